This is an optimization exercise on Yosys and OpenROAD, whose aim is small area, not a production implementation. At most, simulation tests tie the RTL to the original design; equivalence was not proved. Order is by start time. A run may have started before the one above it ended, and the first run may already hold edits. Not every run is shown, and edits may drop behaviour that the tests do not exercise. Function not checked in run 9: the RTL went through the layout flow alone. Power and IR drop assume default switching activity.

--- flow/config.mk ---
export PLATFORM = sky130hd
export DESIGN_NAME = sidAudioPath
export DESIGN_NICKNAME = sidAudioPath
export VERILOG_FILES = /design/flow/design.v
export SDC_FILE = /design/flow/constraint.sdc
export NUM_CORES = 4
export LEC_CHECK = 0
export CAP_MARGIN = 20
export CORE_MARGIN = 2
export CORE_UTILIZATION = 40
export SLEW_MARGIN = 20
--- flow/constraint.sdc ---
create_clock -name core_clock -period 25.0 [get_ports {clk}]
set_input_delay 5.0000 -clock core_clock [delete_from_list [all_inputs] [get_ports {clk}]]
set_output_delay 5.0000 -clock core_clock [all_outputs]
set_load 0.01 [all_outputs]
--- flow/design.v ---
package sidPkg;
  typedef enum logic [1:0] {
    modeBypass   = 2'd0,   
    modeLowpass  = 2'd1,   
    modeHighpass = 2'd2    
  } filterMode_t;
  typedef logic signed [15:0] sample_t;   
  typedef logic signed [16:0] wide_t;     
  typedef logic signed [11:0] voice_t;    
  function automatic wide_t satWide(input logic signed [17:0] x);
    if (x[17] != x[16]) begin
      satWide = x[17] ? 17'h10000 : 17'h0ffff;   
    end else begin
      satWide = x[16:0];
    end
  endfunction
endpackage
`timescale 1ns/1ps
module clipper (
  input  sidPkg::wide_t   in,
  output sidPkg::sample_t out
);
  logic overflow;   
  assign overflow = in[16] ^ in[15];
  always_comb begin
    if (overflow) begin
      if (in[16]) begin
        out = 16'sh8000;   
      end else begin
        out = 16'sh7fff;   
      end
    end else begin
      out = in[15:0];   
    end
  end
endmodule
`timescale 1ns/1ps
module mult16x16 (
  input  sidPkg::wide_t   signal,
  input  logic [15:0]     coef,
  output sidPkg::sample_t out
);
  sidPkg::sample_t    clipped;   
  logic signed [32:0] product;   
  clipper clip0 (
    .in (signal),
    .out(clipped)
  );
  assign product = clipped * $signed({1'b0, coef});   
  assign out     = product[31:16];                    
endmodule
module mdac16x4 (
  input  logic            clk,
  input  sidPkg::sample_t voice,
  input  logic [3:0]      vol,
  output sidPkg::sample_t out
);
  logic signed [31:0] product;   
  assign product = voice * $signed({1'b0, vol});
  always_ff @(posedge clk) begin
    out <= product[19:4];   
  end
endmodule
module mdac12x8 (
  input  logic            clk,
  input  sidPkg::voice_t  voice,
  input  logic [7:0]      env,
  output sidPkg::sample_t out
);
  logic signed [15:0] voiceHigh;   
  logic signed [31:0] product;     
  assign voiceHigh = {voice, 4'b0000};
  assign product   = voiceHigh * $signed({1'b0, env});   
  always_ff @(posedge clk) begin
    out <= product[23:8];   
  end
endmodule
`timescale 1ns/1ps
module voiceMixer (
  input  logic                   clk,
  input  logic                   rst,
  input  logic                   sampleValid,
  input  sidPkg::voice_t         voice0,
  input  sidPkg::voice_t         voice1,
  input  sidPkg::voice_t         voice2,
  input  logic [7:0]             env0,
  input  logic [7:0]             env1,
  input  logic [7:0]             env2,
  input  logic [3-1:0] filterRoute,
  output sidPkg::wide_t          filtIn,
  output sidPkg::wide_t          directSum,
  output logic                   mixValid
);
  sidPkg::voice_t         voiceArr [3];   
  logic [7:0]             envArr   [3];
  sidPkg::sample_t        scaled   [3];   
  logic [3-1:0] routeReg;                 
  logic signed [17:0]     filtAcc;                  
  logic signed [17:0]     directAcc;
  assign voiceArr[0] = voice0;
  assign voiceArr[1] = voice1;
  assign voiceArr[2] = voice2;
  assign envArr[0]   = env0;
  assign envArr[1]   = env1;
  assign envArr[2]   = env2;
  for (genvar i = 0; i < 3; i++) begin : gMdac
    mdac12x8 mdac (
      .clk  (clk),
      .voice(voiceArr[i]),
      .env  (envArr[i]),
      .out  (scaled[i])
    );
  end
  always_ff @(posedge clk) begin
    routeReg <= filterRoute;   
    if (rst) begin
      mixValid <= 1'b0;
    end else begin
      mixValid <= sampleValid;
    end
  end
  always_comb begin
    filtAcc   = '0;
    directAcc = '0;
    for (int i = 0; i < 3; i++) begin
      if (routeReg[i]) begin
        filtAcc = filtAcc + 18'(scaled[i]);   
      end else begin
        directAcc = directAcc + 18'(scaled[i]);
      end
    end
  end
  assign filtIn    = sidPkg::satWide(filtAcc);
  assign directSum = sidPkg::satWide(directAcc);
endmodule
`timescale 1ns/1ps
module voiceFilter (
  input  logic                clk,
  input  logic                rst,
  input  logic                mixValid,
  input  sidPkg::wide_t       filtIn,
  input  sidPkg::wide_t       directSum,
  input  sidPkg::filterMode_t mode,
  input  logic [15:0]         coef,
  output sidPkg::sample_t     filtOut,
  output sidPkg::wide_t       directOut,
  output logic                filtValid
);
  sidPkg::sample_t    lp;         
  logic signed [17:0] diffFull;   
  sidPkg::wide_t      diffWide;   
  sidPkg::sample_t    diff;       
  sidPkg::sample_t    multOut;    
  sidPkg::wide_t      lpSum;      
  sidPkg::sample_t    lpNext;     
  sidPkg::sample_t    inClip;     
  sidPkg::sample_t    selOut;     
  assign diffFull = {filtIn[16], filtIn} - {{2{lp[15]}}, lp};
  assign diffWide = sidPkg::satWide(diffFull);
  clipper clipDiff (
    .in (diffWide),
    .out(diff)
  );
  mult16x16 mult0 (
    .signal(diffWide),   
    .coef  (coef),
    .out   (multOut)
  );
  assign lpSum = {lp[15], lp} + {multOut[15], multOut};
  clipper clipState (
    .in (lpSum),
    .out(lpNext)
  );
  clipper clipIn (
    .in (filtIn),
    .out(inClip)
  );
  always_comb begin
    case (mode)
      sidPkg::modeLowpass:  selOut = lpNext;
      sidPkg::modeHighpass: selOut = diff;
      default:              selOut = inClip;   
    endcase
  end
  always_ff @(posedge clk) begin
    if (rst) begin
      lp        <= '0;
      filtOut   <= '0;
      directOut <= '0;
      filtValid <= 1'b0;
    end else begin
      filtValid <= mixValid;
      if (mixValid) begin
        lp        <= lpNext;
        filtOut   <= selOut;
        directOut <= directSum;   
      end
    end
  end
endmodule
`timescale 1ns/1ps
module sidAudioPath (
  input  logic                   clk,
  input  logic                   rst,
  input  logic                   sampleValid,
  input  sidPkg::voice_t         voice0,
  input  sidPkg::voice_t         voice1,
  input  sidPkg::voice_t         voice2,
  input  logic [7:0]             env0,
  input  logic [7:0]             env1,
  input  logic [7:0]             env2,
  input  logic [3-1:0] filterRoute,
  input  sidPkg::filterMode_t    mode,
  input  logic [15:0]            coef,
  input  logic [3:0]             volume,
  output sidPkg::sample_t        audioOut,
  output logic                   audioValid
);
  sidPkg::wide_t      filtIn;      
  sidPkg::wide_t      directSum;
  logic               mixValid;
  sidPkg::sample_t    filtOut;     
  sidPkg::wide_t      directOut;
  logic               filtValid;
  logic signed [17:0] finalFull;   
  sidPkg::wide_t      finalWide;
  sidPkg::sample_t    finalMix;    
  voiceMixer mixer0 (
    .clk(clk), .rst(rst), .sampleValid(sampleValid),
    .voice0(voice0), .voice1(voice1), .voice2(voice2),
    .env0(env0), .env1(env1), .env2(env2), .filterRoute(filterRoute),
    .filtIn(filtIn), .directSum(directSum), .mixValid(mixValid)
  );
  voiceFilter filter0 (
    .clk(clk), .rst(rst), .mixValid(mixValid), .filtIn(filtIn),
    .directSum(directSum), .mode(mode), .coef(coef),
    .filtOut(filtOut), .directOut(directOut), .filtValid(filtValid)
  );
  assign finalFull = {{2{filtOut[15]}}, filtOut} + {directOut[16], directOut};
  assign finalWide = sidPkg::satWide(finalFull);
  clipper clipMix (
    .in (finalWide),
    .out(finalMix)
  );
  mdac16x4 volume0 (
    .clk  (clk),
    .voice(finalMix),
    .vol  (volume),
    .out  (audioOut)   
  );
  always_ff @(posedge clk) begin
    if (rst) begin
      audioValid <= 1'b0;
    end else begin
      audioValid <= filtValid;   
    end
  end
endmodule
--- flow/run.sh ---
#!/bin/bash
# synth_recipe.tcl (not shown) runs the flow's synth.tcl, then flattens the netlist and writes it again
# the make line also repeats each setting of config.mk as NAME=value (left out here)
make -C /OpenROAD-flow-scripts/flow DESIGN_CONFIG=/design/flow/config.mk WORK_HOME=/design/flow/orfs CLKGATE_MAP_FILE= SYNTH_SCRIPT=/design/flow/synth_recipe.tcl finish
==> results.tsv, run 1 <==
stage	metric	value	unit
layout	drive_above_1_share	3.27	%
yosys	synthCells	3832	
global_routing	grt_antenna_before_repair	1	
drt	ant_nets	0	
global_routing	grt-ovfl-total	0	
worst_setup_path	critPathMaxFanout	37	
yosys	yosysMostFrequentCell	inv_1	
timing	hold_violations	0	
worst_setup_path	end_kind	register	
yosys	ys.warnings.count	11	
layout	area_delta_synth_final	8.44	%
timing	slew_violations	0	
clock_network	path_clk_slew	0.06	ns
yosys	yosys.area.top_type_share	29.0	%
clock_network	ctsHoldBuffers	0	
placed_design	hpwl	66500	um
global_routing	grt_pass1_wl	134000	um
timing	skew	0.0152	ns
worst_setup_path	crit_slowest_cell	o21a_1	
clock_network	cts_resized	0	
yosys	syn_nets	4758	
floorplan	fp.dieArea	0.0814	mm^2
clock_network	post_cts_buffers	0	
timing	fin_crit_sh	80.1	%
hold_path	min-delay-start	filter0.filtValid	
yosys	yosysSeqAreaShare	7.52	%
worst_setup_path	critPathArrivalTime	20.39	ns
global_routing	grt_usage	20.3	%
worst_setup_path	reg2reg_from	mixer0.routeReg[0]	
timing	max_slew_margin	38.0	%
clock_network	cts-root-to-sink-buffers	2	
run	cap_viol_max_count	0	
drt	firstDrtPassIters	6	
clock_network	cts_buffers	17	
drt	num_vias	25300	
yosys	avgSynthCellArea	8.26	um^2
placed_design	io_buffers	104	
drt	wirelength	80200	um
yosys	netlist_area	0.0317	mm^2
worst_setup_path	r2r_slack	4.99	ns
yosys	ys.flop_type	dfxtp_1	
worst_setup_path	cpMostUsedCell	a21o_1	
worst_setup_path	setup.worst_path.start	mixer0.routeReg[0]	
worst_setup_path	crit_type	reg -> reg	
drt	routedWlPerCell	16.3	um
drt	drc	0	
clock_network	clkSinkCount	119	
floorplan	die_y	285	um
layout	n_fill_cell	7937	
timing	worst_pin_slew	0.918	ns
worst_setup_path	worst_setup_path_start_kind	register	
timing	fin_crit	20.01	ns
floorplan	rows	103	
floorplan	start_util	40.2	%
drt	drt_iter0_drc	1552	
worst_setup_path	critPathRequiredTime	25.37	ns
status	outcome	timing/DRC/antenna clean	
yosys	postSynth.asyncResetShare	0	%
floorplan	die_x	285	um
yosys	synthTopCellsByCount	inv_1, fa_1, nand2_1, ha_1, and2_1	
clock_network	cts_root_buffer	clkbuf_16	
yosys	synth.largest_area_cell	fa_1	
clock_network	cts_max_level	4	
worst_setup_path	slowest_delay	0.78	ns
timing	max_freq	0.0500	GHz
clock_network	clock_latency	0.48	ns
global_routing	grt_start_max_net_pins	63	
timing	setup_viol	0	
placed_design	place.gp.congestion	0.914	
layout	final_nets	4794	
yosys	synth_edf_count	0	
floorplan	io-pin-count	105	
timing	tns	0	ns
layout	antenna_cells	0	
global_routing	grt_pass1_vias	26000	
yosys	ys_ff_latch	119	
yosys	synth.distinct_cells	98	
hold_path	hp-class	reg -> reg	
timing	rsz0062_at_grt	false	
floorplan	core_area	0.0787	mm^2
clock_network	cts_tree	done	
drt	vias_per_cell	5.14	
yosys	synthTopCellsByArea	fa_1, ha_1, inv_1, dfxtp_1, and2_1	
==> per-layer routing <==
metal	global-route usage, %	routed length [um]
met2	35.6	39300
met3	2.19	2810
met4	4.99	1690
met5	0	11
met1	26.8	36400
==> registers in the layout, indices dropped and copies added, names as in the netlist <==
| signal | cells |
|---|---|
| mixer0.routeReg | 3 |
| mixer0.gMdac.mdac.out | 48 |
| volume0.out | 16 |
| mixer0.mixValid | 1 |
| filter0.filtOut | 16 |
| audioValid | 1 |
| filter0.directOut | 17 |
| filter0.lp | 16 |
| filter0.filtValid | 1 |
==> final cells by class <==
cell class | count | area, um^2 | share of cell area [%]
repair buffers | 129 | 1220 | 3.56
clock inverters | 14 | 144 | 0.419
multi-input cells | 2906 | 26200 | 76.4
flip-flops and latches | 119 | 2380 | 6.94
well taps | 1050 | 1310 | 3.83
clock buffers | 18 | 429 | 1.25
inverters | 695 | 2610 | 7.60
==> placed cells by master (no fill, tap or decap), types with 11 or more instances in the layout <==
cell,netlist,routed
a21boi_0,15,15
a21oi_1,160,159
maj3_1,18,18
nand3_1,37,37
mux2_2,11,11
or2_2,19,19
xor2_1,60,60
clkbuf_16,0,17
o211ai_1,16,16
nor2b_1,78,78
nand4_1,11,11
and2_1,319,319
a31oi_1,24,24
nor3_1,37,37
o31ai_1,14,14
fa_1,459,459
o21ai_0,118,117
nor2_1,217,217
o21a_1,30,30
clkdlybuf4s50_1,0,103
nand2_1,392,392
and3_1,18,18
o21ai_1,18,19
mux2i_1,13,13
or3_1,23,23
a211oi_1,48,48
nand2b_1,31,31
buf_4,1,25
xnor2_1,111,111
a221oi_1,11,11
ha_1,379,379
dfxtp_1,119,118
a21o_1,66,66
o21bai_1,15,15
inv_1,692,692
==> worst paths after layout <==
| check | end | depth (start not counted) |
|---|---|---|
| worst min-delay path | audioValid | 1 |
| worst max-delay path | filter0.filtOut[1] | 75 |
| worst min register to register | audioValid | 1 |
| worst max register to register | filter0.filtOut[1] | 75 |
==> per-stage QoR <==
| stage | cell area (um^2) | util, % | std cells | setup WS [ns] | hold slack, ns |
|---|---|---|---|---|---|
| after floorplan | 31700 | - | 3832 | 7.79 | 0.414 |
| after global placement | 33800 | 42.9 | 4899 | 5.75 | 0.458 |
| after detailed placement | 33800 | 42.9 | 4899 | 5.32 | 0.451 |
| after CTS | 34300 | 43.6 | 4931 | 5.24 | 0.460 |
| after global routing | 34300 | 43.6 | 4931 | 3.29 | 0.473 |
| final | 34300 | 43.6 | 4931 | 4.99 | 0.460 |
==> cells by family (layout without fill, tap and decap cells) <==
group | count (synthesis) | count (layout) | synth area share (%)
flops | 119 | 119 | 7.52
mux | 25 | 25 | 0.849
simple gates | 1209 | 1209 | 19.0
buf+inv | 807 | 856 | 9.63
compound gates | 644 | 644 | 13.6
xor+xnor | 172 | 172 | 4.82
fa+ha+maj | 856 | 856 | 44.6
==> critical path: cells and delay by family, from the launching register on <==
kind	cells	cell delay, ns
buffers and inverters	9	1.22
adder cells (fa/ha/maj)	14	6.03
XOR/XNOR	3	0.59
AO/OA/AOI/OAI	32	8.56
flip-flops	1	0.31
AND/OR/NAND/NOR	17	3.17
Power of run 1 is not shown: default switching activity piles up to over one toggle a cycle in this logic, so the estimate is an artifact.
==> run 2: changes to the inputs <==
==> flow/design.v (replaced) <==
package sidPkg;
  typedef enum logic [1:0] {
    modeBypass   = 2'd0,   
    modeLowpass  = 2'd1,   
    modeHighpass = 2'd2    
  } filterMode_t;
  typedef logic signed [15:0] sample_t;   
  typedef logic signed [16:0] wide_t;     
  typedef logic signed [11:0] voice_t;    
  function automatic wide_t satWide(input logic signed [17:0] x);
    if (x[17] != x[16]) begin
      satWide = x[17] ? 17'h10000 : 17'h0ffff;   
    end else begin
      satWide = x[16:0];
    end
  endfunction
endpackage
`timescale 1ns/1ps
module sidAudioPath (
  input  logic                   clk,
  input  logic                   rst,
  input  logic                   sampleValid,
  input  sidPkg::voice_t         voice0,
  input  sidPkg::voice_t         voice1,
  input  sidPkg::voice_t         voice2,
  input  logic [7:0]             env0,
  input  logic [7:0]             env1,
  input  logic [7:0]             env2,
  input  logic [3-1:0] filterRoute,
  input  sidPkg::filterMode_t    mode,
  input  logic [15:0]            coef,
  input  logic [3:0]             volume,
  output sidPkg::sample_t        audioOut,
  output logic                   audioValid
);
  logic [11:0] v0, v1, v2;
  logic [7:0]  e0, e1, e2;    
  logic [2:0]  route;
  logic        busy;
  logic [4:0]  step;
  logic signed [15:0] H;      
  logic signed [17:0] acc;    
  logic signed [15:0] lp;     
  logic [1:0] nF;             
  logic [4:0] xStep, pStep, dRel;
  logic       inF, inFilt, isP, inD, inVol, isVoice;
  logic       opFirst, accStep, filtLast, cStep;
  logic [1:0] ord;            
  logic [2:0] grp;            
  logic [1:0] vIdx;
  logic [2:0] filtPair;
  assign nF      = {1'b0, route[0]} + {1'b0, route[1]} + {1'b0, route[2]};
  assign xStep   = {1'b0, nF, 2'b00};
  assign pStep   = xStep + 5'd9;
  assign dRel    = step - xStep - 5'd10;
  assign inF     = step < xStep;
  assign inFilt  = (step > xStep) && (step < pStep);
  assign isP     = step == pStep;
  assign inD     = (step > pStep) && (step < 5'd22);
  assign inVol   = step >= 5'd22;
  assign isVoice = inF | inD;
  assign cStep   = step == pStep + 5'd1;
  assign filtLast = step == pStep - 5'd1;
  assign accStep = ((step[1:0] == 2'd0) && (step != 5'd0) && (step <= xStep)) ||
                   ((dRel[1:0] == 2'd0) && (step >= pStep + 5'd5) && (step <= 5'd22));
  assign ord     = inF ? step[3:2] : dRel[3:2];
  assign grp     = inF ? route : ~route;
  assign opFirst = (inF & (step[1:0] == 2'd0)) | (inD & (dRel[1:0] == 2'd0)) |
                   (step == xStep + 5'd1) | (step == 5'd22);
  assign filtPair = step[2:0] - 3'd1 - {nF[0], 2'b00};   
  always_comb begin
    case (ord)
      2'd0:    vIdx = grp[0] ? 2'd0 : (grp[1] ? 2'd1 : 2'd2);
      2'd1:    vIdx = (grp[0] & grp[1]) ? 2'd1 : 2'd2;
      default: vIdx = 2'd2;
    endcase
  end
  logic signed [17:0] aOp, bOp, sum;
  logic               cin;
  logic signed [15:0] clip;
  always_comb begin
    aOp = isP ? {{2{lp[15]}}, lp} : acc;
    bOp = '0;
    cin = 1'b0;
    if (accStep | isP) begin
      bOp = {{2{H[15]}}, H};
    end else if (inFilt) begin
      bOp = ~{{2{lp[15]}}, lp};
      cin = 1'b1;
    end
  end
  rca #(18) aluAdd (.a(aOp), .b(bOp), .cin(cin), .s(sum));
  always_comb begin
    if (!sum[17] && (sum[16] || sum[15]))      clip = 16'sh7fff;
    else if (sum[17] && !(sum[16] && sum[15])) clip = 16'sh8000;
    else                                       clip = sum[15:0];
  end
  logic [11:0]        vSel;
  logic [7:0]         eSel;
  logic signed [15:0] M;
  logic [1:0]         bits;
  logic signed [15:0] hEff;
  logic signed [17:0] mExt, row1, engSum;
  logic signed [15:0] engOut;
  always_comb begin
    case (vIdx)
      2'd0:    begin vSel = v0; eSel = e0; end
      2'd1:    begin vSel = v1; eSel = e1; end
      default: begin vSel = v2; eSel = e2; end
    endcase
  end
  always_comb begin
    if (inF)         bits = eSel[1:0];
    else if (inD)    bits = eSel[5:4];            
    else if (inFilt) bits = coef[2*filtPair +: 2];
    else if (inVol)  bits = step[0] ? volume[3:2] : volume[1:0];
    else             bits = 2'b00;
  end
  assign M      = isVoice ? {vSel, 4'b0000} : clip;
  assign hEff   = opFirst ? 16'sd0 : H;
  assign mExt   = {{2{M[15]}}, M};
  rca #(18) engAdd1 (.a({{2{hEff[15]}}, hEff}), .b(bits[0] ? mExt : 18'sd0), .cin(1'b0), .s(row1));
  rca #(18) engAdd2 (.a(row1), .b(bits[1] ? {mExt[16:0], 1'b0} : 18'sd0), .cin(1'b0), .s(engSum));
  assign engOut = engSum[17:2];
  always_ff @(posedge clk) begin
    if (sampleValid) begin
      v0    <= voice0;
      v1    <= voice1;
      v2    <= voice2;
      route <= filterRoute;
    end
    if (sampleValid) begin
      e0 <= env0;
      e1 <= env1;
      e2 <= env2;
    end else begin
      e0 <= {e0[1:0], e0[7:2]};
      e1 <= {e1[1:0], e1[7:2]};
      e2 <= {e2[1:0], e2[7:2]};
    end
    H <= engOut;
  end
  always_ff @(posedge clk) begin
    if (sampleValid) begin
      acc <= '0;
    end else if (accStep) begin
      acc <= sum;
    end else if ((filtLast & (mode == 2'd2)) | (isP & (mode == 2'd1)) |
                 (cStep & (mode[0] == mode[1]))) begin
      acc <= {{2{clip[15]}}, clip};
    end
  end
  always_ff @(posedge clk) begin
    if (rst) begin
      busy       <= 1'b0;
      step       <= '0;
      audioValid <= 1'b0;
      lp         <= '0;
    end else begin
      audioValid <= busy & (step == 5'd22);
      if (sampleValid) begin
        busy <= 1'b1;
        step <= '0;
      end else if (busy) begin
        step <= step + 5'd1;
        if (step == 5'd23) busy <= 1'b0;
      end
      if (busy & isP) lp <= clip;
    end
  end
  assign audioOut = engOut;
endmodule
module rca #(parameter int W = 16) (
  input  logic [W-1:0] a,
  input  logic [W-1:0] b,
  input  logic         cin,
  output logic [W-1:0] s
);
  logic [W:0] c;
  assign c[0] = cin;
  for (genvar i = 0; i < W; i++) begin : gBit
    assign s[i]   = a[i] ^ b[i] ^ c[i];
    assign c[i+1] = (a[i] & b[i]) | (a[i] & c[i]) | (b[i] & c[i]);
  end
endmodule
==> results.tsv, run 2 <==
stage	metric	value	unit
status	outcome	timing/DRC/antenna clean	
worst_setup_path	slowest_delay	0.61	ns
layout	antenna_cells	0	
global_routing	grt_start_max_net_pins	69	
yosys	synth_compound_area_share	14.6	%
yosys	yosysMostFrequentCell	nand2_1	
drt	wirelength	19200	um
yosys	yosysSeqAreaShare	39.2	%
clock_network	cts_root_buffer	clkbuf_16	
layout	reg.largest.list	acc: 18 flops, H: 16 flops, lp: 16 flops	
yosys	synth_mux_area_share	6.05	%
hold_path	hp-class	reg -> reg	
drt	vias_per_cell	5.47	
yosys	ys.warnings.count	1	
clock_network	clkSinkCount	120	
clock_network	cts_resized	0	
drt	routedWlPerCell	18.3	um
worst_setup_path	critPathMaxFanout	16	
worst_setup_path	worst_setup_path_start_kind	register	
layout	layout_common_cells	nand2_1, clkdlybuf4s50_1, dfxtp_1, fa_1, nor2_1	
placed_design	io_buffers	104	
yosys	synthCells	715	
hold_path	holdPathStages	1	
yosys	syn_nets	871	
worst_setup_path	cpMostUsedCell	fa_1	
floorplan	io-pin-count	105	
yosys	synthTopCellsByCount	nand2_1, dfxtp_1, fa_1, nor2_1, edfxtp_1	
global_routing	grt_antenna_before_repair	0	
power_and_ir_drop	p_leak	3.43	nW
worst_setup_path	critPathArrivalTime	18.99	ns
floorplan	start_util	41.0	%
global_routing	grt_pass1_vias	6011	
global_routing	busiest_layer	met2	
yosys	synth_comb_area_leader	adder cells	
drt	ant_nets	0	
yosys	synth_edf_count	39	
clock_network	post_cts_buffers	0	
layout	largest-register	acc	
drt	num_vias	5739	
layout	drive_above_1_share	13.2	%
clock_network	cts-root-to-sink-buffers	2	
hold_path	min-delay-start	e2[3]	
global_routing	grt_usage	21.5	%
layout	largest_register_ffs	18	
global_routing	grt_use_met3	5.52	%
timing	setup_viol	0	
worst_setup_path	r2r_slack	6.90	ns
global_routing	grt_pass1_wl	30800	um
timing	rsz0062_at_grt	false	
yosys	synth.distinct_cells	67	
placed_design	place.gp.congestion	0.964	
layout	fin_area	0.00895	mm^2
global_routing	met1_usage	25.9	%
layout	n_fill_cell	1580	
worst_setup_path	crit_slowest_cell	fa_1	
worst_setup_path	critPathRequiredTime	20.00	ns
yosys	synthXorXnorAreaFrac	1.48	%
worst_setup_path	reg2regPathDepth	52	
timing	hold_violations	0	
power_and_ir_drop	p_per_area	91.8	mW/mm^2
drt	drt_iter0_drc	337	
worst_setup_path	crit_type	reg -> out	
layout	final_common_cell	nand2_1	
floorplan	fp.dieArea	0.0189	mm^2
placed_design	hpwl	14300	um
yosys	yosys.area.top_type_share	22.8	%
yosys	synthAdderAreaFrac	17.1	%
yosys	avgSynthCellArea	9.95	um^2
layout	final_nets	967	
layout	area_delta_synth_final	25.8	%
timing	skew	0.00912	ns
yosys	synth.largest_area_cell	dfxtp_1	
worst_setup_path	regToRegEndpoint	H[15]	
floorplan	core_area	0.0174	mm^2
timing	fin_crit	23.99	ns
clock_network	path_clk_slew	0.06	ns
clock_network	cts_buffers	17	
global_routing	grt-ovfl-total	0	
power_and_ir_drop	ir_drop	0.0565	mV
worst_setup_path	end_kind	output port	
timing	slew_violations	0	
timing	max_freq	0.0417	GHz
yosys	postSynth.asyncResetShare	0	%
placed_design	place_area	0.00838	mm^2
floorplan	rows	48	
floorplan	die_x	137	um
drt	drc	0	
clock_network	cts_max_level	4	
timing	worst_pin_slew	1.05	ns
clock_network	ctsHoldBuffers	0	
timing	tns	0	ns
yosys	netlist_area	0.00712	mm^2
global_routing	met2_usage	36.6	%
yosys	ys_ff_latch	120	
clock_network	cts_tree	done	
run	cap_viol_max_count	0	
worst_setup_path	reg2reg_from	route[0]	
timing	max_slew_margin	29.6	%
floorplan	die_y	137	um
yosys	ys.flop_type	dfxtp_1	
yosys	synthSimpleGateAreaFrac	17.1	%
hold_path	whs_endpoint	e2[1]	
yosys	synthTopCellsByArea	dfxtp_1, edfxtp_1, fa_1, nand2_1, mux2_2	
drt	firstDrtPassIters	5	
timing	fin_crit_sh	96.0	%
clock_network	clock_latency	0.42	ns
run 2: cell types whose count changed in the layout (fill, tap and decap cells not counted), moves of 169 or more:
cell,delta
inv_1,-662
fa_1,-410
ha_1,-360
and2_1,-314
nand2_1,-280
nor2_1,-169
run 2: how the worst max path moves through the flow:
stage / startpoint / endpoint / slack, ns / cells past startpoint
6_report: route[0] / audioOut[15] / 1.01 / 53
5_1_grt: route[0] / audioOut[15] / 0.27 / 53
4_1_cts: route[0] / audioOut[15] / 1.02 / 53
3_5_place_dp: route[0] / audioOut[15] / 1.46 / 53
3_3_place_gp: route[0] / audioOut[15] / 1.78 / 53
2_1_floorplan: route[0] / audioOut[15] / 2.68 / 55
run 2: final cells by class:
class / instances / area (um^2) / area share (%)
Clock buffer: 20 / 457 / 5.10
Clock inverter: 12 / 118 / 1.31
Inverter: 30 / 113 / 1.26
Multi-Input combinational cell: 520 / 4020 / 44.9
Sequential cell: 120 / 2790 / 31.2
Tap cell: 225 / 282 / 3.14
Timing Repair Buffer: 122 / 1170 / 13.1
run 2: where the power goes:
| group | switching (mW) | total, mW | internal (mW) |
|---|---|---|---|
| sequential | 0.0138 | 0.243 | 0.229 |
| clock | 0.0951 | 0.238 | 0.143 |
| combinational | 0.176 | 0.341 | 0.165 |
| total | 0.285 | 0.822 | 0.537 |
run 2: worst max-delay path: cells and delay by family (launching register included):
family                     cells  cell delay (ns)
xor gates and xnor gates       3             0.50
DFF                            1             0.51
adders and majority gates     37            14.21
and+or+nand+nor                5             1.50
AOI/OAI and AO/OA              4             1.14
buffers and inverters          4             0.74
run 2: metrics by stage:
step,std cells,setup WS (ns),total power [mW],hold slack (ns),util [%]
2_1_floorplan,715,2.68,0.441,0.434,-
3_3_place_gp,1017,1.78,0.586,0.437,48.3
3_5_place_dp,1017,1.46,0.592,0.445,48.3
4_1_cts,1049,1.02,0.832,0.456,51.6
5_1_grt,1049,0.272,0.874,0.464,51.6
6_report,1049,1.01,0.822,0.456,51.6
run 2: cell families (layout without fill, tap and decap cells):
family / count (synthesis) / count (layout)
multiplexers: 35 / 35
flip-flops: 120 / 120
XOR/XNOR: 12 / 12
AO/OA/AOI/OAI: 142 / 142
adder cells (fa/ha/maj): 68 / 68
AND/OR/NAND/NOR: 263 / 263
buffers and inverters: 75 / 184
run 2: layer usage:
metal | routed length [um] | vias to the layer above | share of wire [%]
met1 | 8120 | 2781 | 42
met5 | 0 | - | 0
met4 | 531 | 0 | 2.8
met2 | 9310 | 194 | 48
met3 | 1230 | 42 | 6.4
li1 | - | 2722 | -
==> run 3: changes to the inputs <==
--- a/flow/config.mk
+++ b/flow/config.mk
@@ -8,4 +8,5 @@
 export CAP_MARGIN = 20
 export CORE_MARGIN = 2
-export CORE_UTILIZATION = 40
+export CORE_UTILIZATION = 75
+export PLACE_DENSITY = 0.85
 export SLEW_MARGIN = 20
==> results.tsv, run 3 <==
stage	metric	value	unit
yosys	netlist_area	0.00712	mm^2
yosys	synth.largest_area_cell	dfxtp_1	
yosys	synth_edf_count	39	
yosys	synthCells	715	
timing	crit_endpoint	audioOut[14]	
clock_network	cts_max_level	4	
global_routing	grt_usage	77.6	%
clock_network	cts_root_buffer	clkbuf_8	
yosys	postSynth.asyncResetShare	0	%
floorplan	rows	35	
placed_design	place.gp.congestion	1.03	
yosys	ys.flop_type	dfxtp_1	
timing	worstEndpointType	primary output	
status	lastStage	global routing (5_1_grt)	
clock_network	cts_buffers	17	
yosys	synth.distinct_cells	67	
floorplan	io-pin-count	105	
placed_design	io_buffers	104	
floorplan	die_x	101	um
yosys	avgSynthCellArea	9.95	um^2
clock_network	clkSinkCount	120	
yosys	syn_nets	871	
yosys	yosys.area.top_type_share	22.8	%
clock_network	cts-root-to-sink-buffers	2	
yosys	yosysSeqAreaShare	39.2	%
placed_design	place_worst_setup_slack	1.17	ns
global_routing	grt-ovfl-total	60	
yosys	synthTopCellsByArea	dfxtp_1, edfxtp_1, fa_1, nand2_1, mux2_2	
floorplan	die_y	101	um
yosys	yosysMostFrequentCell	nand2_1	
yosys	ys_ff_latch	120	
yosys	synthTopCellsByCount	nand2_1, dfxtp_1, fa_1, nor2_1, edfxtp_1	
clock_network	ctsHoldBuffers	0	
yosys	ys.warnings.count	1	
status	outcome	stopped before the end	
placed_design	hpwl	14800	um
status	firstError	[ERROR GRT-0232] Routing congestion too high. Check the congestion heatmap in the GUI.	
floorplan	start_util	77.0	%
global_routing	grt_start_max_net_pins	84	
[run 3: cell counts after synthesis]
Identical to the previous run, type by type.
[run 3: how the worst min path moves through the flow]
stage / start / to / slack (ns) / cells after the start
after floorplan: e0[7] / e0[5] / 0.43 / 1
after global placement: e1[6] / e1[4] / 0.44 / 1
after detailed placement: e2[6] / e2[4] / 0.44 / 1
after CTS: e0[3] / e0[1] / 0.47 / 1
[run 3: logic make-up after synthesis]
logic type / after synthesis / synth area share (%)
adders and majority gates: 68 / 17.1
AOI/OAI and AO/OA: 142 / 14.6
muxes: 35 / 6.05
xor gates and xnor gates: 12 / 1.48
and+or+nand+nor: 263 / 17.1
buffers and inverters: 75 / 4.36
DFF: 120 / 39.2
[run 3: per-layer routing]
metal / global-route usage [%] / GRT overflow
met5: 13.5 / 0
met2: 93.6 / 26
met3: 63.6 / 3
met1: 76.3 / 1
met4: 82.5 / 30
[run 3: what timing repair did]
item	4_1_cts
gates resized for setup	2
pin swaps	1
setup endpoints to repair	1
setup buffers	1
[run 3: stage by stage]
stage | std cells | cell area [um^2] | hold slack, ns
after floorplan | 715 | 7120 | 0.434
after CTS | 947 | 8780 | 0.466
after detailed placement | 914 | 8200 | 0.442
after global placement | 914 | 8200 | 0.437
==> run 4: changes to the inputs <==
--- a/flow/config.mk
+++ b/flow/config.mk
@@ -8,5 +8,6 @@
 export CAP_MARGIN = 20
 export CORE_MARGIN = 2
-export CORE_UTILIZATION = 75
-export PLACE_DENSITY = 0.85
+export CORE_UTILIZATION = 40
+export CTS_BUF_LIST = sky130_fd_sc_hd__clkbuf_4
+export CTS_CLUSTER_SIZE = 30
 export SLEW_MARGIN = 20
==> results.tsv, run 4 <==
stage	metric	value	unit
status	outcome	timing/DRC/antenna clean	
drt	drc	0	
yosys	yosysMostFrequentCell	nand2_1	
drt	num_vias	5720	
hold_path	holdPathStages	1	
timing	fin_crit_sh	96.6	%
worst_setup_path	end_kind	output port	
floorplan	start_util	41.0	%
floorplan	die_x	137	um
hold_path	hp-class	reg -> reg	
worst_setup_path	reg2regPathDepth	52	
power_and_ir_drop	comb_power_share	47.6	%
yosys	synth.largest_area_cell	dfxtp_1	
drt	firstDrtPassIters	5	
clock_network	cts_resized	0	
power_and_ir_drop	p_per_area	82.8	mW/mm^2
worst_setup_path	crit_slowest_cell	fa_1	
floorplan	die_y	137	um
worst_setup_path	slowest_delay	0.61	ns
layout	layoutNonFillerInstCount	1049	
clock_network	clkSinkCount	120	
drt	vias_per_cell	5.45	
layout	final_common_cell	nand2_1	
worst_setup_path	critPathMaxFanout	16	
layout	post-route-util	49.8	%
layout	final_nets	967	
timing	setup_viol	0	
power_and_ir_drop	finalPower	0.715	mW
placed_design	io_buffers	104	
clock_network	clock_latency	0.55	ns
drt	ant_nets	0	
placed_design	dpl.cell_count	1017	
drt	routedWlPerCell	18.1	um
power_and_ir_drop	clockPowerShare	18.5	%
layout	reg.largest.list	acc: 18 flops, H: 16 flops, lp: 16 flops	
clock_network	cts_buffers	17	
floorplan	rows	48	
timing	max_slew_margin	31.0	%
layout	largest_register_ffs	18	
floorplan	fp.dieArea	0.0189	mm^2
drt	drt_iter0_drc	370	
yosys	synth.distinct_cells	67	
placed_design	place_worst_setup_slack	1.46	ns
power_and_ir_drop	p_int	0.444	mW
hold_path	min-delay-start	e2[7]	
layout	layout_common_cells	nand2_1, clkdlybuf4s50_1, dfxtp_1, fa_1, nor2_1	
worst_setup_path	cp_num_cells	53	
power_and_ir_drop	p_leak	3.30	nW
power_and_ir_drop	seqPwrFrac	33.9	%
power_and_ir_drop	switching_share	37.9	%
yosys	ys.flop_type	dfxtp_1	
timing	setup_ws	0.855	ns
layout	antenna_cells	0	
floorplan	core_area	0.0174	mm^2
yosys	ys.warnings.count	1	
clock_network	cts_tree	done	
clock_network	cts_root_buffer	clkbuf_4	
global_routing	grt-ovfl-total	0	
clock_network	cts_max_level	4	
yosys	yosys.area.top_type_share	22.8	%
global_routing	grt_antenna_before_repair	0	
worst_setup_path	crit_family	adder cells	
placed_design	hpwl	14300	um
yosys	synthTopCellsByArea	dfxtp_1, edfxtp_1, fa_1, nand2_1, mux2_2	
layout	area_delta_synth_final	21.4	%
yosys	ys_ff_latch	120	
hold_path	whs_endpoint	e2[5]	
worst_setup_path	cpMostUsedCell	fa_1	
timing	hold_ws	0.465	ns
placed_design	place_area	0.00838	mm^2
timing	max_freq	0.0414	GHz
layout	n_fill_cell	1621	
yosys	synth_edf_count	39	
global_routing	grt_start_max_net_pins	69	
layout	drive_above_1_share	13.2	%
worst_setup_path	reg2reg_from	route[0]	
power_and_ir_drop	p_switching	0.271	mW
timing	slew_violations	0	
timing	worst_pin_slew	1.03	ns
timing	skew	0.0211	ns
worst_setup_path	critPathRequiredTime	20.00	ns
layout	largest-register	acc	
yosys	yosysSeqAreaShare	39.2	%
yosys	synthTopCellsByCount	nand2_1, dfxtp_1, fa_1, nor2_1, edfxtp_1	
timing	hold_violations	0	
global_routing	grt_pass1_vias	5964	
worst_setup_path	regToRegEndpoint	H[15]	
power_and_ir_drop	ir_drop	0.0557	mV
clock_network	cts-root-to-sink-buffers	2	
worst_setup_path	worst_setup_path_start_kind	register	
clock_network	ctsHoldBuffers	0	
layout	fin_area	0.00864	mm^2
yosys	postSynth.asyncResetShare	0	%
drt	wirelength	19000	um
worst_setup_path	crit_type	reg -> out	
worst_setup_path	critPathBufInv	4	
run	cap_viol_max_count	0	
floorplan	io-pin-count	105	
worst_setup_path	critPathArrivalTime	19.15	ns
global_routing	grt_usage	21.2	%
global_routing	grt_pass1_wl	30300	um
worst_setup_path	r2r_slack	6.88	ns
clock_network	post_cts_buffers	0	
timing	fin_crit	24.15	ns
placed_design	place.gp.congestion	0.964	
yosys	synthCells	715	
timing	tns	0	ns
yosys	syn_nets	871	
yosys	netlist_area	0.00712	mm^2
clock_network	path_clk_slew	0.11	ns
yosys	avgSynthCellArea	9.95	um^2
timing	rsz0062_at_grt	false	
run 4: cell counts after synthesis:
No cell type changed its count.
run 4: layout make-up:
| cell class | count | area [um^2] | area share, % |
|---|---|---|---|
| repair buffers | 122 | 1170 | 13.6 |
| clock buffers | 18 | 135 | 1.56 |
| inverters | 30 | 113 | 1.30 |
| well taps | 225 | 282 | 3.26 |
| clock inverters | 14 | 125 | 1.45 |
| flip-flops and latches | 120 | 2790 | 32.3 |
| multi-input cells | 520 | 4020 | 46.5 |
run 4: kinds of logic (layout without fill, tap and decap cells):
kind of cell    after synthesis  in the layout  share of synthesized area (%)
fa+ha+maj                    68             68                           17.1
flops                       120            120                           39.2
buf+inv                      75            184                           4.36
xor+xnor                     12             12                           1.48
simple gates                263            263                           17.1
compound gates              142            142                           14.6
mux                          35             35                           6.05
run 4: worst max path at each step:
| stage | from | to |
|---|---|---|
| after floorplan | route[0] | audioOut[15] |
| after global placement | route[0] | audioOut[15] |
| after detailed placement | route[0] | audioOut[15] |
| after CTS | route[0] | audioOut[15] |
| after global routing | route[0] | audioOut[15] |
| final | route[0] | audioOut[15] |
run 4: power by group through the flow:
stage	combinational, mW	sequential, mW	clock, mW
3_3_place_gp	0.339	0.247	0
3_5_place_dp	0.345	0.248	0
6_report	0.340	0.242	0.132
5_1_grt	0.378	0.245	0.143
2_1_floorplan	0.200	0.241	0
4_1_cts	0.346	0.243	0.136
run 4: layer usage:
metal  track usage (%)  part of all wire, %  vias up
li1                  -                    -     2731
met1              26.0                   42     2777
met2              36.0                   49      177
met3              4.67                  6.4       35
met4              8.93                  2.6        0
met5                 0                    0        -
run 4: worst register-to-register path: cells and delay by family, from the launching register on:
family                     cells  cell delay [ns]
xor gates and xnor gates       3             0.47
adders and majority gates     37            14.17
buffers and inverters          3             0.18
and+or+nand+nor                5             1.50
AOI/OAI and AO/OA              4             1.15
DFF                            1             0.53
==> run 5: changes to the inputs <==
--- a/flow/config.mk
+++ b/flow/config.mk
@@ -6,8 +6,7 @@
 export NUM_CORES = 4
 export LEC_CHECK = 0
-export CAP_MARGIN = 20
+export CAP_MARGIN = 0
 export CORE_MARGIN = 2
 export CORE_UTILIZATION = 40
 export CTS_BUF_LIST = sky130_fd_sc_hd__clkbuf_4
-export CTS_CLUSTER_SIZE = 30
-export SLEW_MARGIN = 20
+export SLEW_MARGIN = 0
==> results.tsv, run 5 <==
stage	metric	value	unit
power_and_ir_drop	comb_power_share	47.6	%
floorplan	die_y	137	um
worst_setup_path	regToRegEndpoint	H[15]	
drt	routedWlPerCell	18.1	um
drt	vias_per_cell	5.45	
placed_design	place.gp.congestion	0.964	
layout	register_area	0.00279	mm^2
yosys	netlist_area	0.00712	mm^2
global_routing	grt_antenna_before_repair	0	
worst_setup_path	critPathArrivalTime	19.15	ns
yosys	yosysSeqAreaShare	39.2	%
floorplan	rows	48	
power_and_ir_drop	p_per_area	82.8	mW/mm^2
clock_network	clkSinkCount	120	
drt	ant_nets	0	
worst_setup_path	critPathMaxFanout	16	
clock_network	path_clk_slew	0.11	ns
hold_path	min-delay-start	e2[7]	
timing	setup_viol	0	
timing	max_freq	0.0414	GHz
timing	skew	0.0211	ns
floorplan	core_area	0.0174	mm^2
drt	firstDrtPassIters	5	
power_and_ir_drop	clockPowerShare	18.5	%
clock_network	cts_max_level	4	
global_routing	grt_pass1_vias	5964	
timing	worst_pin_slew	1.03	ns
placed_design	io_buffers	104	
power_and_ir_drop	switching_share	37.9	%
layout	area_delta_synth_final	21.4	%
power_and_ir_drop	p_leak	3.30	nW
clock_network	ctsHoldBuffers	0	
worst_setup_path	reg2regPathDepth	52	
worst_setup_path	reg2reg_from	route[0]	
timing	slew_violations	0	
timing	fin_crit	24.15	ns
power_and_ir_drop	seqPwrFrac	33.9	%
timing	max_slew_margin	31.0	%
yosys	yosysMostFrequentCell	nand2_1	
layout	layout_common_cells	nand2_1, clkdlybuf4s50_1, dfxtp_1, fa_1, nor2_1	
yosys	ys.flop_type	dfxtp_1	
clock_network	cts_root_buffer	clkbuf_4	
yosys	synthCells	715	
clock_network	cts-root-to-sink-buffers	2	
worst_setup_path	crit_slowest_cell	fa_1	
drt	wirelength	19000	um
layout	largest-register	acc	
layout	final_common_cell	nand2_1	
layout	multi_input_area	0.00402	mm^2
global_routing	grt_pass1_wl	30300	um
clock_network	clock_latency	0.55	ns
status	outcome	timing/DRC/antenna clean	
timing	hold_violations	0	
layout	reg.largest.list	acc: 18 flops, H: 16 flops, lp: 16 flops	
floorplan	start_util	41.0	%
worst_setup_path	cpMostUsedCell	fa_1	
yosys	avgSynthCellArea	9.95	um^2
clock_network	cts_resized	0	
yosys	synthTopCellsByCount	nand2_1, dfxtp_1, fa_1, nor2_1, edfxtp_1	
run	cap_viol_max_count	0	
yosys	synth_edf_count	39	
drt	num_vias	5720	
yosys	ys.warnings.count	1	
hold_path	whs_endpoint	e2[5]	
layout	n_fill_cell	1621	
layout	largest_register_ffs	18	
floorplan	io-pin-count	105	
yosys	synth.distinct_cells	67	
floorplan	die_x	137	um
worst_setup_path	end_kind	output port	
global_routing	grt_start_max_net_pins	69	
worst_setup_path	critPathRequiredTime	20.00	ns
yosys	yosys.area.top_type_share	22.8	%
drt	drc	0	
placed_design	place_area	0.00838	mm^2
yosys	synth.largest_area_cell	dfxtp_1	
yosys	syn_nets	871	
timing	fin_crit_sh	96.6	%
placed_design	hpwl	14300	um
worst_setup_path	r2r_slack	6.88	ns
power_and_ir_drop	p_switching	0.271	mW
clock_network	cts_tree	done	
timing	rsz0062_at_grt	false	
yosys	postSynth.asyncResetShare	0	%
global_routing	grt_usage	21.2	%
worst_setup_path	slowest_delay	0.61	ns
clock_network	cts_buffers	17	
drt	drt_iter0_drc	370	
yosys	synthTopCellsByArea	dfxtp_1, edfxtp_1, fa_1, nand2_1, mux2_2	
layout	antenna_cells	0	
timing	tns	0	ns
worst_setup_path	crit_type	reg -> out	
yosys	ys_ff_latch	120	
placed_design	place_worst_setup_slack	1.46	ns
clock_network	post_cts_buffers	0	
hold_path	holdPathStages	1	
layout	fin_area	0.00864	mm^2
power_and_ir_drop	p_int	0.444	mW
layout	final_nets	967	
global_routing	grt-ovfl-total	0	
floorplan	fp.dieArea	0.0189	mm^2
hold_path	hp-class	reg -> reg	
worst_setup_path	worst_setup_path_start_kind	register	
layout	drive_above_1_share	13.2	%
power_and_ir_drop	ir_drop	0.0557	mV
timing	setup_ws	0.855	ns
[run 5: cell counts in the layout (fill, tap and decap cells not counted)]
Identical to the previous run, type by type.
[run 5: cell type report]
class                           instances  share of cell area [%]
Sequential cell                       120                    32.3
Inverter                               30                    1.30
Clock inverter                         14                    1.45
Clock buffer                           18                    1.56
Tap cell                              225                    3.26
Timing Repair Buffer                  122                    13.6
Multi-Input combinational cell        520                    46.5
[run 5: kinds of logic after synthesis]
family          count (synthesis)  share of synthesized area [%]
compound gates                142                           14.6
xor+xnor                       12                           1.48
fa+ha+maj                      68                           17.1
buf+inv                        75                           4.36
flops                         120                           39.2
mux                            35                           6.05
simple gates                  263                           17.1
[run 5: critical path, delay by kind of cell (launching register included)]
family	cells	cell delay, ns
buffers and inverters	4	0.74
xor gates and xnor gates	3	0.50
and+or+nand+nor	5	1.50
DFF	1	0.53
AOI/OAI and AO/OA	4	1.15
adders and majority gates	37	14.16
[run 5: worst max path at each step]
stage	slack, ns	cells past startpoint	to	start
floorplan	2.68	55	audioOut[15]	route[0]
global placement	1.78	53	audioOut[15]	route[0]
detailed placement	1.46	53	audioOut[15]	route[0]
CTS	0.85	53	audioOut[15]	route[0]
global route	0.08	53	audioOut[15]	route[0]
finish	0.85	53	audioOut[15]	route[0]
[run 5: per-stage QoR]
stage | cells | utilization [%] | hold slack (ns) | total power [mW]
after CTS | 1049 | 49.8 | 0.473 | 0.726
after global placement | 1017 | 48.3 | 0.437 | 0.586
final | 1049 | 49.8 | 0.465 | 0.715
after global routing | 1049 | 49.8 | 0.480 | 0.767
after detailed placement | 1017 | 48.3 | 0.445 | 0.592
after floorplan | 715 | - | 0.434 | 0.441
[run 5: power groups by stage]
stage / logic, mW / clock network, mW / registers [mW]
floorplan: 0.200 / 0 / 0.241
CTS: 0.346 / 0.136 / 0.243
detailed placement: 0.345 / 0 / 0.248
global placement: 0.339 / 0 / 0.247
global route: 0.378 / 0.143 / 0.245
finish: 0.340 / 0.132 / 0.242
[run 5: layer usage]
layer | up-vias | track usage, % | routed length (um)
met5 | - | 0 | 0
met4 | 0 | 8.93 | 493
met3 | 35 | 4.67 | 1210
met2 | 177 | 36.0 | 9250
met1 | 2777 | 26.0 | 8030
li1 | 2731 | - | -
==> run 6: changes to the inputs <==
==> flow/flow/run.sh (new file) <==
#!/bin/bash
# Standard ORFS layout (standard.sh) with two placement/CTS arguments changed:
#  - port buffers use the smallest buffer, sky130_fd_sc_hd__buf_1 (every port is still buffered)
#  - clock tree synthesis with clkbuf_4 and without dummy loads
set -euo pipefail
export BUFFER_PORTS_ARGS="-buffer_cell sky130_fd_sc_hd__buf_1"
export CTS_ARGS="-sink_clustering_enable -repair_clock_nets -buf_list sky130_fd_sc_hd__clkbuf_4 -dont_use_dummy_load"
bash standard.sh finish > flow_make.log 2>&1
==> flow/standard.sh (new file) <==
#!/bin/bash
# synth_recipe.tcl (not shown) runs the flow's synth.tcl, then flattens the netlist and writes it again
# the make line also repeats each setting of config.mk as NAME=value (left out here)
make -C /OpenROAD-flow-scripts/flow DESIGN_CONFIG=/design/flow/config.mk WORK_HOME=/design/flow/orfs CLKGATE_MAP_FILE= SYNTH_SCRIPT=/design/flow/synth_recipe.tcl "${@:-finish}"
removed: flow/run.sh
==> results.tsv, run 6 <==
stage	metric	value	unit
status	outcome	timing/DRC/antenna clean	
placed_design	place_area	0.00771	mm^2
global_routing	grt_antenna_before_repair	2	
placed_design	hpwl	13200	um
floorplan	core_area	0.0174	mm^2
yosys	avgSynthCellArea	9.95	um^2
timing	max_freq	0.0420	GHz
timing	hold_ws	0.462	ns
yosys	synth_edf_count	39	
floorplan	io-pin-count	105	
yosys	ys_ff_latch	120	
timing	worst_pin_slew	1.09	ns
layout	reg.largest.list	acc: 18 flops, H: 16 flops, lp: 16 flops	
yosys	synth.distinct_cells	67	
yosys	synthTopCellsByArea	dfxtp_1, edfxtp_1, fa_1, nand2_1, mux2_2	
worst_setup_path	cpMostUsedCell	fa_1	
clock_network	ctsHoldBuffers	0	
worst_setup_path	worst_setup_path_start_kind	register	
layout	layout_common_cells	nand2_1, buf_1, dfxtp_1, fa_1, nor2_1	
layout	area_delta_synth_final	10.3	%
timing	max_slew_margin	27.2	%
drt	firstDrtPassIters	5	
floorplan	die_y	137	um
yosys	ys.warnings.count	1	
power_and_ir_drop	clockPowerShare	15.1	%
clock_network	cts-root-to-sink-buffers	2	
yosys	syn_nets	871	
floorplan	fp.dieArea	0.0189	mm^2
power_and_ir_drop	p_int	0.367	mW
timing	rsz0062_at_grt	false	
power_and_ir_drop	seqPwrFrac	39.8	%
worst_setup_path	crit_family	adder cells	
timing	slew_violations	0	
drt	num_vias	5527	
floorplan	die_x	137	um
layout	drive_above_1_share	11.4	%
clock_network	post_cts_buffers	0	
yosys	ys.flop_type	dfxtp_1	
clock_network	clock_latency	0.54	ns
clock_network	clkSinkCount	120	
timing	fin_crit_sh	95.3	%
drt	vias_per_cell	5.35	
layout	final_common_cell	nand2_1	
power_and_ir_drop	p_switching	0.247	mW
yosys	synthAdderAreaFrac	17.1	%
global_routing	grt_pass1_wl	28300	um
drt	ant_nets	0	
layout	post-route-util	45.2	%
yosys	netlist_area	0.00712	mm^2
hold_path	holdPathStages	1	
worst_setup_path	crit_type	reg -> out	
layout	n_fill_cell	1716	
clock_network	cts_root_buffer	clkbuf_4	
layout	largest-register	acc	
worst_setup_path	critPathRequiredTime	20.00	ns
clock_network	cts_resized	0	
clock_network	path_clk_slew	0.11	ns
worst_setup_path	cp_num_cells	55	
global_routing	grt-ovfl-total	0	
placed_design	place.gp.congestion	0.865	
yosys	synthCells	715	
yosys	yosys.area.top_type_share	22.8	%
power_and_ir_drop	ir_drop	0.0372	mV
hold_path	hp-class	reg -> reg	
layout	largest_register_ffs	18	
worst_setup_path	critPathMaxFanout	30	
clock_network	cts_buffers	17	
drt	drc	0	
layout	final_nets	965	
placed_design	io_buffers	104	
clock_network	cts_max_level	4	
drt	wirelength	17500	um
drt	routedWlPerCell	16.9	um
timing	skew	0.0478	ns
clock_network	cts_tree	done	
floorplan	rows	48	
power_and_ir_drop	switching_share	40.3	%
timing	fin_crit	23.81	ns
floorplan	start_util	41.0	%
yosys	synth_mux_area_share	6.05	%
yosys	synthSimpleGateAreaFrac	17.1	%
yosys	yosysMostFrequentCell	nand2_1	
yosys	synth_comb_area_leader	adder cells	
worst_setup_path	end_kind	output port	
power_and_ir_drop	p_leak	2.94	nW
global_routing	grt_usage	19.9	%
layout	fin_area	0.00785	mm^2
global_routing	grt_start_max_net_pins	84	
global_routing	grt_pass1_vias	5478	
yosys	postSynth.asyncResetShare	0	%
yosys	synthXorXnorAreaFrac	1.48	%
yosys	synthTopCellsByCount	nand2_1, dfxtp_1, fa_1, nor2_1, edfxtp_1	
drt	drt_iter0_drc	470	
worst_setup_path	critPathArrivalTime	18.81	ns
timing	setup_viol	0	
yosys	synth.largest_area_cell	dfxtp_1	
timing	hold_violations	0	
worst_setup_path	crit_slowest_cell	fa_1	
worst_setup_path	critPathBufInv	6	
power_and_ir_drop	p_per_area	78.3	mW/mm^2
worst_setup_path	reg2regPathDepth	54	
power_and_ir_drop	comb_power_share	45.2	%
yosys	yosysSeqAreaShare	39.2	%
run	cap_viol_max_count	0	
yosys	synth_compound_area_share	14.6	%
timing	tns	0	ns
worst_setup_path	slowest_delay	0.63	ns
[run 6: cell counts after synthesis]
No cell type changed its count.
[run 6: worst register-to-register path, delay by kind of cell, from the launching register on]
| kind | cells | cell delay, ns |
|---|---|---|
| AO/OA/AOI/OAI | 4 | 1.13 |
| XOR/XNOR | 3 | 0.46 |
| adder cells (fa/ha/maj) | 37 | 14.17 |
| buffers and inverters | 5 | 0.60 |
| flip-flops | 1 | 0.52 |
| AND/OR/NAND/NOR | 5 | 1.21 |
[run 6: cell type report]
class	instances	area (um^2)	area share [%]
diodes	2	5.00	0.0638
well taps	225	282	3.59
inverters	30	113	1.43
repair buffers	120	514	6.55
multi-input cells	520	4010	51.1
clock buffers	17	128	1.63
flip-flops and latches	120	2790	35.6
[run 6: power by group through the flow]
stage | sequential, mW | clock (mW) | combinational (mW)
3_5_place_dp | 0.249 | 0 | 0.282
6_report | 0.244 | 0.0926 | 0.277
2_1_floorplan | 0.241 | 0 | 0.200
5_1_grt | 0.247 | 0.105 | 0.318
4_1_cts | 0.245 | 0.0972 | 0.284
3_3_place_gp | 0.249 | 0 | 0.281
[run 6: logic make-up (layout without fill, tap and decap cells)]
family,after synthesis,after routing
other,0,2
adder cells (fa/ha/maj),68,68
buffers and inverters,75,167
multiplexers,35,35
AO/OA/AOI/OAI,142,142
XOR/XNOR,12,12
AND/OR/NAND/NOR,263,263
flip-flops,120,120
[run 6: path summary, 6_finish.rpt]
kind	end	start	slack (ns)
setup / recovery	audioOut[15]	route[0]	1.19
hold / removal	e0[2]	e0[4]	0.46
setup reg to reg	H[15]	route[0]	6.78
hold reg to reg	e0[2]	e0[4]	0.46
[run 6: metrics by stage]
step / power [mW] / setup slack [ns] / instances
finish: 0.614 / 1.19 / 1034
global route: 0.671 / 0.407 / 1034
CTS: 0.626 / 1.14 / 1032
detailed placement: 0.532 / 1.73 / 1015
global placement: 0.531 / 2.02 / 1015
floorplan: 0.441 / 2.68 / 715
[run 6: per-layer routing]
| metal | track usage [%] | wire [um] | vias to the layer above |
|---|---|---|---|
| met5 | 0 | 0 | - |
| met4 | 7.10 | 293 | 0 |
| met3 | 4.75 | 1030 | 18 |
| met2 | 31.8 | 8170 | 170 |
| met1 | 26.4 | 8000 | 2625 |
| li1 | - | - | 2714 |
==> run 7: changes to the inputs <==
--- a/flow/design.v
+++ b/flow/design.v
@@ -76,24 +76,27 @@
     endcase
   end
-  logic signed [17:0] aOp, bOp, sum;
-  logic               cin;
+  logic signed [17:0] aOp, bOp, sum, res;
+  logic               cin, zero, clipOn;
   logic signed [15:0] clip;
+  assign zero   = rst | sampleValid;
+  assign clipOn = ~accStep | inVol;
   always_comb begin
-    aOp = isP ? {{2{lp[15]}}, lp} : acc;
+    aOp = (isP | zero) ? {{2{lp[15]}}, lp} : acc;
     bOp = '0;
     cin = 1'b0;
-    if (accStep | isP) begin
-      bOp = {{2{H[15]}}, H};
-    end else if (inFilt) begin
+    if (zero | inFilt) begin
       bOp = ~{{2{lp[15]}}, lp};
       cin = 1'b1;
+    end else if (accStep | isP) begin
+      bOp = {{2{H[15]}}, H};
     end
   end
   rca #(18) aluAdd (.a(aOp), .b(bOp), .cin(cin), .s(sum));
   always_comb begin
-    if (!sum[17] && (sum[16] || sum[15]))      clip = 16'sh7fff;
-    else if (sum[17] && !(sum[16] && sum[15])) clip = 16'sh8000;
-    else                                       clip = sum[15:0];
+    if (clipOn && !sum[17] && (sum[16] || sum[15]))      res = 18'sh07fff;
+    else if (clipOn && sum[17] && !(sum[16] && sum[15])) res = -18'sh08000;
+    else                                                 res = sum;
   end
+  assign clip = res[15:0];
   logic [11:0]        vSel;
   logic [7:0]         eSel;
@@ -142,11 +145,7 @@
   end
   always_ff @(posedge clk) begin
-    if (sampleValid) begin
-      acc <= '0;
-    end else if (accStep) begin
-      acc <= sum;
-    end else if ((filtLast & (mode == 2'd2)) | (isP & (mode == 2'd1)) |
-                 (cStep & (mode[0] == mode[1]))) begin
-      acc <= {{2{clip[15]}}, clip};
+    if (sampleValid | accStep | (filtLast & (mode == 2'd2)) | (isP & (mode == 2'd1)) |
+        (cStep & (mode[0] == mode[1]))) begin
+      acc <= res;
     end
   end
@@ -156,5 +155,4 @@
       step       <= '0;
       audioValid <= 1'b0;
-      lp         <= '0;
     end else begin
       audioValid <= busy & (step == 5'd22);
@@ -166,6 +164,8 @@
         if (step == 5'd23) busy <= 1'b0;
       end
-      if (busy & isP) lp <= clip;
     end
+  end
+  always_ff @(posedge clk) begin
+    if (rst | (busy & isP)) lp <= clip;
   end
   assign audioOut = engOut;
==> results.tsv, run 7 <==
stage	metric	value	unit
layout	drive_above_1_share	18.9	%
clock_network	clkSinkCount	120	
yosys	netlist_area	0.00687	mm^2
drt	wirelength	15700	um
global_routing	grt_antenna_before_repair	2	
timing	max_slew_margin	28.7	%
floorplan	die_y	135	um
floorplan	core_area	0.0167	mm^2
layout	layout_common_cells	buf_1, edfxtp_1, dfxtp_1, mux2_2, inv_1	
yosys	avgSynthCellArea	12.2	um^2
drt	routedWlPerCell	17.3	um
layout	multi_input_area	0.00353	mm^2
placed_design	place.gp.congestion	0.863	
yosys	yosysSeqAreaShare	45.6	%
placed_design	dpl.cell_count	885	
layout	area_delta_synth_final	13.8	%
yosys	synth_edf_count	73	
timing	slew_violations	0	
placed_design	io_buffers	104	
worst_setup_path	crit_slowest_cell	fa_1	
placed_design	hpwl	11800	um
worst_setup_path	critPathRequiredTime	20.00	ns
timing	hold_violations	0	
yosys	synth.distinct_cells	66	
worst_setup_path	end_kind	output port	
layout	final_nets	841	
floorplan	die_x	135	um
clock_network	path_clk_slew	0.07	ns
yosys	synthTopCellsByCount	edfxtp_1, fa_1, dfxtp_1, mux2_2, inv_1	
drt	vias_per_cell	5.30	
hold_path	hp-class	reg -> reg	
floorplan	start_util	41.1	%
layout	reg.largest.list	acc: 18 flops, H: 16 flops, lp: 16 flops	
clock_network	clock_latency	0.51	ns
layout	final_common_cell	buf_1	
global_routing	grt_usage	18.4	%
status	outcome	timing/DRC/antenna clean	
worst_setup_path	cpMostUsedCell	fa_2	
yosys	synth.largest_area_cell	edfxtp_1	
timing	skew	0.0371	ns
global_routing	grt-ovfl-total	0	
clock_network	ctsHoldBuffers	0	
placed_design	place_worst_setup_slack	-0.477	ns
timing	fin_crit	24.50	ns
drt	firstDrtPassIters	4	
timing	fin_crit_sh	98.0	%
layout	largest_register_ffs	18	
drt	num_vias	4790	
layout	n_fill_cell	1612	
timing	setup_ws	0.501	ns
worst_setup_path	critPathMaxFanout	4	
clock_network	cts-root-to-sink-buffers	2	
yosys	ys.flop_type	edfxtp_1	
yosys	ys.warnings.count	1	
drt	drt_iter0_drc	303	
yosys	synthTopCellsByArea	edfxtp_1, fa_1, dfxtp_1, mux2_2, ha_1	
global_routing	grt_pass1_wl	26000	um
global_routing	grt_start_max_net_pins	67	
yosys	yosysMostFrequentCell	edfxtp_1	
global_routing	grt_pass1_vias	5102	
yosys	syn_nets	719	
floorplan	fp.dieArea	0.0182	mm^2
clock_network	cts_buffers	17	
layout	layoutNonFillerInstCount	904	
timing	worst_pin_slew	1.07	ns
yosys	synthCells	563	
layout	register_area	0.00313	mm^2
timing	setup_viol	0	
yosys	yosys.area.top_type_share	31.9	%
yosys	postSynth.asyncResetShare	0	%
drt	drc	0	
worst_setup_path	slowest_delay	0.42	ns
worst_setup_path	worst_setup_path_start_kind	primary input	
yosys	ys_ff_latch	120	
drt	ant_nets	0	
floorplan	rows	47	
layout	largest-register	acc	
worst_setup_path	crit_type	in -> out	
worst_setup_path	critPathArrivalTime	19.50	ns
clock_network	cts_tree	done	
clock_network	cts_root_buffer	clkbuf_4	
clock_network	cts_max_level	4	
run	cap_viol_max_count	0	
timing	max_freq	0.0408	GHz
floorplan	io-pin-count	105	
run 7: layout make-up:
type / count / area share (%)
Timing Repair Buffer: 133 / 7.91
Sequential cell: 120 / 40.1
Antenna cell: 1 / 0.0320
Inverter: 36 / 1.73
Clock buffer: 17 / 1.63
Tap cell: 220 / 3.52
Multi-Input combinational cell: 377 / 45.1
run 7: per-stage QoR:
stage	hold slack (ns)	util, %	setup TNS [ns]	cell area [um^2]
floorplan	0.434	-	0	6910
global placement	0.436	45.6	-0.258	7610
detailed placement	0.440	45.6	-0.692	7610
CTS	0.463	46.5	0	7770
global route	0.471	46.8	-0.0348	7820
finish	0.459	46.8	0	7820
run 7: path summary, 6_finish.rpt:
| path | slack, ns | startpoint | cells after the start | end |
|---|---|---|---|---|
| max | 0.50 | sampleValid | 52 | audioOut[15] |
| min | 0.46 | e1[6] | 1 | e1[4] |
| max reg2reg | 8.26 | route[0] | 55 | H[15] |
| min reg2reg | 0.46 | e1[6] | 1 | e1[4] |
run 7: kinds of logic (layout without fill, tap and decap cells):
family          after synthesis  in the layout  synth area share, %
flops                       120            120                 45.6
simple gates                130            130                 9.67
other cells                   0              1                    0
xor+xnor                     10             10                 1.49
buf+inv                      66            186                 4.24
mux                          51             51                 8.89
fa+ha+maj                    68             68                 17.7
compound gates              118            118                 12.3
run 7: worst max-delay path, delay by kind of cell:
| family | cells | cell delay [ns] |
|---|---|---|
| adder cells (fa/ha/maj) | 34 | 11.73 |
| XOR/XNOR | 3 | 0.55 |
| AO/OA/AOI/OAI | 3 | 0.52 |
| buffers and inverters | 7 | 0.68 |
| AND/OR/NAND/NOR | 5 | 1.00 |
run 7: per-layer routing:
| metal | vias up | wire length, um | global-route usage, % |
|---|---|---|---|
| li1 | 2276 | - | - |
| met2 | 135 | 7430 | 29.3 |
| met3 | 13 | 763 | 3.75 |
| met5 | - | 0 | 0 |
| met4 | 0 | 171 | 5.44 |
| met1 | 2366 | 7300 | 25.5 |
run 7: timing repair:
action / CTS / global route
setup endpoints to repair: 2 / 2
resized for setup: 11 / 16
pin swaps: 1 / 2
setup buffers: 1 / 0
Power of run 7 is not shown: the default activity estimate is doubtful for this run.
==> run 8: changes to the inputs <==
--- a/flow/config.mk
+++ b/flow/config.mk
@@ -6,7 +6,8 @@
 export NUM_CORES = 4
 export LEC_CHECK = 0
-export CAP_MARGIN = 0
+export CAP_MARGIN = 20
 export CORE_MARGIN = 2
 export CORE_UTILIZATION = 40
 export CTS_BUF_LIST = sky130_fd_sc_hd__clkbuf_4
-export SLEW_MARGIN = 0
+export GPL_TIMING_DRIVEN = 0
+export SLEW_MARGIN = 20
==> results.tsv, run 8 <==
stage	metric	value	unit
layout	layout_common_cells	buf_1, edfxtp_1, dfxtp_1, mux2_2, fa_2	
yosys	synthTopCellsByCount	edfxtp_1, fa_1, dfxtp_1, mux2_2, inv_1	
layout	drive_above_1_share	20.7	%
global_routing	grt_pass1_vias	5222	
drt	routedWlPerCell	18.3	um
clock_network	cts_buffers	17	
layout	largest-register	acc	
placed_design	io_buffers	104	
worst_setup_path	critPathRequiredTime	20.00	ns
floorplan	fp.dieArea	0.0182	mm^2
worst_setup_path	r2r_slack	8.15	ns
worst_setup_path	worst_setup_path_start_kind	primary input	
floorplan	core_area	0.0167	mm^2
yosys	synthCells	563	
yosys	netlist_area	0.00687	mm^2
yosys	synth.distinct_cells	66	
drt	firstDrtPassIters	4	
layout	fin_area	0.00798	mm^2
clock_network	cts_max_level	4	
timing	max_freq	0.0406	GHz
worst_setup_path	critPathArrivalTime	19.62	ns
drt	wirelength	16700	um
yosys	synth.largest_area_cell	edfxtp_1	
layout	final_nets	848	
worst_setup_path	crit_slowest_cell	fa_2	
yosys	synthTopCellsByArea	edfxtp_1, fa_1, dfxtp_1, mux2_2, ha_1	
yosys	synth_edf_count	73	
layout	final_common_cell	buf_1	
clock_network	cts-root-to-sink-buffers	2	
yosys	ys_ff_latch	120	
drt	ant_nets	0	
clock_network	ctsHoldBuffers	0	
status	outcome	timing/DRC/antenna clean	
hold_path	holdPathStages	1	
timing	hold_violations	0	
global_routing	grt_pass1_wl	27100	um
global_routing	grt_antenna_before_repair	1	
timing	fin_crit	24.62	ns
layout	largest_register_ffs	18	
clock_network	clock_latency	0.53	ns
placed_design	place_area	0.00760	mm^2
drt	num_vias	4842	
drt	vias_per_cell	5.32	
clock_network	cts_root_buffer	clkbuf_4	
worst_setup_path	crit_type	in -> out	
drt	drc	0	
yosys	yosysMostFrequentCell	edfxtp_1	
timing	rsz0062_at_grt	true	
worst_setup_path	critPathBufInv	10	
clock_network	cts_tree	done	
yosys	ys.flop_type	edfxtp_1	
worst_setup_path	slowest_delay	0.41	ns
placed_design	hpwl	12400	um
global_routing	grt_start_max_net_pins	19	
hold_path	hp-class	reg -> reg	
worst_setup_path	end_kind	output port	
global_routing	grt_usage	19.2	%
floorplan	die_y	135	um
timing	fin_crit_sh	98.5	%
timing	worst_pin_slew	0.881	ns
yosys	ys.warnings.count	1	
worst_setup_path	critPathMaxFanout	14	
timing	skew	0.0353	ns
yosys	postSynth.asyncResetShare	0	%
drt	drt_iter0_drc	343	
placed_design	place.gp.congestion	0.930	
floorplan	die_x	135	um
worst_setup_path	cpMostUsedCell	fa_2	
yosys	yosys.area.top_type_share	31.9	%
worst_setup_path	cp_num_cells	54	
run	cap_viol_max_count	0	
worst_setup_path	crit_family	adder cells	
floorplan	io-pin-count	105	
global_routing	grt-ovfl-total	0	
timing	max_slew_margin	40.8	%
floorplan	start_util	41.1	%
layout	area_delta_synth_final	16.2	%
timing	slew_violations	0	
timing	setup_viol	0	
clock_network	clkSinkCount	120	
floorplan	rows	47	
worst_setup_path	reg2regPathDepth	56	
layout	reg.largest.list	acc: 18 flops, H: 16 flops, lp: 16 flops	
yosys	yosysSeqAreaShare	45.6	%
clock_network	path_clk_slew	0.10	ns
yosys	avgSynthCellArea	12.2	um^2
yosys	syn_nets	719	
## run 8: cells by family after synthesis
family          after synthesis  share of synthesized area (%)
compound gates              118                           12.3
xor+xnor                     10                           1.49
fa+ha+maj                    68                           17.7
buf+inv                      66                           4.24
flops                       120                           45.6
mux                          51                           8.89
simple gates                130                           9.67
## run 8: per-layer routing
layer  up-vias  GRT usage (%)  wire length [um]
met3        17           4.35               784
met1      2406           26.1              7650
li1       2292              -                 -
met4         0           5.09               227
met2       127           31.4              8010
met5         -              0                 0
## run 8: final cells by class
class	instances	area (um^2)
fillers	1573	8720
multi-input cells	377	3600
flip-flops and latches	120	3130
repair buffers	115	556
well taps	220	275
plain buffers	25	159
inverters	36	135
clock buffers	17	128
diodes	1	2.50
## run 8: final timing paths
| path | startpoint | end |
|---|---|---|
| hold reg to reg | e2[3] | e2[1] |
| hold / removal | e2[3] | e2[1] |
| setup / recovery | sampleValid | audioOut[15] |
| setup reg to reg | route[0] | H[15] |
## run 8: what timing repair did
action	4_1_cts	5_1_grt
endpoints found under the setup margin	6	3
setup buffers	3	3
gates cloned	2	0
gates resized for setup	42	17
pin swaps	7	9
## run 8: stage by stage
step           util (%)  setup slack (ns)  TNS, ns  cells  hold slack (ns)
6_report           47.8             0.375        0    911            0.464
5_1_grt            47.8           -0.0648  -0.0648    911            0.481
4_1_cts            47.2           0.00904        0    905            0.467
3_5_place_dp       45.5             -1.89    -6.08    888            0.444
3_3_place_gp       45.4             -2.85   -12.90    887            0.436
2_1_floorplan         -            0.0234        0    563            0.434
Power of run 8 is not shown: the default activity estimate is doubtful for this run.
==> run 9: changes to the inputs <==
--- a/flow/design.v
+++ b/flow/design.v
@@ -50,5 +50,7 @@
   logic [1:0] vIdx;
   logic [2:0] filtPair;
-  assign nF      = {1'b0, route[0]} + {1'b0, route[1]} + {1'b0, route[2]};
+  logic [2:0] rt;             
+  assign rt      = sampleValid ? filterRoute : route;
+  assign nF      = {1'b0, rt[0]} + {1'b0, rt[1]} + {1'b0, rt[2]};
   assign xStep   = {1'b0, nF, 2'b00};
   assign pStep   = xStep + 5'd9;
@@ -65,5 +67,5 @@
                    ((dRel[1:0] == 2'd0) && (step >= pStep + 5'd5) && (step <= 5'd22));
   assign ord     = inF ? step[3:2] : dRel[3:2];
-  assign grp     = inF ? route : ~route;
+  assign grp     = inF ? rt : ~rt;
   assign opFirst = (inF & (step[1:0] == 2'd0)) | (inD & (dRel[1:0] == 2'd0)) |
                    (step == xStep + 5'd1) | (step == 5'd22);
@@ -106,9 +108,17 @@
   logic signed [17:0] mExt, row1, engSum;
   logic signed [15:0] engOut;
+  logic [11:0] v0n, v1n, v2n;
+  logic [1:0]  e0n, e1n, e2n;
+  assign v0n = (voice0 & {12{sampleValid}}) | (v0 & {12{~sampleValid}});
+  assign v1n = (voice1 & {12{sampleValid}}) | (v1 & {12{~sampleValid}});
+  assign v2n = (voice2 & {12{sampleValid}}) | (v2 & {12{~sampleValid}});
+  assign e0n = sampleValid ? env0[1:0] : e0[1:0];
+  assign e1n = sampleValid ? env1[1:0] : e1[1:0];
+  assign e2n = sampleValid ? env2[1:0] : e2[1:0];
   always_comb begin
     case (vIdx)
-      2'd0:    begin vSel = v0; eSel = e0; end
-      2'd1:    begin vSel = v1; eSel = e1; end
-      default: begin vSel = v2; eSel = e2; end
+      2'd0:    begin vSel = v0n; eSel = {e0[7:2], e0n}; end
+      2'd1:    begin vSel = v1n; eSel = {e1[7:2], e1n}; end
+      default: begin vSel = v2n; eSel = {e2[7:2], e2n}; end
     endcase
   end
@@ -127,14 +137,12 @@
   assign engOut = engSum[17:2];
   always_ff @(posedge clk) begin
+    v0 <= v0n;
+    v1 <= v1n;
+    v2 <= v2n;
     if (sampleValid) begin
-      v0    <= voice0;
-      v1    <= voice1;
-      v2    <= voice2;
       route <= filterRoute;
-    end
-    if (sampleValid) begin
-      e0 <= env0;
-      e1 <= env1;
-      e2 <= env2;
+      e0    <= {env0[1:0], env0[7:2]};   
+      e1    <= {env1[1:0], env1[7:2]};
+      e2    <= {env2[1:0], env2[7:2]};
     end else begin
       e0 <= {e0[1:0], e0[7:2]};
@@ -156,11 +164,15 @@
       audioValid <= 1'b0;
     end else begin
-      audioValid <= busy & (step == 5'd22);
+      audioValid <= busy & (step == 5'd23);
       if (sampleValid) begin
         busy <= 1'b1;
-        step <= '0;
+        step <= 5'd1;
       end else if (busy) begin
-        step <= step + 5'd1;
-        if (step == 5'd23) busy <= 1'b0;
+        if (step == 5'd23) begin
+          busy <= 1'b0;
+          step <= '0;
+        end else begin
+          step <= step + 5'd1;
+        end
       end
     end
@@ -169,5 +181,5 @@
     if (rst | (busy & isP)) lp <= clip;
   end
-  assign audioOut = engOut;
+  assign audioOut = H;
 endmodule
 module rca #(parameter int W = 16) (
--- a/flow/config.mk
+++ b/flow/config.mk
@@ -6,8 +6,7 @@
 export NUM_CORES = 4
 export LEC_CHECK = 0
-export CAP_MARGIN = 20
+export CAP_MARGIN = 0
 export CORE_MARGIN = 2
 export CORE_UTILIZATION = 40
 export CTS_BUF_LIST = sky130_fd_sc_hd__clkbuf_4
-export GPL_TIMING_DRIVEN = 0
-export SLEW_MARGIN = 20
+export SLEW_MARGIN = 0
==> results.tsv, run 9 <==
stage	metric	value	unit
floorplan	die_x	137	um
yosys	synthTopCellsByCount	dfxtp_1, mux2_2, nand2_1, inv_1, a21oi_1	
floorplan	rows	48	
drt	drc	0	
run	cap_viol_max_count	0	
power_and_ir_drop	p_leak	3.08	nW
drt	routedWlPerCell	17.0	um
yosys	synthTopCellsByArea	dfxtp_1, edfxtp_1, fa_1, mux2_2, a21oi_1	
timing	setup_viol	0	
yosys	yosysSeqAreaShare	38.8	%
layout	drive_above_1_share	14.6	%
power_and_ir_drop	finalPower	1.06	mW
clock_network	cts_tree	done	
worst_setup_path	reg2regPathDepth	56	
power_and_ir_drop	seqPwrFrac	32.5	%
layout	layout_common_cells	buf_1, dfxtp_1, mux2_2, nand2_1, inv_1	
floorplan	die_y	137	um
layout	layoutNonFillerInstCount	977	
power_and_ir_drop	switching_share	44.5	%
timing	skew	0.0310	ns
timing	tns	0	ns
global_routing	grt-ovfl-total	0	
clock_network	ctsHoldBuffers	0	
clock_network	clock_latency	0.52	ns
placed_design	hpwl	13100	um
layout	reg.largest.list	acc: 18 flops, H: 16 flops, lp: 16 flops	
placed_design	io_buffers	104	
placed_design	place.gp.congestion	0.881	
layout	final_common_cell	buf_1	
worst_setup_path	endpoint	H[15]	
yosys	syn_nets	809	
placed_design	dpl.cell_count	959	
layout	largest-register	acc	
layout	area_delta_synth_final	9.67	%
hold_path	holdPathStages	1	
yosys	synth.distinct_cells	68	
yosys	postSynth.asyncResetShare	0	%
worst_setup_path	worst_setup_path_start_kind	primary input	
clock_network	path_clk_slew	0.10	ns
drt	firstDrtPassIters	4	
layout	largest_register_ffs	18	
worst_setup_path	end_kind	register	
yosys	ys.warnings.count	1	
clock_network	cts_buffers	17	
worst_setup_path	crit_type	in -> reg	
global_routing	grt_usage	18.8	%
clock_network	clkSinkCount	120	
status	outcome	timing/DRC/antenna clean	
power_and_ir_drop	clockPowerShare	8.6	%
power_and_ir_drop	p_int	0.589	mW
yosys	ys.flop_type	dfxtp_1	
floorplan	fp.dieArea	0.0188	mm^2
timing	fin_crit	23.19	ns
drt	num_vias	5043	
layout	post-route-util	44.9	%
yosys	ys_ff_latch	120	
power_and_ir_drop	p_switching	0.473	mW
clock_network	post_cts_buffers	0	
yosys	netlist_area	0.00708	mm^2
layout	final_nets	909	
worst_setup_path	critPathMaxFanout	19	
timing	slew_violations	0	
hold_path	hp-class	reg -> reg	
timing	hold_violations	0	
power_and_ir_drop	comb_power_share	58.8	%
yosys	synthCells	653	
yosys	avgSynthCellArea	10.8	um^2
timing	max_slew_margin	31.4	%
worst_setup_path	regToRegEndpoint	H[15]	
drt	drt_iter0_drc	224	
power_and_ir_drop	p_per_area	137	mW/mm^2
clock_network	cts-root-to-sink-buffers	2	
worst_setup_path	r2r_slack	6.50	ns
clock_network	cts_root_buffer	clkbuf_4	
drt	wirelength	16600	um
worst_setup_path	setup.worst_path.start	sampleValid	
floorplan	io-pin-count	105	
floorplan	start_util	40.9	%
worst_setup_path	critPathArrivalTime	23.61	ns
global_routing	grt_start_max_net_pins	53	
timing	fin_crit_sh	92.8	%
drt	ant_nets	0	
global_routing	grt_pass1_vias	5332	
drt	vias_per_cell	5.16	
worst_setup_path	reg2reg_from	route[0]	
power_and_ir_drop	ir_drop	0.0786	mV
yosys	synth_edf_count	34	
worst_setup_path	cpMostUsedCell	fa_1	
worst_setup_path	slowest_delay	0.78	ns
clock_network	cts_resized	0	
yosys	yosysMostFrequentCell	dfxtp_1	
floorplan	core_area	0.0173	mm^2
global_routing	grt_pass1_wl	26800	um
yosys	synth.largest_area_cell	dfxtp_1	
clock_network	cts_max_level	4	
timing	worst_pin_slew	1.02	ns
worst_setup_path	crit_slowest_cell	nor4_1	
yosys	yosys.area.top_type_share	24.3	%
timing	max_freq	0.0431	GHz
worst_setup_path	critPathRequiredTime	25.42	ns
global_routing	grt_antenna_before_repair	1	
timing	rsz0062_at_grt	false	
==> run 9: how the worst min path moves through the flow <==
stage                         to  startpoint
after floorplan            v1[0]       v1[0]
after global placement     e2[0]       e2[2]
after detailed placement  v1[10]      v1[10]
final                      e0[1]       e0[3]
after global routing       e0[1]       e0[3]
after CTS                  e0[1]       e0[3]
==> run 9: worst max-delay path, delay by kind of cell <==
kind	cells	cell delay [ns]
XOR/XNOR	1	0.24
multiplexers	1	0.62
buffers and inverters	7	0.77
adder cells (fa/ha/maj)	36	13.55
AND/OR/NAND/NOR	5	1.64
AO/OA/AOI/OAI	7	1.73
==> run 9: metrics by stage <==
stage | instance area [um^2] | hold slack (ns) | setup slack [ns]
finish | 7760 | 0.427 | 1.81
global route | 7760 | 0.451 | 0.748
CTS | 7760 | 0.445 | 1.79
detailed placement | 7630 | 0.446 | 1.23
global placement | 7630 | 0.439 | 1.92
floorplan | 7080 | 0.425 | 1.65
==> run 9: power by group through the flow <==
stage                     sequential (mW)  combinational (mW)  clock [mW]
after global placement              0.349               0.602           0
after floorplan                     0.337               0.467           0
final                               0.346               0.625      0.0917
after global routing                0.351               0.719       0.104
after CTS                           0.347               0.632      0.0949
after detailed placement            0.351               0.631           0
==> run 9: per-layer routing <==
| layer | global-route usage [%] | share of wire, % | up-vias |
|---|---|---|---|
| met2 | 33.5 | 52 | 102 |
| li1 | - | - | 2438 |
| met4 | 4.35 | 1.1 | 0 |
| met1 | 23.1 | 43 | 2490 |
| met3 | 4.41 | 3.9 | 13 |
| met5 | 0 | 0 | - |
==> run 9: kinds of logic (layout without fill, tap and decap cells) <==
logic type | after synthesis | after routing | share of synthesized area (%)
multiplexers | 92 | 92 | 15.0
buffers and inverters | 86 | 184 | 5.34
AND/OR/NAND/NOR | 168 | 168 | 12.4
AO/OA/AOI/OAI | 110 | 110 | 9.99
adder cells (fa/ha/maj) | 68 | 68 | 17.2
other | 0 | 1 | 0
XOR/XNOR | 9 | 9 | 1.31
flip-flops | 120 | 120 | 38.8
==> run 9: area by class of cell <==
cell class                 instances  area, um^2
fill                            1692        9540
clock buffer                      17         128
multi-input combinational        447        3960
inverter                          57         214
timing repair buffer             110         437
antenna                            1        2.50
tap                              225         282
sequential                       120        2740
==> run 10: changes to the inputs <==
--- a/flow/design.v
+++ b/flow/design.v
@@ -51,5 +51,5 @@
   logic [2:0] filtPair;
   logic [2:0] rt;             
-  assign rt      = sampleValid ? filterRoute : route;
+  assign rt      = (filterRoute & {3{sampleValid}}) | (route & {3{~sampleValid}});
   assign nF      = {1'b0, rt[0]} + {1'b0, rt[1]} + {1'b0, rt[2]};
   assign xStep   = {1'b0, nF, 2'b00};
@@ -109,21 +109,21 @@
   logic signed [15:0] engOut;
   logic [11:0] v0n, v1n, v2n;
-  logic [1:0]  e0n, e1n, e2n;
+  logic [7:0]  e0n, e1n, e2n;
   assign v0n = (voice0 & {12{sampleValid}}) | (v0 & {12{~sampleValid}});
   assign v1n = (voice1 & {12{sampleValid}}) | (v1 & {12{~sampleValid}});
   assign v2n = (voice2 & {12{sampleValid}}) | (v2 & {12{~sampleValid}});
-  assign e0n = sampleValid ? env0[1:0] : e0[1:0];
-  assign e1n = sampleValid ? env1[1:0] : e1[1:0];
-  assign e2n = sampleValid ? env2[1:0] : e2[1:0];
+  assign e0n = sampleValid ? {env0[1:0], env0[7:2]} : {e0[1:0], e0[7:2]};
+  assign e1n = sampleValid ? {env1[1:0], env1[7:2]} : {e1[1:0], e1[7:2]};
+  assign e2n = sampleValid ? {env2[1:0], env2[7:2]} : {e2[1:0], e2[7:2]};
   always_comb begin
     case (vIdx)
-      2'd0:    begin vSel = v0n; eSel = {e0[7:2], e0n}; end
-      2'd1:    begin vSel = v1n; eSel = {e1[7:2], e1n}; end
-      default: begin vSel = v2n; eSel = {e2[7:2], e2n}; end
+      2'd0:    begin vSel = v0n; eSel = e0n; end
+      2'd1:    begin vSel = v1n; eSel = e1n; end
+      default: begin vSel = v2n; eSel = e2n; end
     endcase
   end
   always_comb begin
-    if (inF)         bits = eSel[1:0];
-    else if (inD)    bits = eSel[5:4];            
+    if (inF)         bits = eSel[7:6];
+    else if (inD)    bits = eSel[3:2];            
     else if (inFilt) bits = coef[2*filtPair +: 2];
     else if (inVol)  bits = step[0] ? volume[3:2] : volume[1:0];
@@ -137,17 +137,11 @@
   assign engOut = engSum[17:2];
   always_ff @(posedge clk) begin
-    v0 <= v0n;
-    v1 <= v1n;
-    v2 <= v2n;
-    if (sampleValid) begin
-      route <= filterRoute;
-      e0    <= {env0[1:0], env0[7:2]};   
-      e1    <= {env1[1:0], env1[7:2]};
-      e2    <= {env2[1:0], env2[7:2]};
-    end else begin
-      e0 <= {e0[1:0], e0[7:2]};
-      e1 <= {e1[1:0], e1[7:2]};
-      e2 <= {e2[1:0], e2[7:2]};
-    end
+    v0    <= v0n;
+    v1    <= v1n;
+    v2    <= v2n;
+    route <= rt;
+    e0    <= e0n;
+    e1    <= e1n;
+    e2    <= e2n;
     H <= engOut;
   end
--- a/flow/flow/run.sh
+++ b/flow/flow/run.sh
@@ -5,4 +5,4 @@
 set -euo pipefail
 export BUFFER_PORTS_ARGS="-buffer_cell sky130_fd_sc_hd__buf_1"
-export CTS_ARGS="-sink_clustering_enable -repair_clock_nets -buf_list sky130_fd_sc_hd__clkbuf_4 -dont_use_dummy_load"
+export CTS_ARGS="-sink_clustering_enable -repair_clock_nets -buf_list {sky130_fd_sc_hd__clkbuf_4 sky130_fd_sc_hd__clkbuf_8} -dont_use_dummy_load"
 bash standard.sh finish > flow_make.log 2>&1
==> results.tsv, run 10 <==
stage	metric	value	unit
status	outcome	timing/DRC/antenna clean	
timing	worst_pin_slew	0.962	ns
layout	largest_register_ffs	18	
worst_setup_path	reg2reg_from	route[1]	
worst_setup_path	critPathMaxFanout	21	
global_routing	grt_use_met3	5.19	%
drt	routedWlPerCell	16.8	um
worst_setup_path	critPathArrivalTime	22.90	ns
global_routing	met2_usage	31.1	%
yosys	yosysMostFrequentCell	dfxtp_1	
timing	skew	0.0269	ns
power_and_ir_drop	finalPower	1.08	mW
clock_network	path_clk_slew	0.07	ns
layout	drive_above_1_share	16.5	%
timing	fin_crit	22.60	ns
clock_network	post_cts_buffers	0	
floorplan	rows	48	
worst_setup_path	crit_slowest_cell	fa_1	
clock_network	cts_root_buffer	clkbuf_8	
drt	ant_nets	0	
layout	final_common_cell	buf_1	
yosys	synth.largest_area_cell	dfxtp_1	
drt	firstDrtPassIters	5	
global_routing	grt_antenna_before_repair	0	
worst_setup_path	worst_setup_path_start_kind	primary input	
hold_path	hp-class	reg -> reg	
timing	rsz0062_at_grt	false	
drt	vias_per_cell	5.15	
drt	drc	0	
layout	reg.largest.list	acc: 18 flops, H: 16 flops, lp: 16 flops	
yosys	ys_ff_latch	120	
hold_path	whs_endpoint	e1[4]	
layout	area_delta_synth_final	11.4	%
timing	max_freq	0.0443	GHz
yosys	syn_nets	797	
timing	setup_viol	0	
clock_network	ctsHoldBuffers	0	
placed_design	place.gp.congestion	0.873	
clock_network	cts_buffers	17	
timing	tns	0	ns
floorplan	io-pin-count	105	
hold_path	min-delay-start	e1[6]	
clock_network	cts_tree	done	
global_routing	grt_pass1_wl	26400	um
placed_design	io_buffers	104	
global_routing	met1_usage	23.3	%
clock_network	cts_max_level	4	
yosys	yosysSeqAreaShare	38.8	%
layout	post-route-util	45.5	%
yosys	yosys.area.top_type_share	24.4	%
global_routing	grt_usage	18.5	%
floorplan	core_area	0.0173	mm^2
clock_network	clkSinkCount	120	
yosys	postSynth.asyncResetShare	0	%
drt	wirelength	16200	um
layout	largest-register	acc	
global_routing	grt_pass1_vias	5309	
yosys	avgSynthCellArea	11.0	um^2
global_routing	busiest_layer	met2	
yosys	ys.flop_type	dfxtp_1	
worst_setup_path	end_kind	register	
timing	setup_ws	2.40	ns
yosys	synth.distinct_cells	74	
floorplan	die_x	137	um
placed_design	place_worst_setup_slack	2.03	ns
timing	hold_violations	0	
worst_setup_path	reg2regPathDepth	56	
yosys	synthTopCellsByArea	dfxtp_1, edfxtp_1, fa_1, mux2_2, nand2_1	
clock_network	cts_resized	0	
clock_network	clock_latency	0.43	ns
global_routing	grt_start_max_net_pins	61	
layout	layout_common_cells	buf_1, dfxtp_1, nand2_1, mux2_2, inv_1	
hold_path	holdPathStages	1	
floorplan	fp.dieArea	0.0187	mm^2
worst_setup_path	regToRegEndpoint	H[15]	
yosys	synthTopCellsByCount	dfxtp_1, nand2_1, mux2_2, inv_1, fa_1	
worst_setup_path	critPathRequiredTime	25.31	ns
worst_setup_path	r2r_slack	6.94	ns
drt	num_vias	4974	
worst_setup_path	slowest_delay	0.63	ns
layout	final_nets	899	
power_and_ir_drop	p_per_area	137	mW/mm^2
timing	max_slew_margin	35.2	%
floorplan	start_util	40.8	%
power_and_ir_drop	p_leak	3.11	nW
drt	drt_iter0_drc	266	
yosys	netlist_area	0.00706	mm^2
placed_design	hpwl	12700	um
worst_setup_path	cpMostUsedCell	fa_1	
yosys	ys.warnings.count	1	
worst_setup_path	crit_type	in -> reg	
run	cap_viol_max_count	0	
timing	slew_violations	0	
yosys	synth_edf_count	34	
power_and_ir_drop	ir_drop	0.0687	mV
timing	fin_crit_sh	90.4	%
yosys	synthCells	641	
layout	antenna_cells	0	
global_routing	grt-ovfl-total	0	
floorplan	die_y	137	um
clock_network	cts-root-to-sink-buffers	2	
run 10: cell count changes after synthesis, moves of 4 or more:
cell / change
clkbuf_1: -6
nand3_1: +6
o21ai_1: -4
nor3_1: -10
nor2_1: -9
nand2b_1: +4
nand2_1: +16
or3b_1: -10
a21oi_1: -5
buf_2: +8
inv_1: -4
or3_1: -10
run 10: worst max path at each step:
stage / from / end / slack, ns / cells after the start
2_1_floorplan: sampleValid / H[15] / 2.49 / 61
3_3_place_gp: sampleValid / H[15] / 2.53 / 57
3_5_place_dp: sampleValid / H[15] / 2.03 / 57
4_1_cts: sampleValid / H[15] / 2.48 / 57
5_1_grt: sampleValid / H[15] / 1.63 / 57
6_report: sampleValid / H[15] / 2.40 / 57
run 10: stage by stage:
| step | hold WS, ns | area [um^2] | std cells |
|---|---|---|---|
| 2_1_floorplan | 0.421 | 7060 | 641 |
| 3_5_place_dp | 0.444 | 7630 | 949 |
| 3_3_place_gp | 0.438 | 7630 | 949 |
| 4_1_cts | 0.455 | 7870 | 966 |
| 6_report | 0.457 | 7870 | 966 |
| 5_1_grt | 0.469 | 7870 | 966 |
run 10: critical path, delay by kind of cell:
kind	cells	cell delay (ns)
compound gates	7	2.15
xor+xnor	3	0.43
fa+ha+maj	36	13.86
buf+inv	8	0.83
mux	1	0.35
simple gates	2	0.28
run 10: cell type report:
cell class,count,area [um^2]
fillers,1667,9430
clock buffers,17,234
flip-flops and latches,120,2740
well taps,225,282
repair buffers,112,452
inverters,53,201
multi-input cells,439,3960
run 10: cell families (layout without fill, tap and decap cells):
kind of cell	after synthesis	after routing	share of synthesized area [%]
buf+inv	82	182	5.10
flops	120	120	38.8
simple gates	160	160	11.1
compound gates	107	107	10.7
fa+ha+maj	68	68	17.3
xor+xnor	9	9	1.44
mux	95	95	15.6
run 10: per-layer routing:
layer	up-vias	wire, um
li1	2396	-
met2	114	8070
met4	0	128
met3	10	909
met1	2454	7110
met5	-	0
run 10: power breakdown:
| part | switching (mW) | total [mW] | internal [mW] |
|---|---|---|---|
| Combinational | 0.373 | 0.612 | 0.239 |
| Clock | 0.0655 | 0.125 | 0.0596 |
| Sequential | 0.0310 | 0.342 | 0.311 |
==> run 11: changes to the inputs <==
--- a/flow/flow/run.sh
+++ b/flow/flow/run.sh
@@ -5,4 +5,4 @@
 set -euo pipefail
 export BUFFER_PORTS_ARGS="-buffer_cell sky130_fd_sc_hd__buf_1"
-export CTS_ARGS="-sink_clustering_enable -repair_clock_nets -buf_list {sky130_fd_sc_hd__clkbuf_4 sky130_fd_sc_hd__clkbuf_8} -dont_use_dummy_load"
+export CTS_ARGS="-sink_clustering_enable -repair_clock_nets -buf_list sky130_fd_sc_hd__clkbuf_8 -dont_use_dummy_load"
 bash standard.sh finish > flow_make.log 2>&1
==> results.tsv, run 11 <==
stage	metric	value	unit
global_routing	grt_antenna_before_repair	0	
placed_design	place_area	0.00763	mm^2
timing	slew_violations	0	
placed_design	dpl.cell_count	949	
floorplan	die_x	137	um
timing	hold_violations	0	
drt	wirelength	16200	um
layout	fin_area	0.00787	mm^2
placed_design	place.gp.congestion	0.873	
layout	layoutNonFillerInstCount	966	
yosys	yosysSeqAreaShare	38.8	%
drt	drc	0	
clock_network	cts_tree	done	
drt	ant_nets	0	
layout	largest_register_ffs	18	
clock_network	post_cts_buffers	0	
layout	layout_common_cells	buf_1, dfxtp_1, nand2_1, mux2_2, inv_1	
worst_setup_path	end_kind	register	
power_and_ir_drop	p_per_area	137	mW/mm^2
power_and_ir_drop	p_switching	0.470	mW
clock_network	cts_max_level	4	
power_and_ir_drop	clockPowerShare	11.6	%
floorplan	io-pin-count	105	
layout	final_nets	899	
global_routing	grt_pass1_vias	5309	
hold_path	min-delay-start	e1[6]	
layout	drive_above_1_share	16.5	%
floorplan	die_y	137	um
floorplan	core_area	0.0173	mm^2
placed_design	hpwl	12700	um
hold_path	hp-class	reg -> reg	
clock_network	cts-root-to-sink-buffers	2	
yosys	ys.flop_type	dfxtp_1	
drt	drt_iter0_drc	266	
clock_network	clock_latency	0.43	ns
layout	reg.largest.list	acc: 18 flops, H: 16 flops, lp: 16 flops	
drt	routedWlPerCell	16.8	um
power_and_ir_drop	switching_share	43.5	%
hold_path	holdPathStages	1	
yosys	avgSynthCellArea	11.0	um^2
floorplan	fp.dieArea	0.0187	mm^2
clock_network	clkSinkCount	120	
worst_setup_path	reg2reg_from	route[1]	
layout	final_common_cell	buf_1	
timing	fin_crit	22.60	ns
placed_design	io_buffers	104	
worst_setup_path	critPathArrivalTime	22.90	ns
yosys	syn_nets	797	
timing	tns	0	ns
power_and_ir_drop	comb_power_share	56.7	%
yosys	synth.distinct_cells	74	
yosys	ys_ff_latch	120	
timing	setup_viol	0	
timing	skew	0.0269	ns
layout	post-route-util	45.5	%
power_and_ir_drop	ir_drop	0.0687	mV
clock_network	cts_root_buffer	clkbuf_8	
yosys	synthCells	641	
yosys	netlist_area	0.00706	mm^2
worst_setup_path	cpMostUsedCell	fa_1	
worst_setup_path	r2r_slack	6.94	ns
yosys	synthTopCellsByCount	dfxtp_1, nand2_1, mux2_2, inv_1, fa_1	
drt	vias_per_cell	5.15	
worst_setup_path	worst_setup_path_start_kind	primary input	
yosys	synth.largest_area_cell	dfxtp_1	
power_and_ir_drop	p_int	0.610	mW
run	cap_viol_max_count	0	
timing	rsz0062_at_grt	false	
timing	hold_ws	0.457	ns
worst_setup_path	critPathRequiredTime	25.31	ns
clock_network	ctsHoldBuffers	0	
worst_setup_path	regToRegEndpoint	H[15]	
worst_setup_path	crit_slowest_cell	fa_1	
yosys	synthTopCellsByArea	dfxtp_1, edfxtp_1, fa_1, mux2_2, nand2_1	
yosys	ys.warnings.count	1	
layout	area_delta_synth_final	11.4	%
yosys	postSynth.asyncResetShare	0	%
worst_setup_path	reg2regPathDepth	56	
worst_setup_path	slowest_delay	0.63	ns
layout	antenna_cells	0	
global_routing	grt_usage	18.5	%
power_and_ir_drop	seqPwrFrac	31.7	%
timing	worst_pin_slew	0.962	ns
status	outcome	timing/DRC/antenna clean	
worst_setup_path	critPathMaxFanout	21	
floorplan	rows	48	
layout	largest-register	acc	
worst_setup_path	crit_type	in -> reg	
timing	fin_crit_sh	90.4	%
layout	n_fill_cell	1667	
drt	num_vias	4974	
clock_network	cts_resized	0	
timing	max_slew_margin	35.2	%
floorplan	start_util	40.8	%
global_routing	grt-ovfl-total	0	
hold_path	whs_endpoint	e1[4]	
timing	max_freq	0.0443	GHz
clock_network	cts_buffers	17	
global_routing	grt_pass1_wl	26400	um
yosys	synth_edf_count	34	
clock_network	path_clk_slew	0.07	ns
power_and_ir_drop	p_leak	3.11	nW
drt	firstDrtPassIters	5	
yosys	yosysMostFrequentCell	dfxtp_1	
yosys	yosys.area.top_type_share	24.4	%
global_routing	grt_start_max_net_pins	61	
## run 11: critical path: cells and delay by family
kind,cells,cell delay [ns]
adders and majority gates,36,13.86
buffers and inverters,8,0.83
AOI/OAI and AO/OA,7,2.15
xor gates and xnor gates,3,0.43
and+or+nand+nor,2,0.28
muxes,1,0.35
## run 11: power groups by stage
stage                     logic (mW)  clock network, mW  registers [mW]
final                          0.612              0.125           0.342
after detailed placement       0.618                  0           0.347
after floorplan                0.465                  0           0.339
after global placement         0.590                  0           0.346
after global routing           0.705              0.137           0.349
after CTS                      0.622              0.130           0.344
## run 11: worst max path at each step
stage	startpoint	to	slack, ns	cells after the start
2_1_floorplan	sampleValid	H[15]	2.49	61
3_3_place_gp	sampleValid	H[15]	2.53	57
3_5_place_dp	sampleValid	H[15]	2.03	57
4_1_cts	sampleValid	H[15]	2.48	57
5_1_grt	sampleValid	H[15]	1.63	57
6_report	sampleValid	H[15]	2.40	57
## run 11: logic make-up (layout without fill, tap and decap cells)
logic type / count (synthesis) / in the layout / synth area share (%)
simple gates: 160 / 160 / 11.1
mux: 95 / 95 / 15.6
compound gates: 107 / 107 / 10.7
fa+ha+maj: 68 / 68 / 17.3
flops: 120 / 120 / 38.8
xor+xnor: 9 / 9 / 1.44
buf+inv: 82 / 182 / 5.10
## run 11: through the flow
step / setup slack [ns] / power [mW]
detailed placement: 2.03 / 0.965
CTS: 2.48 / 1.09
global placement: 2.53 / 0.936
global route: 1.63 / 1.19
finish: 2.40 / 1.08
floorplan: 2.49 / 0.804
## run 11: cell type report
cell class	count	area (um^2)	area share [%]
clock buffers	17	234	2.97
inverters	53	201	2.56
multi-input cells	439	3960	50.3
flip-flops and latches	120	2740	34.9
well taps	225	282	3.58
repair buffers	112	452	5.74
## run 11: layer usage
metal | vias up | wire [um] | global-route usage [%]
met3 | 10 | 909 | 5.19
li1 | 2396 | - | -
met2 | 114 | 8070 | 31.1
met1 | 2454 | 7110 | 23.3
met5 | - | 0 | 0
met4 | 0 | 128 | 5.10
==> run 12: changes to the inputs <==
--- a/flow/design.v
+++ b/flow/design.v
@@ -37,44 +37,64 @@
   logic [7:0]  e0, e1, e2;    
   logic [2:0]  route;
-  logic        busy;
-  logic [4:0]  step;
   logic signed [15:0] H;      
   logic signed [17:0] acc;    
   logic signed [15:0] lp;     
-  logic [1:0] nF;             
-  logic [4:0] xStep, pStep, dRel;
-  logic       inF, inFilt, isP, inD, inVol, isVoice;
-  logic       opFirst, accStep, filtLast, cStep;
-  logic [1:0] ord;            
-  logic [2:0] grp;            
+  logic [4:0] c, ce;          
+  logic       half, busy, accPend, cPend;
+  logic [2:0] rt;             
+  logic [1:0] nDin, nF;
+  logic [2:0] grp;
   logic [1:0] vIdx;
+  logic       inF, isX, inFilt, isP, inD, inVol, isVoice;
+  logic       opFirst, voiceLast, accStep, filtLast, cStep;
   logic [2:0] filtPair;
-  logic [2:0] rt;             
   assign rt      = (filterRoute & {3{sampleValid}}) | (route & {3{~sampleValid}});
-  assign nF      = {1'b0, rt[0]} + {1'b0, rt[1]} + {1'b0, rt[2]};
-  assign xStep   = {1'b0, nF, 2'b00};
-  assign pStep   = xStep + 5'd9;
-  assign dRel    = step - xStep - 5'd10;
-  assign inF     = step < xStep;
-  assign inFilt  = (step > xStep) && (step < pStep);
-  assign isP     = step == pStep;
-  assign inD     = (step > pStep) && (step < 5'd22);
-  assign inVol   = step >= 5'd22;
+  assign nDin    = {1'b0, ~filterRoute[0]} + {1'b0, ~filterRoute[1]} + {1'b0, ~filterRoute[2]};
+  assign nF      = {1'b0, route[0]} + {1'b0, route[1]} + {1'b0, route[2]};
+  assign ce      = {c[4], c[3:2] | (nDin & {2{sampleValid}}), c[1:0]};
+  assign inF     = ~half & ~ce[4] & ~(ce[3] & ce[2]);
+  assign isX     = ~half & (ce == 5'd12);
+  assign inFilt  = ~half & (ce >= 5'd13) & (ce <= 5'd20);
+  assign isP     = ~half & (ce == 5'd21);
+  assign inD     = half & ~(ce[4] & ce[3] & ce[2]);
+  assign inVol   = half & ce[4] & ce[3] & ce[2];
   assign isVoice = inF | inD;
-  assign cStep   = step == pStep + 5'd1;
-  assign filtLast = step == pStep - 5'd1;
-  assign accStep = ((step[1:0] == 2'd0) && (step != 5'd0) && (step <= xStep)) ||
-                   ((dRel[1:0] == 2'd0) && (step >= pStep + 5'd5) && (step <= 5'd22));
-  assign ord     = inF ? step[3:2] : dRel[3:2];
-  assign grp     = inF ? rt : ~rt;
-  assign opFirst = (inF & (step[1:0] == 2'd0)) | (inD & (dRel[1:0] == 2'd0)) |
-                   (step == xStep + 5'd1) | (step == 5'd22);
-  assign filtPair = step[2:0] - 3'd1 - {nF[0], 2'b00};   
+  assign opFirst = (isVoice & (ce[1:0] == 2'd0)) | (~half & (ce == 5'd13)) | (half & (ce == 5'd28));
+  assign voiceLast = isVoice & (ce[1:0] == 2'd3);
+  assign accStep = accPend;
+  assign cStep   = cPend;
+  assign filtLast = ~half & (ce == 5'd20);
+  assign filtPair = ce[2:0] + 3'd3;    
+  assign grp = half ? ~route : rt;
   always_comb begin
-    case (ord)
-      2'd0:    vIdx = grp[0] ? 2'd0 : (grp[1] ? 2'd1 : 2'd2);
-      2'd1:    vIdx = (grp[0] & grp[1]) ? 2'd1 : 2'd2;
-      default: vIdx = 2'd2;
+    case (ce[3:2])
+      2'd2:    vIdx = grp[2] ? 2'd2 : (grp[1] ? 2'd1 : 2'd0);
+      2'd1:    vIdx = (grp[2] & grp[1]) ? 2'd1 : 2'd0;
+      default: vIdx = 2'd0;
     endcase
+  end
+  always_ff @(posedge clk) begin
+    if (rst) begin
+      c    <= '0;
+      half <= 1'b0;
+      busy <= 1'b0;
+    end else if (busy | sampleValid) begin
+      busy <= 1'b1;
+      c    <= ce + 5'd1;
+      if (isP) begin
+        c    <= {1'b1, nF, 2'b00};
+        half <= 1'b1;
+      end
+      if (half & (ce == 5'd29)) begin
+        c    <= '0;
+        half <= 1'b0;
+        busy <= 1'b0;
+      end
+    end
+  end
+  always_ff @(posedge clk) begin
+    accPend    <= voiceLast;
+    cPend      <= isP;
+    audioValid <= ~rst & busy & half & (ce == 5'd29);
   end
   logic signed [17:0] aOp, bOp, sum, res;
@@ -127,5 +147,5 @@
     else if (inD)    bits = eSel[3:2];            
     else if (inFilt) bits = coef[2*filtPair +: 2];
-    else if (inVol)  bits = step[0] ? volume[3:2] : volume[1:0];
+    else if (inVol)  bits = ce[0] ? volume[3:2] : volume[1:0];
     else             bits = 2'b00;
   end
@@ -153,25 +173,5 @@
   end
   always_ff @(posedge clk) begin
-    if (rst) begin
-      busy       <= 1'b0;
-      step       <= '0;
-      audioValid <= 1'b0;
-    end else begin
-      audioValid <= busy & (step == 5'd23);
-      if (sampleValid) begin
-        busy <= 1'b1;
-        step <= 5'd1;
-      end else if (busy) begin
-        if (step == 5'd23) begin
-          busy <= 1'b0;
-          step <= '0;
-        end else begin
-          step <= step + 5'd1;
-        end
-      end
-    end
-  end
-  always_ff @(posedge clk) begin
-    if (rst | (busy & isP)) lp <= clip;
+    if (rst | isP) lp <= clip;
   end
   assign audioOut = H;
==> flow/flow/run.sh (replaced) <==
#!/bin/bash
# Standard ORFS layout (standard.sh) with two placement/CTS arguments changed:
#  - port buffers use the smallest buffer, sky130_fd_sc_hd__buf_1 (every port is still buffered)
#  - clock tree synthesis with a clkbuf_8 root, clkbuf_4 leaves and no dummy loads
set -euo pipefail
export BUFFER_PORTS_ARGS="-buffer_cell sky130_fd_sc_hd__buf_1"
export CTS_ARGS="-sink_clustering_enable -repair_clock_nets -root_buf sky130_fd_sc_hd__clkbuf_8 -buf_list sky130_fd_sc_hd__clkbuf_4 -dont_use_dummy_load"
bash standard.sh finish > flow_make.log 2>&1
==> results.tsv, run 12 <==
stage	metric	value	unit
status	outcome	timing/DRC/antenna clean	
global_routing	grt_usage	19.1	%
drt	drt_iter0_drc	400	
yosys	avgSynthCellArea	10.6	um^2
layout	largest_register_ffs	18	
clock_network	ctsHoldBuffers	0	
yosys	synthTopCellsByArea	dfxtp_1, edfxtp_1, fa_1, mux2_2, o21ai_0	
power_and_ir_drop	finalPower	0.987	mW
worst_setup_path	cpMostUsedCell	fa_1	
yosys	synthXorXnorAreaFrac	1.01	%
timing	hold_violations	0	
yosys	yosys.area.top_type_share	25.0	%
drt	firstDrtPassIters	5	
worst_setup_path	end_kind	register	
clock_network	cts-root-to-sink-buffers	2	
yosys	synthSimpleGateAreaFrac	10.7	%
drt	vias_per_cell	5.34	
timing	setup_ws	2.21	ns
yosys	synthCells	662	
global_routing	grt_antenna_before_repair	0	
drt	ant_nets	0	
power_and_ir_drop	p_leak	2.95	nW
placed_design	place_worst_setup_slack	1.67	ns
yosys	ys.warnings.count	1	
yosys	postSynth.asyncResetShare	0	%
yosys	syn_nets	808	
yosys	synth_comb_area_leader	adder cells	
worst_setup_path	critPathRequiredTime	25.34	ns
floorplan	die_y	137	um
clock_network	cts_buffers	17	
worst_setup_path	regToRegEndpoint	H[15]	
timing	hold_ws	0.440	ns
timing	slew_violations	0	
layout	antenna_cells	0	
layout	drive_above_1_share	13.7	%
clock_network	clkSinkCount	123	
yosys	ys.flop_type	dfxtp_1	
clock_network	cts_resized	0	
worst_setup_path	crit_type	in -> reg	
timing	max_freq	0.0439	GHz
yosys	yosysSeqAreaShare	39.9	%
layout	reg.largest.list	acc: 18 flops, H: 16 flops, lp: 16 flops	
yosys	ys_ff_latch	123	
timing	rsz0062_at_grt	false	
layout	final_nets	905	
yosys	synth.largest_area_cell	dfxtp_1	
placed_design	io_buffers	104	
clock_network	cts_root_buffer	clkbuf_8	
timing	max_slew_margin	30.9	%
drt	drc	0	
clock_network	cts_tree	done	
floorplan	core_area	0.0172	mm^2
floorplan	io-pin-count	105	
clock_network	clock_latency	0.43	ns
worst_setup_path	critPathMaxFanout	31	
yosys	synth_mux_area_share	14.1	%
clock_network	path_clk_slew	0.11	ns
yosys	yosysMostFrequentCell	dfxtp_1	
timing	fin_crit	22.79	ns
placed_design	place.gp.congestion	0.865	
yosys	synth_edf_count	35	
floorplan	start_util	40.9	%
hold_path	hp-class	reg -> reg	
floorplan	rows	48	
hold_path	holdPathStages	1	
run	cap_viol_max_count	0	
floorplan	die_x	137	um
worst_setup_path	r2r_slack	7.01	ns
layout	largest-register	acc	
hold_path	min-delay-start	e2[6]	
drt	routedWlPerCell	17.1	um
drt	wirelength	16800	um
yosys	synth.distinct_cells	61	
clock_network	post_cts_buffers	0	
yosys	netlist_area	0.00705	mm^2
timing	tns	0	ns
timing	fin_crit_sh	91.1	%
hold_path	whs_endpoint	e2[4]	
worst_setup_path	reg2regPathDepth	54	
worst_setup_path	slowest_delay	0.57	ns
global_routing	grt_pass1_wl	27600	um
yosys	synth_compound_area_share	13.1	%
floorplan	fp.dieArea	0.0187	mm^2
timing	setup_viol	0	
layout	layout_common_cells	buf_1, dfxtp_1, mux2_2, inv_1, o21ai_0	
yosys	synthTopCellsByCount	dfxtp_1, mux2_2, inv_1, o21ai_0	
drt	num_vias	5248	
timing	worst_pin_slew	1.04	ns
global_routing	grt-ovfl-total	0	
global_routing	grt_pass1_vias	5554	
worst_setup_path	critPathArrivalTime	23.13	ns
timing	skew	0.0365	ns
clock_network	cts_max_level	4	
layout	final_common_cell	buf_1	
layout	area_delta_synth_final	10.3	%
placed_design	hpwl	12600	um
worst_setup_path	worst_setup_path_start_kind	primary input	
power_and_ir_drop	p_per_area	127	mW/mm^2
layout	n_fill_cell	1639	
layout	post-route-util	45.1	%
worst_setup_path	crit_slowest_cell	fa_1	
yosys	synthAdderAreaFrac	15.5	%
power_and_ir_drop	ir_drop	0.0794	mV
global_routing	grt_start_max_net_pins	45	
worst_setup_path	reg2reg_from	c[2]	
-- run 12: cell types whose count changed after synthesis, sizes merged, moves of 6 or more --
cell	change
inv	+6
a21oi	-20
a21o	-6
ha	-10
and2	+12
nor3	+6
a311o	+20
nand3	+11
nand2b	-11
o21ai	+39
nand2	-29
clkbuf	+14
-- run 12: layout make-up --
| cell class | count | area [um^2] | area share (%) |
|---|---|---|---|
| multi-input cells | 442 | 3840 | 49.4 |
| flip-flops and latches | 123 | 2810 | 36.2 |
| repair buffers | 116 | 482 | 6.20 |
| well taps | 225 | 282 | 3.62 |
| inverters | 59 | 221 | 2.85 |
| clock buffers | 17 | 134 | 1.72 |
-- run 12: through the flow --
| stage | instance area [um^2] | instances |
|---|---|---|
| final | 7770 | 982 |
| after global routing | 7770 | 982 |
| after CTS | 7770 | 982 |
| after detailed placement | 7640 | 965 |
| after global placement | 7640 | 965 |
| after floorplan | 7050 | 662 |
-- run 12: how the worst max path moves through the flow --
| stage | startpoint | to | cells after the start |
|---|---|---|---|
| floorplan | filterRoute[0] | H[15] | 55 |
| global placement | filterRoute[0] | H[15] | 55 |
| detailed placement | filterRoute[0] | H[15] | 55 |
| CTS | filterRoute[0] | H[15] | 55 |
| global route | filterRoute[0] | H[15] | 55 |
| finish | filterRoute[0] | H[15] | 55 |
-- run 12: layer usage --
| layer | routed length [um] | GRT usage, % | vias up |
|---|---|---|---|
| met2 | 8100 | 31.3 | 160 |
| met1 | 7520 | 24.7 | 2556 |
| met5 | 0 | 0 | - |
| li1 | - | - | 2505 |
| met4 | 323 | 7.70 | 0 |
| met3 | 811 | 4.19 | 27 |
-- run 12: cell families (layout without fill, tap and decap cells) --
| kind of cell | count (synthesis) | count (layout) |
|---|---|---|
| compound gates | 140 | 140 |
| xor+xnor | 6 | 6 |
| fa+ha+maj | 58 | 58 |
| buf+inv | 97 | 192 |
| flops | 123 | 123 |
| mux | 88 | 88 |
| simple gates | 150 | 150 |
-- run 12: worst max-delay path, delay by kind of cell --
family / cells / cell delay (ns)
buffers and inverters: 7 / 0.86
adder cells (fa/ha/maj): 36 / 14.80
AND/OR/NAND/NOR: 4 / 0.80
XOR/XNOR: 4 / 0.73
AO/OA/AOI/OAI: 4 / 0.92
-- run 12: where the power goes --
group          leakage (nW)  total, mW  switching [mW]  internal (mW)
Clock                0.0808     0.0963          0.0630         0.0333
Combinational          1.80      0.543           0.343          0.200
Sequential             1.08      0.347          0.0307          0.316
==> run 13: changes to the inputs <==
--- a/flow/config.mk
+++ b/flow/config.mk
@@ -9,4 +9,4 @@
 export CORE_MARGIN = 2
 export CORE_UTILIZATION = 40
-export CTS_BUF_LIST = sky130_fd_sc_hd__clkbuf_4
+export GPL_TIMING_DRIVEN = 0
 export SLEW_MARGIN = 0
==> results.tsv, run 13 <==
stage	metric	value	unit
status	outcome	timing/DRC/antenna clean	
placed_design	place_worst_setup_slack	0.945	ns
layout	antenna_cells	0	
placed_design	hpwl	13800	um
yosys	netlist_area	0.00705	mm^2
worst_setup_path	crit_slowest_cell	fa_1	
yosys	avgSynthCellArea	10.6	um^2
layout	final_nets	931	
layout	multi_input_area	0.00385	mm^2
worst_setup_path	setup.worst_path.start	filterRoute[0]	
global_routing	grt_antenna_before_repair	0	
worst_setup_path	slowest_delay	0.57	ns
worst_setup_path	critPathMaxFanout	10	
placed_design	io_buffers	103	
layout	final_common_cell	buf_1	
clock_network	ctsHoldBuffers	0	
hold_path	holdPathStages	2	
clock_network	cts-root-to-sink-buffers	2	
layout	largest-register	acc	
timing	max_freq	0.0423	GHz
yosys	postSynth.asyncResetShare	0	%
clock_network	cts_tree	done	
power_and_ir_drop	ir_drop	0.0586	mV
global_routing	grt_pass1_wl	28500	um
hold_path	hp-class	reg -> reg	
power_and_ir_drop	p_leak	2.98	nW
floorplan	die_x	137	um
yosys	yosysMostFrequentCell	dfxtp_1	
layout	layout_common_cells	buf_1, dfxtp_1, mux2_2, inv_1, o21ai_0	
layout	area_delta_synth_final	11.8	%
layout	reg.largest.list	acc: 18 flops, H: 16 flops, lp: 16 flops	
yosys	synth_edf_count	35	
timing	skew	0.0313	ns
yosys	synthTopCellsByCount	dfxtp_1, mux2_2, inv_1, o21ai_0	
timing	hold_violations	0	
worst_setup_path	crit_family	adder cells	
yosys	synthCells	662	
clock_network	post_cts_buffers	0	
drt	firstDrtPassIters	5	
worst_setup_path	critPathRequiredTime	25.27	ns
floorplan	fp.dieArea	0.0187	mm^2
yosys	synth.largest_area_cell	dfxtp_1	
worst_setup_path	worst_setup_path_start_kind	primary input	
layout	n_fill_cell	1624	
worst_setup_path	crit_type	in -> reg	
worst_setup_path	r2r_slack	6.15	ns
clock_network	cts_resized	0	
drt	routedWlPerCell	17.6	um
layout	register_area	0.00281	mm^2
clock_network	cts_root_buffer	clkbuf_8	
timing	max_slew_margin	37.1	%
timing	fin_crit_sh	94.5	%
placed_design	place.gp.congestion	0.859	
timing	hold_ws	0.465	ns
clock_network	cts_max_level	4	
yosys	ys_ff_latch	123	
worst_setup_path	regToRegEndpoint	H[15]	
worst_setup_path	end_kind	register	
global_routing	grt_pass1_vias	5566	
drt	num_vias	5367	
worst_setup_path	critPathBufInv	7	
floorplan	io-pin-count	105	
yosys	yosys.area.top_type_share	25.0	%
placed_design	dpl.cell_count	991	
floorplan	start_util	40.9	%
yosys	synth.distinct_cells	61	
timing	rsz0062_at_grt	false	
drt	drc	0	
worst_setup_path	cp_num_cells	56	
global_routing	grt_usage	20.0	%
drt	vias_per_cell	5.32	
run	cap_viol_max_count	0	
clock_network	clkSinkCount	123	
worst_setup_path	reg2reg_from	c[2]	
clock_network	path_clk_slew	0.08	ns
power_and_ir_drop	p_per_area	129	mW/mm^2
drt	ant_nets	0	
worst_setup_path	critPathArrivalTime	23.89	ns
clock_network	cts_buffers	17	
timing	fin_crit	23.62	ns
timing	worst_pin_slew	0.944	ns
yosys	yosysSeqAreaShare	39.9	%
floorplan	rows	48	
floorplan	core_area	0.0172	mm^2
worst_setup_path	cpMostUsedCell	fa_1	
layout	drive_above_1_share	13.3	%
global_routing	grt-ovfl-total	0	
drt	drt_iter0_drc	298	
clock_network	clock_latency	0.41	ns
floorplan	die_y	137	um
yosys	ys.warnings.count	1	
worst_setup_path	reg2regPathDepth	55	
timing	setup_viol	0	
layout	layoutNonFillerInstCount	1008	
global_routing	grt_start_max_net_pins	17	
worst_setup_path	endpoint	H[15]	
timing	tns	0	ns
yosys	synthTopCellsByArea	dfxtp_1, edfxtp_1, fa_1, mux2_2, o21ai_0	
timing	slew_violations	0	
drt	wirelength	17700	um
layout	largest_register_ffs	18	
yosys	ys.flop_type	dfxtp_1	
timing	setup_ws	1.38	ns
yosys	syn_nets	808	
run 13: cell counts after synthesis:
Identical to the previous run, type by type.
run 13: logic make-up (layout without fill, tap and decap cells):
| family | count (synthesis) | count (layout) | synth area share, % |
|---|---|---|---|
| and+or+nand+nor | 150 | 150 | 10.7 |
| xor gates and xnor gates | 6 | 6 | 1.01 |
| adders and majority gates | 58 | 58 | 15.5 |
| buffers and inverters | 97 | 218 | 5.63 |
| DFF | 123 | 123 | 39.9 |
| AOI/OAI and AO/OA | 140 | 140 | 13.1 |
| muxes | 88 | 88 | 14.1 |
run 13: worst min path at each step:
| stage | from | end | slack, ns |
|---|---|---|---|
| after global placement | v1[0] | v1[0] | 0.44 |
| after CTS | v1[6] | v1[6] | 0.47 |
| after floorplan | e1[5] | e1[3] | 0.42 |
| final | v1[6] | v1[6] | 0.46 |
| after detailed placement | e1[2] | e1[0] | 0.44 |
| after global routing | v1[8] | v1[8] | 0.49 |
run 13: tightest hold or removal path, stage by stage, from the launching register on:
cell and delay (ns):
dfxtp_1 0.32, mux2i_1 0.07, inv_1 0.05
run 13: metrics by stage:
step	instance area, um^2	utilization, %	power [mW]
5_1_grt	7880	45.7	1.11
2_1_floorplan	7050	-	0.757
6_report	7880	45.7	1.01
3_3_place_gp	7720	44.8	0.894
4_1_cts	7880	45.7	1.02
3_5_place_dp	7740	44.9	0.922
run 13: report_power, final:
group / total, mW / internal (mW) / switching (mW)
clock: 0.0965 / 0.0333 / 0.0632
sequential: 0.344 / 0.316 / 0.0276
combinational: 0.574 / 0.217 / 0.358
total: 1.01 / 0.566 / 0.449
run 13: metal layers:
metal	wire length [um]	global-route usage (%)
met5	0	0
met4	207	5.56
met3	906	4.04
met2	8740	33.8
met1	7850	26.0
run 13: final cells by class:
class                           count  share of cell area, %
Buffer                             38                   2.22
Timing Repair Buffer              104                   5.10
Tap cell                          225                   3.57
Multi-Input combinational cell    442                   48.9
Clock buffer                       17                   1.70
Sequential cell                   123                   35.7
Inverter                           59                   2.81
==> run 14: changes to the inputs <==
--- a/flow/design.v
+++ b/flow/design.v
@@ -160,5 +160,5 @@
     v1    <= v1n;
     v2    <= v2n;
-    route <= rt;
+    if (sampleValid) route <= filterRoute;
     e0    <= e0n;
     e1    <= e1n;
==> flow/flow/run.sh (replaced) <==
#!/bin/bash
# Standard ORFS layout (standard.sh) with these changes:
#  - synthesis: flow/synth.tcl, the standard flow's synthesis script without the quick ABC pass before the
#    adder extraction and with an area-oriented final ABC
#    mapping (flow/area.abc); flip-flops are mapped before that step, as in the standard one
#  - port buffers use the smallest buffer, sky130_fd_sc_hd__buf_1 (every port is still buffered)
#  - clock tree synthesis with a clkbuf_8 root, clkbuf_4 leaves and no dummy loads
# The make output goes to flow_make.log; ORFS writes each tool's log under orfs/logs/.
set -euo pipefail
here=$(pwd)
export MY_ABC_SCRIPT="$here/flow/area.abc"
export BUFFER_PORTS_ARGS="-buffer_cell sky130_fd_sc_hd__buf_1"
export CTS_ARGS="-sink_clustering_enable -repair_clock_nets -root_buf sky130_fd_sc_hd__clkbuf_8 -buf_list sky130_fd_sc_hd__clkbuf_4 -dont_use_dummy_load"
bash standard.sh SYNTH_SCRIPT="$here/flow/synth.tcl" finish > flow_make.log 2>&1
==> flow/flow/area.abc (new file) <==
strash
dch
amap -m
strash
dch
amap -m
topo
dnsize -c
==> flow/flow/synth.tcl (new file) <==
# The standard flow's synthesis script (synth_recipe.tcl) with two changes to the combinational mapping:
#  - the fine stage of Yosys's synth runs without its quick ABC pass (-noabc), so that
#    extract_fa still finds the ripple adders' full adders;
#  - the final ABC technology mapping, which runs after the flip-flops are mapped, uses
#    flow/area.abc (area-oriented mapping with amap) in place of ORFS's delay-oriented script.
# The registers (names and cells) are the standard synthesis's.
proc synth {args} {
  if { [lsearch -exact $args fine:] >= 0 } { lappend args -noabc }
  yosys synth -nofsm -noshare {*}$args
}
proc abc {args} {
  set i [lsearch -exact $args -script]
  if { $i >= 0 } { lset args [expr {$i + 1}] $::env(MY_ABC_SCRIPT) }
  yosys abc {*}$args
}
source $::env(SCRIPTS_DIR)/synth.tcl
# left out here: clear keep_hierarchy, flatten, clean up, hide names made inside functions, write 1_2_yosys.v
--- a/flow/config.mk
+++ b/flow/config.mk
@@ -9,4 +9,4 @@
 export CORE_MARGIN = 2
 export CORE_UTILIZATION = 40
-export GPL_TIMING_DRIVEN = 0
+export CTS_BUF_LIST = sky130_fd_sc_hd__clkbuf_4
 export SLEW_MARGIN = 0
==> results.tsv, run 14 <==
stage	metric	value	unit
worst_setup_path	cpMostUsedCell	fa_1	
timing	tns	0	ns
drt	num_vias	5070	
run	cap_viol_max_count	0	
drt	wl_met3	1060	um
clock_network	cts-root-to-sink-buffers	2	
clock_network	post_cts_buffers	0	
drt	dr.max_layer_used	met4	
yosys	netlist_area	0.00616	mm^2
clock_network	cts_resized	0	
hold_path	min-delay-start	e2[6]	
drt	drt_iter0_drc	240	
clock_network	ctsHoldBuffers	0	
timing	hold_ws	0.427	ns
drt	routedWlPerCell	16.8	um
power_and_ir_drop	finalPower	0.858	mW
drt	dr_wl_met2	7740	um
power_and_ir_drop	ir_drop	0.0481	mV
timing	slew_violations	0	
layout	reg.largest.list	acc: 18 flops, H: 16 flops, lp: 16 flops	
worst_setup_path	regToRegEndpoint	H[15]	
floorplan	io-pin-count	105	
layout	antenna_cells	0	
yosys	yosysMostFrequentCell	clkinv_1	
clock_network	path_clk_slew	0.12	ns
placed_design	hpwl	11500	um
global_routing	grt_antenna_before_repair	0	
floorplan	core_area	0.0151	mm^2
timing	worst_pin_slew	0.830	ns
yosys	synthTopCellsByArea	dfxtp_1, edfxtp_1, fa_1, o22ai_1, clkinv_1	
timing	setup_viol	0	
yosys	yosysSeqAreaShare	46.0	%
timing	max_freq	0.0416	GHz
worst_setup_path	crit_family	adder cells	
power_and_ir_drop	p_leak	2.63	nW
clock_network	cts_buffers	17	
floorplan	start_util	40.7	%
global_routing	grt_usage	19.7	%
placed_design	place_area	0.00694	mm^2
yosys	ys.warnings.count	1	
hold_path	hp-class	reg -> reg	
yosys	ys.flop_type	dfxtp_1	
floorplan	fp.dieArea	0.0164	mm^2
worst_setup_path	reg2reg_from	c[0]	
floorplan	rows	45	
worst_setup_path	crit_slowest_cell	nor3_2	
worst_setup_path	reg2regPathDepth	51	
layout	post-route-util	46.7	%
drt	wirelength	15500	um
worst_setup_path	crit_type	in -> reg	
yosys	synthCells	599	
placed_design	place.gp.congestion	0.886	
timing	fin_crit	24.04	ns
yosys	synth.distinct_cells	33	
drt	ant_nets	0	
worst_setup_path	critPathBufInv	4	
yosys	synth_edf_count	37	
hold_path	whs_endpoint	e2[4]	
layout	final_common_cell	buf_1	
layout	largest_register_ffs	18	
clock_network	cts_root_buffer	clkbuf_8	
layout	largest-register	acc	
worst_setup_path	r2r_slack	5.08	ns
yosys	yosys.area.top_type_share	27.9	%
yosys	avgSynthCellArea	10.3	um^2
clock_network	cts_tree	done	
layout	n_fill_cell	1483	
status	outcome	timing/DRC/antenna clean	
layout	area_delta_synth_final	14.9	%
drt	met1Wirelength	6630	um
yosys	synthTopCellsByCount	clkinv_1, dfxtp_1, nor2_1, o22ai_1, fa_1	
worst_setup_path	slowest_delay	0.62	ns
timing	rsz0062_at_grt	false	
layout	layout_common_cells	buf_1, clkinv_1, dfxtp_1, o22ai_1, nor2_1	
drt	vias_per_cell	5.48	
worst_setup_path	worst_setup_path_start_kind	primary input	
clock_network	cts_max_level	4	
yosys	ys_ff_latch	123	
timing	hold_violations	0	
drt	firstDrtPassIters	5	
global_routing	grt_pass1_vias	5063	
worst_setup_path	critPathRequiredTime	25.35	ns
timing	max_slew_margin	44.3	%
yosys	syn_nets	749	
global_routing	grt-ovfl-total	0	
placed_design	io_buffers	104	
global_routing	grt_pass1_wl	25000	um
timing	skew	0.0361	ns
layout	final_nets	890	
floorplan	die_y	128	um
worst_setup_path	critPathMaxFanout	15	
global_routing	grt_start_max_net_pins	62	
worst_setup_path	critPathArrivalTime	24.39	ns
clock_network	clkSinkCount	123	
layout	drive_above_1_share	5.42	%
floorplan	die_x	128	um
clock_network	clock_latency	0.41	ns
hold_path	holdPathStages	1	
drt	drc	0	
yosys	postSynth.asyncResetShare	0	%
yosys	synth.largest_area_cell	dfxtp_1	
worst_setup_path	end_kind	register	
timing	fin_crit_sh	96.2	%
power_and_ir_drop	p_per_area	121	mW/mm^2
layout	fin_area	0.00708	mm^2
run 14: cell count changes after synthesis, moves of 15 or more:
cell,change
o22ai_1,+74
nand3_1,-15
clkbuf_1,-21
inv_1,-59
a311o_1,-20
nor2_1,+53
a22o_1,+27
nand2_1,-30
mux2_2,-62
and2_1,-18
mux2i_1,-22
clkinv_1,+101
run 14: through the flow:
| stage | std cells | setup WS (ns) |
|---|---|---|
| floorplan | 599 | 0.135 |
| global placement | 909 | 0.474 |
| detailed placement | 909 | 0.0847 |
| CTS | 926 | 0.552 |
| global route | 926 | 0.0219 |
| finish | 926 | 0.959 |
run 14: how the worst max path moves through the flow:
stage                               from  endpoint  slack [ns]  depth (start not counted)
final                     filterRoute[2]     H[15]        0.96                         55
after global routing      filterRoute[2]     H[15]        0.02                         57
after CTS                 filterRoute[2]     H[15]        0.55                         54
after detailed placement  filterRoute[2]     H[15]        0.08                         54
after global placement    filterRoute[2]     H[15]        0.47                         54
after floorplan              sampleValid     H[15]        0.14                         53
run 14: area by class of cell:
class	count	area [um^2]	area share (%)
flip-flops and latches	123	2830	40.0
clock buffers	17	134	1.89
well taps	188	235	3.32
multi-input cells	375	2970	41.9
repair buffers	122	527	7.44
inverters	101	380	5.37
run 14: logic make-up after synthesis:
group / after synthesis / share of synthesized area, %
adder cells (fa/ha/maj): 62 / 18.6
buffers and inverters: 101 / 6.15
AO/OA/AOI/OAI: 196 / 21.4
AND/OR/NAND/NOR: 117 / 7.94
flip-flops: 123 / 46.0
run 14: per-layer routing:
layer  track usage [%]  up-vias
met5                 0        -
met4              5.88        0
met3              5.05       12
met2              33.8      168
met1              24.5     2469
li1                  -     2421
run 14: where the power goes:
| group | switching [mW] | internal, mW |
|---|---|---|
| Sequential | 0.0254 | 0.305 |
| Clock | 0.0624 | 0.0333 |
| Combinational | 0.270 | 0.162 |
==> run 15: changes to the inputs <==
==> flow/flow/area.abc (replaced) <==
strash
dch
amap -m -F 8 -A 8
strash
dch
amap -m -F 8 -A 8
topo
dnsize -c
==> results.tsv, run 15 <==
stage	metric	value	unit
clock_network	ctsHoldBuffers	0	
floorplan	fp.dieArea	0.0162	mm^2
drt	firstDrtPassIters	6	
placed_design	hpwl	11200	um
floorplan	start_util	40.4	%
clock_network	clock_latency	0.41	ns
yosys	synthCells	546	
clock_network	clkSinkCount	123	
yosys	synthTopCellsByArea	dfxtp_1, edfxtp_1, fa_1, a22o_1, clkinv_1	
worst_setup_path	crit_slowest_cell	fa_1	
floorplan	die_x	127	um
global_routing	grt_usage	19.8	%
floorplan	io-pin-count	105	
global_routing	grt_pass1_wl	25100	um
layout	largest_register_ffs	18	
global_routing	grt_pass1_vias	4933	
clock_network	post_cts_buffers	0	
layout	final_nets	837	
layout	drive_above_1_share	6.13	%
timing	tns	0	ns
global_routing	grt_antenna_before_repair	0	
timing	setup_ws	1.07	ns
layout	final_common_cell	buf_1	
drt	drt_iter0_drc	299	
status	outcome	timing/DRC/antenna clean	
clock_network	cts_tree	done	
power_and_ir_drop	p_leak	2.72	nW
drt	ant_nets	0	
timing	rsz0062_at_grt	false	
clock_network	path_clk_slew	0.10	ns
timing	skew	0.0257	ns
power_and_ir_drop	finalPower	0.829	mW
layout	reg.largest.list	acc: 18 flops, H: 16 flops, lp: 16 flops	
worst_setup_path	worst_setup_path_start_kind	primary input	
worst_setup_path	end_kind	register	
layout	antenna_cells	0	
placed_design	place_worst_setup_slack	0.478	ns
yosys	yosys.area.top_type_share	28.3	%
clock_network	cts_max_level	4	
yosys	ys_ff_latch	123	
yosys	synth_edf_count	37	
clock_network	cts_buffers	17	
clock_network	cts-root-to-sink-buffers	2	
power_and_ir_drop	ir_drop	0.0471	mV
clock_network	cts_resized	0	
yosys	ys.warnings.count	1	
global_routing	grt_start_max_net_pins	71	
drt	num_vias	4878	
timing	setup_viol	0	
global_routing	grt-ovfl-total	0	
yosys	netlist_area	0.00608	mm^2
yosys	syn_nets	696	
yosys	yosysSeqAreaShare	46.6	%
timing	worst_pin_slew	0.717	ns
yosys	synthTopCellsByCount	dfxtp_1, a22o_1, clkinv_1, nor2_1, fa_1	
hold_path	hp-class	reg -> reg	
timing	fin_crit_sh	95.7	%
drt	routedWlPerCell	17.6	um
layout	layout_common_cells	buf_1, dfxtp_1, a22o_1, clkinv_1, nor2_1	
drt	vias_per_cell	5.59	
timing	max_slew_margin	52.2	%
layout	largest-register	acc	
worst_setup_path	crit_family	adder cells	
power_and_ir_drop	p_per_area	119	mW/mm^2
yosys	postSynth.asyncResetShare	0	%
clock_network	cts_root_buffer	clkbuf_8	
layout	area_delta_synth_final	15.1	%
worst_setup_path	crit_type	in -> reg	
worst_setup_path	critPathRequiredTime	25.34	ns
placed_design	io_buffers	104	
worst_setup_path	critPathArrivalTime	24.27	ns
yosys	ys.flop_type	dfxtp_1	
drt	drc	0	
worst_setup_path	critPathMaxFanout	8	
yosys	synth.distinct_cells	34	
timing	fin_crit	23.93	ns
yosys	yosysMostFrequentCell	dfxtp_1	
worst_setup_path	cpMostUsedCell	fa_1	
yosys	avgSynthCellArea	11.1	um^2
yosys	synth.largest_area_cell	dfxtp_1	
floorplan	die_y	127	um
floorplan	rows	45	
timing	max_freq	0.0418	GHz
floorplan	core_area	0.0150	mm^2
drt	wirelength	15300	um
timing	hold_violations	0	
placed_design	place.gp.congestion	0.903	
timing	slew_violations	0	
worst_setup_path	slowest_delay	0.51	ns
worst_setup_path	critPathBufInv	5	
run	cap_viol_max_count	0	
-- run 15: cell types whose count changed in the layout (fill, tap and decap cells not counted), moves of 6 or more --
| cell | delta |
|---|---|
| nand2_1 | +11 |
| a222oi_1 | +16 |
| o21ai_0 | +6 |
| nor2_1 | -15 |
| o22a_1 | -7 |
| o22ai_1 | -40 |
| clkinv_1 | -39 |
| a21oi_1 | -7 |
| a22o_1 | +47 |
-- run 15: worst register-to-register path: cells and delay by family (launching register included) --
kind,cells,cell delay [ns]
simple gates,7,0.76
buf+inv,3,0.92
flops,1,0.72
fa+ha+maj,35,15.42
compound gates,7,1.28
xor+xnor,1,0.26
-- run 15: cell type report --
cell class / count / area (um^2)
multi-input cells: 361 / 3030
flip-flops and latches: 123 / 2830
repair buffers: 122 / 527
clock buffers: 17 / 134
well taps: 188 / 235
inverters: 62 / 234
fillers: 1425 / 8040
-- run 15: worst paths after layout --
check,end,depth (start not counted),start,slack (ns)
worst max-delay path,H[15],56,filterRoute[2],1.07
worst min-delay path,e1[0],1,e1[2],0.44
worst max register to register,H[15],53,c[0],5.56
worst min register to register,e1[0],1,e1[2],0.44
-- run 15: cell families after synthesis --
| logic type | count (synthesis) | synth area share, % |
|---|---|---|
| compound gates | 194 | 23.7 |
| simple gates | 104 | 6.92 |
| buf+inv | 62 | 3.83 |
| xor+xnor | 1 | 0.144 |
| flops | 123 | 46.6 |
| fa+ha+maj | 62 | 18.8 |
-- run 15: power by group --
| group | total, mW | switching [mW] | internal (mW) | leakage [nW] |
|---|---|---|---|---|
| Clock | 0.0952 | 0.0619 | 0.0333 | 0.0808 |
| Sequential | 0.332 | 0.0259 | 0.306 | 1.08 |
| Combinational | 0.402 | 0.257 | 0.145 | 1.56 |
-- run 15: layer usage --
layer	routed length, um	vias to the layer above	track usage (%)
met4	211	0	5.95
met3	1100	16	5.78
met1	6920	2357	26.8
li1	-	2320	-
met2	7110	185	31.1
met5	0	-	0
-- run 15: per-stage QoR --
step	std cells	hold WS (ns)	utilization [%]	instance area, um^2
2_1_floorplan	546	0.419	-	6080
3_3_place_gp	856	0.427	45.6	6860
3_5_place_dp	856	0.427	45.6	6860
4_1_cts	873	0.444	46.5	6990
5_1_grt	873	0.475	46.5	7000
6_report	873	0.445	46.5	7000
==> run 16: changes to the inputs <==
--- a/flow/config.mk
+++ b/flow/config.mk
@@ -9,4 +9,4 @@
 export CORE_MARGIN = 2
 export CORE_UTILIZATION = 40
-export CTS_BUF_LIST = sky130_fd_sc_hd__clkbuf_4
+export GPL_TIMING_DRIVEN = 0
 export SLEW_MARGIN = 0
==> results.tsv, run 16 <==
stage	metric	value	unit
drt	ant_nets	0	
power_and_ir_drop	p_per_area	121	mW/mm^2
drt	drc	0	
drt	vias_per_cell	5.67	
timing	setup_viol	0	
yosys	synth_edf_count	37	
floorplan	io-pin-count	105	
placed_design	hpwl	10900	um
floorplan	start_util	40.4	%
yosys	synthCells	546	
yosys	yosysSeqAreaShare	46.6	%
drt	drt_iter0_drc	378	
worst_setup_path	crit_family	adder cells	
timing	max_slew_margin	9.18	%
global_routing	grt_pass1_vias	5024	
power_and_ir_drop	ir_drop	0.0489	mV
yosys	postSynth.asyncResetShare	0	%
worst_setup_path	critPathMaxFanout	17	
run	cap_viol_max_count	0	
yosys	ys.flop_type	dfxtp_1	
layout	register_area	0.00283	mm^2
yosys	synthTopCellsByCount	dfxtp_1, a22o_1, clkinv_1, nor2_1, fa_1	
worst_setup_path	critPathRequiredTime	25.34	ns
drt	firstDrtPassIters	5	
floorplan	core_area	0.0150	mm^2
yosys	syn_nets	696	
yosys	avgSynthCellArea	11.1	um^2
layout	area_delta_synth_final	16.8	%
global_routing	grt_usage	20.0	%
layout	reg.largest.list	acc: 18 flops, H: 16 flops, lp: 16 flops	
drt	num_vias	4937	
timing	slew_violations	0	
power_and_ir_drop	finalPower	0.858	mW
placed_design	io_buffers	104	
yosys	ys.warnings.count	1	
floorplan	die_y	127	um
status	outcome	timing/DRC/antenna clean	
clock_network	path_clk_slew	0.09	ns
yosys	synthTopCellsByArea	dfxtp_1, edfxtp_1, fa_1, a22o_1, clkinv_1	
timing	hold_ws	0.444	ns
layout	antenna_cells	0	
worst_setup_path	crit_slowest_cell	fa_1	
worst_setup_path	slowest_delay	0.51	ns
worst_setup_path	crit_type	in -> reg	
timing	fin_crit_sh	96.6	%
worst_setup_path	end_kind	register	
clock_network	clkSinkCount	123	
layout	final_nets	835	
global_routing	grt-ovfl-total	0	
layout	final_common_cell	buf_1	
timing	fin_crit	24.14	ns
layout	largest-register	acc	
power_and_ir_drop	p_leak	2.76	nW
global_routing	grt_start_max_net_pins	65	
hold_path	hp-class	reg -> reg	
clock_network	ctsHoldBuffers	0	
layout	post-route-util	47.2	%
timing	hold_violations	0	
floorplan	fp.dieArea	0.0162	mm^2
clock_network	clock_latency	0.42	ns
clock_network	cts_max_level	4	
timing	max_freq	0.0414	GHz
worst_setup_path	critPathBufInv	4	
worst_setup_path	cpMostUsedCell	fa_1	
yosys	yosysMostFrequentCell	dfxtp_1	
global_routing	grt_pass1_wl	25300	um
layout	n_fill_cell	1383	
placed_design	place.gp.congestion	0.901	
clock_network	cts_tree	done	
layout	multi_input_area	0.00308	mm^2
drt	routedWlPerCell	17.8	um
global_routing	grt_antenna_before_repair	0	
clock_network	cts_buffers	17	
floorplan	die_x	127	um
timing	skew	0.0347	ns
clock_network	cts_root_buffer	clkbuf_8	
yosys	yosys.area.top_type_share	28.3	%
timing	worst_pin_slew	1.36	ns
worst_setup_path	worst_setup_path_start_kind	primary input	
floorplan	rows	45	
layout	largest_register_ffs	18	
clock_network	cts-root-to-sink-buffers	2	
layout	layout_common_cells	buf_1, dfxtp_1, a22o_1, clkinv_1, nor2_1	
yosys	ys_ff_latch	123	
yosys	netlist_area	0.00608	mm^2
yosys	synth.distinct_cells	34	
timing	tns	0	ns
drt	wirelength	15500	um
yosys	synth.largest_area_cell	dfxtp_1	
layout	drive_above_1_share	6.88	%
worst_setup_path	critPathArrivalTime	24.48	ns
-- run 16: cell counts after synthesis --
Identical to the previous run, type by type.
-- run 16: final cells by class --
type,count,share of cell area [%]
multi-input combinational,361,43.3
clock buffer,17,1.89
sequential,123,39.9
tap,188,3.31
inverter,62,3.58
timing repair buffer,120,7.97
-- run 16: path summary, 6_finish.rpt --
kind	startpoint	endpoint	slack (ns)	depth (start not counted)
hold reg to reg	e1[2]	e1[0]	0.44	1
setup / recovery	filterRoute[1]	H[15]	0.86	55
hold / removal	e1[2]	e1[0]	0.44	1
setup reg to reg	c[0]	H[15]	5.22	52
-- run 16: repair_timing --
item,4_1_cts,5_1_grt
pin swaps,1,1
endpoints found under the setup margin,7,3
resized for setup,10,8
cloned,0,0
setup buffers,1,5
-- run 16: cells by family after synthesis --
group                    Yosys count  share of synthesized area, %
AND/OR/NAND/NOR                  104                          6.92
XOR/XNOR                           1                         0.144
buffers and inverters             62                          3.83
adder cells (fa/ha/maj)           62                          18.8
AO/OA/AOI/OAI                    194                          23.7
flip-flops                       123                          46.6
-- run 16: layer usage --
layer,up-vias,global-route usage (%),share of wire (%)
li1,2315,-,-
met1,2430,26.2,44
met2,168,32.4,47
met3,24,5.32,7.2
met4,0,6.40,1.4
met5,-,0,0
-- run 16: stage by stage --
stage                     cell area, um^2  worst slack (ns)  cells
after floorplan                      6080            0.0195    546
after global routing                 7100          -0.00434    871
after global placement               6710             -6.31    838
after detailed placement             6840             -3.07    847
final                                7100             0.859    871
after CTS                            7020             0.113    865
-- run 16: report_power, final --
group / internal (mW) / switching [mW] / total [mW]
Combinational: 0.163 / 0.268 / 0.431
Clock: 0.0333 / 0.0621 / 0.0955
Sequential: 0.306 / 0.0252 / 0.331
Total: 0.503 / 0.355 / 0.858
-- run 16: worst reg2reg max path: cells and delay by family (launching register included) --
family                     cells  cell delay [ns]
and+or+nand+nor                7             1.19
buffers and inverters          2             0.73
DFF                            1             0.69
adders and majority gates     35            15.70
xor gates and xnor gates       1             0.28
AOI/OAI and AO/OA              7             1.11
==> run 17: changes to the inputs <==
--- a/flow/design.v
+++ b/flow/design.v
@@ -40,53 +40,59 @@
   logic signed [17:0] acc;    
   logic signed [15:0] lp;     
-  logic [4:0] c, ce;          
-  logic       half, busy, accPend, cPend;
+  localparam logic [2:0] PH_F = 3'd0, PH_FILT = 3'd1, PH_P = 3'd2, PH_D = 3'd3, PH_VOL = 3'd4;
+  logic [2:0] ph;
+  logic [2:0] sc;             
+  logic [2:0] left;           
+  logic       busy, accPend, cPend;
   logic [2:0] rt;             
-  logic [1:0] nDin, nF;
-  logic [2:0] grp;
-  logic [1:0] vIdx;
-  logic       inF, isX, inFilt, isP, inD, inVol, isVoice;
+  logic [2:0] cand;           
+  logic [2:0] vOne;           
+  logic       inF, isX, inFilt, isP, inD, inVol, isVoice, run;
   logic       opFirst, voiceLast, accStep, filtLast, cStep;
   logic [2:0] filtPair;
   assign rt      = (filterRoute & {3{sampleValid}}) | (route & {3{~sampleValid}});
-  assign nDin    = {1'b0, ~filterRoute[0]} + {1'b0, ~filterRoute[1]} + {1'b0, ~filterRoute[2]};
-  assign nF      = {1'b0, route[0]} + {1'b0, route[1]} + {1'b0, route[2]};
-  assign ce      = {c[4], c[3:2] | (nDin & {2{sampleValid}}), c[1:0]};
-  assign inF     = ~half & ~ce[4] & ~(ce[3] & ce[2]);
-  assign isX     = ~half & (ce == 5'd12);
-  assign inFilt  = ~half & (ce >= 5'd13) & (ce <= 5'd20);
-  assign isP     = ~half & (ce == 5'd21);
-  assign inD     = half & ~(ce[4] & ce[3] & ce[2]);
-  assign inVol   = half & ce[4] & ce[3] & ce[2];
+  assign cand    = left & ((ph == PH_D) ? ~rt : rt);
+  assign vOne    = {cand[2] & ~cand[1] & ~cand[0], cand[1] & ~cand[0], cand[0]};
+  assign isX     = (ph == PH_F) & (cand == 3'd0);
+  assign inF     = (ph == PH_F) & ~isX;
+  assign inFilt  = ph == PH_FILT;
+  assign isP     = ph == PH_P;
+  assign inD     = ph == PH_D;
+  assign inVol   = ph == PH_VOL;
   assign isVoice = inF | inD;
-  assign opFirst = (isVoice & (ce[1:0] == 2'd0)) | (~half & (ce == 5'd13)) | (half & (ce == 5'd28));
-  assign voiceLast = isVoice & (ce[1:0] == 2'd3);
+  assign run     = busy | sampleValid;
+  assign opFirst = sc == 3'd0;
+  assign voiceLast = isVoice & (sc[1:0] == 2'd3);
   assign accStep = accPend;
   assign cStep   = cPend;
-  assign filtLast = ~half & (ce == 5'd20);
-  assign filtPair = ce[2:0] + 3'd3;    
-  assign grp = half ? ~route : rt;
-  always_comb begin
-    case (ce[3:2])
-      2'd2:    vIdx = grp[2] ? 2'd2 : (grp[1] ? 2'd1 : 2'd0);
-      2'd1:    vIdx = (grp[2] & grp[1]) ? 2'd1 : 2'd0;
-      default: vIdx = 2'd0;
-    endcase
-  end
+  assign filtLast = inFilt & (sc == 3'd7);
+  assign filtPair = sc;
   always_ff @(posedge clk) begin
-    if (rst) begin
-      c    <= '0;
-      half <= 1'b0;
+    if (rst | ~run) begin
+      ph   <= PH_F;
+      sc   <= '0;
+      left <= 3'b111;
       busy <= 1'b0;
-    end else if (busy | sampleValid) begin
-      busy <= 1'b1;
-      c    <= ce + 5'd1;
+    end else begin
+      busy    <= 1'b1;
+      sc      <= sc + 3'd1;
+      if (voiceLast) begin
+        left <= left & ~vOne;
+        sc   <= '0;
+        if ((cand & ~vOne) == 3'd0) ph <= inF ? PH_F : PH_VOL;
+      end
+      if (isX) begin
+        ph <= PH_FILT;
+        sc <= '0;
+      end
+      if (filtLast) ph <= PH_P;
       if (isP) begin
-        c    <= {1'b1, nF, 2'b00};
-        half <= 1'b1;
+        ph <= ((left & ~route) == 3'd0) ? PH_VOL : PH_D;
+        sc <= '0;
       end
-      if (half & (ce == 5'd29)) begin
-        c    <= '0;
-        half <= 1'b0;
+      if (inVol & sc[0]) begin
+        ph   <= PH_F;
+        sc   <= '0;
+        left <= 3'b111;
         busy <= 1'b0;
       end
@@ -94,7 +100,7 @@
   end
   always_ff @(posedge clk) begin
-    accPend    <= voiceLast;
-    cPend      <= isP;
-    audioValid <= ~rst & busy & half & (ce == 5'd29);
+    accPend    <= run & voiceLast;
+    cPend      <= run & isP;
+    audioValid <= ~rst & busy & inVol & sc[0];
   end
   logic signed [17:0] aOp, bOp, sum, res;
@@ -137,9 +143,6 @@
   assign e2n = sampleValid ? {env2[1:0], env2[7:2]} : {e2[1:0], e2[7:2]};
   always_comb begin
-    case (vIdx)
-      2'd0:    begin vSel = v0n; eSel = e0n; end
-      2'd1:    begin vSel = v1n; eSel = e1n; end
-      default: begin vSel = v2n; eSel = e2n; end
-    endcase
+    vSel = ({12{vOne[0]}} & v0n) | ({12{vOne[1]}} & v1n) | ({12{vOne[2]}} & v2n);
+    eSel = ({8{vOne[0]}} & e0n) | ({8{vOne[1]}} & e1n) | ({8{vOne[2]}} & e2n);
   end
   always_comb begin
@@ -147,5 +150,5 @@
     else if (inD)    bits = eSel[3:2];            
     else if (inFilt) bits = coef[2*filtPair +: 2];
-    else if (inVol)  bits = ce[0] ? volume[3:2] : volume[1:0];
+    else if (inVol)  bits = sc[0] ? volume[3:2] : volume[1:0];
     else             bits = 2'b00;
   end
--- a/flow/config.mk
+++ b/flow/config.mk
@@ -9,4 +9,4 @@
 export CORE_MARGIN = 2
 export CORE_UTILIZATION = 40
-export GPL_TIMING_DRIVEN = 0
+export CTS_BUF_LIST = sky130_fd_sc_hd__clkbuf_4
 export SLEW_MARGIN = 0
==> results.tsv, run 17 <==
stage	metric	value	unit
status	outcome	timing/DRC/antenna clean	
layout	fin_area	0.00684	mm^2
timing	worst_pin_slew	0.957	ns
yosys	synth_comb_area_leader	compound AO/OA/AOI/OAI gates	
yosys	synth_edf_count	37	
timing	max_slew_margin	36.0	%
layout	post-route-util	47.1	%
floorplan	io-pin-count	105	
timing	max_freq	0.0441	GHz
placed_design	place.gp.congestion	0.849	
drt	num_vias	4763	
drt	ant_nets	0	
global_routing	grt_pass1_wl	24900	um
global_routing	grt_pass1_vias	4981	
placed_design	place_area	0.00671	mm^2
drt	drt_iter0_drc	360	
yosys	postSynth.asyncResetShare	0	%
layout	antenna_cells	0	
clock_network	cts-root-to-sink-buffers	2	
worst_setup_path	critPathRequiredTime	25.35	ns
yosys	syn_nets	677	
yosys	ys.warnings.count	1	
yosys	ys.flop_type	dfxtp_1	
floorplan	rows	44	
placed_design	hpwl	11100	um
layout	area_delta_synth_final	14.8	%
yosys	yosysSeqAreaShare	48.5	%
yosys	synth_mux_area_share	0	%
yosys	yosys.area.top_type_share	29.9	%
worst_setup_path	worst_setup_path_start_kind	primary input	
yosys	synth.largest_area_cell	dfxtp_1	
global_routing	grt_start_max_net_pins	68	
worst_setup_path	critPathMaxFanout	17	
yosys	netlist_area	0.00596	mm^2
worst_setup_path	setup.worst_path.start	rst	
clock_network	cts_resized	0	
worst_setup_path	reg2reg_from	ph[1]	
timing	rsz0062_at_grt	false	
global_routing	grt_antenna_before_repair	0	
timing	hold_violations	0	
yosys	synthCells	537	
placed_design	io_buffers	104	
timing	setup_viol	0	
yosys	synthXorXnorAreaFrac	0	%
hold_path	hp-class	reg -> reg	
layout	register_area	0.00289	mm^2
yosys	synth.distinct_cells	27	
clock_network	cts_root_buffer	clkbuf_8	
yosys	avgSynthCellArea	11.1	um^2
floorplan	die_y	126	um
timing	tns	0	ns
yosys	synthAdderAreaFrac	16.8	%
clock_network	path_clk_slew	0.10	ns
layout	reg.largest.list	acc: 18 flops, H: 16 flops, lp: 16 flops	
timing	skew	0.0381	ns
yosys	synthSimpleGateAreaFrac	8.20	%
layout	final_common_cell	buf_1	
power_and_ir_drop	p_per_area	107	mW/mm^2
yosys	synthTopCellsByArea	dfxtp_1, edfxtp_1, fa_1, a22o_1, nor2_1	
timing	slew_violations	0	
global_routing	grt-ovfl-total	0	
floorplan	start_util	41.0	%
worst_setup_path	end_kind	register	
worst_setup_path	crit_type	in -> reg	
run	cap_viol_max_count	0	
layout	multi_input_area	0.00286	mm^2
layout	final_nets	816	
power_and_ir_drop	p_leak	2.67	nW
worst_setup_path	slowest_delay	0.53	ns
power_and_ir_drop	ir_drop	0.0543	mV
layout	n_fill_cell	1419	
drt	wirelength	15000	um
worst_setup_path	cpMostUsedCell	fa_1	
timing	fin_crit	22.68	ns
hold_path	min-delay-start	e0[2]	
floorplan	die_x	126	um
clock_network	cts_tree	done	
global_routing	grt_usage	19.8	%
drt	firstDrtPassIters	6	
power_and_ir_drop	finalPower	0.732	mW
yosys	synth_compound_area_share	22.9	%
clock_network	post_cts_buffers	0	
clock_network	clkSinkCount	126	
drt	routedWlPerCell	17.5	um
drt	vias_per_cell	5.55	
drt	drc	0	
clock_network	cts_max_level	4	
layout	largest-register	acc	
floorplan	fp.dieArea	0.0159	mm^2
yosys	synthTopCellsByCount	dfxtp_1, a22o_1, nor2_1, clkinv_1, fa_1	
layout	drive_above_1_share	5.19	%
yosys	ys_ff_latch	126	
layout	layout_common_cells	buf_1, dfxtp_1, a22o_1, nor2_1, clkinv_1	
worst_setup_path	critPathArrivalTime	23.02	ns
clock_network	cts_buffers	17	
worst_setup_path	crit_slowest_cell	fa_1	
layout	largest_register_ffs	18	
yosys	yosysMostFrequentCell	dfxtp_1	
clock_network	clock_latency	0.42	ns
timing	fin_crit_sh	90.7	%
clock_network	ctsHoldBuffers	0	
floorplan	core_area	0.0145	mm^2
-- run 17: final timing paths --
path | to | slack (ns) | depth (start not counted)
worst max-delay path | H[15] | 2.32 | 52
worst max register to register | H[15] | 5.96 | 53
worst min register to register | e0[0] | 0.46 | 1
worst min-delay path | e0[0] | 0.46 | 1
-- run 17: cell type report --
cell class | count | share of cell area [%]
sequential | 126 | 42.3
inverter | 57 | 3.13
tap | 184 | 3.36
timing repair buffer | 120 | 7.48
multi-input combinational | 354 | 41.8
clock buffer | 17 | 1.96
-- run 17: cell families after synthesis --
logic type | after synthesis
flip-flops | 126
AND/OR/NAND/NOR | 120
adder cells (fa/ha/maj) | 52
AO/OA/AOI/OAI | 182
buffers and inverters | 57
-- run 17: metrics by stage --
stage,std cells,hold slack (ns),setup slack [ns]
final,858,0.456,2.32
after CTS,858,0.456,2.26
after global routing,858,0.479,1.43
after detailed placement,841,0.433,1.77
after floorplan,537,0.420,1.28
after global placement,841,0.426,2.21
-- run 17: worst max-delay path, delay by kind of cell --
| kind | cells | cell delay, ns |
|---|---|---|
| AOI/OAI and AO/OA | 7 | 1.30 |
| adders and majority gates | 34 | 15.19 |
| buffers and inverters | 4 | 0.84 |
| and+or+nand+nor | 7 | 0.68 |
-- run 17: where the power goes --
group          total [mW]  internal, mW  switching (mW)
sequential          0.325         0.300          0.0245
combinational       0.313         0.112           0.201
clock              0.0949        0.0333          0.0615
total               0.732         0.446           0.287
-- run 17: metal layers --
| metal | routed length [um] | track usage (%) | vias up |
|---|---|---|---|
| li1 | - | - | 2275 |
| met1 | 6430 | 25.7 | 2316 |
| met2 | 7360 | 32.2 | 150 |
| met3 | 934 | 5.52 | 22 |
| met4 | 273 | 6.66 | 0 |
| met5 | 0 | 0 | - |
==> run 18: changes to the inputs <==
--- a/flow/flow/run.sh
+++ b/flow/flow/run.sh
@@ -11,4 +11,4 @@
 export MY_ABC_SCRIPT="$here/flow/area.abc"
 export BUFFER_PORTS_ARGS="-buffer_cell sky130_fd_sc_hd__buf_1"
-export CTS_ARGS="-sink_clustering_enable -repair_clock_nets -root_buf sky130_fd_sc_hd__clkbuf_8 -buf_list sky130_fd_sc_hd__clkbuf_4 -dont_use_dummy_load"
+export CTS_ARGS="-repair_clock_nets -root_buf sky130_fd_sc_hd__clkbuf_8 -buf_list sky130_fd_sc_hd__clkbuf_4 -dont_use_dummy_load"
 bash standard.sh SYNTH_SCRIPT="$here/flow/synth.tcl" finish > flow_make.log 2>&1
==> results.tsv, run 18 <==
stage	metric	value	unit
layout	multi_input_area	0.00286	mm^2
drt	wirelength	15000	um
layout	largest_register_ffs	18	
yosys	synth.largest_area_cell	dfxtp_1	
layout	final_common_cell	buf_1	
layout	n_fill_cell	1419	
layout	area_delta_synth_final	14.8	%
yosys	synth_comb_area_leader	compound AO/OA/AOI/OAI gates	
layout	final_nets	816	
layout	antenna_cells	0	
worst_setup_path	end_kind	register	
timing	fin_crit	22.68	ns
drt	routedWlPerCell	17.5	um
timing	slew_violations	0	
run	cap_viol_max_count	0	
clock_network	cts_max_level	4	
drt	vias_per_cell	5.55	
yosys	synth.distinct_cells	27	
yosys	netlist_area	0.00596	mm^2
yosys	synth_mux_area_share	0	%
worst_setup_path	crit_slowest_cell	fa_1	
yosys	yosysSeqAreaShare	48.5	%
worst_setup_path	critPathMaxFanout	17	
yosys	synthCells	537	
timing	skew	0.0381	ns
placed_design	hpwl	11100	um
global_routing	grt_pass1_vias	4981	
clock_network	cts_buffers	17	
clock_network	cts-root-to-sink-buffers	2	
yosys	synthXorXnorAreaFrac	0	%
yosys	postSynth.asyncResetShare	0	%
status	outcome	timing/DRC/antenna clean	
timing	tns	0	ns
worst_setup_path	critPathRequiredTime	25.35	ns
drt	drc	0	
global_routing	grt_usage	19.8	%
yosys	synthTopCellsByArea	dfxtp_1, edfxtp_1, fa_1, a22o_1, nor2_1	
yosys	syn_nets	677	
floorplan	io-pin-count	105	
worst_setup_path	slowest_delay	0.53	ns
floorplan	core_area	0.0145	mm^2
layout	largest-register	acc	
clock_network	clock_latency	0.42	ns
drt	num_vias	4763	
placed_design	io_buffers	104	
clock_network	cts_resized	0	
yosys	synthSimpleGateAreaFrac	8.20	%
layout	register_area	0.00289	mm^2
worst_setup_path	crit_type	in -> reg	
yosys	synth_edf_count	37	
clock_network	clkSinkCount	126	
power_and_ir_drop	p_leak	2.67	nW
drt	firstDrtPassIters	6	
floorplan	start_util	41.0	%
yosys	synth_compound_area_share	22.9	%
clock_network	post_cts_buffers	0	
layout	drive_above_1_share	5.19	%
timing	hold_violations	0	
yosys	synthAdderAreaFrac	16.8	%
yosys	yosys.area.top_type_share	29.9	%
timing	max_slew_margin	36.0	%
global_routing	grt_start_max_net_pins	68	
yosys	yosysMostFrequentCell	dfxtp_1	
timing	worst_pin_slew	0.957	ns
drt	ant_nets	0	
timing	rsz0062_at_grt	false	
layout	reg.largest.list	acc: 18 flops, H: 16 flops, lp: 16 flops	
timing	setup_ws	2.32	ns
hold_path	hp-class	reg -> reg	
timing	fin_crit_sh	90.7	%
floorplan	fp.dieArea	0.0159	mm^2
clock_network	ctsHoldBuffers	0	
placed_design	place_worst_setup_slack	1.77	ns
yosys	ys.flop_type	dfxtp_1	
worst_setup_path	crit_family	adder cells	
worst_setup_path	cpMostUsedCell	fa_1	
global_routing	grt_antenna_before_repair	0	
global_routing	grt-ovfl-total	0	
yosys	ys_ff_latch	126	
drt	drt_iter0_drc	360	
yosys	ys.warnings.count	1	
worst_setup_path	worst_setup_path_start_kind	primary input	
timing	max_freq	0.0441	GHz
worst_setup_path	critPathBufInv	4	
worst_setup_path	critPathArrivalTime	23.02	ns
clock_network	cts_tree	done	
placed_design	place.gp.congestion	0.849	
timing	setup_viol	0	
yosys	avgSynthCellArea	11.1	um^2
clock_network	path_clk_slew	0.10	ns
power_and_ir_drop	p_per_area	107	mW/mm^2
power_and_ir_drop	ir_drop	0.0543	mV
floorplan	die_y	126	um
floorplan	rows	44	
global_routing	grt_pass1_wl	24900	um
yosys	synthTopCellsByCount	dfxtp_1, a22o_1, nor2_1, clkinv_1, fa_1	
floorplan	die_x	126	um
layout	layout_common_cells	buf_1, dfxtp_1, a22o_1, nor2_1, clkinv_1	
clock_network	cts_root_buffer	clkbuf_8	
run 18: metrics by stage:
stage,utilization (%),power [mW],instances,cell area (um^2),hold slack [ns]
global route,47.1,0.794,858,6840,0.479
finish,47.1,0.732,858,6840,0.456
CTS,47.1,0.742,858,6840,0.456
detailed placement,46.2,0.645,841,6710,0.433
floorplan,-,0.528,537,5960,0.420
global placement,46.2,0.639,841,6710,0.426
run 18: report_power, final:
part | switching, mW | leakage, nW | internal (mW)
clock network | 0.0615 | 0.0808 | 0.0333
registers | 0.0245 | 1.10 | 0.300
logic | 0.201 | 1.48 | 0.112
total | 0.287 | 2.67 | 0.446
run 18: logic make-up after synthesis:
kind of cell,count (synthesis)
flops,126
simple gates,120
fa+ha+maj,52
compound gates,182
buf+inv,57
run 18: final cells by class:
cell class | instances | share of cell area (%)
well taps | 184 | 3.36
inverters | 57 | 3.13
repair buffers | 120 | 7.48
multi-input cells | 354 | 41.8
clock buffers | 17 | 1.96
flip-flops and latches | 126 | 42.3
run 18: worst paths after layout:
kind | start | endpoint | slack (ns) | cells past startpoint
worst max-delay path | rst | H[15] | 2.32 | 52
worst min-delay path | e0[2] | e0[0] | 0.46 | 1
worst max register to register | ph[1] | H[15] | 5.96 | 53
worst min register to register | e0[2] | e0[0] | 0.46 | 1
run 18: routing by layer:
layer	global-route usage [%]	wire, um	vias up
li1	-	-	2275
met1	25.7	6430	2316
met2	32.2	7360	150
met3	5.52	934	22
met4	6.66	273	0
met5	0	0	-
==> run 19: changes to the inputs <==
--- a/flow/flow/run.sh
+++ b/flow/flow/run.sh
@@ -11,4 +11,4 @@
 export MY_ABC_SCRIPT="$here/flow/area.abc"
 export BUFFER_PORTS_ARGS="-buffer_cell sky130_fd_sc_hd__buf_1"
-export CTS_ARGS="-repair_clock_nets -root_buf sky130_fd_sc_hd__clkbuf_8 -buf_list sky130_fd_sc_hd__clkbuf_4 -dont_use_dummy_load"
+export CTS_ARGS="-sink_clustering_enable -repair_clock_nets -root_buf sky130_fd_sc_hd__clkbuf_8 -buf_list sky130_fd_sc_hd__clkbuf_8 -dont_use_dummy_load -sink_clustering_size 32 -sink_clustering_max_diameter 300 -sink_clustering_levels 1"
 bash standard.sh SYNTH_SCRIPT="$here/flow/synth.tcl" finish > flow_make.log 2>&1
==> results.tsv, run 19 <==
stage	metric	value	unit
worst_setup_path	reg2regPathDepth	53	
hold_path	hp-class	reg -> reg	
layout	final_common_cell	buf_1	
power_and_ir_drop	comb_power_share	41.0	%
drt	num_vias	4755	
layout	register_area	0.00289	mm^2
yosys	ys.flop_type	dfxtp_1	
floorplan	rows	44	
timing	setup_viol	0	
drt	routedWlPerCell	17.6	um
clock_network	path_clk_slew	0.07	ns
global_routing	grt_pass1_wl	25000	um
power_and_ir_drop	seqPwrFrac	42.5	%
clock_network	clock_latency	0.44	ns
run	cap_viol_max_count	0	
drt	drc	0	
global_routing	grt_start_max_net_pins	68	
global_routing	grt_pass1_vias	4982	
yosys	ys_ff_latch	126	
yosys	postSynth.asyncResetShare	0	%
yosys	netlist_area	0.00596	mm^2
clock_network	ctsHoldBuffers	0	
yosys	synthTopCellsByCount	dfxtp_1, a22o_1, nor2_1, clkinv_1, fa_1	
yosys	synthCells	537	
placed_design	place.gp.congestion	0.849	
layout	layout_common_cells	buf_1, dfxtp_1, a22o_1, nor2_1, clkinv_1	
floorplan	die_x	126	um
layout	final_nets	816	
clock_network	cts_resized	0	
layout	largest-register	acc	
power_and_ir_drop	p_switching	0.292	mW
status	outcome	timing/DRC/antenna clean	
yosys	synth_edf_count	37	
worst_setup_path	critPathRequiredTime	25.36	ns
power_and_ir_drop	clockPowerShare	16.5	%
worst_setup_path	cpMostUsedCell	fa_1	
power_and_ir_drop	p_int	0.472	mW
timing	rsz0062_at_grt	false	
layout	post-route-util	47.8	%
timing	max_freq	0.0441	GHz
timing	fin_crit_sh	90.7	%
floorplan	core_area	0.0145	mm^2
timing	skew	0.0241	ns
drt	drt_iter0_drc	316	
layout	drive_above_1_share	5.19	%
yosys	avgSynthCellArea	11.1	um^2
clock_network	cts-root-to-sink-buffers	2	
clock_network	post_cts_buffers	0	
floorplan	start_util	41.0	%
power_and_ir_drop	ir_drop	0.0549	mV
timing	max_slew_margin	35.9	%
floorplan	fp.dieArea	0.0159	mm^2
worst_setup_path	crit_type	in -> reg	
placed_design	dpl.cell_count	841	
layout	largest_register_ffs	18	
clock_network	clkSinkCount	126	
floorplan	die_y	126	um
yosys	ys.warnings.count	1	
drt	firstDrtPassIters	7	
power_and_ir_drop	switching_share	38.2	%
layout	area_delta_synth_final	16.4	%
yosys	syn_nets	677	
clock_network	cts_tree	done	
layout	reg.largest.list	acc: 18 flops, H: 16 flops, lp: 16 flops	
layout	layoutNonFillerInstCount	858	
worst_setup_path	critPathArrivalTime	23.04	ns
hold_path	holdPathStages	1	
drt	ant_nets	0	
yosys	synthTopCellsByArea	dfxtp_1, edfxtp_1, fa_1, a22o_1, nor2_1	
power_and_ir_drop	p_leak	2.71	nW
timing	tns	0	ns
worst_setup_path	worst_setup_path_start_kind	primary input	
clock_network	cts_root_buffer	clkbuf_8	
layout	multi_input_area	0.00286	mm^2
worst_setup_path	end_kind	register	
worst_setup_path	crit_slowest_cell	fa_1	
yosys	synth.largest_area_cell	dfxtp_1	
global_routing	grt-ovfl-total	0	
worst_setup_path	critPathMaxFanout	17	
global_routing	grt_antenna_before_repair	0	
floorplan	io-pin-count	105	
yosys	synth.distinct_cells	27	
yosys	yosysSeqAreaShare	48.5	%
timing	worst_pin_slew	0.959	ns
drt	vias_per_cell	5.54	
worst_setup_path	slowest_delay	0.53	ns
clock_network	cts_buffers	17	
yosys	yosys.area.top_type_share	29.9	%
drt	wirelength	15100	um
timing	hold_violations	0	
timing	fin_crit	22.68	ns
clock_network	cts_max_level	4	
layout	antenna_cells	0	
yosys	yosysMostFrequentCell	dfxtp_1	
timing	slew_violations	0	
power_and_ir_drop	p_per_area	110	mW/mm^2
layout	n_fill_cell	1408	
placed_design	io_buffers	104	
placed_design	hpwl	11100	um
global_routing	grt_usage	19.8	%
[run 19: cell counts after synthesis]
No cell type changed its count.
[run 19: metal layers]
| layer | GRT usage [%] | share of wire [%] |
|---|---|---|
| met3 | 5.40 | 5.4 |
| met4 | 6.92 | 1.9 |
| met1 | 25.6 | 44 |
| met2 | 32.2 | 49 |
| met5 | 0 | 0 |
[run 19: critical path: cells and delay by family]
family,cells,cell delay [ns]
fa+ha+maj,34,15.18
simple gates,7,0.68
compound gates,7,1.30
buf+inv,4,0.85
[run 19: cell families after synthesis]
family	after synthesis	share of synthesized area [%]
AOI/OAI and AO/OA	182	22.9
DFF	126	48.5
and+or+nand+nor	120	8.20
buffers and inverters	57	3.59
adders and majority gates	52	16.8
[run 19: final timing paths]
kind | end | startpoint | slack, ns
hold / removal | e0[0] | e0[2] | 0.45
hold reg to reg | e0[0] | e0[2] | 0.45
setup / recovery | H[15] | rst | 2.32
setup reg to reg | H[15] | ph[1] | 5.94
[run 19: layout make-up]
class / instances / share of cell area (%)
flip-flops and latches: 126 / 41.7
multi-input cells: 354 / 41.2
repair buffers: 120 / 7.37
clock buffers: 17 / 3.37
well taps: 184 / 3.32
inverters: 57 / 3.08
[run 19: power groups by stage]
| stage | Clock, mW | Combinational [mW] | Sequential [mW] |
|---|---|---|---|
| final | 0.126 | 0.313 | 0.325 |
| after global routing | 0.137 | 0.357 | 0.331 |
| after CTS | 0.129 | 0.319 | 0.325 |
| after detailed placement | 0 | 0.316 | 0.329 |
| after global placement | 0 | 0.310 | 0.329 |
| after floorplan | 0 | 0.202 | 0.326 |
[run 19: per-stage QoR]
stage	area, um^2	hold slack, ns	worst slack [ns]	power (mW)
floorplan	5960	0.420	1.28	0.528
global placement	6710	0.426	2.21	0.639
detailed placement	6710	0.433	1.77	0.645
CTS	6940	0.448	2.28	0.774
global route	6940	0.469	1.43	0.825
finish	6940	0.448	2.32	0.764
==> run 20: changes to the inputs <==
--- a/flow/flow/run.sh
+++ b/flow/flow/run.sh
@@ -11,4 +11,4 @@
 export MY_ABC_SCRIPT="$here/flow/area.abc"
 export BUFFER_PORTS_ARGS="-buffer_cell sky130_fd_sc_hd__buf_1"
-export CTS_ARGS="-sink_clustering_enable -repair_clock_nets -root_buf sky130_fd_sc_hd__clkbuf_8 -buf_list sky130_fd_sc_hd__clkbuf_8 -dont_use_dummy_load -sink_clustering_size 32 -sink_clustering_max_diameter 300 -sink_clustering_levels 1"
+export CTS_ARGS="-sink_clustering_enable -repair_clock_nets -root_buf sky130_fd_sc_hd__clkbuf_8 -buf_list sky130_fd_sc_hd__clkbuf_4 -dont_use_dummy_load"
 bash standard.sh SYNTH_SCRIPT="$here/flow/synth.tcl" finish > flow_make.log 2>&1
--- a/flow/config.mk
+++ b/flow/config.mk
@@ -9,4 +9,4 @@
 export CORE_MARGIN = 2
 export CORE_UTILIZATION = 40
-export CTS_BUF_LIST = sky130_fd_sc_hd__clkbuf_4
+export GPL_TIMING_DRIVEN = 0
 export SLEW_MARGIN = 0
==> results.tsv, run 20 <==
stage	metric	value	unit
status	outcome	timing/DRC/antenna clean	
timing	hold_ws	0.461	ns
worst_setup_path	end_kind	register	
timing	setup_ws	0.945	ns
yosys	yosys.area.top_type_share	29.9	%
global_routing	grt_pass1_wl	24500	um
worst_setup_path	crit_type	in -> reg	
layout	reg.largest.list	acc: 18 flops, H: 16 flops, lp: 16 flops	
global_routing	grt_usage	19.6	%
timing	fin_crit	24.05	ns
drt	firstDrtPassIters	6	
worst_setup_path	critPathRequiredTime	25.33	ns
placed_design	io_buffers	104	
floorplan	fp.dieArea	0.0159	mm^2
yosys	synth.largest_area_cell	dfxtp_1	
placed_design	place_worst_setup_slack	-1.81	ns
timing	slew_violations	0	
placed_design	hpwl	10900	um
floorplan	die_x	126	um
drt	wirelength	15200	um
timing	max_slew_margin	12.9	%
floorplan	core_area	0.0145	mm^2
power_and_ir_drop	p_per_area	106	mW/mm^2
global_routing	grt-ovfl-total	0	
yosys	postSynth.asyncResetShare	0	%
global_routing	grt_pass1_vias	4902	
yosys	syn_nets	677	
clock_network	cts-root-to-sink-buffers	2	
yosys	synthTopCellsByCount	dfxtp_1, a22o_1, nor2_1, clkinv_1, fa_1	
layout	largest_register_ffs	18	
layout	fin_area	0.00684	mm^2
drt	ant_nets	0	
worst_setup_path	worst_setup_path_start_kind	primary input	
layout	post-route-util	47.1	%
worst_setup_path	critPathMaxFanout	19	
floorplan	io-pin-count	105	
layout	antenna_cells	0	
layout	area_delta_synth_final	14.7	%
timing	rsz0062_at_grt	false	
hold_path	min-delay-start	e1[2]	
layout	largest-register	acc	
timing	setup_viol	0	
drt	drt_iter0_drc	343	
run	cap_viol_max_count	0	
worst_setup_path	cpMostUsedCell	fa_1	
clock_network	cts_tree	done	
worst_setup_path	endpoint	H[15]	
yosys	synthCells	537	
hold_path	hp-class	reg -> reg	
layout	drive_above_1_share	5.11	%
drt	num_vias	4805	
worst_setup_path	critPathArrivalTime	24.38	ns
power_and_ir_drop	p_leak	2.65	nW
layout	layout_common_cells	buf_1, dfxtp_1, a22o_1, nor2_1, clkinv_1	
timing	skew	0.0399	ns
floorplan	start_util	41.0	%
yosys	yosysMostFrequentCell	dfxtp_1	
worst_setup_path	slowest_delay	0.56	ns
yosys	ys.flop_type	dfxtp_1	
drt	vias_per_cell	5.65	
timing	fin_crit_sh	96.2	%
layout	n_fill_cell	1396	
yosys	synthTopCellsByArea	dfxtp_1, edfxtp_1, fa_1, a22o_1, nor2_1	
placed_design	place_area	0.00669	mm^2
global_routing	grt_start_max_net_pins	64	
yosys	ys_ff_latch	126	
worst_setup_path	reg2regPathDepth	51	
timing	hold_violations	0	
power_and_ir_drop	finalPower	0.722	mW
clock_network	cts_root_buffer	clkbuf_8	
clock_network	ctsHoldBuffers	0	
clock_network	cts_max_level	4	
yosys	netlist_area	0.00596	mm^2
yosys	avgSynthCellArea	11.1	um^2
clock_network	cts_buffers	17	
worst_setup_path	regToRegEndpoint	H[15]	
worst_setup_path	setup.worst_path.start	rst	
drt	routedWlPerCell	17.9	um
drt	drc	0	
worst_setup_path	reg2reg_from	ph[1]	
global_routing	grt_antenna_before_repair	0	
floorplan	rows	44	
layout	final_nets	808	
power_and_ir_drop	ir_drop	0.0416	mV
worst_setup_path	crit_slowest_cell	or2_1	
yosys	yosysSeqAreaShare	48.5	%
yosys	synth.distinct_cells	27	
yosys	synth_edf_count	37	
placed_design	place.gp.congestion	0.804	
clock_network	clock_latency	0.42	ns
floorplan	die_y	126	um
clock_network	path_clk_slew	0.10	ns
worst_setup_path	r2r_slack	4.73	ns
timing	worst_pin_slew	1.30	ns
layout	final_common_cell	buf_1	
clock_network	clkSinkCount	126	
timing	max_freq	0.0416	GHz
yosys	ys.warnings.count	1	
-- run 20: cell counts after synthesis --
Identical to the previous run, type by type.
-- run 20: critical path, delay by kind of cell --
kind	cells	cell delay (ns)
fa+ha+maj	34	15.42
compound gates	7	1.97
buf+inv	2	0.54
simple gates	7	1.43
-- run 20: report_power, final --
part | internal [mW] | leakage [nW] | switching [mW]
sequential | 0.300 | 1.10 | 0.0238
combinational | 0.110 | 1.47 | 0.193
clock | 0.0333 | 0.0808 | 0.0618
total | 0.443 | 2.65 | 0.279
-- run 20: how the worst min path moves through the flow --
stage	to	slack [ns]	depth (start not counted)
2_1_floorplan	e0[0]	0.42	1
3_3_place_gp	e2[5]	0.43	1
3_5_place_dp	e1[4]	0.42	1
4_1_cts	e2[1]	0.46	1
5_1_grt	e2[4]	0.47	1
6_report	e1[0]	0.46	1
-- run 20: timing repair --
item                                    CTS  global route
gates resized for setup                   1             1
endpoints found under the setup margin    4             1
setup buffers                             1             0
pin swaps                                 1             0
-- run 20: layout make-up --
class / count / area, um^2 / area share (%)
clock buffer: 17 / 134 / 1.96
inverter: 57 / 219 / 3.20
multi-input combinational: 354 / 2880 / 42.1
sequential: 126 / 2890 / 42.3
tap: 184 / 230 / 3.37
timing repair buffer: 112 / 483 / 7.06
-- run 20: cells by family (layout without fill, tap and decap cells) --
logic type	count (synthesis)	in the layout	share of synthesized area [%]
compound gates	182	182	22.9
flops	126	126	48.5
simple gates	120	120	8.20
buf+inv	57	186	3.59
fa+ha+maj	52	52	16.8
-- run 20: per-layer routing --
layer / wire length (um) / vias to the layer above / GRT usage (%)
met3: 977 / 14 / 5.90
met5: 0 / - / 0
li1: - / 2249 / -
met2: 7330 / 132 / 32.0
met1: 6670 / 2410 / 24.8
met4: 196 / 0 / 6.66
-- run 20: metrics by stage --
| step | std cells | setup TNS, ns |
|---|---|---|
| final | 850 | 0 |
| after global routing | 850 | 0 |
| after CTS | 850 | 0 |
| after detailed placement | 832 | -5.20 |
| after global placement | 825 | -11.19 |
| after floorplan | 537 | 0 |
==> run 21: changes to the inputs <==
--- a/flow/config.mk
+++ b/flow/config.mk
@@ -8,5 +8,6 @@
 export CAP_MARGIN = 0
 export CORE_MARGIN = 2
-export CORE_UTILIZATION = 40
-export GPL_TIMING_DRIVEN = 0
+export CORE_UTILIZATION = 60
+export CTS_BUF_LIST = sky130_fd_sc_hd__clkbuf_4
+export PLACE_DENSITY = 0.75
 export SLEW_MARGIN = 0
==> results.tsv, run 21 <==
stage	metric	value	unit
floorplan	io-pin-count	105	
floorplan	die_y	104	um
clock_network	ctsHoldBuffers	0	
floorplan	die_x	104	um
layout	largest_register_ffs	18	
layout	area_delta_synth_final	13.7	%
floorplan	fp.dieArea	0.0108	mm^2
layout	reg.largest.list	acc: 18 flops, H: 16 flops, lp: 16 flops	
clock_network	clkSinkCount	126	
timing	setup_viol	0	
timing	tns	0	ns
placed_design	place_worst_setup_slack	1.65	ns
drt	ant_nets	0	
global_routing	grt_pass1_vias	4967	
global_routing	grt_start_max_net_pins	68	
yosys	synth.distinct_cells	27	
clock_network	post_cts_buffers	0	
timing	slew_violations	0	
drt	drt_iter0_drc	300	
floorplan	start_util	61.3	%
yosys	ys_ff_latch	126	
timing	worst_pin_slew	0.939	ns
worst_setup_path	critPathArrivalTime	23.18	ns
placed_design	dpl.cell_count	790	
placed_design	place.gp.congestion	0.875	
drt	wl_met3	953	um
yosys	synthCells	537	
yosys	ys.flop_type	dfxtp_1	
worst_setup_path	crit_type	in -> reg	
layout	layout_common_cells	buf_1, dfxtp_1, a22o_1, nor2_1, clkinv_1	
timing	max_freq	0.0438	GHz
worst_setup_path	end_kind	register	
drt	wirelength	13800	um
worst_setup_path	critPathRequiredTime	25.35	ns
clock_network	cts_tree	done	
layout	final_nets	816	
worst_setup_path	crit_slowest_cell	fa_1	
clock_network	cts_buffers	17	
yosys	ys.warnings.count	1	
layout	final_common_cell	buf_1	
timing	rsz0062_at_grt	false	
placed_design	place_area	0.00665	mm^2
placed_design	io_buffers	104	
timing	hold_violations	0	
drt	dr_wl_met2	7110	um
drt	met1Wirelength	5390	um
yosys	syn_nets	677	
clock_network	cts_root_buffer	clkbuf_8	
yosys	synth_edf_count	37	
clock_network	clock_latency	0.41	ns
layout	layoutNonFillerInstCount	807	
timing	fin_crit	22.83	ns
clock_network	cts_max_level	4	
run	cap_viol_max_count	0	
global_routing	grt_pass1_wl	23200	um
floorplan	rows	36	
layout	largest-register	acc	
timing	setup_ws	2.17	ns
drt	num_vias	4745	
drt	vias_per_cell	5.88	
yosys	postSynth.asyncResetShare	0	%
yosys	synth.largest_area_cell	dfxtp_1	
global_routing	grt-ovfl-total	0	
layout	drive_above_1_share	5.19	%
clock_network	cts-root-to-sink-buffers	2	
status	outcome	timing/DRC/antenna clean	
clock_network	path_clk_slew	0.11	ns
hold_path	holdPathStages	1	
timing	max_slew_margin	37.2	%
clock_network	cts_resized	0	
worst_setup_path	cpMostUsedCell	fa_1	
global_routing	grt_antenna_before_repair	0	
floorplan	core_area	0.00973	mm^2
layout	post-route-util	69.7	%
placed_design	hpwl	10200	um
yosys	yosys.area.top_type_share	29.9	%
yosys	yosysSeqAreaShare	48.5	%
yosys	synthTopCellsByCount	dfxtp_1, a22o_1, nor2_1, clkinv_1, fa_1	
drt	drc	0	
drt	routedWlPerCell	17.1	um
global_routing	grt_usage	27.2	%
yosys	synthTopCellsByArea	dfxtp_1, edfxtp_1, fa_1, a22o_1, nor2_1	
power_and_ir_drop	ir_drop	0.0588	mV
timing	hold_ws	0.443	ns
power_and_ir_drop	finalPower	0.728	mW
layout	antenna_cells	0	
yosys	netlist_area	0.00596	mm^2
timing	fin_crit_sh	91.3	%
worst_setup_path	reg2regPathDepth	52	
hold_path	hp-class	reg -> reg	
timing	skew	0.0365	ns
worst_setup_path	worst_setup_path_start_kind	primary input	
power_and_ir_drop	p_leak	2.67	nW
worst_setup_path	slowest_delay	0.51	ns
yosys	avgSynthCellArea	11.1	um^2
yosys	yosysMostFrequentCell	dfxtp_1	
worst_setup_path	critPathMaxFanout	17	
drt	dr.max_layer_used	met4	
drt	firstDrtPassIters	5	
layout	fin_area	0.00678	mm^2
power_and_ir_drop	p_per_area	107	mW/mm^2
[run 21: changes by cell type in the layout (fill, tap and decap cells not counted), sizes merged]
cell / delta
clkinvlp: -1
clkbuf: +1
buf: +7
clkinv: +1
[run 21: kinds of logic (layout without fill, tap and decap cells)]
group                    after synthesis  after routing  synth area share (%)
AO/OA/AOI/OAI                        182            182                  22.9
flip-flops                           126            126                  48.5
AND/OR/NAND/NOR                      120            120                  8.20
adder cells (fa/ha/maj)               52             52                  16.8
buffers and inverters                 57            194                  3.59
[run 21: metal layers]
layer	up-vias	global-route usage, %
met5	-	0
met4	0	9.94
met3	22	7.49
met2	191	47.6
met1	2258	32.3
li1	2274	-
[run 21: final cells by class]
class	instances	area, um^2
flip-flops and latches	126	2890
clock buffers	17	134
well taps	133	166
multi-input cells	354	2860
repair buffers	120	512
inverters	57	214
fillers	823	2950
[run 21: critical path: cells and delay by family]
family / cells / cell delay, ns
adder cells (fa/ha/maj): 34 / 15.14
AND/OR/NAND/NOR: 6 / 1.02
AO/OA/AOI/OAI: 8 / 1.37
buffers and inverters: 4 / 0.70
[run 21: final timing paths]
| path | start | end | slack (ns) |
|---|---|---|---|
| setup / recovery | rst | H[15] | 2.17 |
| hold / removal | e0[6] | e0[4] | 0.44 |
| setup reg to reg | ph[1] | H[15] | 6.33 |
| hold reg to reg | e0[6] | e0[4] | 0.44 |
[run 21: where the power goes]
| part | total [mW] | switching (mW) | leakage, nW | internal, mW |
|---|---|---|---|---|
| Combinational | 0.311 | 0.199 | 1.48 | 0.112 |
| Sequential | 0.323 | 0.0231 | 1.10 | 0.300 |
| Clock | 0.0937 | 0.0604 | 0.0808 | 0.0333 |
==> run 22: changes to the inputs <==
--- a/flow/flow/run.sh
+++ b/flow/flow/run.sh
@@ -11,4 +11,5 @@
 export MY_ABC_SCRIPT="$here/flow/area.abc"
 export BUFFER_PORTS_ARGS="-buffer_cell sky130_fd_sc_hd__buf_1"
+export DONT_USE_CELLS="sky130_fd_sc_hd__buf_4 sky130_fd_sc_hd__buf_6 sky130_fd_sc_hd__buf_8 sky130_fd_sc_hd__buf_12 sky130_fd_sc_hd__buf_16"
 export CTS_ARGS="-sink_clustering_enable -repair_clock_nets -root_buf sky130_fd_sc_hd__clkbuf_8 -buf_list sky130_fd_sc_hd__clkbuf_4 -dont_use_dummy_load"
 bash standard.sh SYNTH_SCRIPT="$here/flow/synth.tcl" finish > flow_make.log 2>&1
--- a/flow/config.mk
+++ b/flow/config.mk
@@ -8,6 +8,5 @@
 export CAP_MARGIN = 0
 export CORE_MARGIN = 2
-export CORE_UTILIZATION = 60
+export CORE_UTILIZATION = 40
 export CTS_BUF_LIST = sky130_fd_sc_hd__clkbuf_4
-export PLACE_DENSITY = 0.75
 export SLEW_MARGIN = 0
==> results.tsv, run 22 <==
stage	metric	value	unit
timing	skew	0.0381	ns
drt	num_vias	4763	
timing	max_slew_margin	36.0	%
layout	final_common_cell	buf_1	
layout	area_delta_synth_final	14.8	%
worst_setup_path	worst_setup_path_start_kind	primary input	
drt	wl_met3	934	um
clock_network	cts_buffers	17	
worst_setup_path	critPathBufInv	4	
yosys	synth_edf_count	37	
global_routing	grt_pass1_vias	4981	
placed_design	hpwl	11100	um
global_routing	grt_start_max_net_pins	68	
drt	vias_per_cell	5.55	
worst_setup_path	critPathMaxFanout	17	
global_routing	grt_antenna_before_repair	0	
timing	tns	0	ns
run	cap_viol_max_count	0	
drt	firstDrtPassIters	6	
worst_setup_path	end_kind	register	
clock_network	path_clk_slew	0.10	ns
floorplan	die_y	126	um
clock_network	clock_latency	0.42	ns
drt	ant_nets	0	
drt	routedWlPerCell	17.5	um
status	outcome	timing/DRC/antenna clean	
drt	wirelength	15000	um
timing	fin_crit_sh	90.7	%
layout	reg.largest.list	acc: 18 flops, H: 16 flops, lp: 16 flops	
clock_network	cts-root-to-sink-buffers	2	
floorplan	rows	44	
timing	setup_viol	0	
floorplan	start_util	41.0	%
yosys	yosys.area.top_type_share	29.9	%
floorplan	io-pin-count	105	
worst_setup_path	cpMostUsedCell	fa_1	
floorplan	core_area	0.0145	mm^2
yosys	avgSynthCellArea	11.1	um^2
clock_network	cts_root_buffer	clkbuf_8	
yosys	yosysSeqAreaShare	48.5	%
floorplan	fp.dieArea	0.0159	mm^2
global_routing	grt-ovfl-total	0	
timing	worst_pin_slew	0.957	ns
placed_design	dpl.cell_count	841	
worst_setup_path	crit_slowest_cell	fa_1	
drt	met1Wirelength	6430	um
layout	largest-register	acc	
timing	rsz0062_at_grt	false	
yosys	ys.flop_type	dfxtp_1	
layout	antenna_cells	0	
power_and_ir_drop	p_leak	2.67	nW
layout	register_area	0.00289	mm^2
layout	layout_common_cells	buf_1, dfxtp_1, a22o_1, nor2_1, clkinv_1	
yosys	synthTopCellsByArea	dfxtp_1, edfxtp_1, fa_1, a22o_1, nor2_1	
yosys	synthTopCellsByCount	dfxtp_1, a22o_1, nor2_1, clkinv_1, fa_1	
timing	fin_crit	22.68	ns
power_and_ir_drop	ir_drop	0.0543	mV
layout	multi_input_area	0.00286	mm^2
worst_setup_path	crit_family	adder cells	
hold_path	hp-class	reg -> reg	
clock_network	post_cts_buffers	0	
yosys	yosysMostFrequentCell	dfxtp_1	
worst_setup_path	crit_type	in -> reg	
yosys	synth.largest_area_cell	dfxtp_1	
timing	slew_violations	0	
yosys	ys.warnings.count	1	
clock_network	cts_max_level	4	
yosys	postSynth.asyncResetShare	0	%
timing	hold_violations	0	
worst_setup_path	critPathRequiredTime	25.35	ns
worst_setup_path	slowest_delay	0.53	ns
clock_network	ctsHoldBuffers	0	
drt	drc	0	
yosys	synthCells	537	
placed_design	place.gp.congestion	0.849	
yosys	syn_nets	677	
layout	n_fill_cell	1419	
layout	drive_above_1_share	5.19	%
clock_network	clkSinkCount	126	
floorplan	die_x	126	um
global_routing	grt_usage	19.8	%
global_routing	grt_pass1_wl	24900	um
drt	dr.max_layer_used	met4	
clock_network	cts_resized	0	
placed_design	io_buffers	104	
timing	max_freq	0.0441	GHz
drt	dr_wl_met2	7360	um
worst_setup_path	critPathArrivalTime	23.02	ns
layout	largest_register_ffs	18	
layout	final_nets	816	
yosys	netlist_area	0.00596	mm^2
power_and_ir_drop	p_per_area	107	mW/mm^2
layout	layoutNonFillerInstCount	858	
clock_network	cts_tree	done	
yosys	synth.distinct_cells	27	
yosys	ys_ff_latch	126	
drt	drt_iter0_drc	360	
run 22: cell counts after synthesis:
No cell type changed its count.
run 22: power breakdown:
group	leakage [nW]	switching [mW]	internal, mW	total, mW
Clock	0.0808	0.0615	0.0333	0.0949
Sequential	1.10	0.0245	0.300	0.325
Combinational	1.48	0.201	0.112	0.313
run 22: path summary, 6_finish.rpt:
check / end / slack, ns / cells after the start / from
worst max-delay path: H[15] / 2.32 / 52 / rst
worst min-delay path: e0[0] / 0.46 / 1 / e0[2]
worst max register to register: H[15] / 5.96 / 53 / ph[1]
worst min register to register: e0[0] / 0.46 / 1 / e0[2]
run 22: worst register-to-register path: cells and delay by family (launching register included):
kind            cells  cell delay, ns
compound gates      7            1.31
fa+ha+maj          34           15.19
buf+inv             4            0.80
flops               1            0.40
simple gates        8            1.27
run 22: cell families (layout without fill, tap and decap cells):
| kind of cell | after synthesis | after routing | share of synthesized area [%] |
|---|---|---|---|
| AOI/OAI and AO/OA | 182 | 182 | 22.9 |
| buffers and inverters | 57 | 194 | 3.59 |
| adders and majority gates | 52 | 52 | 16.8 |
| DFF | 126 | 126 | 48.5 |
| and+or+nand+nor | 120 | 120 | 8.20 |
run 22: layout make-up:
type | instances | share of cell area (%)
Inverter | 57 | 3.13
Sequential cell | 126 | 42.3
Tap cell | 184 | 3.36
Multi-Input combinational cell | 354 | 41.8
Timing Repair Buffer | 120 | 7.48
Clock buffer | 17 | 1.96
run 22: layer usage:
metal | up-vias | global-route usage (%)
li1 | 2275 | -
met1 | 2316 | 25.7
met2 | 150 | 32.2
met3 | 22 | 5.52
met4 | 0 | 6.66
met5 | - | 0
run 22: stage by stage:
step / setup slack (ns) / hold WS (ns) / utilization [%] / total power [mW] / area [um^2]
CTS: 2.26 / 0.456 / 47.1 / 0.742 / 6840
detailed placement: 1.77 / 0.433 / 46.2 / 0.645 / 6710
finish: 2.32 / 0.456 / 47.1 / 0.732 / 6840
floorplan: 1.28 / 0.420 / - / 0.528 / 5960
global placement: 2.21 / 0.426 / 46.2 / 0.639 / 6710
global route: 1.43 / 0.479 / 47.1 / 0.794 / 6840
==> run 23: changes to the inputs <==
--- a/flow/design.v
+++ b/flow/design.v
@@ -44,5 +44,5 @@
   logic [2:0] sc;             
   logic [2:0] left;           
-  logic       busy, accPend, cPend;
+  logic       busy, accPend, cPend;    
   logic [2:0] rt;             
   logic [2:0] cand;           
@@ -61,4 +61,5 @@
   assign inVol   = ph == PH_VOL;
   assign isVoice = inF | inD;
+  assign busy    = ~((ph == PH_F) & (sc == 3'd0) & (left == 3'b111));
   assign run     = busy | sampleValid;
   assign opFirst = sc == 3'd0;
@@ -73,7 +74,5 @@
       sc   <= '0;
       left <= 3'b111;
-      busy <= 1'b0;
     end else begin
-      busy    <= 1'b1;
       sc      <= sc + 3'd1;
       if (voiceLast) begin
@@ -95,5 +94,4 @@
         sc   <= '0;
         left <= 3'b111;
-        busy <= 1'b0;
       end
     end
--- a/flow/flow/run.sh
+++ b/flow/flow/run.sh
@@ -11,5 +11,4 @@
 export MY_ABC_SCRIPT="$here/flow/area.abc"
 export BUFFER_PORTS_ARGS="-buffer_cell sky130_fd_sc_hd__buf_1"
-export DONT_USE_CELLS="sky130_fd_sc_hd__buf_4 sky130_fd_sc_hd__buf_6 sky130_fd_sc_hd__buf_8 sky130_fd_sc_hd__buf_12 sky130_fd_sc_hd__buf_16"
 export CTS_ARGS="-sink_clustering_enable -repair_clock_nets -root_buf sky130_fd_sc_hd__clkbuf_8 -buf_list sky130_fd_sc_hd__clkbuf_4 -dont_use_dummy_load"
 bash standard.sh SYNTH_SCRIPT="$here/flow/synth.tcl" finish > flow_make.log 2>&1
==> results.tsv, run 23 <==
stage	metric	value	unit
worst_setup_path	cpMostUsedCell	fa_1	
layout	area_delta_synth_final	14.9	%
yosys	avgSynthCellArea	11.0	um^2
placed_design	io_buffers	104	
worst_setup_path	crit_type	in -> reg	
clock_network	clock_latency	0.41	ns
yosys	ys.warnings.count	1	
clock_network	cts-root-to-sink-buffers	2	
yosys	yosys.area.top_type_share	29.6	%
worst_setup_path	r2r_slack	6.06	ns
floorplan	core_area	0.0145	mm^2
timing	max_freq	0.0442	GHz
status	outcome	timing/DRC/antenna clean	
global_routing	grt_start_max_net_pins	69	
power_and_ir_drop	ir_drop	0.0520	mV
layout	largest-register	acc	
run	cap_viol_max_count	0	
drt	drc	0	
clock_network	clkSinkCount	125	
placed_design	hpwl	10900	um
yosys	synth_edf_count	37	
layout	final_nets	818	
yosys	synth_comb_area_leader	compound AO/OA/AOI/OAI gates	
floorplan	die_x	126	um
yosys	synthXorXnorAreaFrac	0	%
layout	n_fill_cell	1412	
timing	hold_violations	0	
timing	max_slew_margin	34.6	%
layout	largest_register_ffs	18	
worst_setup_path	reg2regPathDepth	53	
timing	fin_crit_sh	90.5	%
yosys	ys_ff_latch	125	
layout	final_common_cell	buf_1	
layout	reg.largest.list	acc: 18 flops, H: 16 flops, lp: 16 flops	
yosys	yosysSeqAreaShare	48.2	%
worst_setup_path	critPathMaxFanout	17	
global_routing	grt-ovfl-total	0	
yosys	yosysMostFrequentCell	dfxtp_1	
clock_network	ctsHoldBuffers	0	
drt	drt_iter0_drc	466	
worst_setup_path	end_kind	register	
worst_setup_path	critPathArrivalTime	22.97	ns
clock_network	cts_resized	0	
clock_network	cts_tree	done	
timing	setup_viol	0	
global_routing	grt_usage	19.9	%
yosys	ys.flop_type	dfxtp_1	
floorplan	fp.dieArea	0.0159	mm^2
worst_setup_path	worst_setup_path_start_kind	primary input	
yosys	postSynth.asyncResetShare	0	%
layout	layoutNonFillerInstCount	860	
timing	fin_crit	22.62	ns
timing	tns	0	ns
clock_network	cts_max_level	4	
hold_path	holdPathStages	1	
layout	register_area	0.00287	mm^2
timing	worst_pin_slew	0.979	ns
yosys	netlist_area	0.00595	mm^2
layout	drive_above_1_share	5.33	%
drt	num_vias	4738	
yosys	synth.distinct_cells	26	
yosys	syn_nets	679	
floorplan	rows	44	
yosys	synthTopCellsByArea	dfxtp_1, edfxtp_1, fa_1, a22o_1, nor2_1	
layout	layout_common_cells	buf_1, dfxtp_1, a22o_1, nor2_1, clkinv_1	
worst_setup_path	critPathRequiredTime	25.35	ns
drt	firstDrtPassIters	5	
floorplan	die_y	126	um
timing	skew	0.0313	ns
yosys	synth_compound_area_share	22.8	%
global_routing	grt_pass1_wl	24700	um
layout	post-route-util	47.1	%
clock_network	cts_buffers	17	
hold_path	hp-class	reg -> reg	
placed_design	dpl.cell_count	843	
floorplan	io-pin-count	105	
clock_network	post_cts_buffers	0	
power_and_ir_drop	p_per_area	108	mW/mm^2
timing	rsz0062_at_grt	false	
yosys	synthAdderAreaFrac	16.9	%
timing	slew_violations	0	
global_routing	grt_pass1_vias	4845	
yosys	synth.largest_area_cell	dfxtp_1	
yosys	synthTopCellsByCount	dfxtp_1, a22o_1, nor2_1, clkinv_1, fa_1	
clock_network	path_clk_slew	0.10	ns
clock_network	cts_root_buffer	clkbuf_8	
yosys	synthCells	539	
worst_setup_path	crit_slowest_cell	fa_1	
yosys	synthSimpleGateAreaFrac	8.32	%
drt	routedWlPerCell	17.5	um
drt	wirelength	15000	um
layout	antenna_cells	0	
global_routing	grt_antenna_before_repair	0	
worst_setup_path	slowest_delay	0.52	ns
power_and_ir_drop	p_leak	2.68	nW
yosys	synth_mux_area_share	0	%
layout	multi_input_area	0.00287	mm^2
floorplan	start_util	41.0	%
drt	vias_per_cell	5.51	
placed_design	place.gp.congestion	0.830	
drt	ant_nets	0	
==> run 23: per-stage QoR <==
step | power, mW | area [um^2] | hold slack [ns] | setup WS [ns]
global placement | 0.640 | 6710 | 0.428 | 2.16
floorplan | 0.536 | 5950 | 0.420 | 1.28
detailed placement | 0.648 | 6710 | 0.429 | 1.85
CTS | 0.747 | 6840 | 0.461 | 2.31
finish | 0.739 | 6840 | 0.456 | 2.38
global route | 0.805 | 6840 | 0.483 | 1.38
==> run 23: routing by layer <==
layer	track usage [%]	up-vias	wire length, um
met1	26.5	2280	6520
met5	0	-	0
met2	32.0	183	7170
li1	-	2268	-
met4	4.65	0	101
met3	6.24	7	1250
==> run 23: layout make-up <==
type,instances,area share [%]
Clock buffer,17,1.96
Inverter,60,3.29
Multi-Input combinational cell,354,41.9
Sequential cell,125,42.0
Tap cell,184,3.37
Timing Repair Buffer,120,7.48
==> run 23: cells by family after synthesis <==
| group | after synthesis |
|---|---|
| adder cells (fa/ha/maj) | 52 |
| AO/OA/AOI/OAI | 181 |
| buffers and inverters | 60 |
| AND/OR/NAND/NOR | 121 |
| flip-flops | 125 |
==> run 23: report_power, final <==
group | total [mW] | internal, mW | switching, mW
combinational | 0.318 | 0.117 | 0.201
clock | 0.0956 | 0.0333 | 0.0623
sequential | 0.325 | 0.300 | 0.0257
total | 0.739 | 0.450 | 0.289
==> run 23: worst max-delay path: cells and delay by family <==
kind                       cells  cell delay, ns
AOI/OAI and AO/OA              8            1.41
adders and majority gates     34           15.12
and+or+nand+nor                6            0.57
buffers and inverters          4            0.87
==> run 23: final timing paths <==
check,start,endpoint
worst min register to register,e0[6],e0[4]
worst max-delay path,rst,H[15]
worst max register to register,ph[1],H[15]
worst min-delay path,e0[6],e0[4]
==> run 24: changes to the inputs <==
--- a/flow/design.v
+++ b/flow/design.v
@@ -40,5 +40,5 @@
   logic signed [17:0] acc;    
   logic signed [15:0] lp;     
-  localparam logic [2:0] PH_F = 3'd0, PH_FILT = 3'd1, PH_P = 3'd2, PH_D = 3'd3, PH_VOL = 3'd4;
+  localparam logic [2:0] PH_F = 3'd0, PH_FILT = 3'd1, PH_D = 3'd2, PH_VOL = 3'd3, PH_P = 3'd4;
   logic [2:0] ph;
   logic [2:0] sc;             
@@ -57,5 +57,5 @@
   assign inF     = (ph == PH_F) & ~isX;
   assign inFilt  = ph == PH_FILT;
-  assign isP     = ph == PH_P;
+  assign isP     = ph[2];       
   assign inD     = ph == PH_D;
   assign inVol   = ph == PH_VOL;
@@ -174,5 +174,6 @@
   end
   always_ff @(posedge clk) begin
-    if (rst | isP) lp <= clip;
+    if (rst)      lp <= '0;
+    else if (isP) lp <= clip;
   end
   assign audioOut = H;
==> results.tsv, run 24 <==
stage	metric	value	unit
status	outcome	timing/DRC/antenna clean	
yosys	syn_nets	699	
layout	register_area	0.00271	mm^2
floorplan	rows	44	
timing	setup_ws	1.67	ns
worst_setup_path	critPathMaxFanout	19	
placed_design	hpwl	11300	um
clock_network	cts_tree	done	
clock_network	clkSinkCount	125	
worst_setup_path	worst_setup_path_start_kind	primary input	
yosys	yosysMostFrequentCell	dfxtp_1	
clock_network	cts_root_buffer	clkbuf_8	
yosys	yosys.area.top_type_share	35.0	%
layout	area_delta_synth_final	14.5	%
layout	layoutNonFillerInstCount	877	
worst_setup_path	setup.worst_path.start	rst	
layout	layout_common_cells	dfxtp_1, buf_1, nor2_1, a22o_1, clkinv_1	
worst_setup_path	cpMostUsedCell	fa_1	
layout	multi_input_area	0.00301	mm^2
yosys	synthTopCellsByCount	dfxtp_1, nor2_1, a22o_1, clkinv_1, fa_1	
floorplan	die_y	126	um
drt	drt_iter0_drc	373	
clock_network	post_cts_buffers	0	
clock_network	ctsHoldBuffers	0	
yosys	yosysSeqAreaShare	45.7	%
worst_setup_path	regToRegEndpoint	H[15]	
worst_setup_path	crit_slowest_cell	clkinv_1	
timing	tns	0	ns
global_routing	grt_antenna_before_repair	0	
floorplan	io-pin-count	105	
layout	reg.largest.list	acc: 18 flops, H: 16 flops, lp: 16 flops	
floorplan	fp.dieArea	0.0158	mm^2
yosys	synth.distinct_cells	29	
layout	drive_above_1_share	4.76	%
power_and_ir_drop	p_per_area	77.8	mW/mm^2
timing	max_freq	0.0429	GHz
yosys	avgSynthCellArea	10.6	um^2
worst_setup_path	slowest_delay	0.51	ns
timing	fin_crit_sh	93.3	%
yosys	ys.flop_type	dfxtp_1	
yosys	synth_comb_area_leader	compound AO/OA/AOI/OAI gates	
layout	final_common_cell	dfxtp_1	
drt	ant_nets	0	
timing	worst_pin_slew	1.07	ns
floorplan	core_area	0.0145	mm^2
global_routing	grt_start_max_net_pins	69	
drt	vias_per_cell	5.64	
global_routing	grt_usage	20.9	%
yosys	netlist_area	0.00594	mm^2
placed_design	place_worst_setup_slack	1.24	ns
placed_design	io_buffers	104	
floorplan	die_x	126	um
drt	routedWlPerCell	18.2	um
yosys	synthAdderAreaFrac	16.9	%
drt	firstDrtPassIters	6	
yosys	postSynth.asyncResetShare	0	%
clock_network	cts_buffers	17	
yosys	synthTopCellsByArea	dfxtp_1, fa_1, a22o_1, edfxtp_1, nor2_1	
clock_network	clock_latency	0.42	ns
power_and_ir_drop	p_leak	2.62	nW
yosys	synthXorXnorAreaFrac	0.147	%
yosys	synth_mux_area_share	0	%
worst_setup_path	critPathRequiredTime	25.33	ns
worst_setup_path	reg2regPathDepth	51	
clock_network	cts_resized	0	
drt	wirelength	15900	um
yosys	synth_compound_area_share	25.4	%
worst_setup_path	endpoint	H[15]	
drt	num_vias	4944	
run	cap_viol_max_count	0	
yosys	ys_ff_latch	125	
yosys	synthCells	559	
clock_network	path_clk_slew	0.12	ns
worst_setup_path	r2r_slack	6.11	ns
hold_path	hp-class	reg -> reg	
timing	max_slew_margin	28.2	%
global_routing	grt-ovfl-total	0	
power_and_ir_drop	ir_drop	0.0337	mV
clock_network	cts-root-to-sink-buffers	2	
layout	largest-register	acc	
layout	largest_register_ffs	18	
yosys	synth.largest_area_cell	dfxtp_1	
yosys	synthSimpleGateAreaFrac	8.07	%
floorplan	start_util	40.9	%
timing	setup_viol	0	
timing	slew_violations	0	
timing	skew	0.0538	ns
timing	hold_violations	0	
layout	final_nets	835	
yosys	ys.warnings.count	1	
layout	n_fill_cell	1432	
yosys	synth_edf_count	21	
global_routing	grt_pass1_wl	26300	um
worst_setup_path	critPathArrivalTime	23.66	ns
worst_setup_path	reg2reg_from	ph[2]	
timing	fin_crit	23.33	ns
timing	rsz0062_at_grt	false	
global_routing	grt_pass1_vias	5163	
placed_design	dpl.cell_count	860	
drt	drc	0	
placed_design	place.gp.congestion	0.900	
worst_setup_path	end_kind	register	
worst_setup_path	crit_type	in -> reg	
layout	antenna_cells	0	
clock_network	cts_max_level	4	
## run 24: changes by cell type after synthesis, sizes merged, moves of 2 or more
cell and change:
o221a +2, nand4 -2, nor2 +8, o22ai +15
a221oi -2, edfxtp -16, a22oi +3, o221ai -2
dfxtp +16, a21oi +4, a21o +2, nand2 -14
## run 24: kinds of logic after synthesis
logic type                 count (synthesis)
AOI/OAI and AO/OA                        204
DFF                                      125
and+or+nand+nor                          116
buffers and inverters                     61
adders and majority gates                 52
xor gates and xnor gates                   1
## run 24: stage by stage
step / utilization, % / power [mW] / hold slack, ns / area, um^2
after global routing: 46.8 / 0.568 / 0.447 / 6800
after detailed placement: 45.9 / 0.440 / 0.433 / 6670
after CTS: 46.8 / 0.536 / 0.430 / 6800
final: 46.8 / 0.529 / 0.431 / 6800
after floorplan: - / 0.373 / 0.420 / 5940
after global placement: 45.9 / 0.436 / 0.426 / 6670
## run 24: layout make-up
| cell class | count | share of cell area (%) |
|---|---|---|
| inverter | 60 | 3.31 |
| multi-input combinational | 373 | 44.2 |
| timing repair buffer | 118 | 7.30 |
| sequential | 125 | 39.9 |
| clock buffer | 17 | 1.97 |
| tap | 184 | 3.38 |
## run 24: metal layers
layer / share of wire, % / routed length (um) / up-vias / GRT usage (%)
met5: 0 / 0 / - / 0
li1: - / - / 2340 / -
met2: 47 / 7450 / 155 / 32.7
met3: 6.1 / 979 / 26 / 5.18
met4: 1.7 / 274 / 0 / 8.08
met1: 45 / 7220 / 2423 / 28.2
## run 24: critical path: cells and delay by family
family,cells,cell delay [ns]
fa+ha+maj,34,15.17
buf+inv,4,1.29
compound gates,6,1.27
simple gates,4,0.66
xor+xnor,1,0.24
## run 24: worst min path at each step
stage                     slack [ns]  startpoint  cells past startpoint    end
after floorplan                 0.42       e0[2]                      1  e0[0]
after global placement          0.43       e0[6]                      1  e0[4]
after detailed placement        0.43       e1[6]                      1  e1[4]
after CTS                       0.43       e0[6]                      1  e0[4]
after global routing            0.45       e1[7]                      1  e1[5]
final                           0.43       e0[6]                      1  e0[4]
## run 24: report_power, final
| part | total, mW | internal [mW] | switching (mW) |
|---|---|---|---|
| sequential | 0.259 | 0.243 | 0.0158 |
| combinational | 0.176 | 0.0639 | 0.112 |
| clock | 0.0947 | 0.0333 | 0.0614 |
| total | 0.529 | 0.340 | 0.189 |

## re-timing with driven ports
How much do the figures lean on ideal ports? The routed layouts below were timed once more, with nothing changed but the port constraints. Step 1 (the two cells are an assumption about what drives the block):
set clk [get_ports {clk}]
set_driving_cell -lib_cell sky130_fd_sc_hd__clkbuf_16 $clk
set_driving_cell -lib_cell sky130_fd_sc_hd__buf_2 [delete_from_list [all_inputs] $clk]
Step 2 also shifts input and output timing later by t, the mid clock arrival at the registers, as if the neighbouring blocks saw the same clock. Three values: ideal ports, drivers, drivers and shift; two values: the first two.
run	t (ns)	setup WS [ns]	hold slack, ns	worst slew at a driven data input, ns
run 1	0.528	4.986 / 4.986 / 4.986	0.460 / 0.460 / 0.460	0.06
run 2	0.458	1.009 / 0.968 / 1.426	0.456 / 0.456 / 0.456	0.05
run 4	0.575	0.855 / 0.820 / 1.395	0.465 / 0.465 / 0.465	0.05
run 5	0.575	0.855 / 0.820 / 1.395	0.465 / 0.465 / 0.465	0.05
run 6	0.552	1.186 / 1.147 / 1.699	0.462 / 0.462 / 0.462	0.04
run 7	0.526	0.501 / 0.477 / 0.477	0.459 / 0.459 / 0.459	0.04
run 8	0.547	0.375 / 0.328 / 0.328	0.464 / 0.464 / 0.464	0.06
run 9	0.544	1.811 / 1.832 / 1.288	0.427 / 0.427 / 0.427	0.04
run 10	0.458	2.404 / 2.422 / 1.964	0.457 / 0.457 / 0.457	0.05
run 11	0.458	2.404 / 2.422 / 1.964	0.457 / 0.457 / 0.457	0.05
run 12	0.443	2.213 / 2.226 / 1.783	0.440 / 0.440 / 0.440	0.04
run 13	0.438	1.384 / 1.395 / 0.957	0.465 / 0.465 / 0.465	0.04
run 14	0.433	0.959 / 0.973 / 0.539	0.427 / 0.427 / 0.427	0.05
run 15	0.444	1.072 / 1.090 / 0.646	0.445 / 0.445 / 0.445	0.06
run 16	0.435	0.859 / 0.875 / 0.439	0.444 / 0.444 / 0.444	0.05
run 17	0.434	2.323 / 2.336 / 1.902	0.456 / 0.456 / 0.456	0.06
run 18	0.434	2.323 / 2.336 / 1.902	0.456 / 0.456 / 0.456	0.06
run 19	0.457	2.321 / 2.334 / 1.877	0.448 / 0.448 / 0.448	0.05
run 20	0.441	0.945 / 0.963 / 0.522	0.461 / 0.461 / 0.461	0.05
run 21	0.424	2.173 / 2.183 / 1.759	0.443 / 0.443 / 0.443	0.04
run 22	0.434	2.323 / 2.336 / 1.902	0.456 / 0.456 / 0.456	0.06
run 23	0.433	2.379 / 2.394 / 1.960	0.456 / 0.456 / 0.456	0.06
run 24	0.431	1.669 / 1.683 / 1.252	0.431 / 0.431 / 0.431	0.05
After both steps setup and hold are still met in every run listed. For run 9, which loses most, drivers alone change the setup slack by +0.021 ns; drivers and shift together by -0.523 ns.
